Background: an optimization exercise with open tools, aiming at small area and few clock cycles per item. Do not read the settings as production practice. Where RTL was checked, it was by simulation tests only, not by an equivalence proof against the original. The runs stand in the order in which they began. Some may have run side by side, so a run need not build on the results above it, and the first need not be the original design. Some runs may be left out. An edit can pass the tests and still lose a function that they never use. No functional check of the RTL was part of runs 3 and 6. In runs 10 and 11 the design's own scripts or RTL, not TritonCTS, make the clock network. The flow treats the clock pin as an ideal source. Dropping or thinning the clock tree relies on that and would not hold on a real chip. Power figures rest on the tool's default switching activity, not on a simulated workload.

### design/flow/design.v
`timescale 1ns / 1ps
`default_nettype none
package uoa_pkg;
  localparam int DIST_BITS = 12;
  localparam int TIME_W    = 32;
  localparam int REG_DIST_W = 12;
  localparam int PWM_W      = 10;
  localparam int DUTY_W     = 12;
  localparam int CMD_W      = 3;
  localparam int MODE_W     = 3;
  localparam int CFG_ADDR_W = 3;
  localparam int CFG_DATA_W = 12;
  localparam int CORR_W     = 8;
  localparam int NUM_ENT    = 3;
  localparam int CNT_W      = 2;
  localparam int ENT_W      = CMD_W + 2 * DUTY_W;   
  localparam int CMP_W = ((DIST_BITS > REG_DIST_W) ? DIST_BITS : REG_DIST_W) + 1;
  localparam int OFS_NOW   = 0;
  localparam int OFS_AUTO  = OFS_NOW + TIME_W;
  localparam int OFS_FRONT = OFS_AUTO + 1;
  localparam int OFS_LEFT  = OFS_FRONT + DIST_BITS;
  localparam int OFS_RIGHT = OFS_LEFT + DIST_BITS;
  localparam int OFS_FOK   = OFS_RIGHT + DIST_BITS;
  localparam int OFS_LOK   = OFS_FOK + 1;
  localparam int OFS_ROK   = OFS_LOK + 1;
  localparam int OFS_FST   = OFS_ROK + 1;
  localparam int OFS_LST   = OFS_FST + TIME_W;
  localparam int OFS_RST   = OFS_LST + TIME_W;
  localparam int IN_BITS   = OFS_RST + TIME_W;
  localparam int IN_TDATA_W = ((IN_BITS + 7) / 8) * 8;
  localparam int OFS_CMD   = 0;
  localparam int OFS_LDUTY = OFS_CMD + CMD_W;
  localparam int OFS_RDUTY = OFS_LDUTY + DUTY_W;
  localparam int OFS_MODE  = OFS_RDUTY + DUTY_W;
  localparam int OUT_BITS  = OFS_MODE + MODE_W;
  localparam int OUT_TDATA_W = ((OUT_BITS + 7) / 8) * 8;
  localparam logic [TIME_W-1:0] STALE_MS    = 32'd100;
  localparam logic [TIME_W-1:0] COOLDOWN_MS = 32'd1500;
  localparam logic [TIME_W-1:0] PAUSE_MS    = 32'd300;
  localparam logic [TIME_W-1:0] REVERSE_MS  = 32'd500;
  localparam logic [TIME_W-1:0] TURN_MIN_MS = 32'd300;
  localparam logic [TIME_W-1:0] TURN_MAX_MS = 32'd1500;
  localparam int DEADBAND_MM = 15;
  localparam int MAX_CORR    = 110;
  localparam logic [MODE_W-1:0] M_FWD   = 3'd0;
  localparam logic [MODE_W-1:0] M_PAUSE = 3'd1;
  localparam logic [MODE_W-1:0] M_REV   = 3'd2;
  localparam logic [MODE_W-1:0] M_PL    = 3'd3;
  localparam logic [MODE_W-1:0] M_PR    = 3'd4;
  localparam logic [CMD_W-1:0] CMD_STOP = 3'd0;
  localparam logic [CMD_W-1:0] CMD_FWD  = 3'd1;
  localparam logic [CMD_W-1:0] CMD_BACK = 3'd2;
  localparam logic [CMD_W-1:0] CMD_PL   = 3'd3;
  localparam logic [CMD_W-1:0] CMD_PR   = 3'd4;
  localparam logic [CMD_W-1:0] CMD_DIFF = 3'd5;
  localparam logic [CFG_ADDR_W-1:0] REG_FRONT_STOP   = 3'd0;
  localparam logic [CFG_ADDR_W-1:0] REG_FRONT_CLEAR  = 3'd1;
  localparam logic [CFG_ADDR_W-1:0] REG_SIDE_OPEN    = 3'd2;
  localparam logic [CFG_ADDR_W-1:0] REG_SIDE_BLOCKED = 3'd3;
  localparam logic [CFG_ADDR_W-1:0] REG_JUNC_MARGIN  = 3'd4;
  localparam logic [CFG_ADDR_W-1:0] REG_DRIVE_PWM    = 3'd5;
  localparam logic [CFG_ADDR_W-1:0] REG_TURN_PWM     = 3'd6;
  localparam logic [CFG_ADDR_W-1:0] REG_REVERSE_PWM  = 3'd7;
  typedef logic [DIST_BITS-1:0]        dist_t;
  typedef logic [REG_DIST_W-1:0]       rdist_t;
  typedef logic [PWM_W-1:0]            pwm_t;
  typedef logic [TIME_W-1:0]           ms_t;
  typedef logic [CMP_W-1:0]            cmp_t;
  typedef logic signed [DIST_BITS:0]   err_t;
  typedef logic signed [CORR_W-1:0]    corr_t;
  typedef logic signed [DUTY_W-1:0]    duty_t;
  typedef struct packed {
    ms_t   right_stamp_ms;
    ms_t   left_stamp_ms;
    ms_t   front_stamp_ms;
    logic  right_ok;
    logic  left_ok;
    logic  front_ok;
    dist_t right_mm;
    dist_t left_mm;
    dist_t front_mm;
    logic  auto_enabled;
    ms_t   now_ms;
  } in_t;
  typedef struct packed {
    rdist_t fwd_stop_dist;
    rdist_t fwd_clear_dist;
    rdist_t junc_open_dist;
    rdist_t side_block_dist;
    rdist_t junction_margin_mm;
    pwm_t   drive_pwm;
    pwm_t   turn_pwm;
    pwm_t   reverse_pwm;
  } cfg_t;
  typedef struct packed {
    logic [MODE_W-1:0] mode;
    ms_t               mode_start_ms;
    ms_t               last_junction_ms;
    logic              prefer_left;
  } state_t;
  typedef struct packed {
    logic [CMD_W-1:0] cmd;
    duty_t            left_duty;
    duty_t            right_duty;
  } ent_t;
  typedef struct packed {
    logic [NUM_ENT*ENT_W-1:0] ents;   
    logic [CNT_W-1:0]   cnt;
    logic [MODE_W-1:0]  mode;
  } run_t;
  function automatic ent_t mk_ent(input logic [CMD_W-1:0] cmd, input duty_t l,
                                  input duty_t r);
    mk_ent = {cmd, l, r};
  endfunction
endpackage
`default_nettype wire
`timescale 1ns / 1ps
`default_nettype none
module uoa_cfg (
  input  wire logic                            clk,
  input  wire logic                            rst,
  input  wire logic                            cfg_we,
  input  wire logic [uoa_pkg::CFG_ADDR_W-1:0]  cfg_addr,
  input  wire logic [uoa_pkg::CFG_DATA_W-1:0]  cfg_wdata,
  output uoa_pkg::cfg_t                        cfg
);
  always_ff @(posedge clk) begin
    if (rst) begin
      cfg.fwd_stop_dist      <= uoa_pkg::rdist_t'(250);
      cfg.fwd_clear_dist     <= uoa_pkg::rdist_t'(400);
      cfg.junc_open_dist     <= uoa_pkg::rdist_t'(500);
      cfg.side_block_dist    <= uoa_pkg::rdist_t'(200);
      cfg.junction_margin_mm <= uoa_pkg::rdist_t'(200);
      cfg.drive_pwm          <= uoa_pkg::pwm_t'(500);
      cfg.turn_pwm           <= uoa_pkg::pwm_t'(500);
      cfg.reverse_pwm        <= uoa_pkg::pwm_t'(400);
    end else if (cfg_we) begin
      case (cfg_addr)
        uoa_pkg::REG_FRONT_STOP:   cfg.fwd_stop_dist      <= cfg_wdata[uoa_pkg::REG_DIST_W-1:0];
        uoa_pkg::REG_FRONT_CLEAR:  cfg.fwd_clear_dist     <= cfg_wdata[uoa_pkg::REG_DIST_W-1:0];
        uoa_pkg::REG_SIDE_OPEN:    cfg.junc_open_dist     <= cfg_wdata[uoa_pkg::REG_DIST_W-1:0];
        uoa_pkg::REG_SIDE_BLOCKED: cfg.side_block_dist    <= cfg_wdata[uoa_pkg::REG_DIST_W-1:0];
        uoa_pkg::REG_JUNC_MARGIN:  cfg.junction_margin_mm <= cfg_wdata[uoa_pkg::REG_DIST_W-1:0];
        uoa_pkg::REG_DRIVE_PWM:    cfg.drive_pwm          <= cfg_wdata[uoa_pkg::PWM_W-1:0];
        uoa_pkg::REG_TURN_PWM:     cfg.turn_pwm           <= cfg_wdata[uoa_pkg::PWM_W-1:0];
        uoa_pkg::REG_REVERSE_PWM:  cfg.reverse_pwm        <= cfg_wdata[uoa_pkg::PWM_W-1:0];
        default: ;
      endcase
    end
  end
endmodule
`default_nettype wire
`timescale 1ns / 1ps
`default_nettype none
module uoa_step (
  input  wire uoa_pkg::in_t    tick,
  input  wire uoa_pkg::cfg_t   cfg,
  input  wire uoa_pkg::state_t st,
  output uoa_pkg::state_t      st_next,
  output uoa_pkg::run_t        run
);
  logic            fv, lv, rv;
  logic            cool, choose_left, lb, rb, turn_done;
  uoa_pkg::ms_t    el;
  uoa_pkg::cmp_t   front_c, left_c, right_c, fm;
  uoa_pkg::err_t   err;
  uoa_pkg::corr_t  corr;
  uoa_pkg::duty_t  tp, dp, rp, zero_d;
  uoa_pkg::ent_t   stop_e, pl_e, pr_e, back_e, diff_e, fwd_e;
  uoa_pkg::ent_t   e0, e1, e2;
  logic [uoa_pkg::MODE_W-1:0] n_mode;
  uoa_pkg::ms_t    n_start, n_junc;
  logic            n_pref;
  logic [uoa_pkg::CNT_W-1:0] n_cnt;
  assign fv = tick.front_ok && ((tick.now_ms - tick.front_stamp_ms) <= uoa_pkg::STALE_MS);
  assign lv = tick.left_ok  && ((tick.now_ms - tick.left_stamp_ms)  <= uoa_pkg::STALE_MS);
  assign rv = tick.right_ok && ((tick.now_ms - tick.right_stamp_ms) <= uoa_pkg::STALE_MS);
  assign el   = tick.now_ms - st.mode_start_ms;
  assign cool = (tick.now_ms - st.last_junction_ms) >= uoa_pkg::COOLDOWN_MS;
  assign front_c = uoa_pkg::cmp_t'(tick.front_mm);
  assign left_c  = uoa_pkg::cmp_t'(tick.left_mm);
  assign right_c = uoa_pkg::cmp_t'(tick.right_mm);
  assign fm      = front_c + uoa_pkg::cmp_t'(cfg.junction_margin_mm);
  assign choose_left = (lv && rv) ? (left_c >= right_c) : lv;
  assign lb = !lv || (left_c  < uoa_pkg::cmp_t'(cfg.side_block_dist));
  assign rb = !rv || (right_c < uoa_pkg::cmp_t'(cfg.side_block_dist));
  assign turn_done = ((el >= uoa_pkg::TURN_MIN_MS) &&
                      (front_c >= uoa_pkg::cmp_t'(cfg.fwd_clear_dist))) ||
                     (el >= uoa_pkg::TURN_MAX_MS);
  assign tp     = uoa_pkg::duty_t'({2'b00, cfg.turn_pwm});
  assign dp     = uoa_pkg::duty_t'({2'b00, cfg.drive_pwm});
  assign rp     = uoa_pkg::duty_t'({2'b00, cfg.reverse_pwm});
  assign zero_d = '0;
  assign stop_e = uoa_pkg::mk_ent(uoa_pkg::CMD_STOP, zero_d, zero_d);
  assign pl_e   = uoa_pkg::mk_ent(uoa_pkg::CMD_PL, tp, tp);
  assign pr_e   = uoa_pkg::mk_ent(uoa_pkg::CMD_PR, tp, tp);
  assign back_e = uoa_pkg::mk_ent(uoa_pkg::CMD_BACK, rp, rp);
  assign diff_e = uoa_pkg::mk_ent(uoa_pkg::CMD_DIFF, dp + uoa_pkg::duty_t'(corr),
                                  dp - uoa_pkg::duty_t'(corr));
  assign fwd_e  = uoa_pkg::mk_ent(uoa_pkg::CMD_FWD, dp, dp);
  assign err = uoa_pkg::err_t'({1'b0, tick.right_mm}) - uoa_pkg::err_t'({1'b0, tick.left_mm});
  always_comb begin
    if (err > uoa_pkg::MAX_CORR) begin
      corr = uoa_pkg::corr_t'(uoa_pkg::MAX_CORR);
    end else if (err < -uoa_pkg::MAX_CORR) begin
      corr = uoa_pkg::corr_t'(-uoa_pkg::MAX_CORR);
    end else if ((err > uoa_pkg::DEADBAND_MM) || (err < -uoa_pkg::DEADBAND_MM)) begin
      corr = uoa_pkg::corr_t'(err);
    end else begin
      corr = '0;
    end
  end
  always_comb begin
    n_mode = st.mode;
    n_start = st.mode_start_ms;
    n_junc = st.last_junction_ms;
    n_pref = st.prefer_left;
    e0 = '0;
    e1 = '0;
    e2 = '0;
    n_cnt = '0;
    if (!tick.auto_enabled) begin
      n_mode = uoa_pkg::M_FWD;
      n_start = tick.now_ms;
      n_junc = tick.now_ms;
    end else if (!fv) begin
      e0 = stop_e;
      n_cnt = 2'd1;
    end else begin
      case (st.mode)
        uoa_pkg::M_FWD: begin
          n_cnt = 2'd1;
          if (front_c <= uoa_pkg::cmp_t'(cfg.fwd_stop_dist)) begin
            e0 = stop_e;
            n_pref = choose_left;
            n_mode = uoa_pkg::M_PAUSE;
            n_start = tick.now_ms;
          end else if (cool && lv && rv && (left_c >= uoa_pkg::cmp_t'(cfg.junc_open_dist)) &&
                       (left_c > fm) && (left_c > right_c)) begin
            e0 = pl_e;
            n_mode = uoa_pkg::M_PL;
            n_start = tick.now_ms;
            n_junc = tick.now_ms;
          end else if (cool && lv && rv && (right_c >= uoa_pkg::cmp_t'(cfg.junc_open_dist)) &&
                       (right_c > fm) && (right_c > left_c)) begin
            e0 = pr_e;
            n_mode = uoa_pkg::M_PR;
            n_start = tick.now_ms;
            n_junc = tick.now_ms;
          end else if (lv && rv) begin
            e0 = diff_e;
          end else begin
            e0 = fwd_e;
          end
        end
        uoa_pkg::M_PAUSE: begin
          e0 = stop_e;
          n_cnt = 2'd1;
          if (el >= uoa_pkg::PAUSE_MS) begin
            n_cnt = 2'd2;
            if (lb && rb) begin
              e1 = back_e;
              n_mode = uoa_pkg::M_REV;
            end else if (st.prefer_left) begin
              e1 = pl_e;
              n_mode = uoa_pkg::M_PL;
            end else begin
              e1 = pr_e;
              n_mode = uoa_pkg::M_PR;
            end
            n_start = tick.now_ms;
          end
        end
        uoa_pkg::M_REV: begin
          e0 = back_e;
          n_cnt = 2'd1;
          if (el >= uoa_pkg::REVERSE_MS) begin
            n_cnt = 2'd3;
            e1 = stop_e;
            n_pref = choose_left;
            e2 = choose_left ? pl_e : pr_e;
            n_mode = choose_left ? uoa_pkg::M_PL : uoa_pkg::M_PR;
            n_start = tick.now_ms;
          end
        end
        uoa_pkg::M_PL, uoa_pkg::M_PR: begin
          e0 = (st.mode == uoa_pkg::M_PL) ? pl_e : pr_e;
          n_cnt = 2'd1;
          if (turn_done) begin
            e1 = stop_e;
            n_cnt = 2'd2;
            n_mode = uoa_pkg::M_FWD;
            n_start = tick.now_ms;
            n_junc = tick.now_ms;
          end
        end
        default: begin
          e0 = stop_e;
          n_cnt = 2'd1;
          n_mode = uoa_pkg::M_FWD;
          n_start = tick.now_ms;
          n_junc = tick.now_ms;
        end
      endcase
    end
    st_next = {n_mode, n_start, n_junc, n_pref};
    run = {e2, e1, e0, n_cnt, n_mode};
  end
endmodule
`default_nettype wire
`timescale 1ns / 1ps
`default_nettype none
module uoa_outbuf (
  input  wire logic                          clk,
  input  wire logic                          rst,
  input  wire logic                          load,
  input  wire uoa_pkg::run_t                 run_in,
  input  wire logic                          ready,
  output logic                               valid,
  output uoa_pkg::ent_t                      ent,
  output logic [uoa_pkg::MODE_W-1:0]         mode,
  output logic                               last,
  output logic                               free
);
  uoa_pkg::run_t            run;
  logic [uoa_pkg::CNT_W-1:0] idx;
  logic                      fire;
  assign fire = valid && ready;
  assign last = (idx == (run.cnt - 2'd1));
  assign free = !valid || (fire && last);
  assign mode = run.mode;
  always_comb begin
    case (idx)
      2'd0:    ent = run.ents[0*uoa_pkg::ENT_W +: uoa_pkg::ENT_W];
      2'd1:    ent = run.ents[1*uoa_pkg::ENT_W +: uoa_pkg::ENT_W];
      default: ent = run.ents[2*uoa_pkg::ENT_W +: uoa_pkg::ENT_W];
    endcase
  end
  always_ff @(posedge clk) begin
    if (rst) begin
      valid <= 1'b0;
      idx   <= '0;
    end else begin
      if (fire) begin
        if (last) begin
          valid <= 1'b0;
        end else begin
          idx <= idx + 2'd1;
        end
      end
      if (load) begin
        valid <= (run_in.cnt != 2'd0);
        idx   <= '0;
      end
    end
  end
  always_ff @(posedge clk) begin
    if (load) begin
      run <= run_in;
    end
  end
endmodule
`default_nettype wire
`timescale 1ns / 1ps
`default_nettype none
module ultrasonic_obstacle_avoid_fsm (
  input  wire logic                              clk,
  input  wire logic                              rst,
  input  wire logic                              s_tvalid,
  output logic                                   s_tready,
  input  wire logic [uoa_pkg::IN_TDATA_W-1:0]    s_tdata,
  output logic                                   m_tvalid,
  input  wire logic                              m_tready,
  output logic [uoa_pkg::OUT_TDATA_W-1:0]        m_tdata,
  output logic                                   m_tlast,
  input  wire logic                              cfg_we,
  input  wire logic [uoa_pkg::CFG_ADDR_W-1:0]    cfg_addr,
  input  wire logic [uoa_pkg::CFG_DATA_W-1:0]    cfg_wdata
);
  uoa_pkg::cfg_t   cfg;
  uoa_pkg::in_t    in_q;
  uoa_pkg::in_t    in_d;
  logic            in_valid;
  logic            take;
  logic            ob_free;
  uoa_pkg::state_t st;
  uoa_pkg::state_t st_next;
  uoa_pkg::run_t   run;
  uoa_pkg::ent_t   ent;
  logic [uoa_pkg::MODE_W-1:0] out_mode;
  uoa_cfg u_cfg (
    .clk       (clk),
    .rst       (rst),
    .cfg_we    (cfg_we),
    .cfg_addr  (cfg_addr),
    .cfg_wdata (cfg_wdata),
    .cfg       (cfg)
  );
  assign in_d.now_ms         = s_tdata[uoa_pkg::OFS_NOW   +: uoa_pkg::TIME_W];
  assign in_d.auto_enabled   = s_tdata[uoa_pkg::OFS_AUTO];
  assign in_d.front_mm       = s_tdata[uoa_pkg::OFS_FRONT +: uoa_pkg::DIST_BITS];
  assign in_d.left_mm        = s_tdata[uoa_pkg::OFS_LEFT  +: uoa_pkg::DIST_BITS];
  assign in_d.right_mm       = s_tdata[uoa_pkg::OFS_RIGHT +: uoa_pkg::DIST_BITS];
  assign in_d.front_ok       = s_tdata[uoa_pkg::OFS_FOK];
  assign in_d.left_ok        = s_tdata[uoa_pkg::OFS_LOK];
  assign in_d.right_ok       = s_tdata[uoa_pkg::OFS_ROK];
  assign in_d.front_stamp_ms = s_tdata[uoa_pkg::OFS_FST   +: uoa_pkg::TIME_W];
  assign in_d.left_stamp_ms  = s_tdata[uoa_pkg::OFS_LST   +: uoa_pkg::TIME_W];
  assign in_d.right_stamp_ms = s_tdata[uoa_pkg::OFS_RST   +: uoa_pkg::TIME_W];
  assign take     = in_valid && ob_free;
  assign s_tready = !in_valid || take;
  always_ff @(posedge clk) begin
    if (rst) begin
      in_valid <= 1'b0;
    end else if (s_tvalid && s_tready) begin
      in_valid <= 1'b1;
    end else if (take) begin
      in_valid <= 1'b0;
    end
  end
  always_ff @(posedge clk) begin
    if (s_tvalid && s_tready) begin
      in_q <= in_d;
    end
  end
  uoa_step u_step (
    .tick    (in_q),
    .cfg     (cfg),
    .st      (st),
    .st_next (st_next),
    .run     (run)
  );
  always_ff @(posedge clk) begin
    if (rst) begin
      st.mode             <= uoa_pkg::M_FWD;
      st.mode_start_ms    <= '0;
      st.last_junction_ms <= '0;
      st.prefer_left      <= 1'b1;
    end else if (take) begin
      st <= st_next;
    end
  end
  uoa_outbuf u_outbuf (
    .clk    (clk),
    .rst    (rst),
    .load   (take),
    .run_in (run),
    .ready  (m_tready),
    .valid  (m_tvalid),
    .ent    (ent),
    .mode   (out_mode),
    .last   (m_tlast),
    .free   (ob_free)
  );
  always_comb begin
    m_tdata = '0;
    m_tdata[uoa_pkg::OFS_CMD   +: uoa_pkg::CMD_W]  = ent.cmd;
    m_tdata[uoa_pkg::OFS_LDUTY +: uoa_pkg::DUTY_W] = ent.left_duty;
    m_tdata[uoa_pkg::OFS_RDUTY +: uoa_pkg::DUTY_W] = ent.right_duty;
    m_tdata[uoa_pkg::OFS_MODE  +: uoa_pkg::MODE_W] = out_mode;
  end
endmodule
`default_nettype wire
### design/flow/run.sh
#!/bin/bash
# synth_recipe.tcl (not shown) runs the flow's synth.tcl, then flattens the netlist and writes it again
# the make line also repeats each setting of config.mk as NAME=value (left out here)
make -C /OpenROAD-flow-scripts/flow DESIGN_CONFIG=/design/flow/config.mk WORK_HOME=/design/flow/orfs CLKGATE_MAP_FILE= SYNTH_SCRIPT=/design/flow/synth_recipe.tcl finish
### design/flow/config.mk
export PLATFORM = sky130hd
export DESIGN_NAME = ultrasonic_obstacle_avoid_fsm
export DESIGN_NICKNAME = ultrasonic_obstacle_avoid_fsm
export VERILOG_FILES = /design/flow/design.v
export SDC_FILE = /design/flow/constraint.sdc
export NUM_CORES = 4
export LEC_CHECK = 0
export CAP_MARGIN = 20
export CORE_MARGIN = 2
export CORE_UTILIZATION = 40
export SLEW_MARGIN = 20
### design/flow/constraint.sdc
create_clock -name core_clock -period 8.0 [get_ports {clk}]
set_input_delay 1.6000 -clock core_clock [delete_from_list [all_inputs] [get_ports {clk}]]
set_output_delay 1.6000 -clock core_clock [all_outputs]
set_load 0.01 [all_outputs]
==> results of run 1 <==
-- power by group --
group	switching [mW]	internal (mW)	leakage, nW
Sequential	0.0913	2.20	3.47
Combinational	0.926	0.654	9.08
Clock	0.924	1.31	0.785
Total	1.94	4.16	13.3
-- area by class of cell --
type | instances | area (um^2)
Timing Repair Buffer | 242 | 2390
Fill cell | 7087 | 38900
Tap cell | 959 | 1200
Clock buffer | 55 | 1270
Multi-Input combinational cell | 2574 | 17700
Sequential cell | 386 | 9970
Clock inverter | 33 | 349
Inverter | 288 | 1080
-- worst max-delay path: cells and delay by family (launching register included) --
| family | cells | cell delay (ns) |
|---|---|---|
| buf+inv | 4 | 0.38 |
| xor+xnor | 2 | 0.33 |
| flops | 1 | 0.37 |
| fa+ha+maj | 3 | 0.95 |
| simple gates | 6 | 1.01 |
| compound gates | 14 | 2.80 |
| mux | 1 | 0.26 |
-- registers in the layout, indices dropped and copies added (netlist names) --
register	flops
u_cfg.cfg	90
u_outbuf.idx	2
u_outbuf.run	56
u_outbuf.valid	1
in_q	168
in_valid	1
st	68
-- layout by cell type (no fill, tap or decap), types with 103 or more instances in the layout --
cell type / n
mux2i_1: 103
o21ai_0: 146
a21oi_1: 324
nand2_1: 321
edfxtp_1: 224
nor2_1: 285
ha_1: 298
dfxtp_1: 162
clkdlybuf4s50_1: 219
inv_1: 288
-- metrics by stage --
| stage | util [%] | hold WS (ns) | area [um^2] |
|---|---|---|---|
| final | 46.6 | 0.453 | 34000 |
| after detailed placement | 44.4 | 0.447 | 32300 |
| after CTS | 46.6 | 0.455 | 33900 |
| after floorplan | - | 0.436 | 29400 |
| after global routing | 46.6 | 0.465 | 34000 |
| after global placement | 44.4 | 0.441 | 32300 |
-- metal layers --
layer / vias up / wire (um) / global-route usage, %
met2: 784 / 41100 / 38.5
met1: 12200 / 40900 / 31.6
met5: - / 0 / 0
met4: 0 / 3490 / 8.52
met3: 149 / 5360 / 3.29
li1: 12700 / - / -
-- worst paths after layout --
check	slack (ns)	from	cells past startpoint	to
hold / removal	0.45	u_cfg.cfg[72]	2	u_cfg.cfg[72]
setup / recovery	1.61	in_q[57]	30	u_outbuf.run[14]
hold reg to reg	0.45	u_cfg.cfg[72]	2	u_cfg.cfg[72]
setup reg to reg	1.61	in_q[57]	30	u_outbuf.run[14]
-- cells by family after synthesis --
| group | after synthesis |
|---|---|
| other | 1 |
| muxes | 110 |
| adders and majority gates | 304 |
| buffers and inverters | 434 |
| xor gates and xnor gates | 112 |
| AOI/OAI and AO/OA | 1018 |
| and+or+nand+nor | 1028 |
| DFF | 386 |
==> report_table.html, run 1 <==
<table>
<tr><th>Metric</th><th>Value</th></tr>
<tr><th colspan="2">Die</th></tr>
<tr><td>Overall die width</td><td>275 um</td></tr>
<tr><td>Die Outline Area</td><td>between 70000 and 80000 um^2</td></tr>
<tr><td>I/O pin count</td><td>~220</td></tr>
<tr><td># rows</td><td>99</td></tr>
<tr><td>Y dimension of the die</td><td>275 um</td></tr>
<tr><td>Initial standard-cell utilization of the core</td><td>40.4%</td></tr>
<tr><td>Floorplan Core Area</td><td>72800 um^2</td></tr>
<tr><th colspan="2">Timing</th></tr>
<tr><td>Setup repair after global routing missed its margin</td><td>false</td></tr>
<tr><td>Worst rel slew slack</td><td>28.6%</td></tr>
<tr><td># setup viols final</td><td>0</td></tr>
<tr><td>Worst-margin pin slew</td><td>1.04 ns</td></tr>
<tr><td>Number of hold violations in the final report</td><td>0</td></tr>
<tr><td>Clock Skews</td><td>0.0414 ns</td></tr>
<tr><td>Period utilisation layout</td><td>79.9%</td></tr>
<tr><td>Min Tclk post-route</td><td>6.39 ns</td></tr>
<tr><td>Max-slew violation total from the final report</td><td>0</td></tr>
<tr><td>Fmax</td><td>around 160 MHz</td></tr>
<tr><td>Final critical-path setup slack</td><td>1.61 ns</td></tr>
<tr><td>Setup Total Neg Slack</td><td>0 ns</td></tr>
<tr><th colspan="2">Yosys</th></tr>
<tr><td>Main combinational cell family by area after synthesis</td><td>compound AO/OA/AOI/OAI gates</td></tr>
<tr><td>Top flip-flop cell by instance count after synthesis</td><td>edfxtp_1</td></tr>
<tr><td>Top-count cell post-synth</td><td>a21oi_1</td></tr>
<tr><td>Compound-gate portion of the synthesized area</td><td>23.0%</td></tr>
<tr><td>Mapped cell area</td><td>29400 um^2</td></tr>
<tr><td>Cells after Synth</td><td>3393</td></tr>
<tr><td>Fraction of synthesized area in multiplexers</td><td>3.78%</td></tr>
<tr><td>Ranking of synthesized cells by area</td><td>edfxtp_1 23%, ha_1 13%, dfxtp_1 11%</td></tr>
<tr><td>Fraction of registers with async set or reset after synthesis</td><td>0%</td></tr>
<tr><td>Number of enable flip-flop cells after synthesis</td><td>around 220</td></tr>
<tr><td>Yosys warning count</td><td>4</td></tr>
<tr><td>Distinct cell type count after synthesis</td><td>between 90 and 100</td></tr>
<tr><td>Simple-Gate Fraction of Synth Area</td><td>16.9%</td></tr>
<tr><td>Syn avg cell area</td><td>between 8 and 9 um^2</td></tr>
<tr><td>Top cells by instance count after synthesis</td><td>325 x a21oi_1, 321 x nand2_1, 298 x ha_1, 288 x inv_1, 286 x nor2_1</td></tr>
<tr><td>Post-synthesis adder-cell area fraction</td><td>roughly an eighth</td></tr>
<tr><td>Share of the synthesized area in the top cell type</td><td>22.9%</td></tr>
<tr><td>Sequential area share after synthesis</td><td>33.9%</td></tr>
<tr><td>Post-synth top area cell</td><td>edfxtp_1</td></tr>
<tr><td>Number of flip-flops and latches in the synthesized netlist</td><td>386</td></tr>
<tr><td>Parity-gate share of the synthesized area counting xor and xnor cells</td><td>under 10%</td></tr>
<tr><th colspan="2">GRT</th></tr>
<tr><td>Total overflow reported by the global router</td><td>0</td></tr>
<tr><td>First-pass GRT wire length</td><td>around 140000 um</td></tr>
<tr><td>Number of antenna violations at the first check in global routing</td><td>2</td></tr>
<tr><td>Pin count of the biggest net entering global routing</td><td>approximately 120</td></tr>
<tr><td>Overall Global Routing Usage</td><td>23.5%</td></tr>
<tr><td>Via count of the first global-routing pass</td><td>around 24000</td></tr>
<tr><th colspan="2">Clock network</th></tr>
<tr><td># clock sinks</td><td>around 390</td></tr>
<tr><td>PostCTS Resize Cnt</td><td>0</td></tr>
<tr><td>Setup Fix Bufs, Post-CTS</td><td>0</td></tr>
<tr><td>Clock buffer count from CTS</td><td>between 40 and 50</td></tr>
<tr><td>Buffer levels on the longest clock path</td><td>3</td></tr>
<tr><td>Worst-Skew Late Latency</td><td>0.61 ns</td></tr>
<tr><td>Clock tree from TritonCTS</td><td>done</td></tr>
<tr><td>Reg clk slew, reported paths</td><td>0.06 ns</td></tr>
<tr><td>Root buffer cell</td><td>clkbuf_16</td></tr>
<tr><td>Cts-stage hold buffer count</td><td>0</td></tr>
<tr><td>Maximum level of the CTS H-tree</td><td>2</td></tr>
<tr><th colspan="2">Placed design</th></tr>
<tr><td>Dpl cells</td><td>about 4400</td></tr>
<tr><td>Hpwl dp</td><td>about 69000 um</td></tr>
<tr><td>PortBufs</td><td>220</td></tr>
<tr><td>Placer Congestion</td><td>0.935</td></tr>
<tr><td>Post-place setup slack</td><td>1.58 ns</td></tr>
<tr><th colspan="2">Layout</th></tr>
<tr><td>Synthesis-to-layout area growth</td><td>15.5%</td></tr>
<tr><td>Non-filler cells in the finished layout</td><td>4537</td></tr>
<tr><td>Number of nets in the finished design</td><td>4032</td></tr>
<tr><td>Diodes inserted</td><td>0</td></tr>
<tr><td>Fraction of layout instances using a drive strength above 1</td><td>under 10%</td></tr>
<tr><th colspan="2">Route</th></tr>
<tr><td>First-iteration detailed-routing DRC count</td><td>~2200</td></tr>
<tr><td>Post-DR wirelength/cell</td><td>20.0 um</td></tr>
<tr><td>Vias per inst</td><td>5.69</td></tr>
<tr><td>Number of detailed-route iterations in the first pass</td><td>5</td></tr>
<tr><td>Routed via count</td><td>about 26000</td></tr>
<tr><td>DRC Markers</td><td>0</td></tr>
<tr><td>Post-detailed-route count of antenna-violating nets</td><td>0</td></tr>
<tr><td>WL final</td><td>~91000 um</td></tr>
<tr><th colspan="2">Power and ir drop</th></tr>
<tr><td>Worst IR Drop VDD</td><td>0.172 mV</td></tr>
<tr><td>Static Leakage</td><td>13.3 nW</td></tr>
<tr><td>Overall power</td><td>6.10 mW</td></tr>
<tr><td>Power Dens Cells</td><td>180 nW/um^2</td></tr>
<tr><th colspan="2">Critical path</th></tr>
<tr><td>Most Frequent Cell on Critical Path</td><td>a21oi_1</td></tr>
<tr><td>Worst Path Arrival</td><td>6.72 ns</td></tr>
<tr><td>Nature of the critical path startpoint</td><td>flip-flop</td></tr>
<tr><td>CP max-delay cell</td><td>fa_1</td></tr>
<tr><td>Crit end category</td><td>flip-flop</td></tr>
<tr><td>Slowest Stage Delay on Critical Path</td><td>between 0.3 and 0.4 ns</td></tr>
<tr><td>Startpoint-to-endpoint class of the critical path</td><td>reg -&gt; reg</td></tr>
<tr><td>Biggest fanout along the worst timing path</td><td>5</td></tr>
<tr><td>Data required time of the critical path</td><td>~8.3 ns</td></tr>
<tr><th colspan="2">Status</th></tr>
<tr><td>Outcome</td><td>no timing/DRC/antenna violations</td></tr>
<tr><th colspan="2">Min path</th></tr>
<tr><td>Worst Hold Class</td><td>reg -&gt; reg</td></tr>
<tr><th colspan="2">Job</th></tr>
<tr><td>Max_cap viols</td><td>0</td></tr>
</table>
Testbench counts, summed over its fixed seeds: cycles 12,396, ticks 12,000.
==> run 2, diff against run 1 <==
==> design/flow/design.v (replaced) <==
`timescale 1ns / 1ps
`default_nettype none
package uoa_pkg;
  localparam int DIST_BITS = 12;
  localparam int TIME_W    = 32;
  localparam int REG_DIST_W = 12;
  localparam int PWM_W      = 10;
  localparam int DUTY_W     = 12;
  localparam int CMD_W      = 3;
  localparam int MODE_W     = 3;
  localparam int CFG_ADDR_W = 3;
  localparam int CFG_DATA_W = 12;
  localparam int CORR_W     = 8;
  localparam int NUM_ENT    = 3;
  localparam int CNT_W      = 2;
  localparam int ENT_W      = CMD_W + 2 * DUTY_W;   
  localparam int CMP_W = ((DIST_BITS > REG_DIST_W) ? DIST_BITS : REG_DIST_W) + 1;
  localparam int OFS_NOW   = 0;
  localparam int OFS_AUTO  = OFS_NOW + TIME_W;
  localparam int OFS_FRONT = OFS_AUTO + 1;
  localparam int OFS_LEFT  = OFS_FRONT + DIST_BITS;
  localparam int OFS_RIGHT = OFS_LEFT + DIST_BITS;
  localparam int OFS_FOK   = OFS_RIGHT + DIST_BITS;
  localparam int OFS_LOK   = OFS_FOK + 1;
  localparam int OFS_ROK   = OFS_LOK + 1;
  localparam int OFS_FST   = OFS_ROK + 1;
  localparam int OFS_LST   = OFS_FST + TIME_W;
  localparam int OFS_RST   = OFS_LST + TIME_W;
  localparam int IN_BITS   = OFS_RST + TIME_W;
  localparam int IN_TDATA_W = ((IN_BITS + 7) / 8) * 8;
  localparam int OFS_CMD   = 0;
  localparam int OFS_LDUTY = OFS_CMD + CMD_W;
  localparam int OFS_RDUTY = OFS_LDUTY + DUTY_W;
  localparam int OFS_MODE  = OFS_RDUTY + DUTY_W;
  localparam int OUT_BITS  = OFS_MODE + MODE_W;
  localparam int OUT_TDATA_W = ((OUT_BITS + 7) / 8) * 8;
  localparam logic [TIME_W-1:0] STALE_MS    = 32'd100;
  localparam logic [TIME_W-1:0] COOLDOWN_MS = 32'd1500;
  localparam logic [TIME_W-1:0] PAUSE_MS    = 32'd300;
  localparam logic [TIME_W-1:0] REVERSE_MS  = 32'd500;
  localparam logic [TIME_W-1:0] TURN_MIN_MS = 32'd300;
  localparam logic [TIME_W-1:0] TURN_MAX_MS = 32'd1500;
  localparam int DEADBAND_MM = 15;
  localparam int MAX_CORR    = 110;
  localparam logic [MODE_W-1:0] M_FWD   = 3'd0;
  localparam logic [MODE_W-1:0] M_PAUSE = 3'd1;
  localparam logic [MODE_W-1:0] M_REV   = 3'd2;
  localparam logic [MODE_W-1:0] M_PL    = 3'd3;
  localparam logic [MODE_W-1:0] M_PR    = 3'd4;
  localparam logic [CMD_W-1:0] CMD_STOP = 3'd0;
  localparam logic [CMD_W-1:0] CMD_FWD  = 3'd1;
  localparam logic [CMD_W-1:0] CMD_BACK = 3'd2;
  localparam logic [CMD_W-1:0] CMD_PL   = 3'd3;
  localparam logic [CMD_W-1:0] CMD_PR   = 3'd4;
  localparam logic [CMD_W-1:0] CMD_DIFF = 3'd5;
  localparam logic [CFG_ADDR_W-1:0] REG_FRONT_STOP   = 3'd0;
  localparam logic [CFG_ADDR_W-1:0] REG_FRONT_CLEAR  = 3'd1;
  localparam logic [CFG_ADDR_W-1:0] REG_SIDE_OPEN    = 3'd2;
  localparam logic [CFG_ADDR_W-1:0] REG_SIDE_BLOCKED = 3'd3;
  localparam logic [CFG_ADDR_W-1:0] REG_JUNC_MARGIN  = 3'd4;
  localparam logic [CFG_ADDR_W-1:0] REG_DRIVE_PWM    = 3'd5;
  localparam logic [CFG_ADDR_W-1:0] REG_TURN_PWM     = 3'd6;
  localparam logic [CFG_ADDR_W-1:0] REG_REVERSE_PWM  = 3'd7;
  typedef logic [DIST_BITS-1:0]        dist_t;
  typedef logic [REG_DIST_W-1:0]       rdist_t;
  typedef logic [PWM_W-1:0]            pwm_t;
  typedef logic [TIME_W-1:0]           ms_t;
  typedef logic [CMP_W-1:0]            cmp_t;
  typedef logic signed [DIST_BITS:0]   err_t;
  typedef logic signed [CORR_W-1:0]    corr_t;
  typedef logic signed [DUTY_W-1:0]    duty_t;
  typedef struct packed {
    ms_t   right_stamp_ms;
    ms_t   left_stamp_ms;
    ms_t   front_stamp_ms;
    logic  right_ok;
    logic  left_ok;
    logic  front_ok;
    dist_t right_mm;
    dist_t left_mm;
    dist_t front_mm;
    logic  auto_enabled;
    ms_t   now_ms;
  } in_t;
  typedef struct packed {
    rdist_t fwd_stop_dist;
    rdist_t fwd_clear_dist;
    rdist_t junc_open_dist;
    rdist_t side_block_dist;
    rdist_t junction_margin_mm;
    pwm_t   drive_pwm;
    pwm_t   turn_pwm;
    pwm_t   reverse_pwm;
  } cfg_t;
  typedef struct packed {
    logic [MODE_W-1:0] mode;
    ms_t               mode_start_ms;
    ms_t               last_junction_ms;
    logic              prefer_left;
  } state_t;
  typedef struct packed {
    logic [CMD_W-1:0] cmd;
    duty_t            left_duty;
    duty_t            right_duty;
  } ent_t;
  typedef struct packed {
    logic [NUM_ENT*ENT_W-1:0] ents;   
    logic [CNT_W-1:0]   cnt;
    logic [MODE_W-1:0]  mode;
  } run_t;
  function automatic ent_t mk_ent(input logic [CMD_W-1:0] cmd, input duty_t l,
                                  input duty_t r);
    mk_ent = {cmd, l, r};
  endfunction
endpackage
`default_nettype wire
`timescale 1ns / 1ps
`default_nettype none
module ultrasonic_obstacle_avoid_fsm (
  input  wire logic          clk,
  input  wire logic          rst,
  input  wire logic          s_tvalid,
  output logic               s_tready,
  input  wire logic [167:0]  s_tdata,
  output logic               m_tvalid,
  input  wire logic          m_tready,
  output logic [31:0]        m_tdata,
  output logic               m_tlast,
  input  wire logic          cfg_we,
  input  wire logic [2:0]    cfg_addr,
  input  wire logic [11:0]   cfg_wdata
);
  localparam logic [2:0] M_FWD = 3'd0, M_PAUSE = 3'd1, M_REV = 3'd2,
                         M_PL = 3'd3, M_PR = 3'd4;
  localparam logic [2:0] C_STOP = 3'd0, C_FWD = 3'd1, C_BACK = 3'd2,
                         C_PL = 3'd3, C_PR = 3'd4, C_DIFF = 3'd5;
  function automatic logic lt13(input logic [12:0] a, input logic [12:0] b);
    logic c;
    c = 1'b0;
    for (int i = 0; i < 13; i++) c = (~a[i] & b[i]) | (~(a[i] ^ b[i]) & c);
    lt13 = c;
  endfunction
  function automatic logic [12:0] add13(input logic [12:0] a, input logic [12:0] b,
                                        input logic ci);
    logic c;
    c = ci;
    for (int i = 0; i < 13; i++) begin
      add13[i] = a[i] ^ b[i] ^ c;
      c = (a[i] & b[i]) | ((a[i] ^ b[i]) & c);
    end
  endfunction
  function automatic logic fresh(input logic [31:0] a, input logic [31:0] b);
    logic [6:0] d;
    logic       bw, eq;
    bw = 1'b0;
    for (int i = 0; i < 7; i++) begin
      d[i] = a[i] ^ b[i] ^ bw;
      bw   = (~a[i] & b[i]) | (~(a[i] ^ b[i]) & bw);
    end
    eq = ~(a[7] ^ b[7]) == ~bw;
    for (int i = 8; i < 32; i++) eq = eq & ((~(a[i] ^ b[i])) == (a[i-1] | ~b[i-1]));
    fresh = eq & ~(d[6] & d[5] & (d[4] | d[3] | (d[2] & (d[1] | d[0]))));
  endfunction
  logic [11:0] r_stop, r_clear, r_open, r_block, r_margin;
  logic [9:0]  r_dp, r_tp, r_rp;
  logic [11:0] wd0, wd1;   
  logic [7:0]  wen;
  assign wd0 = cfg_wdata & {12{~rst}};
  assign wd1 = cfg_wdata | {12{rst}};
  always_comb begin
    for (int k = 0; k < 8; k++) wen[k] = rst | (cfg_we & (cfg_addr == 3'(k)));
  end
  always_ff @(posedge clk) begin
    if (wen[0]) r_stop   <= {wd0[11:8], wd1[7:3], wd0[2], wd1[1], wd0[0]};
    if (wen[1]) r_clear  <= {wd0[11:9], wd1[8:7], wd0[6:5], wd1[4], wd0[3:0]};
    if (wen[2]) r_open   <= {wd0[11:9], wd1[8:4], wd0[3], wd1[2], wd0[1:0]};
    if (wen[3]) r_block  <= {wd0[11:8], wd1[7:6], wd0[5:4], wd1[3], wd0[2:0]};
    if (wen[4]) r_margin <= {wd0[11:8], wd1[7:6], wd0[5:4], wd1[3], wd0[2:0]};
    if (wen[5]) r_dp     <= {wd0[9], wd1[8:4], wd0[3], wd1[2], wd0[1:0]};
    if (wen[6]) r_tp     <= {wd0[9], wd1[8:4], wd0[3], wd1[2], wd0[1:0]};
    if (wen[7]) r_rp     <= {wd0[9], wd1[8:7], wd0[6:5], wd1[4], wd0[3:0]};
  end
  logic [31:0] now, fs, ls, rs;
  logic        au, fok, lok, rok;
  logic [11:0] f, l, r;
  assign now = s_tdata[31:0];
  assign au  = s_tdata[32];
  assign f   = s_tdata[44:33];
  assign l   = s_tdata[56:45];
  assign r   = s_tdata[68:57];
  assign fok = s_tdata[69];
  assign lok = s_tdata[70];
  assign rok = s_tdata[71];
  assign fs  = s_tdata[103:72];
  assign ls  = s_tdata[135:104];
  assign rs  = s_tdata[167:136];
  logic [2:0]  mode;
  logic [31:0] start;
  logic        pref;
  logic [1:0]  pend;   
  logic        fv, lv, rv, bv;
  logic        ge300, ge500, ge1500;
  assign fv = fok && fresh(now, fs);
  assign lv = lok && fresh(now, ls);
  assign rv = rok && fresh(now, rs);
  assign bv = lv && rv;
  logic [10:0] el_lo;
  logic        el_bw, el_hi0;
  always_comb begin
    el_bw = 1'b0;
    for (int i = 0; i < 11; i++) begin
      el_lo[i] = now[i] ^ start[i] ^ el_bw;
      el_bw    = (~now[i] & start[i]) | (~(now[i] ^ start[i]) & el_bw);
    end
    el_hi0 = ~(now[11] ^ start[11]) == ~el_bw;
    for (int i = 12; i < 32; i++)
      el_hi0 = el_hi0 & ((~(now[i] ^ start[i])) == (now[i-1] | ~start[i-1]));
  end
  assign ge300  = ~el_hi0 | ~lt13({2'b00, el_lo}, 13'd300);
  assign ge500  = ~el_hi0 | ~lt13({2'b00, el_lo}, 13'd500);
  assign ge1500 = ~el_hi0 | ~lt13({2'b00, el_lo}, 13'd1500);
  logic [12:0] fm, err;
  logic        l_gt_r, r_gt_l, cl, lb, rb;
  logic        jl, jr, fstop, fclear;
  logic [7:0]  corr;
  assign fm     = add13({1'b0, f}, {1'b0, r_margin}, 1'b0);
  assign err    = add13({1'b0, r}, ~{1'b0, l}, 1'b1);    
  assign l_gt_r = err[12];
  assign r_gt_l = ~err[12] & (err[11:0] != 12'd0);
  assign cl     = bv ? ~r_gt_l : lv;
  assign lb     = ~lv | lt13({1'b0, l}, {1'b0, r_block});
  assign rb     = ~rv | lt13({1'b0, r}, {1'b0, r_block});
  assign fstop  = ~lt13({1'b0, r_stop}, {1'b0, f});
  assign fclear = ~lt13({1'b0, f}, {1'b0, r_clear});
  assign jl = ge1500 & bv & ~lt13({1'b0, l}, {1'b0, r_open}) & lt13(fm, {1'b0, l}) & l_gt_r;
  assign jr = ge1500 & bv & ~lt13({1'b0, r}, {1'b0, r_open}) & lt13(fm, {1'b0, r}) & r_gt_l;
  logic big, gt110, lt110;
  assign gt110 = ~err[12] & ((err[11:7] != 5'd0) | (err[6:0] > 7'd110));
  assign lt110 = err[12] & ((err[11:7] != 5'h1f) | (err[6:0] < 7'd18));   
  assign big   = err[12] ? ((err[11:4] != 8'hff) | (err[3:0] == 4'd0))
                         : (err[11:4] != 8'd0);
  always_comb begin
    if (gt110)      corr = 8'd110;
    else if (lt110) corr = 8'h92;   
    else if (big)   corr = err[7:0];
    else            corr = 8'd0;
  end
  logic [1:0]  cnt;
  logic [2:0]  n_mode, cmd;
  logic        upd_start, n_pref;
  always_comb begin
    cnt       = 2'd1;
    n_mode    = mode;
    upd_start = 1'b0;
    n_pref    = pref;
    cmd       = C_STOP;
    if (!au) begin
      cnt       = 2'd0;
      n_mode    = M_FWD;
      upd_start = 1'b1;
    end else if (!fv) begin
      cmd = C_STOP;
    end else begin
      case (mode)
        M_FWD: begin
          if (fstop) begin
            n_pref    = cl;
            n_mode    = M_PAUSE;
            upd_start = 1'b1;
          end else if (jl) begin
            cmd       = C_PL;
            n_mode    = M_PL;
            upd_start = 1'b1;
          end else if (jr) begin
            cmd       = C_PR;
            n_mode    = M_PR;
            upd_start = 1'b1;
          end else if (bv) begin
            cmd = C_DIFF;
          end else begin
            cmd = C_FWD;
          end
        end
        M_PAUSE: begin
          if (ge300) begin
            cnt       = 2'd2;
            upd_start = 1'b1;
            if (lb && rb)  n_mode = M_REV;
            else if (pref) n_mode = M_PL;
            else           n_mode = M_PR;
          end
          cmd = C_STOP;
        end
        M_REV: begin
          if (ge500) begin
            cnt       = 2'd3;
            upd_start = 1'b1;
            n_pref    = cl;
            n_mode    = cl ? M_PL : M_PR;
          end
          cmd = C_BACK;
        end
        default: begin   
          if ((ge300 && fclear) || ge1500) begin
            cnt       = 2'd2;
            upd_start = 1'b1;
            n_mode    = M_FWD;
          end
          cmd = mode;   
        end
      endcase
    end
  end
  logic        o_valid;
  logic [2:0]  o_cmd;
  logic [7:0]  o_corr;
  logic [11:0] dl, dr, dplus, dminus;
  logic [9:0]  dsel;
  logic [12:0] cx;
  always_comb begin
    case (o_cmd)
      C_BACK:        dsel = r_rp;
      C_PL, C_PR:    dsel = r_tp;
      C_FWD, C_DIFF: dsel = r_dp;
      default:       dsel = '0;
    endcase
  end
  assign cx     = {{5{o_corr[7]}}, o_corr};
  assign dplus  = 12'(add13({3'b000, r_dp}, cx, 1'b0));
  assign dminus = 12'(add13({3'b000, r_dp}, ~cx, 1'b1));
  assign dl     = (o_cmd == C_DIFF) ? dplus : {2'b00, dsel};
  assign dr     = (o_cmd == C_DIFF) ? dminus : {2'b00, dsel};
  logic take, fire;
  assign m_tvalid = o_valid;
  assign m_tlast  = (pend == 2'd0);
  assign m_tdata  = {2'b00, mode, dr, dl, o_cmd};
  assign fire     = o_valid && m_tready;
  assign s_tready = (pend == 2'd0) && (!o_valid || m_tready);
  assign take     = s_tvalid && s_tready;
  always_ff @(posedge clk) begin
    if (rst) begin
      o_valid <= 1'b0;
      pend    <= 2'd0;
    end else if (take) begin
      o_valid <= (cnt != 2'd0);
      pend    <= (cnt == 2'd0) ? 2'd0 : cnt - 2'd1;
    end else if (fire) begin
      o_valid <= (pend != 2'd0);
      if (pend != 2'd0) pend <= pend - 2'd1;
    end
  end
  always_ff @(posedge clk) begin
    if (take) begin
      o_cmd  <= cmd;
      o_corr <= corr;
    end else if (fire) begin
      o_cmd  <= (pend == 2'd2 || mode == M_FWD) ? C_STOP : mode;
    end
  end
  always_ff @(posedge clk) begin
    if (rst) begin
      mode <= M_FWD;
      pref <= 1'b1;
    end else if (take) begin
      mode <= n_mode;
      pref <= n_pref;
    end
  end
  always_ff @(posedge clk) begin
    if (rst || (take && upd_start)) start <= now & {32{~rst}};
  end
endmodule
`default_nettype wire
==> report_table.html, run 2 <==
<table>
<tr><th>Metric</th><th>Value</th></tr>
<tr><th colspan="2">Status</th></tr>
<tr><td>Outcome</td><td>no timing/DRC/antenna violations</td></tr>
<tr><th colspan="2">Yosys</th></tr>
<tr><td>Distinct cell type count after synthesis</td><td>76 (-23%)</td></tr>
<tr><td>Top-count cell post-synth</td><td>ha_1</td></tr>
<tr><td>Number of flip-flops and latches in the synthesized netlist</td><td>140 (-64%)</td></tr>
<tr><td>Sequential area share after synthesis</td><td>33.8% (-0.075 points)</td></tr>
<tr><td>Cells after Synth</td><td>1127 (-67%)</td></tr>
<tr><td>Yosys warning count</td><td>1 (-3)</td></tr>
<tr><td>Number of enable flip-flop cells after synthesis</td><td>133 (-41%)</td></tr>
<tr><td>Share of the synthesized area in the top cell type</td><td>32.7% (+9.8 points)</td></tr>
<tr><td>Post-synth top area cell</td><td>edfxtp_1</td></tr>
<tr><td>Syn avg cell area</td><td>10.8 um^2 (+25%)</td></tr>
<tr><td>Top cells by instance count after synthesis</td><td>192 x ha_1, 154 x inv_1, 133 x edfxtp_1, 72 x nor2_1, 67 x fa_1</td></tr>
<tr><td>Top flip-flop cell by instance count after synthesis</td><td>edfxtp_1</td></tr>
<tr><td>Mapped cell area</td><td>12200 um^2 (-58%)</td></tr>
<tr><td>Fraction of registers with async set or reset after synthesis</td><td>0% (unchanged)</td></tr>
<tr><td>Ranking of synthesized cells by area</td><td>edfxtp_1 33%, ha_1 20%, fa_1 11%</td></tr>
<tr><th colspan="2">Clock network</th></tr>
<tr><td>Reg clk slew, reported paths</td><td>0.06 ns (about the same)</td></tr>
<tr><td>Root buffer cell</td><td>clkbuf_16</td></tr>
<tr><td>Maximum level of the CTS H-tree</td><td>4 (+2)</td></tr>
<tr><td>Cts-stage hold buffer count</td><td>0 (unchanged)</td></tr>
<tr><td># clock sinks</td><td>140 (-64%)</td></tr>
<tr><td>Worst-Skew Late Latency</td><td>0.42 ns (-0.19 ns)</td></tr>
<tr><td>Clock buffer count from CTS</td><td>17 (-65%)</td></tr>
<tr><td>Clock tree from TritonCTS</td><td>done</td></tr>
<tr><td>Buffer levels on the longest clock path</td><td>2 (-1)</td></tr>
<tr><th colspan="2">GRT</th></tr>
<tr><td>Global-route track usage on met3</td><td>4.52% (+1.2 points)</td></tr>
<tr><td>Met1 global-route usage</td><td>28.3% (-3.2 points)</td></tr>
<tr><td>Number of antenna violations at the first check in global routing</td><td>1 (-1)</td></tr>
<tr><td>Busiest grt layer</td><td>met2</td></tr>
<tr><td>Via count of the first global-routing pass</td><td>10000 (-59%)</td></tr>
<tr><td>First-pass GRT wire length</td><td>55500 um (-60%)</td></tr>
<tr><td>Met2 layer usage reported by global route</td><td>40.8% (+2.3 points)</td></tr>
<tr><td>Total overflow reported by the global router</td><td>0 (unchanged)</td></tr>
<tr><td>Overall Global Routing Usage</td><td>23.4% (-0.097 points)</td></tr>
<tr><td>Pin count of the biggest net entering global routing</td><td>69 (-44%)</td></tr>
<tr><th colspan="2">Timing</th></tr>
<tr><td>Max-slew violation total from the final report</td><td>0 (unchanged)</td></tr>
<tr><td>WHS</td><td>0.513 ns (+0.0600 ns)</td></tr>
<tr><td>Period utilisation layout</td><td>97.7% (+18 points)</td></tr>
<tr><td># setup viols final</td><td>0 (unchanged)</td></tr>
<tr><td>Number of hold violations in the final report</td><td>0 (unchanged)</td></tr>
<tr><td>Worst-margin pin slew</td><td>0.945 ns (-0.0997 ns)</td></tr>
<tr><td>Min Tclk post-route</td><td>7.82 ns (+1.43 ns)</td></tr>
<tr><td>Fmax</td><td>128 MHz (-18%)</td></tr>
<tr><td>Worst rel slew slack</td><td>36.9% (+8.3 points)</td></tr>
<tr><td>Clock Skews</td><td>0.0157 ns (-0.0256 ns)</td></tr>
<tr><td>Setup repair after global routing missed its margin</td><td>false</td></tr>
<tr><th colspan="2">Layout</th></tr>
<tr><td>Commonest cells after routing, fill and taps aside</td><td>212 x clkdlybuf4s50_1, 190 x ha_1, 149 x inv_1, 133 x edfxtp_1, 72 x nor2_1</td></tr>
<tr><td>Combined area of the multi-input logic cells</td><td>7560 um^2 (-57%)</td></tr>
<tr><td>Register with the most flip-flops</td><td>start</td></tr>
<tr><td>Fraction of layout instances using a drive strength above 1</td><td>11.7% (+6.9 points)</td></tr>
<tr><td>Leading cell type in the layout, fill and taps excluded</td><td>clkdlybuf4s50_1</td></tr>
<tr><td>Number of nets in the finished design</td><td>1851 (-54%)</td></tr>
<tr><td>Fin area</td><td>16000 um^2 (-53%)</td></tr>
<tr><td>Fill cells</td><td>2693 (-62%)</td></tr>
<tr><td>Diodes inserted</td><td>0 (unchanged)</td></tr>
<tr><td>Synthesis-to-layout area growth</td><td>31.1%</td></tr>
<tr><td>Sequential Area</td><td>4130 um^2 (-59%)</td></tr>
<tr><td>Max reg flops</td><td>32 (-81%)</td></tr>
<tr><th colspan="2">Critical path</th></tr>
<tr><td>Worst Path Arrival</td><td>7.95 ns (+1.23 ns)</td></tr>
<tr><td>Nature of the critical path startpoint</td><td>primary input</td></tr>
<tr><td>Data required time of the critical path</td><td>8.14 ns (-0.19 ns)</td></tr>
<tr><td>Startpoint-to-endpoint class of the critical path</td><td>in -&gt; reg</td></tr>
<tr><td>Crit end category</td><td>flip-flop</td></tr>
<tr><td>Biggest fanout along the worst timing path</td><td>5 (unchanged)</td></tr>
<tr><th colspan="2">Min path</th></tr>
<tr><td>Worst Hold Class</td><td>reg -&gt; reg</td></tr>
<tr><th colspan="2">Route</th></tr>
<tr><td>Post-DR wirelength/cell</td><td>20.1 um (+0.23%)</td></tr>
<tr><td>Number of detailed-route iterations in the first pass</td><td>5 (unchanged)</td></tr>
<tr><td>Vias per inst</td><td>5.29 (-7.0%)</td></tr>
<tr><td>Routed via count</td><td>9566 (-63%)</td></tr>
<tr><td>WL final</td><td>36300 um (-60%)</td></tr>
<tr><td>Post-detailed-route count of antenna-violating nets</td><td>0 (unchanged)</td></tr>
<tr><td>First-iteration detailed-routing DRC count</td><td>592 (-73%)</td></tr>
<tr><td>DRC Markers</td><td>0 (unchanged)</td></tr>
<tr><th colspan="2">Power and ir drop</th></tr>
<tr><td>Combinational share of power</td><td>40.9% (+15 points)</td></tr>
<tr><td>Worst IR Drop VDD</td><td>0.135 mV (-21%)</td></tr>
<tr><td>Proportion of total power due to net switching</td><td>34.4% (+2.6 points)</td></tr>
<tr><td>Internal power summed over all cells</td><td>1.91 mW (-54%)</td></tr>
<tr><td>Switching power total</td><td>1.00 mW (-48%)</td></tr>
<tr><td>Power Dens Cells</td><td>182 nW/um^2 (+1.2%)</td></tr>
<tr><td>Share of power burned in the clock network</td><td>25.6% (-11 points)</td></tr>
<tr><td>Static Leakage</td><td>6.89 nW (-48%)</td></tr>
<tr><td>Reg power frac</td><td>33.5% (-4.0 points)</td></tr>
<tr><th colspan="2">Die</th></tr>
<tr><td>Y dimension of the die</td><td>179 um (-35%)</td></tr>
<tr><td>Floorplan Core Area</td><td>29900 um^2 (-59%)</td></tr>
<tr><td>Overall die width</td><td>179 um (-35%)</td></tr>
<tr><td>I/O pin count</td><td>223 (unchanged)</td></tr>
<tr><td># rows</td><td>63 (-36%)</td></tr>
<tr><td>Initial standard-cell utilization of the core</td><td>40.9% (+0.53 points)</td></tr>
<tr><td>Die Outline Area</td><td>32000 um^2 (-58%)</td></tr>
<tr><th colspan="2">Placed design</th></tr>
<tr><td>Hpwl dp</td><td>30300 um (-56%)</td></tr>
<tr><td>PortBufs</td><td>220 (unchanged)</td></tr>
<tr><td>Placer Congestion</td><td>0.885 (-5.3%)</td></tr>
<tr><td>Placed cell area</td><td>15200 um^2 (-53%)</td></tr>
<tr><th colspan="2">Job</th></tr>
<tr><td>Max_cap viols</td><td>0 (unchanged)</td></tr>
</table>
==> run 2: cell types whose count changed after synthesis, sizes merged, moves of 106 or more <==
cell | before | now
a21oi | 326 | 44
dfxtp | 162 | 7
ha | 298 | 192
inv | 288 | 154
nand2 | 322 | 51
nor2 | 286 | 72
o21ai | 158 | 29
==> run 2: per-stage QoR <==
| step | worst slack, ns | instances | TNS, ns | power, mW | util, % |
|---|---|---|---|---|---|
| after floorplan | 0.00617 | 1128 | 0 | 1.64 | - |
| after global placement | -0.731 | 1765 | -24.23 | 2.12 | 51.0 |
| after detailed placement | -0.866 | 1765 | -29.27 | 2.14 | 51.0 |
| after CTS | -0.142 | 1805 | -2.23 | 2.93 | 53.5 |
| after global routing | 0.0477 | 1807 | 0 | 3.10 | 53.6 |
| final | 0.183 | 1807 | 0 | 2.91 | 53.6 |
==> run 2: path summary, 6_finish.rpt <==
path	from	end	slack (ns)	depth (start not counted)
worst min register to register	pend[0]	pend[0]	0.51	2
worst min-delay path	pend[0]	pend[0]	0.51	2
worst max register to register	r_margin[0]	start[25]	1.07	27
worst max-delay path	s_tdata[45]	start[25]	0.18	26
==> run 2: metal layers <==
layer | vias up | share of wire [%] | wire, um
met3 | 67 | 5.7 | 2080
met4 | 2 | 4.0 | 1450
met5 | - | 0.030 | 11
met1 | 4579 | 42 | 15100
met2 | 343 | 48 | 17600
li1 | 4575 | - | -
==> run 2: worst max-delay path: stages <==
cell	delay [ns]
dlygate4sd2_1	0.23
ha_1	0.15
inv_1	0.04
fa_2	0.33
fa_2	0.35
fa_2	0.35
fa_2	0.35
fa_2	0.36
fa_2	0.35
fa_2	0.36
fa_2	0.35
fa_2	0.35
fa_2	0.34
fa_1	0.52
nor2_1	0.07
nand4b_1	0.13
o21ai_2	0.10
a2111oi_4	0.30
buf_4	0.18
and2_1	0.13
a41oi_2	0.15
a211o_1	0.30
a21boi_2	0.16
or2_4	0.17
buf_12	0.13
buf_12	0.11
==> run 2: timing repair <==
| action | in CTS | in global routing |
|---|---|---|
| gates cloned | 3 | 0 |
| setup buffers | 6 | 3 |
| endpoints found under the setup margin | 35 | 35 |
| gates resized for setup | 38 | 10 |
| pin swaps | 21 | 18 |
==> run 2: kinds of logic (layout without fill, tap and decap cells) <==
| logic type | count (synthesis) | after routing | synth area share, % |
|---|---|---|---|
| DFF | 140 | 140 | 33.8 |
| xor gates and xnor gates | 100 | 100 | 7.23 |
| and+or+nand+nor | 265 | 265 | 11.6 |
| AOI/OAI and AO/OA | 177 | 177 | 10.1 |
| buffers and inverters | 173 | 462 | 5.49 |
| muxes | 12 | 12 | 1.10 |
| adders and majority gates | 259 | 259 | 30.6 |
| other | 1 | 2 | 0.0307 |
==> run 2: area by class of cell <==
class | count | share of cell area (%)
repair buffers | 276 | 16.9
inverters | 154 | 3.61
multi-input cells | 815 | 47.2
well taps | 390 | 3.05
clock inverters | 14 | 0.797
flip-flops and latches | 140 | 25.8
clock buffers | 18 | 2.68
==> run 2: power by group through the flow <==
stage | logic (mW) | clock network, mW | registers [mW]
final | 1.19 | 0.746 | 0.976
after global routing | 1.33 | 0.783 | 0.987
after CTS | 1.20 | 0.755 | 0.976
after detailed placement | 1.15 | 0 | 0.991
after global placement | 1.13 | 0 | 0.989
after floorplan | 0.682 | 0 | 0.961
Testbench counts for the RTL of run 2, summed over its fixed seeds: cycles 12,388, ticks 12,000.
==> run 3, diff against run 2 <==
--- a/design/flow/design.v
+++ b/design/flow/design.v
@@ -248,5 +248,5 @@
   logic [1:0]  cnt;
   logic [2:0]  n_mode, cmd;
-  logic        upd_start, n_pref;
+  logic        upd_start, n_pref, diff;
   always_comb begin
     cnt       = 2'd1;
@@ -255,4 +255,5 @@
     n_pref    = pref;
     cmd       = C_STOP;
+    diff      = 1'b0;
     if (!au) begin
       cnt       = 2'd0;
@@ -277,5 +278,6 @@
             upd_start = 1'b1;
           end else if (bv) begin
-            cmd = C_DIFF;
+            cmd  = C_DIFF;
+            diff = 1'b1;
           end else begin
             cmd = C_FWD;
@@ -312,12 +314,20 @@
     end
   end
-  logic        o_valid;
-  logic [2:0]  o_cmd;
-  logic [7:0]  o_corr;
+  logic [2:0]  ocmd;
+  logic        odiff;
+  always_comb begin
+    if (pend == 2'd0) begin
+      ocmd  = cmd;
+      odiff = diff;
+    end else begin
+      ocmd  = (pend == 2'd2 || mode == M_FWD) ? C_STOP : mode;
+      odiff = 1'b0;
+    end
+  end
   logic [11:0] dl, dr, dplus, dminus;
   logic [9:0]  dsel;
   logic [12:0] cx;
   always_comb begin
-    case (o_cmd)
+    case (ocmd)
       C_BACK:        dsel = r_rp;
       C_PL, C_PR:    dsel = r_tp;
@@ -326,34 +336,22 @@
     endcase
   end
-  assign cx     = {{5{o_corr[7]}}, o_corr};
+  assign cx     = {{5{corr[7]}}, corr};
   assign dplus  = 12'(add13({3'b000, r_dp}, cx, 1'b0));
   assign dminus = 12'(add13({3'b000, r_dp}, ~cx, 1'b1));
-  assign dl     = (o_cmd == C_DIFF) ? dplus : {2'b00, dsel};
-  assign dr     = (o_cmd == C_DIFF) ? dminus : {2'b00, dsel};
-  logic take, fire;
-  assign m_tvalid = o_valid;
-  assign m_tlast  = (pend == 2'd0);
-  assign m_tdata  = {2'b00, mode, dr, dl, o_cmd};
-  assign fire     = o_valid && m_tready;
-  assign s_tready = (pend == 2'd0) && (!o_valid || m_tready);
+  assign dl     = odiff ? dplus : {2'b00, dsel};
+  assign dr     = odiff ? dminus : {2'b00, dsel};
+  logic take;
+  assign m_tvalid = (pend != 2'd0) || (s_tvalid && (cnt != 2'd0));
+  assign m_tlast  = (pend == 2'd0) ? (cnt == 2'd1) : (pend == 2'd1);
+  assign m_tdata  = {2'b00, (pend == 2'd0) ? n_mode : mode, dr, dl, ocmd};
+  assign s_tready = (pend == 2'd0) && ((cnt == 2'd0) || m_tready);
   assign take     = s_tvalid && s_tready;
   always_ff @(posedge clk) begin
     if (rst) begin
-      o_valid <= 1'b0;
-      pend    <= 2'd0;
-    end else if (take) begin
-      o_valid <= (cnt != 2'd0);
-      pend    <= (cnt == 2'd0) ? 2'd0 : cnt - 2'd1;
-    end else if (fire) begin
-      o_valid <= (pend != 2'd0);
-      if (pend != 2'd0) pend <= pend - 2'd1;
-    end
-  end
-  always_ff @(posedge clk) begin
-    if (take) begin
-      o_cmd  <= cmd;
-      o_corr <= corr;
-    end else if (fire) begin
-      o_cmd  <= (pend == 2'd2 || mode == M_FWD) ? C_STOP : mode;
+      pend <= 2'd0;
+    end else if (pend != 2'd0) begin
+      if (m_tready) pend <= pend - 2'd1;
+    end else if (take && (cnt != 2'd0)) begin
+      pend <= cnt - 2'd1;
     end
   end
==> report_table.html, run 3 <==
<table>
<tr><th>Metric</th><th>Value</th></tr>
<tr><th colspan="2">Status</th></tr>
<tr><td>Outcome</td><td>finished with violations</td></tr>
<tr><td>SO Faults</td><td>negative setup slack</td></tr>
<tr><th colspan="2">Layout</th></tr>
<tr><td>Max reg flops</td><td>32 (unchanged)</td></tr>
<tr><td>Fraction of layout instances using a drive strength above 1</td><td>28.7% (+17 points)</td></tr>
<tr><td>Synthesis-to-layout area growth</td><td>46.4%</td></tr>
<tr><td>Diodes inserted</td><td>0 (unchanged)</td></tr>
<tr><td>Number of nets in the finished design</td><td>1983 (+7.1%)</td></tr>
<tr><td>Leading cell type in the layout, fill and taps excluded</td><td>ha_1</td></tr>
<tr><td>Commonest cells after routing, fill and taps aside</td><td>182 x ha_1, 177 x clkdlybuf4s50_1, 154 x buf_4, 144 x inv_1, 122 x edfxtp_1</td></tr>
<tr><td>Non-filler cells in the finished layout</td><td>1939 (+7.3%)</td></tr>
<tr><td>Register with the most flip-flops</td><td>start</td></tr>
<tr><th colspan="2">Die</th></tr>
<tr><td>Y dimension of the die</td><td>176 um (-1.4%)</td></tr>
<tr><td># rows</td><td>63 (unchanged)</td></tr>
<tr><td>Die Outline Area</td><td>31100 um^2 (-2.8%)</td></tr>
<tr><td>I/O pin count</td><td>223 (unchanged)</td></tr>
<tr><td>Overall die width</td><td>176 um (-1.4%)</td></tr>
<tr><td>Initial standard-cell utilization of the core</td><td>40.3% (-0.55 points)</td></tr>
<tr><td>Floorplan Core Area</td><td>29400 um^2 (-1.6%)</td></tr>
<tr><th colspan="2">Clock network</th></tr>
<tr><td>Clock buffer count from CTS</td><td>17 (unchanged)</td></tr>
<tr><td>Buffer levels on the longest clock path</td><td>2 (unchanged)</td></tr>
<tr><td># clock sinks</td><td>128 (-8.6%)</td></tr>
<tr><td>Cts-stage hold buffer count</td><td>0 (unchanged)</td></tr>
<tr><td>Reg clk slew, reported paths</td><td>0.06 ns (about the same)</td></tr>
<tr><td>Clock tree from TritonCTS</td><td>done</td></tr>
<tr><td>Root buffer cell</td><td>clkbuf_16</td></tr>
<tr><td>Maximum level of the CTS H-tree</td><td>4 (unchanged)</td></tr>
<tr><td>Worst-Skew Late Latency</td><td>0.43 ns (about the same)</td></tr>
<tr><th colspan="2">Timing</th></tr>
<tr><td>Min Tclk post-route</td><td>11.67 ns (+3.86 ns)</td></tr>
<tr><td>Number of hold violations in the final report</td><td>0 (unchanged)</td></tr>
<tr><td>Final critical-path setup slack</td><td>-3.67 ns (-3.86 ns)</td></tr>
<tr><td># setup viols final</td><td>71 (+71)</td></tr>
<tr><td>Clock Skews</td><td>0.0110 ns (-0.00473 ns)</td></tr>
<tr><td>Period utilisation layout</td><td>146% (+48 points)</td></tr>
<tr><td>Fmax</td><td>85.7 MHz (-33%)</td></tr>
<tr><td>Worst-margin pin slew</td><td>0.913 ns (-0.0311 ns)</td></tr>
<tr><td>Setup repair after global routing missed its margin</td><td>true</td></tr>
<tr><td>Worst rel slew slack</td><td>39.0% (+2.1 points)</td></tr>
<tr><td>Max-slew violation total from the final report</td><td>0 (unchanged)</td></tr>
<tr><th colspan="2">Route</th></tr>
<tr><td>DRC Markers</td><td>0 (unchanged)</td></tr>
<tr><td>Post-detailed-route count of antenna-violating nets</td><td>0 (unchanged)</td></tr>
<tr><td>WL final</td><td>37400 um (+3.3%)</td></tr>
<tr><td>Number of detailed-route iterations in the first pass</td><td>5 (unchanged)</td></tr>
<tr><td>Vias per inst</td><td>5.15 (-2.7%)</td></tr>
<tr><td>Post-DR wirelength/cell</td><td>19.3 um (-3.8%)</td></tr>
<tr><td>Routed via count</td><td>9992 (+4.5%)</td></tr>
<tr><td>First-iteration detailed-routing DRC count</td><td>468 (-21%)</td></tr>
<tr><th colspan="2">GRT</th></tr>
<tr><td>Pin count of the biggest net entering global routing</td><td>69 (unchanged)</td></tr>
<tr><td>Via count of the first global-routing pass</td><td>10800 (+8.1%)</td></tr>
<tr><td>Number of antenna violations at the first check in global routing</td><td>0 (-1)</td></tr>
<tr><td>Overall Global Routing Usage</td><td>24.9% (+1.5 points)</td></tr>
<tr><td>First-pass GRT wire length</td><td>58200 um (+4.8%)</td></tr>
<tr><td>Total overflow reported by the global router</td><td>0 (unchanged)</td></tr>
<tr><th colspan="2">Yosys</th></tr>
<tr><td>Mapped cell area</td><td>11900 um^2 (-2.9%)</td></tr>
<tr><td>Number of enable flip-flop cells after synthesis</td><td>122 (-8.3%)</td></tr>
<tr><td>Distinct cell type count after synthesis</td><td>76 (unchanged)</td></tr>
<tr><td>Top-count cell post-synth</td><td>ha_1</td></tr>
<tr><td>Share of the synthesized area in the top cell type</td><td>30.9% (-1.8 points)</td></tr>
<tr><td>Top cells by instance count after synthesis</td><td>192 x ha_1, 164 x inv_1, 122 x edfxtp_1, 67 x fa_1, 66 x nand2_1</td></tr>
<tr><td>Syn avg cell area</td><td>10.5 um^2 (-2.8%)</td></tr>
<tr><td>Yosys warning count</td><td>1 (unchanged)</td></tr>
<tr><td>Ranking of synthesized cells by area</td><td>edfxtp_1 31%, ha_1 20%, fa_1 11%</td></tr>
<tr><td>Sequential area share after synthesis</td><td>31.9% (-1.9 points)</td></tr>
<tr><td>Number of flip-flops and latches in the synthesized netlist</td><td>128 (-8.6%)</td></tr>
<tr><td>Cells after Synth</td><td>1126 (-0.089%)</td></tr>
<tr><td>Post-synth top area cell</td><td>edfxtp_1</td></tr>
<tr><td>Fraction of registers with async set or reset after synthesis</td><td>0% (unchanged)</td></tr>
<tr><td>Top flip-flop cell by instance count after synthesis</td><td>edfxtp_1</td></tr>
<tr><th colspan="2">Critical path</th></tr>
<tr><td>Biggest fanout along the worst timing path</td><td>3 (-2)</td></tr>
<tr><td>Cell family with the largest share of critical-path delay</td><td>adder cells</td></tr>
<tr><td>Crit end category</td><td>primary output</td></tr>
<tr><td>Most Frequent Cell on Critical Path</td><td>fa_2</td></tr>
<tr><td>Worst Path Arrival</td><td>10.07 ns (+2.12 ns)</td></tr>
<tr><td>CP max-delay cell</td><td>fa_1</td></tr>
<tr><td>Nature of the critical path startpoint</td><td>primary input</td></tr>
<tr><td>Startpoint-to-endpoint class of the critical path</td><td>in -&gt; out</td></tr>
<tr><td>Data required time of the critical path</td><td>6.40 ns (-1.74 ns)</td></tr>
<tr><td>Buf/Inv on CP</td><td>9 (+4)</td></tr>
<tr><td>Slowest Stage Delay on Critical Path</td><td>0.51 ns (about the same)</td></tr>
<tr><th colspan="2">Power and ir drop</th></tr>
<tr><td>Worst IR Drop VDD</td><td>0.0989 mV (-27%)</td></tr>
<tr><td>Overall power</td><td>2.53 mW (-13%)</td></tr>
<tr><td>Static Leakage</td><td>7.59 nW (+10%)</td></tr>
<tr><td>Power Dens Cells</td><td>145 nW/um^2 (-20%)</td></tr>
<tr><th colspan="2">Placed design</th></tr>
<tr><td>Hpwl dp</td><td>30400 um (+0.17%)</td></tr>
<tr><td>Dpl cells</td><td>1852 (+4.9%)</td></tr>
<tr><td>PortBufs</td><td>220 (unchanged)</td></tr>
<tr><td>Placer Congestion</td><td>0.906 (+2.4%)</td></tr>
<tr><th colspan="2">Min path</th></tr>
<tr><td>Worst Hold Class</td><td>reg -&gt; reg</td></tr>
<tr><th colspan="2">Job</th></tr>
<tr><td>Max_cap viols</td><td>0 (unchanged)</td></tr>
</table>
==> run 3: worst paths after layout <==
kind                from  depth (start not counted)     endpoint  slack, ns
min              pend[1]                          2      pend[1]       0.55
min reg2reg      pend[1]                          2      pend[1]       0.55
max          s_tdata[57]                         38  m_tdata[24]      -3.67
max reg2reg     start[1]                         41      pend[0]       0.30
==> run 3: layout make-up <==
type                       count  area [um^2]
clock inverter                15          150
inverter                     164          643
clock buffer                  17          425
sequential                   128         3780
tap                          390          488
multi-input combinational    815         8130
timing repair buffer         410         3750
fill                        2524        12000
==> run 3: through the flow <==
stage / instance area, um^2 / setup slack, ns / utilization, % / setup TNS, ns / hold WS (ns)
floorplan: 12300 / -3.16 / - / -54.97 / 0.497
global placement: 15900 / -4.38 / 54.2 / -135.80 / 0.540
detailed placement: 15900 / -4.52 / 54.2 / -139.41 / 0.541
CTS: 17200 / -3.89 / 58.5 / -95.74 / 0.550
global route: 17400 / -3.99 / 59.1 / -101.46 / 0.598
finish: 17400 / -3.67 / 59.1 / -84.90 / 0.553
==> run 3: repair_timing <==
action / 4_1_cts / 5_1_grt
pin swaps: 53 / 33
setup buffers: 50 / 21
endpoints found under the setup margin: 70 / 71
gates cloned: 3 / 0
gates resized for setup: 224 / 59
==> run 3: report_power, final <==
group | internal (mW) | switching (mW) | leakage (nW) | total [mW]
clock | 0.437 | 0.327 | 0.276 | 0.764
sequential | 0.798 | 0.0253 | 1.26 | 0.824
combinational | 0.469 | 0.468 | 6.05 | 0.938
==> run 3: cells by family (layout without fill, tap and decap cells) <==
family                   after synthesis  after routing  share of synthesized area (%)
adder cells (fa/ha/maj)              259            259                           31.6
AND/OR/NAND/NOR                      253            253                           11.1
AO/OA/AOI/OAI                        200            200                           11.8
buffers and inverters                184            606                           6.00
flip-flops                           128            128                           31.9
XOR/XNOR                             100            100                           7.51
other                                  1              2                         0.0316
multiplexers                           1              1                         0.0844
==> run 3: routing by layer <==
layer	vias to the layer above	share of wire, %	GRT usage, %
met1	4816	41	29.9
met2	284	51	45.2
met5	-	0	0
met4	0	3.1	8.37
li1	4842	-	-
met3	50	5.4	4.07
==> run 3: worst min-delay path: stages, from the launching register on <==
cell	delay [ns]
dfxtp_1	0.37
nand2_1	0.08
a21oi_1	0.05
==> run 4, diff against run 3 <==
--- a/design/flow/design.v
+++ b/design/flow/design.v
@@ -138,5 +138,5 @@
     logic c;
     c = 1'b0;
-    for (int i = 0; i < 13; i++) c = (~a[i] & b[i]) | (~(a[i] ^ b[i]) & c);
+    for (int i = 0; i < 13; i++) c = (~a[i] & b[i]) | (~a[i] & c) | (b[i] & c);
     lt13 = c;
   endfunction
@@ -150,14 +150,14 @@
     end
   endfunction
-  function automatic logic fresh(input logic [31:0] a, input logic [31:0] b);
+  function automatic logic fresh(input logic [31:0] na, input logic [31:0] b);
     logic [6:0] d;
     logic       bw, eq;
     bw = 1'b0;
     for (int i = 0; i < 7; i++) begin
-      d[i] = a[i] ^ b[i] ^ bw;
-      bw   = (~a[i] & b[i]) | (~(a[i] ^ b[i]) & bw);
+      d[i] = ~na[i] ^ b[i] ^ bw;
+      bw   = (na[i] & b[i]) | ((na[i] ^ b[i]) & bw);
     end
-    eq = ~(a[7] ^ b[7]) == ~bw;
-    for (int i = 8; i < 32; i++) eq = eq & ((~(a[i] ^ b[i])) == (a[i-1] | ~b[i-1]));
+    eq = (na[7] ^ b[7]) ^ bw;
+    for (int i = 8; i < 32; i++) eq = eq & ((na[i] ^ b[i]) ^ (na[i-1] & b[i-1]));
     fresh = eq & ~(d[6] & d[5] & (d[4] | d[3] | (d[2] & (d[1] | d[0]))));
   endfunction
@@ -201,7 +201,9 @@
   logic        fv, lv, rv, bv;
   logic        ge300, ge500, ge1500;
-  assign fv = fok && fresh(now, fs);
-  assign lv = lok && fresh(now, ls);
-  assign rv = rok && fresh(now, rs);
+  logic [31:0] nnow;
+  assign nnow = ~now;
+  assign fv = fok && fresh(nnow, fs);
+  assign lv = lok && fresh(nnow, ls);
+  assign rv = rok && fresh(nnow, rs);
   assign bv = lv && rv;
   logic [10:0] el_lo;
@@ -210,10 +212,10 @@
     el_bw = 1'b0;
     for (int i = 0; i < 11; i++) begin
-      el_lo[i] = now[i] ^ start[i] ^ el_bw;
-      el_bw    = (~now[i] & start[i]) | (~(now[i] ^ start[i]) & el_bw);
+      el_lo[i] = ~nnow[i] ^ start[i] ^ el_bw;
+      el_bw    = (nnow[i] & start[i]) | ((nnow[i] ^ start[i]) & el_bw);
     end
-    el_hi0 = ~(now[11] ^ start[11]) == ~el_bw;
+    el_hi0 = (nnow[11] ^ start[11]) ^ el_bw;
     for (int i = 12; i < 32; i++)
-      el_hi0 = el_hi0 & ((~(now[i] ^ start[i])) == (now[i-1] | ~start[i-1]));
+      el_hi0 = el_hi0 & ((nnow[i] ^ start[i]) ^ (nnow[i-1] & start[i-1]));
   end
   assign ge300  = ~el_hi0 | ~lt13({2'b00, el_lo}, 13'd300);
@@ -248,5 +250,5 @@
   logic [1:0]  cnt;
   logic [2:0]  n_mode, cmd;
-  logic        upd_start, n_pref, diff;
+  logic        upd_start, n_pref;
   always_comb begin
     cnt       = 2'd1;
@@ -255,5 +257,4 @@
     n_pref    = pref;
     cmd       = C_STOP;
-    diff      = 1'b0;
     if (!au) begin
       cnt       = 2'd0;
@@ -278,6 +279,5 @@
             upd_start = 1'b1;
           end else if (bv) begin
-            cmd  = C_DIFF;
-            diff = 1'b1;
+            cmd = C_DIFF;
           end else begin
             cmd = C_FWD;
@@ -314,20 +314,12 @@
     end
   end
-  logic [2:0]  ocmd;
-  logic        odiff;
-  always_comb begin
-    if (pend == 2'd0) begin
-      ocmd  = cmd;
-      odiff = diff;
-    end else begin
-      ocmd  = (pend == 2'd2 || mode == M_FWD) ? C_STOP : mode;
-      odiff = 1'b0;
-    end
-  end
+  logic        o_valid;
+  logic [2:0]  o_cmd;
+  logic [7:0]  o_corr;
   logic [11:0] dl, dr, dplus, dminus;
   logic [9:0]  dsel;
   logic [12:0] cx;
   always_comb begin
-    case (ocmd)
+    case (o_cmd)
       C_BACK:        dsel = r_rp;
       C_PL, C_PR:    dsel = r_tp;
@@ -336,22 +328,34 @@
     endcase
   end
-  assign cx     = {{5{corr[7]}}, corr};
+  assign cx     = {{5{o_corr[7]}}, o_corr};
   assign dplus  = 12'(add13({3'b000, r_dp}, cx, 1'b0));
   assign dminus = 12'(add13({3'b000, r_dp}, ~cx, 1'b1));
-  assign dl     = odiff ? dplus : {2'b00, dsel};
-  assign dr     = odiff ? dminus : {2'b00, dsel};
-  logic take;
-  assign m_tvalid = (pend != 2'd0) || (s_tvalid && (cnt != 2'd0));
-  assign m_tlast  = (pend == 2'd0) ? (cnt == 2'd1) : (pend == 2'd1);
-  assign m_tdata  = {2'b00, (pend == 2'd0) ? n_mode : mode, dr, dl, ocmd};
-  assign s_tready = (pend == 2'd0) && ((cnt == 2'd0) || m_tready);
+  assign dl     = (o_cmd == C_DIFF) ? dplus : {2'b00, dsel};
+  assign dr     = (o_cmd == C_DIFF) ? dminus : {2'b00, dsel};
+  logic take, fire;
+  assign m_tvalid = o_valid;
+  assign m_tlast  = (pend == 2'd0);
+  assign m_tdata  = {2'b00, mode, dr, dl, o_cmd};
+  assign fire     = o_valid && m_tready;
+  assign s_tready = (pend == 2'd0) && (!o_valid || m_tready);
   assign take     = s_tvalid && s_tready;
   always_ff @(posedge clk) begin
     if (rst) begin
-      pend <= 2'd0;
-    end else if (pend != 2'd0) begin
-      if (m_tready) pend <= pend - 2'd1;
-    end else if (take && (cnt != 2'd0)) begin
-      pend <= cnt - 2'd1;
+      o_valid <= 1'b0;
+      pend    <= 2'd0;
+    end else if (take) begin
+      o_valid <= (cnt != 2'd0);
+      pend    <= (cnt == 2'd0) ? 2'd0 : cnt - 2'd1;
+    end else if (fire) begin
+      o_valid <= (pend != 2'd0);
+      if (pend != 2'd0) pend <= pend - 2'd1;
+    end
+  end
+  always_ff @(posedge clk) begin
+    if (take) begin
+      o_cmd  <= cmd;
+      o_corr <= corr;
+    end else if (fire) begin
+      o_cmd  <= (pend == 2'd2 || mode == M_FWD) ? C_STOP : mode;
     end
   end
==> report_table.html, run 4 <==
<table>
<tr><th>Metric</th><th>Value</th></tr>
<tr><th colspan="2">Status</th></tr>
<tr><td>Outcome</td><td>no timing/DRC/antenna violations</td></tr>
<tr><th colspan="2">GRT</th></tr>
<tr><td>Total overflow reported by the global router</td><td>0 (unchanged)</td></tr>
<tr><td>Number of antenna violations at the first check in global routing</td><td>1 (+1)</td></tr>
<tr><td>First-pass GRT wire length</td><td>55000 um (-5.4%)</td></tr>
<tr><td>Via count of the first global-routing pass</td><td>9671 (-11%)</td></tr>
<tr><td>Overall Global Routing Usage</td><td>23.9% (-1.0 points)</td></tr>
<tr><td>Pin count of the biggest net entering global routing</td><td>69 (unchanged)</td></tr>
<tr><th colspan="2">Yosys</th></tr>
<tr><td>Ranking of synthesized cells by area</td><td>edfxtp_1 34%, fa_1 12%, ha_1 11%</td></tr>
<tr><td>Yosys warning count</td><td>1 (unchanged)</td></tr>
<tr><td>Syn avg cell area</td><td>10.5 um^2 (-0.28%)</td></tr>
<tr><td>Share of the synthesized area in the top cell type</td><td>34.3% (+3.5 points)</td></tr>
<tr><td>Number of flip-flops and latches in the synthesized netlist</td><td>140 (+9.4%)</td></tr>
<tr><td>Distinct cell type count after synthesis</td><td>84 (+11%)</td></tr>
<tr><td>Post-synth top area cell</td><td>edfxtp_1</td></tr>
<tr><td>Top cells by instance count after synthesis</td><td>144 x inv_1, 133 x edfxtp_1, 104 x ha_1, 79 x xor2_1, 76 x nor2_1</td></tr>
<tr><td>Mapped cell area</td><td>11600 um^2 (-2.0%)</td></tr>
<tr><td>Fraction of registers with async set or reset after synthesis</td><td>0% (unchanged)</td></tr>
<tr><td>Number of enable flip-flop cells after synthesis</td><td>133 (+9.0%)</td></tr>
<tr><td>Sequential area share after synthesis</td><td>35.5% (+3.7 points)</td></tr>
<tr><td>Cells after Synth</td><td>1107 (-1.7%)</td></tr>
<tr><td>Top flip-flop cell by instance count after synthesis</td><td>edfxtp_1</td></tr>
<tr><td>Top-count cell post-synth</td><td>inv_1</td></tr>
<tr><th colspan="2">Timing</th></tr>
<tr><td>Final critical-path setup slack</td><td>0.305 ns (+3.98 ns)</td></tr>
<tr><td>Fmax</td><td>130 MHz (+52%)</td></tr>
<tr><td>Clock Skews</td><td>0.0108 ns (-0.000232 ns)</td></tr>
<tr><td># setup viols final</td><td>0 (-100%)</td></tr>
<tr><td>Period utilisation layout</td><td>96.2% (-50 points)</td></tr>
<tr><td>Min Tclk post-route</td><td>7.69 ns (-3.98 ns)</td></tr>
<tr><td>Worst rel slew slack</td><td>25.2% (-14 points)</td></tr>
<tr><td>WHS</td><td>0.504 ns (-0.0484 ns)</td></tr>
<tr><td>Number of hold violations in the final report</td><td>0 (unchanged)</td></tr>
<tr><td>Worst-margin pin slew</td><td>1.12 ns (+0.206 ns)</td></tr>
<tr><td>Max-slew violation total from the final report</td><td>0 (unchanged)</td></tr>
<tr><th colspan="2">Clock network</th></tr>
<tr><td>Worst-Skew Late Latency</td><td>0.43 ns (about the same)</td></tr>
<tr><td>PostCTS Resize Cnt</td><td>0 (-100%)</td></tr>
<tr><td>Root buffer cell</td><td>clkbuf_16</td></tr>
<tr><td># clock sinks</td><td>140 (+9.4%)</td></tr>
<tr><td>Buffer levels on the longest clock path</td><td>2 (unchanged)</td></tr>
<tr><td>Maximum level of the CTS H-tree</td><td>4 (unchanged)</td></tr>
<tr><td>Clock buffer count from CTS</td><td>17 (unchanged)</td></tr>
<tr><td>Clock tree from TritonCTS</td><td>done</td></tr>
<tr><td>Setup Fix Bufs, Post-CTS</td><td>0 (-100%)</td></tr>
<tr><td>Reg clk slew, reported paths</td><td>0.07 ns (about the same)</td></tr>
<tr><td>Cts-stage hold buffer count</td><td>0 (unchanged)</td></tr>
<tr><th colspan="2">Placed design</th></tr>
<tr><td>Placed cell area</td><td>14500 um^2 (-9.3%)</td></tr>
<tr><td>Post-place setup slack</td><td>-0.388 ns (+4.13 ns)</td></tr>
<tr><td>Dpl cells</td><td>1723 (-7.0%)</td></tr>
<tr><td>Hpwl dp</td><td>29500 um (-2.7%)</td></tr>
<tr><td>PortBufs</td><td>220 (unchanged)</td></tr>
<tr><td>Placer Congestion</td><td>0.886 (-2.3%)</td></tr>
<tr><th colspan="2">Critical path</th></tr>
<tr><td>Slowest Stage Delay on Critical Path</td><td>0.49 ns (-0.02 ns)</td></tr>
<tr><td>CP max-delay cell</td><td>clkdlybuf4s50_1</td></tr>
<tr><td>Biggest fanout along the worst timing path</td><td>11 (+8)</td></tr>
<tr><td>Number of cells traversed by the worst register-to-register path</td><td>20 (-51%)</td></tr>
<tr><td>Cell family with the largest share of critical-path delay</td><td>adder cells</td></tr>
<tr><td>Startpoint-to-endpoint class of the critical path</td><td>in -&gt; reg</td></tr>
<tr><td>Most Frequent Cell on Critical Path</td><td>fa_1</td></tr>
<tr><td>Buf/Inv on CP</td><td>4 (-5)</td></tr>
<tr><td>Nature of the critical path startpoint</td><td>primary input</td></tr>
<tr><td>Worst Path Arrival</td><td>7.83 ns (-2.24 ns)</td></tr>
<tr><td>Cell chain of the critical path</td><td>clkdlybuf4s50_1, inv_1, ha_1, a31oi_1, fa_1, fa_1, fa_1, fa_1, fa_1, fa_1, fa_1, fa_1, inv_1, fa_1, o21bai_1, a31o_2, nor3_1, o2111ai_2, and4_4, o21a_1, nand2b_4, clkbuf_16</td></tr>
<tr><td>Stages on the worst setup path</td><td>22 (-42%)</td></tr>
<tr><td>Crit end category</td><td>flip-flop</td></tr>
<tr><td>Data required time of the critical path</td><td>8.14 ns (+1.74 ns)</td></tr>
<tr><th colspan="2">Die</th></tr>
<tr><td>Y dimension of the die</td><td>175 um (-0.96%)</td></tr>
<tr><td>Die Outline Area</td><td>30500 um^2 (-1.9%)</td></tr>
<tr><td>Initial standard-cell utilization of the core</td><td>40.5% (+0.17 points)</td></tr>
<tr><td>Floorplan Core Area</td><td>28700 um^2 (-2.4%)</td></tr>
<tr><td>I/O pin count</td><td>223 (unchanged)</td></tr>
<tr><td># rows</td><td>62 (-1.6%)</td></tr>
<tr><td>Overall die width</td><td>175 um (-0.96%)</td></tr>
<tr><th colspan="2">Route</th></tr>
<tr><td>Routed via count</td><td>9389 (-6.0%)</td></tr>
<tr><td>DRC Markers</td><td>0 (unchanged)</td></tr>
<tr><td>First-iteration detailed-routing DRC count</td><td>646 (+38%)</td></tr>
<tr><td>Post-DR wirelength/cell</td><td>20.3 um (+5.0%)</td></tr>
<tr><td>WL final</td><td>35600 um (-4.9%)</td></tr>
<tr><td>Number of detailed-route iterations in the first pass</td><td>7 (+2)</td></tr>
<tr><td>Post-detailed-route count of antenna-violating nets</td><td>0 (unchanged)</td></tr>
<tr><td>Vias per inst</td><td>5.35 (+3.8%)</td></tr>
<tr><th colspan="2">Min path</th></tr>
<tr><td>Worst Hold Class</td><td>reg -&gt; reg</td></tr>
<tr><td>WHS Path Cells</td><td>2 (unchanged)</td></tr>
<tr><th colspan="2">Layout</th></tr>
<tr><td>Leading cell type in the layout, fill and taps excluded</td><td>clkdlybuf4s50_1</td></tr>
<tr><td>Fraction of layout instances using a drive strength above 1</td><td>8.45% (-20 points)</td></tr>
<tr><td>Fill cells</td><td>2545 (+0.83%)</td></tr>
<tr><td>Synthesis-to-layout area growth</td><td>30.0%</td></tr>
<tr><td>Diodes inserted</td><td>0 (unchanged)</td></tr>
<tr><td>Commonest cells after routing, fill and taps aside</td><td>219 x clkdlybuf4s50_1, 144 x inv_1, 133 x edfxtp_1, 104 x ha_1, 79 x xor2_1</td></tr>
<tr><td>Non-filler cells in the finished layout</td><td>1756 (-9.4%)</td></tr>
<tr><td>Max reg flops</td><td>32 (unchanged)</td></tr>
<tr><td>Register with the most flip-flops</td><td>start</td></tr>
<tr><td>Number of nets in the finished design</td><td>1718 (-13%)</td></tr>
<tr><td>Fin area</td><td>15100 um^2 (-13%)</td></tr>
<tr><th colspan="2">Power and ir drop</th></tr>
<tr><td>Switching power total</td><td>0.880 mW (+7.2%)</td></tr>
<tr><td>Share of power burned in the clock network</td><td>30.2% (about the same)</td></tr>
<tr><td>Static Leakage</td><td>6.25 nW (-18%)</td></tr>
<tr><td>Worst IR Drop VDD</td><td>0.158 mV (+60%)</td></tr>
<tr><td>Proportion of total power due to net switching</td><td>33.3% (+0.80 points)</td></tr>
<tr><td>Combinational share of power</td><td>33.9% (-3.2 points)</td></tr>
<tr><td>Reg power frac</td><td>35.9% (+3.3 points)</td></tr>
<tr><td>Internal power summed over all cells</td><td>1.76 mW (+3.4%)</td></tr>
<tr><td>Power Dens Cells</td><td>175 nW/um^2 (+20%)</td></tr>
<tr><th colspan="2">Job</th></tr>
<tr><td>Max_cap viols</td><td>0 (unchanged)</td></tr>
</table>
## run 4: cell count changes after synthesis, sizes merged, moves of 19 or more
cell,previous run,this run
ha,192,104
nand2b,1,23
maj3,0,21
nor2,55,76
inv,164,145
nor2b,24,43
## run 4: per-stage QoR
step	TNS, ns	total power, mW	util (%)
2_1_floorplan	0	1.46	-
3_3_place_gp	-8.09	1.84	50.3
3_5_place_dp	-14.13	1.85	50.3
4_1_cts	0	2.65	52.4
5_1_grt	-0.00473	2.79	52.7
6_report	0	2.64	52.7
## run 4: final cells by class
type,instances,area [um^2],share of cell area (%)
clock buffers,17,425,2.81
inverters,145,544,3.60
clock inverters,15,168,1.11
multi-input cells,803,6890,45.6
repair buffers,252,2470,16.4
flip-flops and latches,140,4130,27.4
well taps,384,480,3.18
## run 4: power by group through the flow
stage               Combinational, mW  Sequential, mW  Clock, mW
CTS                             0.892           0.950      0.807
detailed placement              0.885           0.965          0
floorplan                       0.522           0.937          0
global placement                0.879           0.964          0
global route                    0.996           0.960      0.835
finish                          0.896           0.949      0.798
## run 4: tightest hold or removal path: cells and delay by family, from the launching register on
family	cells	cell delay, ns
AND/OR/NAND/NOR	1	0.09
flip-flops	1	0.31
AO/OA/AOI/OAI	1	0.05
## run 4: kinds of logic (layout without fill, tap and decap cells)
family	Yosys count	in the layout	share of synthesized area [%]
AO/OA/AOI/OAI	186	186	11.2
XOR/XNOR	101	101	7.61
flip-flops	140	140	35.5
AND/OR/NAND/NOR	308	308	14.1
adder cells (fa/ha/maj)	192	192	24.6
buffers and inverters	165	429	5.61
multiplexers	14	14	1.33
other	1	2	0.0322
## run 4: layer usage
| metal | part of all wire (%) | global-route usage, % | wire length [um] |
|---|---|---|---|
| met5 | 0.036 | 0 | 13 |
| met4 | 1.8 | 6.67 | 629 |
| met3 | 6.4 | 4.09 | 2260 |
| met2 | 52 | 43.6 | 18400 |
| met1 | 40 | 29.0 | 14300 |
## run 4: final timing paths
| path | startpoint | to | slack [ns] |
|---|---|---|---|
| worst max-delay path | s_tdata[1] | start[11] | 0.31 |
| worst min-delay path | pend[0] | pend[0] | 0.50 |
| worst max register to register | start[1] | start[11] | 1.66 |
| worst min register to register | pend[0] | pend[0] | 0.50 |
Testbench counts for the RTL of run 4, summed over its fixed seeds: cycles 12,388, ticks 12,000.
==> run 5, diff against run 4 <==
==> design/flow/flow/run.sh (new file) <==
#!/bin/bash
# Standard layout (standard.sh, standard synthesis) with two changes:
# the port buffers use the smallest buffer cell, and after global routing
# the resizer downsizes gates on paths with positive slack (power recovery).
set -euo pipefail
cat >> config.mk <<'EOT'
export BUFFER_PORTS_ARGS = -buffer_cell sky130_fd_sc_hd__buf_1
export RECOVER_POWER = 100
EOT
bash standard.sh > standard.log 2>&1
==> design/flow/standard.sh (new file) <==
#!/bin/bash
# synth_recipe.tcl (not shown) runs the flow's synth.tcl, then flattens the netlist and writes it again
# the make line also repeats each setting of config.mk as NAME=value (left out here)
make -C /OpenROAD-flow-scripts/flow DESIGN_CONFIG=/design/flow/config.mk WORK_HOME=/design/flow/orfs CLKGATE_MAP_FILE= SYNTH_SCRIPT=/design/flow/synth_recipe.tcl "${@:-finish}"
--- a/design/flow/config.mk
+++ b/design/flow/config.mk
@@ -9,3 +9,8 @@
 export CORE_MARGIN = 2
 export CORE_UTILIZATION = 40
+export CTS_BUF_LIST = sky130_fd_sc_hd__clkbuf_4 sky130_fd_sc_hd__clkbuf_8
+export CTS_CLUSTER_DIAMETER = 100
+export CTS_CLUSTER_SIZE = 30
 export SLEW_MARGIN = 20
+export BUFFER_PORTS_ARGS = -buffer_cell sky130_fd_sc_hd__buf_1
+export RECOVER_POWER = 100
removed: design/flow/run.sh
==> report_table.html, run 5 <==
<table>
<tr><th>Metric</th><th>Value</th></tr>
<tr><th colspan="2">GRT</th></tr>
<tr><td>Number of antenna violations at the first check in global routing</td><td>0 (-1)</td></tr>
<tr><td>Overall Global Routing Usage</td><td>22.9% (-1.0 points)</td></tr>
<tr><td>Pin count of the biggest net entering global routing</td><td>69 (unchanged)</td></tr>
<tr><td>Via count of the first global-routing pass</td><td>9376 (-3.1%)</td></tr>
<tr><td>First-pass GRT wire length</td><td>52900 um (-4.0%)</td></tr>
<tr><td>Total overflow reported by the global router</td><td>0 (unchanged)</td></tr>
<tr><th colspan="2">Yosys</th></tr>
<tr><td>Number of flip-flops and latches in the synthesized netlist</td><td>140 (unchanged)</td></tr>
<tr><td>Top cells by instance count after synthesis</td><td>144 x inv_1, 133 x edfxtp_1, 104 x ha_1, 79 x xor2_1, 76 x nor2_1</td></tr>
<tr><td>Top-count cell post-synth</td><td>inv_1</td></tr>
<tr><td>Syn avg cell area</td><td>10.5 um^2 (unchanged)</td></tr>
<tr><td>Yosys warning count</td><td>1 (unchanged)</td></tr>
<tr><td>Sequential area share after synthesis</td><td>35.5% (unchanged)</td></tr>
<tr><td>Cells after Synth</td><td>1107 (unchanged)</td></tr>
<tr><td>Share of the synthesized area in the top cell type</td><td>34.3% (unchanged)</td></tr>
<tr><td>Number of enable flip-flop cells after synthesis</td><td>133 (unchanged)</td></tr>
<tr><td>Fraction of registers with async set or reset after synthesis</td><td>0% (unchanged)</td></tr>
<tr><td>Ranking of synthesized cells by area</td><td>edfxtp_1 34%, fa_1 12%, ha_1 11%</td></tr>
<tr><td>Distinct cell type count after synthesis</td><td>84 (unchanged)</td></tr>
<tr><td>Post-synth top area cell</td><td>edfxtp_1</td></tr>
<tr><td>Top flip-flop cell by instance count after synthesis</td><td>edfxtp_1</td></tr>
<tr><td>Mapped cell area</td><td>11600 um^2 (unchanged)</td></tr>
<tr><th colspan="2">Timing</th></tr>
<tr><td>Max-slew violation total from the final report</td><td>69 (+69)</td></tr>
<tr><td>Fmax</td><td>132 MHz (+1.4%)</td></tr>
<tr><td>Clock Skews</td><td>0.0211 ns (+0.0103 ns)</td></tr>
<tr><td>Number of hold violations in the final report</td><td>0 (unchanged)</td></tr>
<tr><td>Min Tclk post-route</td><td>7.58 ns (-0.110 ns)</td></tr>
<tr><td>Worst rel slew slack</td><td>-109% (-130 points)</td></tr>
<tr><td>Period utilisation layout</td><td>94.8% (-1.4 points)</td></tr>
<tr><td>Worst-margin pin slew</td><td>3.13 ns (+2.01 ns)</td></tr>
<tr><td>Setup repair after global routing missed its margin</td><td>false</td></tr>
<tr><td>Final critical-path setup slack</td><td>0.415 ns (+0.110 ns)</td></tr>
<tr><td># setup viols final</td><td>0 (unchanged)</td></tr>
<tr><th colspan="2">Die</th></tr>
<tr><td>Y dimension of the die</td><td>175 um (unchanged)</td></tr>
<tr><td>Overall die width</td><td>175 um (unchanged)</td></tr>
<tr><td>Die Outline Area</td><td>30500 um^2 (unchanged)</td></tr>
<tr><td>Initial standard-cell utilization of the core</td><td>40.5% (unchanged)</td></tr>
<tr><td># rows</td><td>62 (unchanged)</td></tr>
<tr><td>Floorplan Core Area</td><td>28700 um^2 (unchanged)</td></tr>
<tr><td>I/O pin count</td><td>223 (unchanged)</td></tr>
<tr><th colspan="2">Route</th></tr>
<tr><td>Number of detailed-route iterations in the first pass</td><td>8 (+1)</td></tr>
<tr><td>Vias per inst</td><td>5.34 (about the same)</td></tr>
<tr><td>Post-detailed-route count of antenna-violating nets</td><td>0 (unchanged)</td></tr>
<tr><td>Routed via count</td><td>9286 (-1.1%)</td></tr>
<tr><td>DRC Markers</td><td>0 (unchanged)</td></tr>
<tr><td>Post-DR wirelength/cell</td><td>19.7 um (-2.7%)</td></tr>
<tr><td>WL final</td><td>34300 um (-3.7%)</td></tr>
<tr><td>First-iteration detailed-routing DRC count</td><td>624 (-3.4%)</td></tr>
<tr><th colspan="2">Critical path</th></tr>
<tr><td>Cell chain of the critical path</td><td>buf_1, inv_1, ha_1, inv_1, fa_1, fa_1, fa_1, fa_1, fa_1, fa_1, fa_1, fa_1, fa_1, fa_1, inv_1, fa_1, nand2_1, nor4_1, a21oi_1, o2111ai_1, and4_4, o21a_1, nand2b_2, buf_6</td></tr>
<tr><td>Buf/Inv on CP</td><td>5 (+1)</td></tr>
<tr><td>Stages on the worst setup path</td><td>24 (+9.1%)</td></tr>
<tr><td>Biggest fanout along the worst timing path</td><td>18 (+7)</td></tr>
<tr><td>Crit end category</td><td>flip-flop</td></tr>
<tr><td>Worst reg2reg path startpoint</td><td>r_margin[0]</td></tr>
<tr><td>Worst setup path endpoint</td><td>start[14]</td></tr>
<tr><td>Data required time of the critical path</td><td>8.14 ns (about the same)</td></tr>
<tr><td>Startpoint-to-endpoint class of the critical path</td><td>in -&gt; reg</td></tr>
<tr><td>Worst Path Arrival</td><td>7.73 ns (-0.10 ns)</td></tr>
<tr><td>Slowest Stage Delay on Critical Path</td><td>0.44 ns (-0.05 ns)</td></tr>
<tr><td>FF-to-FF End</td><td>start[14]</td></tr>
<tr><td>Most Frequent Cell on Critical Path</td><td>fa_1</td></tr>
<tr><td>Number of cells traversed by the worst register-to-register path</td><td>23 (+15%)</td></tr>
<tr><td>CP max-delay cell</td><td>fa_1</td></tr>
<tr><td>Start point of the critical path</td><td>s_tdata[57]</td></tr>
<tr><td>Cell family with the largest share of critical-path delay</td><td>adder cells</td></tr>
<tr><td>Flop2flop setup slack</td><td>1.45 ns (-0.21 ns)</td></tr>
<tr><td>Nature of the critical path startpoint</td><td>primary input</td></tr>
<tr><th colspan="2">Clock network</th></tr>
<tr><td>Cts-stage hold buffer count</td><td>0 (unchanged)</td></tr>
<tr><td>Buffer levels on the longest clock path</td><td>2 (unchanged)</td></tr>
<tr><td>Root buffer cell</td><td>clkbuf_8</td></tr>
<tr><td>Reg clk slew, reported paths</td><td>0.09 ns (+0.02 ns)</td></tr>
<tr><td>Clock buffer count from CTS</td><td>17 (unchanged)</td></tr>
<tr><td>Worst-Skew Late Latency</td><td>0.45 ns (+0.02 ns)</td></tr>
<tr><td>PostCTS Resize Cnt</td><td>0 (unchanged)</td></tr>
<tr><td>Clock tree from TritonCTS</td><td>done</td></tr>
<tr><td>Maximum level of the CTS H-tree</td><td>4 (unchanged)</td></tr>
<tr><td>Setup Fix Bufs, Post-CTS</td><td>0 (unchanged)</td></tr>
<tr><td># clock sinks</td><td>140 (unchanged)</td></tr>
<tr><th colspan="2">Status</th></tr>
<tr><td>Outcome</td><td>finished with violations</td></tr>
<tr><td>SO Faults</td><td>max-capacitance violations, max-slew violations</td></tr>
<tr><th colspan="2">Layout</th></tr>
<tr><td>Fraction of layout instances using a drive strength above 1</td><td>5.83% (-2.6 points)</td></tr>
<tr><td>Register with the most flip-flops</td><td>start</td></tr>
<tr><td>Leading cell type in the layout, fill and taps excluded</td><td>buf_1</td></tr>
<tr><td>Synthesis-to-layout area growth</td><td>14.9%</td></tr>
<tr><td>Sequential Area</td><td>4130 um^2 (unchanged)</td></tr>
<tr><td>Max reg flops</td><td>32 (unchanged)</td></tr>
<tr><td>Commonest cells after routing, fill and taps aside</td><td>219 x buf_1, 144 x inv_1, 133 x edfxtp_1, 104 x ha_1, 79 x xor2_1</td></tr>
<tr><td>Fin area</td><td>13400 um^2 (-12%)</td></tr>
<tr><td>Diodes inserted</td><td>0 (unchanged)</td></tr>
<tr><td>Number of nets in the finished design</td><td>1700 (-1.0%)</td></tr>
<tr><td>Combined area of the multi-input logic cells</td><td>6840 um^2 (-0.67%)</td></tr>
<tr><td>Fill cells</td><td>2761 (+8.5%)</td></tr>
<tr><th colspan="2">Power and ir drop</th></tr>
<tr><td>Static Leakage</td><td>5.46 nW (-13%)</td></tr>
<tr><td>Worst IR Drop VDD</td><td>0.117 mV (-26%)</td></tr>
<tr><td>Combinational share of power</td><td>32.9% (-1.0 points)</td></tr>
<tr><td>Overall power</td><td>2.33 mW (-12%)</td></tr>
<tr><td>Power Dens Cells</td><td>174 nW/um^2 (-0.30%)</td></tr>
<tr><td>Switching power total</td><td>0.839 mW (-4.7%)</td></tr>
<tr><td>Proportion of total power due to net switching</td><td>36.0% (+2.7 points)</td></tr>
<tr><td>Share of power burned in the clock network</td><td>26.4% (-3.8 points)</td></tr>
<tr><td>Reg power frac</td><td>40.7% (+4.8 points)</td></tr>
<tr><td>Internal power summed over all cells</td><td>1.49 mW (-15%)</td></tr>
<tr><th colspan="2">Placed design</th></tr>
<tr><td>Hpwl dp</td><td>28600 um (-3.3%)</td></tr>
<tr><td>Post-place setup slack</td><td>-0.0566 ns (+0.332 ns)</td></tr>
<tr><td>Placed cell area</td><td>13000 um^2 (-10%)</td></tr>
<tr><td>PortBufs</td><td>220 (unchanged)</td></tr>
<tr><td>Placer Congestion</td><td>0.903 (+2.0%)</td></tr>
<tr><th colspan="2">Job</th></tr>
<tr><td>Max_cap viols</td><td>1 (+1)</td></tr>
<tr><th colspan="2">Min path</th></tr>
<tr><td>Worst Hold Class</td><td>reg -&gt; reg</td></tr>
</table>
## run 5: cell types whose count changed in the layout (fill, tap and decap cells not counted), sizes merged
cell	before	now
bufinv	1	2
clkinvlp	1	3
clkdlybuf4s50	219	0
inv	156	152
buf	32	228
clkbuf	18	24
## run 5: routing by layer
layer  vias up  part of all wire (%)  GRT usage (%)
met5         -                     0              0
met4         0                   2.1           5.45
met3        39                   6.6           4.64
met2       380                    50           41.2
met1      4444                    41           28.1
li1       4423                     -              -
## run 5: worst min-delay path by stage
stage,start,to,slack [ns],cells after the start
floorplan,pend[0],pend[0],0.48,2
global placement,pend[0],pend[0],0.49,2
detailed placement,pend[0],pend[0],0.50,2
CTS,pend[0],pend[0],0.51,2
global route,pend[0],pend[0],0.54,2
finish,pend[0],pend[0],0.51,2
## run 5: cell type report
cell class | count | share of cell area [%]
Inverter | 145 | 4.07
Timing Repair Buffer | 234 | 7.01
Multi-Input combinational cell | 803 | 51.2
Sequential cell | 140 | 30.9
Clock buffer | 18 | 1.81
Tap cell | 384 | 3.60
Clock inverter | 14 | 1.34
## run 5: metrics by stage
| step | instances | hold WS (ns) | TNS [ns] | util [%] |
|---|---|---|---|---|
| after floorplan | 1108 | 0.478 | 0 | - |
| after global placement | 1706 | 0.488 | 0 | 45.2 |
| after detailed placement | 1706 | 0.495 | -1.38 | 45.2 |
| after CTS | 1738 | 0.508 | 0 | 46.6 |
| after global routing | 1738 | 0.538 | 0 | 46.5 |
| final | 1738 | 0.508 | 0 | 46.5 |
## run 5: kinds of logic (layout without fill, tap and decap cells)
group	count (synthesis)	after routing	share of synthesized area [%]
and+or+nand+nor	308	308	14.1
adders and majority gates	192	192	24.6
AOI/OAI and AO/OA	186	186	11.2
buffers and inverters	165	411	5.61
DFF	140	140	35.5
xor gates and xnor gates	101	101	7.61
muxes	14	14	1.33
other	1	2	0.0322
## run 5: tightest hold or removal path, stage by stage (launching register included)
cell      delay (ns)
dfxtp_1         0.32
nor2_1          0.09
a211oi_1        0.05
## run 5: power by group through the flow
| stage | Sequential, mW | Clock (mW) | Combinational, mW |
|---|---|---|---|
| after CTS | 0.949 | 0.626 | 0.773 |
| after global routing | 0.959 | 0.656 | 0.863 |
| after detailed placement | 0.966 | 0 | 0.768 |
| after floorplan | 0.937 | 0 | 0.522 |
| final | 0.949 | 0.615 | 0.767 |
| after global placement | 0.965 | 0 | 0.758 |
==> run 6, diff against run 5 <==
--- a/design/flow/design.v
+++ b/design/flow/design.v
@@ -223,5 +223,6 @@
   assign ge1500 = ~el_hi0 | ~lt13({2'b00, el_lo}, 13'd1500);
   logic [12:0] fm, err;
-  logic        l_gt_r, r_gt_l, cl, lb, rb;
+  logic        l_gt_r, r_gt_l, cl, sel_l, blocked;
+  logic [11:0] x;
   logic        jl, jr, fstop, fclear;
   logic [7:0]  corr;
@@ -231,10 +232,13 @@
   assign r_gt_l = ~err[12] & (err[11:0] != 12'd0);
   assign cl     = bv ? ~r_gt_l : lv;
-  assign lb     = ~lv | lt13({1'b0, l}, {1'b0, r_block});
-  assign rb     = ~rv | lt13({1'b0, r}, {1'b0, r_block});
+  assign sel_l   = lv & (~rv | ~r_gt_l);
+  assign x       = sel_l ? l : r;
+  assign blocked = (~lv & ~rv) | lt13({1'b0, x}, {1'b0, r_block});
   assign fstop  = ~lt13({1'b0, r_stop}, {1'b0, f});
   assign fclear = ~lt13({1'b0, f}, {1'b0, r_clear});
-  assign jl = ge1500 & bv & ~lt13({1'b0, l}, {1'b0, r_open}) & lt13(fm, {1'b0, l}) & l_gt_r;
-  assign jr = ge1500 & bv & ~lt13({1'b0, r}, {1'b0, r_open}) & lt13(fm, {1'b0, r}) & r_gt_l;
+  logic junc;
+  assign junc = ge1500 & bv & ~lt13({1'b0, x}, {1'b0, r_open}) & lt13(fm, {1'b0, x});
+  assign jl   = junc & l_gt_r;
+  assign jr   = junc & r_gt_l;
   logic big, gt110, lt110;
   assign gt110 = ~err[12] & ((err[11:7] != 5'd0) | (err[6:0] > 7'd110));
@@ -288,5 +292,5 @@
             cnt       = 2'd2;
             upd_start = 1'b1;
-            if (lb && rb)  n_mode = M_REV;
+            if (blocked)   n_mode = M_REV;
             else if (pref) n_mode = M_PL;
             else           n_mode = M_PR;
==> design/flow/flow/run.sh (replaced) <==
#!/bin/bash
# Layout: the standard flow (standard.sh) with two changes:
#  - synthesis maps the logic with an area-oriented ABC script (flow/area.abc);
#    every other synthesis step is the standard one, so the registers are the
#    standard synthesis's
#  - the port buffers are the smallest buffer cell (buf_1)
# make's output goes to standard.log, each ORFS step's to orfs/logs/.
set -euo pipefail
here=$(pwd)
sed 's|^source \$::env(SCRIPTS_DIR)/synth_preamble.tcl$|&\nset abc_args [lreplace $abc_args 1 1 '"$here"'/flow/area.abc]|' \
  "$FLOW_HOME/scripts/synth.tcl" > my_synth.tcl
grep -q 'flow/area.abc' my_synth.tcl
sed 's|source \$::env(SCRIPTS_DIR)/synth.tcl|source '"$here"'/my_synth.tcl|' synth_recipe.tcl > my_synth_recipe.tcl
grep -q my_synth.tcl my_synth_recipe.tcl
echo 'export BUFFER_PORTS_ARGS = -buffer_cell sky130_fd_sc_hd__buf_1' >> config.mk
sed 's|SYNTH_SCRIPT=[^ ]*|SYNTH_SCRIPT='"$here"'/my_synth_recipe.tcl|' standard.sh > my_standard.sh
grep -q my_synth_recipe my_standard.sh
bash my_standard.sh > standard.log 2>&1
==> design/flow/flow/area.abc (new file) <==
strash
&get -n
&fraig -x
&put
dc2
strash
&get -n
&dch -f
&nf -R 1000
&put
--- a/design/flow/config.mk
+++ b/design/flow/config.mk
@@ -14,3 +14,2 @@
 export SLEW_MARGIN = 20
 export BUFFER_PORTS_ARGS = -buffer_cell sky130_fd_sc_hd__buf_1
-export RECOVER_POWER = 100
==> report_table.html, run 6 <==
<table>
<tr><th>Metric</th><th>Value</th></tr>
<tr><th colspan="2">Yosys</th></tr>
<tr><td>Syn avg cell area</td><td>10.7 um^2 (+2.0%)</td></tr>
<tr><td>Ranking of synthesized cells by area</td><td>edfxtp_1 38%, fa_1 13%, ha_1 12%</td></tr>
<tr><td>Distinct cell type count after synthesis</td><td>58 (-31%)</td></tr>
<tr><td>Mapped cell area</td><td>10600 um^2 (-8.9%)</td></tr>
<tr><td>Post-synth top area cell</td><td>edfxtp_1</td></tr>
<tr><td>Top-count cell post-synth</td><td>edfxtp_1</td></tr>
<tr><td>Fraction of registers with async set or reset after synthesis</td><td>0% (unchanged)</td></tr>
<tr><td>Number of enable flip-flop cells after synthesis</td><td>133 (unchanged)</td></tr>
<tr><td>Top flip-flop cell by instance count after synthesis</td><td>edfxtp_1</td></tr>
<tr><td>Share of the synthesized area in the top cell type</td><td>37.7% (+3.3 points)</td></tr>
<tr><td>Cells after Synth</td><td>989 (-11%)</td></tr>
<tr><td>Yosys warning count</td><td>1 (unchanged)</td></tr>
<tr><td>Sequential area share after synthesis</td><td>39.0% (+3.5 points)</td></tr>
<tr><td>Number of flip-flops and latches in the synthesized netlist</td><td>140 (unchanged)</td></tr>
<tr><td>Top cells by instance count after synthesis</td><td>133 x edfxtp_1, 130 x clkinv_1, 104 x ha_1, 86 x nor2_1, 76 x nand2_1</td></tr>
<tr><th colspan="2">Timing</th></tr>
<tr><td>Setup repair after global routing missed its margin</td><td>true</td></tr>
<tr><td>Max-slew violation total from the final report</td><td>0 (-100%)</td></tr>
<tr><td>Worst rel slew slack</td><td>31.9% (+140 points)</td></tr>
<tr><td>Fmax</td><td>93.5 MHz (-29%)</td></tr>
<tr><td>Clock Skews</td><td>0.0191 ns (-0.00193 ns)</td></tr>
<tr><td>Setup Total Neg Slack</td><td>-100.65 ns (-100.65 ns)</td></tr>
<tr><td>Period utilisation layout</td><td>134% (+39 points)</td></tr>
<tr><td>Number of hold violations in the final report</td><td>0 (unchanged)</td></tr>
<tr><td>Final critical-path setup slack</td><td>-2.70 ns (-3.11 ns)</td></tr>
<tr><td>WHS</td><td>0.520 ns (+0.0125 ns)</td></tr>
<tr><td>Worst-margin pin slew</td><td>1.02 ns (-2.11 ns)</td></tr>
<tr><td>Min Tclk post-route</td><td>10.70 ns (+3.11 ns)</td></tr>
<tr><td># setup viols final</td><td>38 (+38)</td></tr>
<tr><th colspan="2">Layout</th></tr>
<tr><td>Number of nets in the finished design</td><td>1713 (+0.76%)</td></tr>
<tr><td>Max reg flops</td><td>32 (unchanged)</td></tr>
<tr><td>Synthesis-to-layout area growth</td><td>26.8%</td></tr>
<tr><td>Leading cell type in the layout, fill and taps excluded</td><td>buf_1</td></tr>
<tr><td>Commonest cells after routing, fill and taps aside</td><td>216 x buf_1, 133 x edfxtp_1, 127 x clkinv_1, 118 x buf_4, 103 x ha_1</td></tr>
<tr><td>Register with the most flip-flops</td><td>start</td></tr>
<tr><td>Fraction of layout instances using a drive strength above 1</td><td>15.2% (+9.3 points)</td></tr>
<tr><td>Final core utilization</td><td>51.6% (+5.0 points)</td></tr>
<tr><th colspan="2">Critical path</th></tr>
<tr><td>Crit end category</td><td>flip-flop</td></tr>
<tr><td>Data required time of the critical path</td><td>8.17 ns (+0.03 ns)</td></tr>
<tr><td>Nature of the critical path startpoint</td><td>primary input</td></tr>
<tr><td>Startpoint-to-endpoint class of the critical path</td><td>in -&gt; reg</td></tr>
<tr><td>Biggest fanout along the worst timing path</td><td>10 (-8)</td></tr>
<tr><td>Slowest Stage Delay on Critical Path</td><td>0.49 ns (+0.05 ns)</td></tr>
<tr><td>Worst Path Arrival</td><td>10.87 ns (+3.14 ns)</td></tr>
<tr><td>Cell family with the largest share of critical-path delay</td><td>adder cells</td></tr>
<tr><td>Buf/Inv on CP</td><td>6 (+1)</td></tr>
<tr><td>Most Frequent Cell on Critical Path</td><td>fa_2</td></tr>
<tr><td>CP max-delay cell</td><td>fa_1</td></tr>
<tr><th colspan="2">Route</th></tr>
<tr><td>Routed via count</td><td>8867 (-4.5%)</td></tr>
<tr><td>Number of detailed-route iterations in the first pass</td><td>6 (-2)</td></tr>
<tr><td>WL final</td><td>31700 um (-7.7%)</td></tr>
<tr><td>Vias per inst</td><td>5.21 (-2.5%)</td></tr>
<tr><td>First-iteration detailed-routing DRC count</td><td>435 (-30%)</td></tr>
<tr><td>DRC Markers</td><td>0 (unchanged)</td></tr>
<tr><td>Post-DR wirelength/cell</td><td>18.6 um (-5.7%)</td></tr>
<tr><td>Post-detailed-route count of antenna-violating nets</td><td>0 (unchanged)</td></tr>
<tr><th colspan="2">Die</th></tr>
<tr><td># rows</td><td>59 (-4.8%)</td></tr>
<tr><td>Die Outline Area</td><td>27800 um^2 (-8.7%)</td></tr>
<tr><td>I/O pin count</td><td>223 (unchanged)</td></tr>
<tr><td>Initial standard-cell utilization of the core</td><td>40.7% (+0.15 points)</td></tr>
<tr><td>Overall die width</td><td>167 um (-4.4%)</td></tr>
<tr><td>Y dimension of the die</td><td>167 um (-4.4%)</td></tr>
<tr><td>Floorplan Core Area</td><td>26100 um^2 (-9.2%)</td></tr>
<tr><th colspan="2">GRT</th></tr>
<tr><td>Via count of the first global-routing pass</td><td>9116 (-2.8%)</td></tr>
<tr><td>Pin count of the biggest net entering global routing</td><td>49 (-29%)</td></tr>
<tr><td>Total overflow reported by the global router</td><td>0 (unchanged)</td></tr>
<tr><td>First-pass GRT wire length</td><td>48800 um (-7.7%)</td></tr>
<tr><td>Overall Global Routing Usage</td><td>23.0% (+0.060 points)</td></tr>
<tr><td>Number of antenna violations at the first check in global routing</td><td>0 (unchanged)</td></tr>
<tr><th colspan="2">Placed design</th></tr>
<tr><td>PortBufs</td><td>220 (unchanged)</td></tr>
<tr><td>Hpwl dp</td><td>26800 um (-6.1%)</td></tr>
<tr><td>Post-place setup slack</td><td>-3.23 ns (-3.17 ns)</td></tr>
<tr><td>Placer Congestion</td><td>0.978 (+8.3%)</td></tr>
<tr><th colspan="2">Clock network</th></tr>
<tr><td>Clock tree from TritonCTS</td><td>done</td></tr>
<tr><td>Maximum level of the CTS H-tree</td><td>4 (unchanged)</td></tr>
<tr><td>Reg clk slew, reported paths</td><td>0.08 ns (about the same)</td></tr>
<tr><td>Buffer levels on the longest clock path</td><td>2 (unchanged)</td></tr>
<tr><td>Clock buffer count from CTS</td><td>17 (unchanged)</td></tr>
<tr><td>Root buffer cell</td><td>clkbuf_8</td></tr>
<tr><td># clock sinks</td><td>140 (unchanged)</td></tr>
<tr><td>Cts-stage hold buffer count</td><td>0 (unchanged)</td></tr>
<tr><td>Worst-Skew Late Latency</td><td>0.46 ns (about the same)</td></tr>
<tr><th colspan="2">Job</th></tr>
<tr><td>Max_cap viols</td><td>0 (-1)</td></tr>
<tr><th colspan="2">Power and ir drop</th></tr>
<tr><td>Overall power</td><td>2.26 mW (-3.1%)</td></tr>
<tr><td>Combinational share of power</td><td>34.9% (+2.0 points)</td></tr>
<tr><td>Worst IR Drop VDD</td><td>0.110 mV (-5.4%)</td></tr>
<tr><td>Share of power burned in the clock network</td><td>23.6% (-2.8 points)</td></tr>
<tr><td>Internal power summed over all cells</td><td>1.46 mW (-2.2%)</td></tr>
<tr><td>Static Leakage</td><td>5.11 nW (-6.3%)</td></tr>
<tr><td>Reg power frac</td><td>41.5% (+0.8 points)</td></tr>
<tr><td>Proportion of total power due to net switching</td><td>35.4% (-0.56 points)</td></tr>
<tr><td>Switching power total</td><td>0.800 mW (-4.6%)</td></tr>
<tr><td>Power Dens Cells</td><td>168 nW/um^2 (-3.6%)</td></tr>
<tr><th colspan="2">Min path</th></tr>
<tr><td>Worst Hold Class</td><td>reg -&gt; reg</td></tr>
<tr><th colspan="2">Status</th></tr>
<tr><td>SO Faults</td><td>negative setup slack</td></tr>
<tr><td>Outcome</td><td>finished with violations</td></tr>
</table>
run 6: cell types whose count changed in the layout (fill, tap and decap cells not counted), moves of 10 or more:
cell and change:
xor2_1 -51, or2_0 +15, nand2b_1 -16, inv_1 -144, nor2b_1 -21, nand4_1 -25
mux2_2 -10, o21ai_0 +11, buf_4 +111, fa_2 +13, clkinv_1 +127, fa_1 -13
nand2_1 +18
run 6: worst register-to-register path: stages (launching register included):
cell      delay (ns)
edfxtp_1        0.39
ha_1            0.28
a31oi_1         0.09
fa_1            0.39
fa_1            0.39
fa_2            0.36
fa_1            0.39
fa_2            0.35
fa_1            0.38
fa_1            0.40
fa_1            0.38
clkinv_1        0.07
fa_2            0.22
xnor2_1         0.09
and4b_1         0.26
nand2_1         0.05
or4_1           0.49
or4_4           0.46
nor2_1          0.18
a2111o_1        0.16
nor4_1          0.05
buf_4           0.14
a211oi_2        0.28
o21ai_1         0.13
a21oi_2         0.21
clkinv_4        0.11
buf_12          0.14
buf_12          0.13
run 6: area by class of cell:
class | instances | area, um^2
diodes | 1 | 2.50
clock buffers | 17 | 234
clock inverters | 14 | 128
fillers | 2450 | 12600
inverters | 130 | 510
multi-input cells | 717 | 6110
flip-flops and latches | 140 | 4130
well taps | 335 | 419
repair buffers | 348 | 1900
run 6: per-stage QoR:
stage               cell area [um^2]  cells
global placement               12800   1656
floorplan                      10700    990
finish                         13400   1702
detailed placement             12800   1656
global route                   13400   1701
CTS                            13400   1700
run 6: power groups by stage:
stage | clock, mW | sequential [mW] | combinational, mW
2_1_floorplan | 0 | 0.939 | 0.482
3_3_place_gp | 0 | 0.953 | 0.765
3_5_place_dp | 0 | 0.954 | 0.773
4_1_cts | 0.545 | 0.938 | 0.794
5_1_grt | 0.577 | 0.947 | 0.891
6_report | 0.534 | 0.937 | 0.789
run 6: final timing paths:
path                     from   endpoint  slack [ns]  cells past startpoint
setup / recovery  s_tdata[57]  start[29]       -2.70                     40
hold / removal        pend[0]    pend[0]        0.52                      2
setup reg to reg     start[1]  start[29]        0.80                     27
hold reg to reg       pend[0]    pend[0]        0.52                      2
run 6: kinds of logic (layout without fill, tap and decap cells):
kind of cell / after synthesis / count (layout) / share of synthesized area (%)
AND/OR/NAND/NOR: 268 / 268 / 12.1
other: 1 / 3 / 0.0354
flip-flops: 140 / 140 / 39.0
multiplexers: 1 / 1 / 0.0944
adder cells (fa/ha/maj): 187 / 187 / 26.4
XOR/XNOR: 52 / 52 / 4.30
AO/OA/AOI/OAI: 207 / 207 / 13.2
buffers and inverters: 133 / 509 / 4.82
run 6: routing by layer:
| metal | global-route usage, % | vias up | wire [um] |
|---|---|---|---|
| met5 | 0 | - | 0 |
| met4 | 7.12 | 0 | 771 |
| met3 | 4.56 | 35 | 1760 |
| met2 | 42.4 | 306 | 16400 |
| met1 | 26.7 | 4213 | 12800 |
| li1 | - | 4313 | - |
run 6: repair_timing:
item,in CTS,in global routing
pin swaps,6,4
resized for setup,13,17
cloned,1,0
setup buffers,12,3
endpoints found under the setup margin,38,40
==> run 7, diff against run 6 <==
--- a/design/flow/design.v
+++ b/design/flow/design.v
@@ -223,6 +223,5 @@
   assign ge1500 = ~el_hi0 | ~lt13({2'b00, el_lo}, 13'd1500);
   logic [12:0] fm, err;
-  logic        l_gt_r, r_gt_l, cl, sel_l, blocked;
-  logic [11:0] x;
+  logic        l_gt_r, r_gt_l, cl, lb, rb;
   logic        jl, jr, fstop, fclear;
   logic [7:0]  corr;
@@ -232,13 +231,10 @@
   assign r_gt_l = ~err[12] & (err[11:0] != 12'd0);
   assign cl     = bv ? ~r_gt_l : lv;
-  assign sel_l   = lv & (~rv | ~r_gt_l);
-  assign x       = sel_l ? l : r;
-  assign blocked = (~lv & ~rv) | lt13({1'b0, x}, {1'b0, r_block});
+  assign lb     = ~lv | lt13({1'b0, l}, {1'b0, r_block});
+  assign rb     = ~rv | lt13({1'b0, r}, {1'b0, r_block});
   assign fstop  = ~lt13({1'b0, r_stop}, {1'b0, f});
   assign fclear = ~lt13({1'b0, f}, {1'b0, r_clear});
-  logic junc;
-  assign junc = ge1500 & bv & ~lt13({1'b0, x}, {1'b0, r_open}) & lt13(fm, {1'b0, x});
-  assign jl   = junc & l_gt_r;
-  assign jr   = junc & r_gt_l;
+  assign jl = ge1500 & bv & ~lt13({1'b0, l}, {1'b0, r_open}) & lt13(fm, {1'b0, l}) & l_gt_r;
+  assign jr = ge1500 & bv & ~lt13({1'b0, r}, {1'b0, r_open}) & lt13(fm, {1'b0, r}) & r_gt_l;
   logic big, gt110, lt110;
   assign gt110 = ~err[12] & ((err[11:7] != 5'd0) | (err[6:0] > 7'd110));
@@ -292,5 +288,5 @@
             cnt       = 2'd2;
             upd_start = 1'b1;
-            if (blocked)   n_mode = M_REV;
+            if (lb && rb)  n_mode = M_REV;
             else if (pref) n_mode = M_PL;
             else           n_mode = M_PR;
==> design/flow/run.sh (new file) <==
#!/bin/bash
# synth_recipe.tcl (not shown) runs the flow's synth.tcl, then flattens the netlist and writes it again
# the make line also repeats each setting of config.mk as NAME=value (left out here)
make -C /OpenROAD-flow-scripts/flow DESIGN_CONFIG=/design/flow/config.mk WORK_HOME=/design/flow/orfs CLKGATE_MAP_FILE= SYNTH_SCRIPT=/design/flow/synth_recipe.tcl finish
--- a/design/flow/config.mk
+++ b/design/flow/config.mk
@@ -13,3 +13,2 @@
 export CTS_CLUSTER_SIZE = 30
 export SLEW_MARGIN = 20
-export BUFFER_PORTS_ARGS = -buffer_cell sky130_fd_sc_hd__buf_1
removed: design/flow/flow/run.sh
removed: design/flow/flow/area.abc
removed: design/flow/standard.sh
==> report_table.html, run 7 <==
<table>
<tr><th>Metric</th><th>Value</th></tr>
<tr><th colspan="2">Route</th></tr>
<tr><td>DRC Markers</td><td>0 (unchanged)</td></tr>
<tr><td>WL final</td><td>35500 um (+12%)</td></tr>
<tr><td>Vias per inst</td><td>5.32 (+2.2%)</td></tr>
<tr><td>Post-DR wirelength/cell</td><td>20.2 um (+8.5%)</td></tr>
<tr><td>Number of detailed-route iterations in the first pass</td><td>7 (+1)</td></tr>
<tr><td>Routed via count</td><td>9346 (+5.4%)</td></tr>
<tr><td>Post-detailed-route count of antenna-violating nets</td><td>0 (unchanged)</td></tr>
<tr><td>First-iteration detailed-routing DRC count</td><td>736 (+69%)</td></tr>
<tr><th colspan="2">Critical path</th></tr>
<tr><td>Cell family with the largest share of critical-path delay</td><td>adder cells</td></tr>
<tr><td>CP max-delay cell</td><td>clkdlybuf4s50_1</td></tr>
<tr><td>Data required time of the critical path</td><td>8.18 ns (about the same)</td></tr>
<tr><td>Cell chain of the critical path</td><td>clkdlybuf4s50_1, ha_1, fa_1, inv_1, fa_1, fa_1, fa_1, fa_1, fa_1, fa_1, fa_1, fa_1, fa_1, inv_1, fa_1, o2111ai_2, nor2_1, a21oi_2, nor2b_2, nand3b_1, and4_4, o21a_1, nand2b_4, clkbuf_16</td></tr>
<tr><td>Biggest fanout along the worst timing path</td><td>11 (+1)</td></tr>
<tr><td>Buf/Inv on CP</td><td>4 (-2)</td></tr>
<tr><td>Slowest Stage Delay on Critical Path</td><td>0.48 ns (about the same)</td></tr>
<tr><td>Startpoint-to-endpoint class of the critical path</td><td>in -&gt; reg</td></tr>
<tr><td>Most Frequent Cell on Critical Path</td><td>fa_1</td></tr>
<tr><td>Nature of the critical path startpoint</td><td>primary input</td></tr>
<tr><td>Crit end category</td><td>flip-flop</td></tr>
<tr><td>Worst Path Arrival</td><td>7.87 ns (-3.00 ns)</td></tr>
<tr><th colspan="2">Yosys</th></tr>
<tr><td>Fraction of registers with async set or reset after synthesis</td><td>0% (unchanged)</td></tr>
<tr><td>Top cells by instance count after synthesis</td><td>144 x inv_1, 133 x edfxtp_1, 104 x ha_1, 79 x xor2_1, 76 x nor2_1</td></tr>
<tr><td>Share of the synthesized area in the top cell type</td><td>34.3% (-3.3 points)</td></tr>
<tr><td>Distinct cell type count after synthesis</td><td>84 (+45%)</td></tr>
<tr><td>Post-synth top area cell</td><td>edfxtp_1</td></tr>
<tr><td>Top-count cell post-synth</td><td>inv_1</td></tr>
<tr><td>Top flip-flop cell by instance count after synthesis</td><td>edfxtp_1</td></tr>
<tr><td>Syn avg cell area</td><td>10.5 um^2 (-2.0%)</td></tr>
<tr><td>Yosys warning count</td><td>1 (unchanged)</td></tr>
<tr><td>Mapped cell area</td><td>11600 um^2 (+9.7%)</td></tr>
<tr><td>Sequential area share after synthesis</td><td>35.5% (-3.5 points)</td></tr>
<tr><td>Ranking of synthesized cells by area</td><td>edfxtp_1 34%, fa_1 12%, ha_1 11%</td></tr>
<tr><td>Number of enable flip-flop cells after synthesis</td><td>133 (unchanged)</td></tr>
<tr><td>Cells after Synth</td><td>1107 (+12%)</td></tr>
<tr><td>Number of flip-flops and latches in the synthesized netlist</td><td>140 (unchanged)</td></tr>
<tr><th colspan="2">Layout</th></tr>
<tr><td>Fraction of layout instances using a drive strength above 1</td><td>8.31% (-6.8 points)</td></tr>
<tr><td>Final core utilization</td><td>52.0% (+0.40 points)</td></tr>
<tr><td>Commonest cells after routing, fill and taps aside</td><td>219 x clkdlybuf4s50_1, 144 x inv_1, 133 x edfxtp_1, 104 x ha_1, 79 x xor2_1</td></tr>
<tr><td>Max reg flops</td><td>32 (unchanged)</td></tr>
<tr><td>Leading cell type in the layout, fill and taps excluded</td><td>clkdlybuf4s50_1</td></tr>
<tr><td>Number of nets in the finished design</td><td>1718 (+0.29%)</td></tr>
<tr><td>Fill cells</td><td>2575 (+5.1%)</td></tr>
<tr><td>Register with the most flip-flops</td><td>start</td></tr>
<tr><td>Synthesis-to-layout area growth</td><td>28.3%</td></tr>
<tr><td>Diodes inserted</td><td>0 (-1)</td></tr>
<tr><td>Sequential Area</td><td>4130 um^2 (unchanged)</td></tr>
<tr><td>Combined area of the multi-input logic cells</td><td>6890 um^2 (+13%)</td></tr>
<tr><th colspan="2">GRT</th></tr>
<tr><td>Via count of the first global-routing pass</td><td>9637 (+5.7%)</td></tr>
<tr><td>Total overflow reported by the global router</td><td>0 (unchanged)</td></tr>
<tr><td>First-pass GRT wire length</td><td>54900 um (+13%)</td></tr>
<tr><td>Pin count of the biggest net entering global routing</td><td>69 (+41%)</td></tr>
<tr><td>Number of antenna violations at the first check in global routing</td><td>1 (+1)</td></tr>
<tr><td>Overall Global Routing Usage</td><td>23.9% (+0.91 points)</td></tr>
<tr><th colspan="2">Min path</th></tr>
<tr><td>Worst Hold Class</td><td>reg -&gt; reg</td></tr>
<tr><th colspan="2">Clock network</th></tr>
<tr><td>Maximum level of the CTS H-tree</td><td>4 (unchanged)</td></tr>
<tr><td>Buffer levels on the longest clock path</td><td>2 (unchanged)</td></tr>
<tr><td>Root buffer cell</td><td>clkbuf_8</td></tr>
<tr><td>Reg clk slew, reported paths</td><td>0.09 ns (about the same)</td></tr>
<tr><td>Cts-stage hold buffer count</td><td>0 (unchanged)</td></tr>
<tr><td>Clock tree from TritonCTS</td><td>done</td></tr>
<tr><td>Worst-Skew Late Latency</td><td>0.46 ns (about the same)</td></tr>
<tr><td># clock sinks</td><td>140 (unchanged)</td></tr>
<tr><td>Clock buffer count from CTS</td><td>17 (unchanged)</td></tr>
<tr><th colspan="2">Die</th></tr>
<tr><td>Initial standard-cell utilization of the core</td><td>40.5% (-0.15 points)</td></tr>
<tr><td>Floorplan Core Area</td><td>28700 um^2 (+10%)</td></tr>
<tr><td># rows</td><td>62 (+5.1%)</td></tr>
<tr><td>Y dimension of the die</td><td>175 um (+4.6%)</td></tr>
<tr><td>I/O pin count</td><td>223 (unchanged)</td></tr>
<tr><td>Die Outline Area</td><td>30500 um^2 (+9.5%)</td></tr>
<tr><td>Overall die width</td><td>175 um (+4.6%)</td></tr>
<tr><th colspan="2">Timing</th></tr>
<tr><td>Clock Skews</td><td>0.0151 ns (-0.00407 ns)</td></tr>
<tr><td>Worst-margin pin slew</td><td>1.12 ns (+0.105 ns)</td></tr>
<tr><td>Number of hold violations in the final report</td><td>0 (unchanged)</td></tr>
<tr><td>Worst rel slew slack</td><td>24.9% (-7.0 points)</td></tr>
<tr><td># setup viols final</td><td>0 (-100%)</td></tr>
<tr><td>Period utilisation layout</td><td>96.1% (-38 points)</td></tr>
<tr><td>Setup Total Neg Slack</td><td>0 ns (+100.65 ns)</td></tr>
<tr><td>Max-slew violation total from the final report</td><td>0 (unchanged)</td></tr>
<tr><td>Fmax</td><td>130 MHz (+39%)</td></tr>
<tr><td>Min Tclk post-route</td><td>7.69 ns (-3.01 ns)</td></tr>
<tr><th colspan="2">Placed design</th></tr>
<tr><td>Placer Congestion</td><td>0.886 (-9.5%)</td></tr>
<tr><td>Hpwl dp</td><td>29500 um (+10%)</td></tr>
<tr><td>PortBufs</td><td>220 (unchanged)</td></tr>
<tr><th colspan="2">Status</th></tr>
<tr><td>Outcome</td><td>no timing/DRC/antenna violations</td></tr>
<tr><th colspan="2">Power and ir drop</th></tr>
<tr><td>Combinational share of power</td><td>36.8% (+1.9 points)</td></tr>
<tr><td>Reg power frac</td><td>39.0% (-2.5 points)</td></tr>
<tr><td>Worst IR Drop VDD</td><td>0.106 mV (-4.2%)</td></tr>
<tr><td>Switching power total</td><td>0.854 mW (+6.7%)</td></tr>
<tr><td>Proportion of total power due to net switching</td><td>35.1% (-0.32 points)</td></tr>
<tr><td>Power Dens Cells</td><td>163 nW/um^2 (-2.9%)</td></tr>
<tr><td>Static Leakage</td><td>6.17 nW (+21%)</td></tr>
<tr><td>Overall power</td><td>2.43 mW (+7.7%)</td></tr>
<tr><td>Share of power burned in the clock network</td><td>24.3% (+0.7 points)</td></tr>
<tr><td>Internal power summed over all cells</td><td>1.58 mW (+8.3%)</td></tr>
<tr><th colspan="2">Job</th></tr>
<tr><td>Max_cap viols</td><td>0 (unchanged)</td></tr>
</table>
-- run 7: changes by cell type after synthesis, moves of 20 or more --
cell / change
clkinv_1: -130
xor2_1: +51
nand4_1: +25
inv_1: +144
nor2b_1: +21
nand2_1: -20
-- run 7: final timing paths --
path / endpoint / slack (ns) / depth (start not counted) / startpoint
worst max-delay path: start[24] / 0.31 / 24 / s_tdata[33]
worst min-delay path: pend[0] / 0.51 / 2 / pend[0]
worst max register to register: start[24] / 1.61 / 23 / r_margin[0]
worst min register to register: pend[0] / 0.51 / 2 / pend[0]
-- run 7: cell families after synthesis --
logic type | share of synthesized area (%)
DFF | 35.5
other | 0.0322
AOI/OAI and AO/OA | 11.2
buffers and inverters | 5.61
adders and majority gates | 24.6
xor gates and xnor gates | 7.61
and+or+nand+nor | 14.1
muxes | 1.33
-- run 7: power groups by stage --
stage               Sequential (mW)  Clock, mW  Combinational, mW
floorplan                     0.937          0              0.522
global placement              0.964          0              0.879
detailed placement            0.965          0              0.885
CTS                           0.949      0.599              0.891
global route                  0.959      0.624              0.995
finish                        0.948      0.591              0.895
-- run 7: timing repair --
| item | in CTS | in global routing |
|---|---|---|
| endpoints found under the setup margin | 0 | 34 |
| setup buffers | 0 | 0 |
| resized for setup | 0 | 9 |
-- run 7: layout make-up --
class                           instances  share of cell area (%)
Clock buffer                           17                    1.57
Clock inverter                         15                    1.12
Inverter                              145                    3.65
Multi-Input combinational cell        803                    46.2
Sequential cell                       140                    27.7
Tap cell                              384                    3.22
Timing Repair Buffer                  252                    16.6
-- run 7: routing by layer --
metal | vias to the layer above | track usage [%] | share of wire (%)
met5 | - | 0 | 0.037
met4 | 2 | 6.11 | 1.7
met3 | 43 | 4.42 | 6.4
met2 | 375 | 43.5 | 52
met1 | 4464 | 28.9 | 40
li1 | 4462 | - | -
-- run 7: through the flow --
stage	std cells	area, um^2	worst slack (ns)	hold WS [ns]
after floorplan	1108	11600	0.229	0.478
after global placement	1723	14500	-0.243	0.491
after detailed placement	1723	14500	-0.388	0.500
after CTS	1755	14900	0.163	0.514
after global routing	1756	14900	-0.00520	0.573
final	1756	14900	0.308	0.508
-- run 7: worst register-to-register path: cells and delay by family (launching register included) --
kind,cells,cell delay (ns)
AO/OA/AOI/OAI,3,0.57
AND/OR/NAND/NOR,5,0.70
adder cells (fa/ha/maj),12,4.20
buffers and inverters,3,0.30
flip-flops,1,0.34
Testbench counts for the RTL of run 7, summed over its fixed seeds: cycles 12,388, ticks 12,000.
==> run 8, diff against run 7 <==
==> design/flow/flow/run.sh (new file) <==
#!/bin/bash
# Layout: the standard flow (standard.sh) with two changes:
#  - synthesis maps the logic with an area-oriented ABC script (flow/area.abc);
#    every other synthesis step is the standard one, so the registers are the
#    standard synthesis's
#  - the port buffers are the smallest buffer cell (buf_1)
# make's output goes to standard.log, each ORFS step's to orfs/logs/.
set -euo pipefail
here=$(pwd)
sed 's|^source \$::env(SCRIPTS_DIR)/synth_preamble.tcl$|&\nset abc_args [lreplace $abc_args 1 1 '"$here"'/flow/area.abc]|' \
  "$FLOW_HOME/scripts/synth.tcl" > my_synth.tcl
grep -q 'flow/area.abc' my_synth.tcl
sed 's|source \$::env(SCRIPTS_DIR)/synth.tcl|source '"$here"'/my_synth.tcl|' synth_recipe.tcl > my_synth_recipe.tcl
grep -q my_synth.tcl my_synth_recipe.tcl
echo 'export BUFFER_PORTS_ARGS = -buffer_cell sky130_fd_sc_hd__buf_1' >> config.mk
sed 's|SYNTH_SCRIPT=[^ ]*|SYNTH_SCRIPT='"$here"'/my_synth_recipe.tcl|' standard.sh > my_standard.sh
grep -q my_synth_recipe my_standard.sh
bash my_standard.sh > standard.log 2>&1
==> design/flow/flow/area.abc (new file) <==
strash
&get -n
&fraig -x
&put
dc2
strash
&get -n
&dch -f
&nf -R 1000
&put
==> design/flow/standard.sh (new file) <==
#!/bin/bash
# synth_recipe.tcl (not shown) runs the flow's synth.tcl, then flattens the netlist and writes it again
# the make line also repeats each setting of config.mk as NAME=value (left out here)
make -C /OpenROAD-flow-scripts/flow DESIGN_CONFIG=/design/flow/config.mk WORK_HOME=/design/flow/orfs CLKGATE_MAP_FILE= SYNTH_SCRIPT=/design/flow/synth_recipe.tcl "${@:-finish}"
--- a/design/flow/config.mk
+++ b/design/flow/config.mk
@@ -13,2 +13,3 @@
 export CTS_CLUSTER_SIZE = 30
 export SLEW_MARGIN = 20
+export BUFFER_PORTS_ARGS = -buffer_cell sky130_fd_sc_hd__buf_1
removed: design/flow/run.sh
==> report_table.html, run 8 <==
<table>
<tr><th>Metric</th><th>Value</th></tr>
<tr><th colspan="2">Yosys</th></tr>
<tr><td>Top-count cell post-synth</td><td>clkinv_1</td></tr>
<tr><td>Sequential area share after synthesis</td><td>38.0% (+2.4 points)</td></tr>
<tr><td>Share of the synthesized area in the top cell type</td><td>36.7% (+2.4 points)</td></tr>
<tr><td>Number of enable flip-flop cells after synthesis</td><td>133 (unchanged)</td></tr>
<tr><td>Number of flip-flops and latches in the synthesized netlist</td><td>140 (unchanged)</td></tr>
<tr><td>Post-synth top area cell</td><td>edfxtp_1</td></tr>
<tr><td>Syn avg cell area</td><td>10.4 um^2 (-0.57%)</td></tr>
<tr><td>Distinct cell type count after synthesis</td><td>59 (-30%)</td></tr>
<tr><td>Yosys warning count</td><td>1 (unchanged)</td></tr>
<tr><td>Fraction of registers with async set or reset after synthesis</td><td>0% (unchanged)</td></tr>
<tr><td>Mapped cell area</td><td>10900 um^2 (-6.4%)</td></tr>
<tr><td>Cells after Synth</td><td>1042 (-5.9%)</td></tr>
<tr><td>Top flip-flop cell by instance count after synthesis</td><td>edfxtp_1</td></tr>
<tr><td>Top cells by instance count after synthesis</td><td>144 x clkinv_1, 133 x edfxtp_1, 104 x ha_1, 89 x nor2_1, 78 x nand2_1</td></tr>
<tr><td>Ranking of synthesized cells by area</td><td>edfxtp_1 37%, fa_1 12%, ha_1 12%</td></tr>
<tr><th colspan="2">Layout</th></tr>
<tr><td>Diodes inserted</td><td>0 (unchanged)</td></tr>
<tr><td>Combined area of the multi-input logic cells</td><td>6200 um^2 (-10%)</td></tr>
<tr><td>Synthesis-to-layout area growth</td><td>17.0%</td></tr>
<tr><td>Fill cells</td><td>2604 (+1.1%)</td></tr>
<tr><td>Fin area</td><td>12700 um^2 (-15%)</td></tr>
<tr><td>Max reg flops</td><td>32 (unchanged)</td></tr>
<tr><td>Sequential Area</td><td>4130 um^2 (unchanged)</td></tr>
<tr><td>Number of nets in the finished design</td><td>1661 (-3.3%)</td></tr>
<tr><td>Final core utilization</td><td>47.5% (-4.4 points)</td></tr>
<tr><td>Commonest cells after routing, fill and taps aside</td><td>219 x buf_1, 143 x clkinv_1, 133 x edfxtp_1, 104 x ha_1, 89 x nor2_1</td></tr>
<tr><td>Register with the most flip-flops</td><td>start</td></tr>
<tr><td>Non-filler cells in the finished layout</td><td>1656 (-5.7%)</td></tr>
<tr><td>Leading cell type in the layout, fill and taps excluded</td><td>buf_1</td></tr>
<tr><td>Fraction of layout instances using a drive strength above 1</td><td>4.49% (-3.8 points)</td></tr>
<tr><th colspan="2">Clock network</th></tr>
<tr><td>Clock tree from TritonCTS</td><td>done</td></tr>
<tr><td>Reg clk slew, reported paths</td><td>0.09 ns (about the same)</td></tr>
<tr><td>Worst-Skew Late Latency</td><td>0.46 ns (about the same)</td></tr>
<tr><td># clock sinks</td><td>140 (unchanged)</td></tr>
<tr><td>Maximum level of the CTS H-tree</td><td>4 (unchanged)</td></tr>
<tr><td>Root buffer cell</td><td>clkbuf_8</td></tr>
<tr><td>Buffer levels on the longest clock path</td><td>2 (unchanged)</td></tr>
<tr><td>Clock buffer count from CTS</td><td>17 (unchanged)</td></tr>
<tr><td>Cts-stage hold buffer count</td><td>0 (unchanged)</td></tr>
<tr><th colspan="2">Critical path</th></tr>
<tr><td>FF-to-FF End</td><td>start[16]</td></tr>
<tr><td>Worst Path Arrival</td><td>7.83 ns (-0.04 ns)</td></tr>
<tr><td>Startpoint-to-endpoint class of the critical path</td><td>in -&gt; reg</td></tr>
<tr><td>Nature of the critical path startpoint</td><td>primary input</td></tr>
<tr><td>Data required time of the critical path</td><td>8.18 ns (about the same)</td></tr>
<tr><td>Biggest fanout along the worst timing path</td><td>11 (unchanged)</td></tr>
<tr><td>Number of cells traversed by the worst register-to-register path</td><td>28 (+22%)</td></tr>
<tr><td>Worst reg2reg path startpoint</td><td>r_margin[0]</td></tr>
<tr><td>CP max-delay cell</td><td>fa_1</td></tr>
<tr><td>Most Frequent Cell on Critical Path</td><td>fa_1</td></tr>
<tr><td>Slowest Stage Delay on Critical Path</td><td>0.42 ns (-0.06 ns)</td></tr>
<tr><td>Flop2flop setup slack</td><td>1.26 ns (-0.35 ns)</td></tr>
<tr><td>Crit end category</td><td>flip-flop</td></tr>
<tr><th colspan="2">Route</th></tr>
<tr><td>Post-DR wirelength/cell</td><td>19.3 um (-4.4%)</td></tr>
<tr><td>Post-detailed-route count of antenna-violating nets</td><td>0 (unchanged)</td></tr>
<tr><td>Routed via count</td><td>9127 (-2.3%)</td></tr>
<tr><td>WL final</td><td>32000 um (-9.8%)</td></tr>
<tr><td>Number of detailed-route iterations in the first pass</td><td>7 (unchanged)</td></tr>
<tr><td>First-iteration detailed-routing DRC count</td><td>628 (-15%)</td></tr>
<tr><td>Vias per inst</td><td>5.51 (+3.6%)</td></tr>
<tr><td>DRC Markers</td><td>0 (unchanged)</td></tr>
<tr><th colspan="2">Timing</th></tr>
<tr><td>Period utilisation layout</td><td>95.6% (-0.56 points)</td></tr>
<tr><td>Clock Skews</td><td>0.0131 ns (-0.00200 ns)</td></tr>
<tr><td>Number of hold violations in the final report</td><td>0 (unchanged)</td></tr>
<tr><td>Worst rel slew slack</td><td>30.6% (+5.7 points)</td></tr>
<tr><td>Worst-margin pin slew</td><td>1.04 ns (-0.0829 ns)</td></tr>
<tr><td>Min Tclk post-route</td><td>7.65 ns (-0.0447 ns)</td></tr>
<tr><td># setup viols final</td><td>0 (unchanged)</td></tr>
<tr><td>Max-slew violation total from the final report</td><td>0 (unchanged)</td></tr>
<tr><td>Final critical-path setup slack</td><td>0.353 ns (+0.0447 ns)</td></tr>
<tr><td>Fmax</td><td>131 MHz (+0.58%)</td></tr>
<tr><th colspan="2">Power and ir drop</th></tr>
<tr><td>Power Dens Cells</td><td>181 nW/um^2 (+11%)</td></tr>
<tr><td>Static Leakage</td><td>4.62 nW (-25%)</td></tr>
<tr><td>Worst IR Drop VDD</td><td>0.112 mV (+5.5%)</td></tr>
<tr><th colspan="2">Placed design</th></tr>
<tr><td>Placed cell area</td><td>12300 um^2 (-15%)</td></tr>
<tr><td>Hpwl dp</td><td>26400 um (-11%)</td></tr>
<tr><td>PortBufs</td><td>220 (unchanged)</td></tr>
<tr><td>Post-place setup slack</td><td>-0.261 ns (+0.127 ns)</td></tr>
<tr><td>Placer Congestion</td><td>0.941 (+6.2%)</td></tr>
<tr><td>Dpl cells</td><td>1623 (-5.8%)</td></tr>
<tr><th colspan="2">Die</th></tr>
<tr><td>I/O pin count</td><td>223 (unchanged)</td></tr>
<tr><td>Die Outline Area</td><td>28500 um^2 (-6.3%)</td></tr>
<tr><td>Y dimension of the die</td><td>169 um (-3.2%)</td></tr>
<tr><td>Overall die width</td><td>169 um (-3.2%)</td></tr>
<tr><td>Floorplan Core Area</td><td>26800 um^2 (-6.6%)</td></tr>
<tr><td># rows</td><td>60 (-3.2%)</td></tr>
<tr><td>Initial standard-cell utilization of the core</td><td>40.6% (+0.093 points)</td></tr>
<tr><th colspan="2">Min path</th></tr>
<tr><td>WHS Path Cells</td><td>2 (unchanged)</td></tr>
<tr><td>Worst Hold Class</td><td>reg -&gt; reg</td></tr>
<tr><td>Hold EP</td><td>pend[0]</td></tr>
<tr><td>Hold Path Origin</td><td>pend[0]</td></tr>
<tr><th colspan="2">GRT</th></tr>
<tr><td>Via count of the first global-routing pass</td><td>9268 (-3.8%)</td></tr>
<tr><td>Number of antenna violations at the first check in global routing</td><td>0 (-1)</td></tr>
<tr><td>First-pass GRT wire length</td><td>49200 um (-10%)</td></tr>
<tr><td>Overall Global Routing Usage</td><td>22.8% (-1.1 points)</td></tr>
<tr><td>Pin count of the biggest net entering global routing</td><td>66 (-4.3%)</td></tr>
<tr><td>Total overflow reported by the global router</td><td>0 (unchanged)</td></tr>
<tr><th colspan="2">Job</th></tr>
<tr><td>Max_cap viols</td><td>0 (unchanged)</td></tr>
<tr><th colspan="2">Status</th></tr>
<tr><td>Outcome</td><td>no timing/DRC/antenna violations</td></tr>
</table>
[run 8: changes by cell type after synthesis, sizes merged, moves of 13 or more]
| cell | previous run | this run |
|---|---|---|
| clkinv | 0 | 144 |
| inv | 145 | 0 |
| maj3 | 21 | 1 |
| nand2 | 56 | 78 |
| nand2b | 23 | 6 |
| nand4 | 35 | 12 |
| nor2 | 76 | 89 |
| nor2b | 43 | 22 |
| o22ai | 11 | 42 |
| xor2 | 79 | 27 |
[run 8: logic make-up after synthesis]
| group | share of synthesized area, % |
|---|---|
| and+or+nand+nor | 12.9 |
| AOI/OAI and AO/OA | 14.7 |
| xor gates and xnor gates | 4.75 |
| DFF | 38.0 |
| adders and majority gates | 24.4 |
| other | 0.0345 |
| buffers and inverters | 5.17 |
[run 8: final cells by class]
cell class              instances  area share, %
multi-input cells             756           48.7
inverters                     144           4.25
clock buffers                  18           1.90
flip-flops and latches        140           32.5
clock inverters                14           1.25
repair buffers                243           8.11
well taps                     341           3.35
[run 8: power by group]
group          switching [mW]  leakage, nW  internal (mW)
clock network           0.299        0.193          0.287
logic                   0.467         3.05          0.317
registers              0.0464         1.38          0.891
total                   0.812         4.62           1.50
[run 8: worst max-delay path by stage]
stage	from	endpoint	cells past startpoint
after floorplan	s_tdata[33]	start[0]	27
after global placement	s_tdata[33]	start[17]	29
after detailed placement	s_tdata[33]	start[22]	29
after CTS	s_tdata[33]	start[17]	29
after global routing	s_tdata[33]	start[16]	29
final	s_tdata[33]	start[16]	29
[run 8: metrics by stage]
| stage | hold WS [ns] | setup TNS [ns] | power (mW) |
|---|---|---|---|
| floorplan | 0.477 | 0 | 1.46 |
| global placement | 0.495 | -5.75 | 1.72 |
| detailed placement | 0.500 | -8.05 | 1.73 |
| CTS | 0.515 | 0 | 2.32 |
| global route | 0.563 | -0.00446 | 2.46 |
| finish | 0.520 | 0 | 2.31 |
[run 8: critical path, delay by kind of cell]
family                   cells  cell delay [ns]
AO/OA/AOI/OAI                2             0.28
adder cells (fa/ha/maj)     12             4.21
AND/OR/NAND/NOR             10             1.18
buffers and inverters        5             0.56
[run 8: layer usage]
metal | part of all wire, % | routed length, um | track usage [%]
met4 | 4.6 | 1470 | 11.5
met1 | 39 | 12600 | 25.7
met2 | 50 | 15800 | 41.1
met5 | 0 | 0 | 0
met3 | 6.6 | 2120 | 4.30
[run 8: repair_timing]
item                                   in CTS  in global routing
setup buffers                               0                  0
endpoints found under the hold margin       0                  0
setup endpoints to repair                   0                 32
gates resized for setup                     0                  3
==> run 9, diff against run 8 <==
--- a/design/flow/config.mk
+++ b/design/flow/config.mk
@@ -9,7 +9,6 @@
 export CORE_MARGIN = 2
 export CORE_UTILIZATION = 40
-export CTS_BUF_LIST = sky130_fd_sc_hd__clkbuf_4 sky130_fd_sc_hd__clkbuf_8
-export CTS_CLUSTER_DIAMETER = 100
-export CTS_CLUSTER_SIZE = 30
+export CTS_BUF_LIST = sky130_fd_sc_hd__clkbuf_8
+export GPL_TIMING_DRIVEN = 0
 export SLEW_MARGIN = 20
 export BUFFER_PORTS_ARGS = -buffer_cell sky130_fd_sc_hd__buf_1
==> report_table.html, run 9 <==
<table>
<tr><th>Metric</th><th>Value</th></tr>
<tr><th colspan="2">Yosys</th></tr>
<tr><td>Yosys warning count</td><td>1 (unchanged)</td></tr>
<tr><td>Top flip-flop cell by instance count after synthesis</td><td>edfxtp_1</td></tr>
<tr><td>Syn avg cell area</td><td>10.4 um^2 (unchanged)</td></tr>
<tr><td>Top-count cell post-synth</td><td>clkinv_1</td></tr>
<tr><td>Post-synth top area cell</td><td>edfxtp_1</td></tr>
<tr><td>Share of the synthesized area in the top cell type</td><td>36.7% (unchanged)</td></tr>
<tr><td>Cells after Synth</td><td>1042 (unchanged)</td></tr>
<tr><td>Number of enable flip-flop cells after synthesis</td><td>133 (unchanged)</td></tr>
<tr><td>Fraction of registers with async set or reset after synthesis</td><td>0% (unchanged)</td></tr>
<tr><td>Distinct cell type count after synthesis</td><td>59 (unchanged)</td></tr>
<tr><td>Sequential area share after synthesis</td><td>38.0% (unchanged)</td></tr>
<tr><td>Number of flip-flops and latches in the synthesized netlist</td><td>140 (unchanged)</td></tr>
<tr><td>Mapped cell area</td><td>10900 um^2 (unchanged)</td></tr>
<tr><td>Ranking of synthesized cells by area</td><td>edfxtp_1 37%, fa_1 12%, ha_1 12%</td></tr>
<tr><td>Top cells by instance count after synthesis</td><td>144 x clkinv_1, 133 x edfxtp_1, 104 x ha_1, 89 x nor2_1, 78 x nand2_1</td></tr>
<tr><th colspan="2">Route</th></tr>
<tr><td>Routed via count</td><td>9038 (-0.98%)</td></tr>
<tr><td>WL final</td><td>32100 um (+0.45%)</td></tr>
<tr><td>Post-DR wirelength/cell</td><td>19.5 um (+1.2%)</td></tr>
<tr><td>First-iteration detailed-routing DRC count</td><td>543 (-14%)</td></tr>
<tr><td>Post-detailed-route count of antenna-violating nets</td><td>0 (unchanged)</td></tr>
<tr><td>Number of detailed-route iterations in the first pass</td><td>8 (+1)</td></tr>
<tr><td>Vias per inst</td><td>5.50 (-0.25%)</td></tr>
<tr><td>DRC Markers</td><td>0 (unchanged)</td></tr>
<tr><th colspan="2">Critical path</th></tr>
<tr><td>Slowest Stage Delay on Critical Path</td><td>0.48 ns (+0.06 ns)</td></tr>
<tr><td>CP max-delay cell</td><td>fa_2</td></tr>
<tr><td>Most Frequent Cell on Critical Path</td><td>fa_1</td></tr>
<tr><td>Nature of the critical path startpoint</td><td>primary input</td></tr>
<tr><td>Start point of the critical path</td><td>s_tdata[57]</td></tr>
<tr><td>Worst reg2reg path startpoint</td><td>r_margin[0]</td></tr>
<tr><td>Worst Path Arrival</td><td>7.89 ns (+0.06 ns)</td></tr>
<tr><td>Data required time of the critical path</td><td>8.16 ns (-0.02 ns)</td></tr>
<tr><td>Cell family with the largest share of critical-path delay</td><td>adder cells</td></tr>
<tr><td>Crit end category</td><td>flip-flop</td></tr>
<tr><td>Biggest fanout along the worst timing path</td><td>8 (-3)</td></tr>
<tr><td>Startpoint-to-endpoint class of the critical path</td><td>in -&gt; reg</td></tr>
<tr><td>Buf/Inv on CP</td><td>7 (+2)</td></tr>
<tr><th colspan="2">Clock network</th></tr>
<tr><td>Clock buffer count from CTS</td><td>17 (unchanged)</td></tr>
<tr><td>Root buffer cell</td><td>clkbuf_8</td></tr>
<tr><td>Maximum level of the CTS H-tree</td><td>4 (unchanged)</td></tr>
<tr><td>Buffer levels on the longest clock path</td><td>2 (unchanged)</td></tr>
<tr><td># clock sinks</td><td>140 (unchanged)</td></tr>
<tr><td>Reg clk slew, reported paths</td><td>0.08 ns (about the same)</td></tr>
<tr><td>Worst-Skew Late Latency</td><td>0.45 ns (about the same)</td></tr>
<tr><td>Clock tree from TritonCTS</td><td>done</td></tr>
<tr><th colspan="2">Die</th></tr>
<tr><td># rows</td><td>60 (unchanged)</td></tr>
<tr><td>Floorplan Core Area</td><td>26800 um^2 (unchanged)</td></tr>
<tr><td>Die Outline Area</td><td>28500 um^2 (unchanged)</td></tr>
<tr><td>Y dimension of the die</td><td>169 um (unchanged)</td></tr>
<tr><td>Overall die width</td><td>169 um (unchanged)</td></tr>
<tr><td>I/O pin count</td><td>223 (unchanged)</td></tr>
<tr><td>Initial standard-cell utilization of the core</td><td>40.6% (unchanged)</td></tr>
<tr><th colspan="2">Power and ir drop</th></tr>
<tr><td>Share of power burned in the clock network</td><td>25.3% (about the same)</td></tr>
<tr><td>Internal power summed over all cells</td><td>1.49 mW (-0.65%)</td></tr>
<tr><td>Static Leakage</td><td>4.57 nW (-1.0%)</td></tr>
<tr><td>Worst IR Drop VDD</td><td>0.0948 mV (-15%)</td></tr>
<tr><td>Reg power frac</td><td>40.7% (about the same)</td></tr>
<tr><td>Overall power</td><td>2.30 mW (-0.29%)</td></tr>
<tr><td>Proportion of total power due to net switching</td><td>35.4% (+0.23 points)</td></tr>
<tr><td>Power Dens Cells</td><td>181 nW/um^2 (-0.11%)</td></tr>
<tr><td>Combinational share of power</td><td>34.1% (about the same)</td></tr>
<tr><td>Switching power total</td><td>0.815 mW (+0.36%)</td></tr>
<tr><th colspan="2">GRT</th></tr>
<tr><td>Overall Global Routing Usage</td><td>22.7% (-0.091 points)</td></tr>
<tr><td>Total overflow reported by the global router</td><td>0 (unchanged)</td></tr>
<tr><td>Pin count of the biggest net entering global routing</td><td>39 (-41%)</td></tr>
<tr><td>Via count of the first global-routing pass</td><td>9042 (-2.4%)</td></tr>
<tr><td>First-pass GRT wire length</td><td>49000 um (-0.42%)</td></tr>
<tr><td>Number of antenna violations at the first check in global routing</td><td>0 (unchanged)</td></tr>
<tr><th colspan="2">Layout</th></tr>
<tr><td>Synthesis-to-layout area growth</td><td>16.8%</td></tr>
<tr><td>Number of nets in the finished design</td><td>1649 (-0.72%)</td></tr>
<tr><td>Fraction of layout instances using a drive strength above 1</td><td>4.99% (+0.50 points)</td></tr>
<tr><td>Non-filler cells in the finished layout</td><td>1644 (-0.72%)</td></tr>
<tr><td>Diodes inserted</td><td>0 (unchanged)</td></tr>
<tr><td>Register with the most flip-flops</td><td>start</td></tr>
<tr><td>Commonest cells after routing, fill and taps aside</td><td>217 x buf_1, 142 x clkinv_1, 133 x edfxtp_1, 104 x ha_1, 86 x nor2_1</td></tr>
<tr><td>Leading cell type in the layout, fill and taps excluded</td><td>buf_1</td></tr>
<tr><td>Final core utilization</td><td>47.4% (-0.089 points)</td></tr>
<tr><td>Fill cells</td><td>2620 (+0.61%)</td></tr>
<tr><td>Max reg flops</td><td>32 (unchanged)</td></tr>
<tr><th colspan="2">Timing</th></tr>
<tr><td># setup viols final</td><td>0 (unchanged)</td></tr>
<tr><td>Final critical-path setup slack</td><td>0.266 ns (-0.0871 ns)</td></tr>
<tr><td>Period utilisation layout</td><td>96.7% (+1.1 points)</td></tr>
<tr><td>Clock Skews</td><td>0.0136 ns (+0.000563 ns)</td></tr>
<tr><td>Worst-margin pin slew</td><td>1.02 ns (-0.0196 ns)</td></tr>
<tr><td>WHS</td><td>0.521 ns (+0.00122 ns)</td></tr>
<tr><td>Worst rel slew slack</td><td>31.9% (+1.3 points)</td></tr>
<tr><td>Fmax</td><td>129 MHz (-1.1%)</td></tr>
<tr><td>Max-slew violation total from the final report</td><td>0 (unchanged)</td></tr>
<tr><td>Setup repair after global routing missed its margin</td><td>false</td></tr>
<tr><td>Number of hold violations in the final report</td><td>0 (unchanged)</td></tr>
<tr><td>Min Tclk post-route</td><td>7.73 ns (+0.0871 ns)</td></tr>
<tr><th colspan="2">Job</th></tr>
<tr><td>Max_cap viols</td><td>0 (unchanged)</td></tr>
<tr><th colspan="2">Status</th></tr>
<tr><td>Outcome</td><td>no timing/DRC/antenna violations</td></tr>
<tr><th colspan="2">Min path</th></tr>
<tr><td>Worst Hold Class</td><td>reg -&gt; reg</td></tr>
<tr><td>Hold Path Origin</td><td>pend[1]</td></tr>
<tr><th colspan="2">Placed design</th></tr>
<tr><td>Hpwl dp</td><td>26200 um (-0.61%)</td></tr>
<tr><td>Post-place setup slack</td><td>-0.868 ns (-0.607 ns)</td></tr>
<tr><td>PortBufs</td><td>220 (unchanged)</td></tr>
<tr><td>Placer Congestion</td><td>0.912 (-3.0%)</td></tr>
<tr><td>Dpl cells</td><td>1605 (-1.1%)</td></tr>
</table>
[run 9: cell counts after synthesis]
Identical to the previous run, type by type.
[run 9: worst register-to-register path, cell delays in order (launching register included)]
cell,delay (ns)
edfxtp_1,0.33
ha_1,0.16
fa_2,0.20
clkinv_1,0.07
fa_1,0.38
fa_1,0.40
fa_2,0.35
fa_2,0.35
fa_1,0.39
fa_1,0.40
fa_2,0.36
fa_1,0.38
fa_1,0.37
clkinv_1,0.07
fa_2,0.46
clkinv_1,0.08
a221oi_1,0.12
nor4_2,0.29
nand2_1,0.11
and2_0,0.18
nand2b_1,0.16
o211ai_1,0.16
nand2_1,0.12
a21oi_2,0.22
nor2_4,0.07
buf_12,0.15
buf_12,0.13
inv_8,0.07
[run 9: cell families after synthesis]
logic type                 share of synthesized area [%]
adders and majority gates                           24.4
buffers and inverters                               5.17
xor gates and xnor gates                            4.75
other                                             0.0345
AOI/OAI and AO/OA                                   14.7
and+or+nand+nor                                     12.9
DFF                                                 38.0
[run 9: timing repair]
item / in CTS / in global routing
gates resized for setup: 4 / 23
setup buffers: 0 / 4
hold buffers: 0 / 0
gates cloned: 1 / 2
pin swaps: 0 / 10
setup endpoints to repair: 32 / 35
[run 9: metrics by stage]
step	TNS [ns]	cell area (um^2)
after CTS	0	12600
final	0	12700
after global placement	-28.33	12100
after global routing	0	12700
after detailed placement	-28.22	12200
after floorplan	0	10900
[run 9: worst paths after layout]
path | to | slack (ns) | depth (start not counted)
setup / recovery | start[11] | 0.27 | 27
hold / removal | pend[1] | 0.52 | 2
setup reg to reg | start[11] | 1.21 | 27
hold reg to reg | pend[1] | 0.52 | 2
[run 9: layout make-up]
type | count | area (um^2) | area share [%]
inverter | 144 | 548 | 4.31
buffer | 3 | 22.5 | 0.177
clock buffer | 17 | 234 | 1.84
tap | 341 | 427 | 3.36
clock inverter | 15 | 163 | 1.28
multi-input combinational | 756 | 6260 | 49.2
timing repair inverter | 3 | 21.3 | 0.167
timing repair buffer | 225 | 905 | 7.12
sequential | 140 | 4130 | 32.5
[run 9: per-layer routing]
layer | vias to the layer above | GRT usage [%] | share of wire (%)
met5 | - | 0 | 0
met4 | 0 | 8.25 | 3.5
met3 | 56 | 4.23 | 6.5
met2 | 383 | 41.1 | 50
met1 | 4290 | 26.7 | 40
li1 | 4309 | - | -
[run 9: power groups by stage]
stage / combinational [mW] / clock [mW] / sequential, mW
4_1_cts: 0.772 / 0.594 / 0.936
5_1_grt: 0.884 / 0.621 / 0.946
2_1_floorplan: 0.513 / 0 / 0.943
3_5_place_dp: 0.764 / 0 / 0.952
3_3_place_gp: 0.756 / 0 / 0.950
6_report: 0.784 / 0.582 / 0.936
==> run 10, diff against run 9 <==
==> design/flow/flow/run.sh (replaced) <==
#!/bin/bash
# Layout: the standard flow (standard.sh) run on a copy of the ORFS
# scripts with three changes:
#  - synthesis maps the logic with an area-oriented ABC script (flow/area.abc);
#    every other synthesis step is the standard one, so the registers are the
#    standard synthesis's
#  - the port buffers are the smallest buffer cell (buf_1)
#  - the CTS step builds a small two-level clock tree (flow/clock_tree.tcl)
#    instead of running clock_tree_synthesis; the rest of the step (placement
#    legalisation, timing repair) is unchanged
# make's output goes to standard.log, each ORFS step's to orfs/logs/.
set -euo pipefail
here=$(pwd)
rm -rf myscripts
cp -r "$FLOW_HOME/scripts" myscripts
sed -i 's|^source \$::env(SCRIPTS_DIR)/synth_preamble.tcl$|&\nset abc_args [lreplace $abc_args 1 1 '"$here"'/flow/area.abc]|' myscripts/synth.tcl
grep -q 'flow/area.abc' myscripts/synth.tcl
sed -i 's|^log_cmd clock_tree_synthesis {\*}\$cts_args$|source '"$here"'/flow/clock_tree.tcl|' myscripts/cts.tcl
grep -q 'flow/clock_tree.tcl' myscripts/cts.tcl
echo 'export BUFFER_PORTS_ARGS = -buffer_cell sky130_fd_sc_hd__buf_1' >> config.mk
sed 's|make -C |FLOW_CLOCK_PORT=clk make SCRIPTS_DIR='"$here"'/myscripts -C |' standard.sh > my_standard.sh
grep -q myscripts my_standard.sh
bash my_standard.sh > standard.log 2>&1
==> design/flow/flow/clock_tree.tcl (new file) <==
# Clock tree, sourced by the CTS step in place of clock_tree_synthesis:
# the clock port drives one root buffer, which drives a grid of leaf buffers,
# each driving the flip-flops nearest to it (sinks split into NCOL columns by
# x, each column into NROW groups by y). Every register sees the same two
# buffer levels.
set ncol 4
set nrow 4
set leaf_master sky130_fd_sc_hd__clkbuf_4
set root_master sky130_fd_sc_hd__clkbuf_16

set block [ord::get_db_block]
set db [ord::get_db]

set clknet [$block findNet [get_name [get_ports $::env(FLOW_CLOCK_PORT)]]]
set pts {}
foreach it [$clknet getITerms] {
  set bb [[$it getInst] getBBox]
  lappend pts [list $it [expr {([$bb xMin] + [$bb xMax]) / 2}] [expr {([$bb yMin] + [$bb yMax]) / 2}]]
}
puts "clock_tree: [llength $pts] sinks"
set pts [lsort -integer -index 1 $pts]
set percol [expr {int(ceil([llength $pts] / double($ncol)))}]
set groups {}
for {set c 0} {$c < $ncol} {incr c} {
  set col [lsort -integer -index 2 [lrange $pts [expr {$c * $percol}] [expr {($c + 1) * $percol - 1}]]]
  set perrow [expr {int(ceil([llength $col] / double($nrow)))}]
  for {set r 0} {$r < $nrow} {incr r} {
    set g [lrange $col [expr {$r * $perrow}] [expr {($r + 1) * $perrow - 1}]]
    if {[llength $g] > 0} { lappend groups $g }
  }
}
set rootnet [odb::dbNet_create $block clknet_root]
$rootnet setSigType CLOCK
set sx 0
set sy 0
set k 0
foreach g $groups {
  set net [odb::dbNet_create $block clknet_leaf_$k]
  $net setSigType CLOCK
  set cx 0
  set cy 0
  foreach p $g {
    set it [lindex $p 0]
    $it disconnect
    $it connect $net
    incr cx [lindex $p 1]
    incr cy [lindex $p 2]
  }
  set cx [expr {$cx / [llength $g]}]
  set cy [expr {$cy / [llength $g]}]
  set b [odb::dbInst_create $block [$db findMaster $leaf_master] clkbuf_leaf_$k]
  $b setLocation $cx $cy
  $b setPlacementStatus PLACED
  [$b findITerm A] connect $rootnet
  [$b findITerm X] connect $net
  incr sx $cx
  incr sy $cy
  incr k
}
set r [odb::dbInst_create $block [$db findMaster $root_master] clkbuf_root]
$r setLocation [expr {$sx / $k}] [expr {$sy / $k}]
$r setPlacementStatus PLACED
[$r findITerm A] connect $clknet
[$r findITerm X] connect $rootnet
puts "clock_tree: root and $k leaf buffers"
set_propagated_clock [all_clocks]
--- a/design/flow/config.mk
+++ b/design/flow/config.mk
@@ -9,5 +9,4 @@
 export CORE_MARGIN = 2
 export CORE_UTILIZATION = 40
-export CTS_BUF_LIST = sky130_fd_sc_hd__clkbuf_8
 export GPL_TIMING_DRIVEN = 0
 export SLEW_MARGIN = 20
==> report_table.html, run 10 <==
<table>
<tr><th>Metric</th><th>Value</th></tr>
<tr><th colspan="2">Status</th></tr>
<tr><td>Outcome</td><td>no timing/DRC/antenna violations</td></tr>
<tr><th colspan="2">Die</th></tr>
<tr><td>Floorplan Core Area</td><td>26800 um^2 (unchanged)</td></tr>
<tr><td>Die Outline Area</td><td>28500 um^2 (unchanged)</td></tr>
<tr><td>Overall die width</td><td>169 um (unchanged)</td></tr>
<tr><td>Initial standard-cell utilization of the core</td><td>40.6% (unchanged)</td></tr>
<tr><td>Y dimension of the die</td><td>169 um (unchanged)</td></tr>
<tr><td># rows</td><td>60 (unchanged)</td></tr>
<tr><td>I/O pin count</td><td>223 (unchanged)</td></tr>
<tr><th colspan="2">Route</th></tr>
<tr><td>First-iteration detailed-routing DRC count</td><td>433 (-20%)</td></tr>
<tr><td>Post-detailed-route count of antenna-violating nets</td><td>0 (unchanged)</td></tr>
<tr><td>Vias per inst</td><td>5.55 (+1.0%)</td></tr>
<tr><td>Post-DR wirelength/cell</td><td>19.7 um (+0.64%)</td></tr>
<tr><td>DRC Markers</td><td>0 (unchanged)</td></tr>
<tr><td>Number of detailed-route iterations in the first pass</td><td>5 (-3)</td></tr>
<tr><td>WL final</td><td>32000 um (-0.27%)</td></tr>
<tr><td>Routed via count</td><td>9048 (+0.11%)</td></tr>
<tr><th colspan="2">Min path</th></tr>
<tr><td>Worst Hold Class</td><td>reg -&gt; reg</td></tr>
<tr><td>Hold Path Origin</td><td>pend[0]</td></tr>
<tr><th colspan="2">Job</th></tr>
<tr><td>Max_cap viols</td><td>0 (unchanged)</td></tr>
<tr><th colspan="2">Yosys</th></tr>
<tr><td>Number of flip-flops and latches in the synthesized netlist</td><td>140 (unchanged)</td></tr>
<tr><td>Share of the synthesized area in the top cell type</td><td>36.7% (unchanged)</td></tr>
<tr><td>Top-count cell post-synth</td><td>clkinv_1</td></tr>
<tr><td>Top cells by instance count after synthesis</td><td>144 x clkinv_1, 133 x edfxtp_1, 104 x ha_1, 89 x nor2_1, 78 x nand2_1</td></tr>
<tr><td>Top flip-flop cell by instance count after synthesis</td><td>edfxtp_1</td></tr>
<tr><td>Yosys warning count</td><td>1 (unchanged)</td></tr>
<tr><td>Mapped cell area</td><td>10900 um^2 (unchanged)</td></tr>
<tr><td>Ranking of synthesized cells by area</td><td>edfxtp_1 37%, fa_1 12%, ha_1 12%</td></tr>
<tr><td>Post-synth top area cell</td><td>edfxtp_1</td></tr>
<tr><td>Cells after Synth</td><td>1042 (unchanged)</td></tr>
<tr><td>Fraction of registers with async set or reset after synthesis</td><td>0% (unchanged)</td></tr>
<tr><td>Syn avg cell area</td><td>10.4 um^2 (unchanged)</td></tr>
<tr><td>Distinct cell type count after synthesis</td><td>59 (unchanged)</td></tr>
<tr><td>Sequential area share after synthesis</td><td>38.0% (unchanged)</td></tr>
<tr><td>Number of enable flip-flop cells after synthesis</td><td>133 (unchanged)</td></tr>
<tr><th colspan="2">Clock network</th></tr>
<tr><td>Worst-Skew Late Latency</td><td>0.40 ns (-0.05 ns)</td></tr>
<tr><td>Reg clk slew, reported paths</td><td>0.09 ns (about the same)</td></tr>
<tr><td>Cts-stage hold buffer count</td><td>0 (unchanged)</td></tr>
<tr><th colspan="2">Layout</th></tr>
<tr><td>Sequential Area</td><td>4130 um^2 (unchanged)</td></tr>
<tr><td>Fraction of layout instances using a drive strength above 1</td><td>3.65% (-1.3 points)</td></tr>
<tr><td>Number of nets in the finished design</td><td>1649 (unchanged)</td></tr>
<tr><td>Max reg flops</td><td>32 (unchanged)</td></tr>
<tr><td>Diodes inserted</td><td>0 (unchanged)</td></tr>
<tr><td>Register with the most flip-flops</td><td>start</td></tr>
<tr><td>Fin area</td><td>12400 um^2 (-2.2%)</td></tr>
<tr><td>Combined area of the multi-input logic cells</td><td>6260 um^2 (about the same)</td></tr>
<tr><td>Final core utilization</td><td>46.4% (-1.0 points)</td></tr>
<tr><td>Leading cell type in the layout, fill and taps excluded</td><td>buf_1</td></tr>
<tr><td>Fill cells</td><td>2647 (+1.0%)</td></tr>
<tr><td>Synthesis-to-layout area growth</td><td>14.3%</td></tr>
<tr><td>Commonest cells after routing, fill and taps aside</td><td>217 x buf_1, 141 x clkinv_1, 133 x edfxtp_1, 104 x ha_1, 86 x nor2_1</td></tr>
<tr><th colspan="2">Timing</th></tr>
<tr><td>Min Tclk post-route</td><td>7.71 ns (-0.0234 ns)</td></tr>
<tr><td>Period utilisation layout</td><td>96.4% (-0.29 points)</td></tr>
<tr><td>Fmax</td><td>130 MHz (+0.30%)</td></tr>
<tr><td>Clock Skews</td><td>0.0198 ns (+0.00620 ns)</td></tr>
<tr><td>Worst-margin pin slew</td><td>1.03 ns (+0.0122 ns)</td></tr>
<tr><td>Max-slew violation total from the final report</td><td>0 (unchanged)</td></tr>
<tr><td>Number of hold violations in the final report</td><td>0 (unchanged)</td></tr>
<tr><td>Worst rel slew slack</td><td>31.1% (-0.81 points)</td></tr>
<tr><td># setup viols final</td><td>0 (unchanged)</td></tr>
<tr><th colspan="2">Power and ir drop</th></tr>
<tr><td>Share of power burned in the clock network</td><td>17.0% (-8.3 points)</td></tr>
<tr><td>Reg power frac</td><td>45.3% (+4.6 points)</td></tr>
<tr><td>Worst IR Drop VDD</td><td>0.0978 mV (+3.2%)</td></tr>
<tr><td>Proportion of total power due to net switching</td><td>36.3% (+0.90 points)</td></tr>
<tr><td>Power Dens Cells</td><td>166 nW/um^2 (-8.2%)</td></tr>
<tr><td>Static Leakage</td><td>4.46 nW (-2.4%)</td></tr>
<tr><td>Internal power summed over all cells</td><td>1.32 mW (-11%)</td></tr>
<tr><td>Switching power total</td><td>0.751 mW (-7.9%)</td></tr>
<tr><td>Combinational share of power</td><td>37.7% (+3.6 points)</td></tr>
<tr><td>Overall power</td><td>2.07 mW (-10%)</td></tr>
<tr><th colspan="2">Critical path</th></tr>
<tr><td>Startpoint-to-endpoint class of the critical path</td><td>in -&gt; reg</td></tr>
<tr><td>Start point of the critical path</td><td>s_tdata[57]</td></tr>
<tr><td>Worst Path Arrival</td><td>7.82 ns (-0.07 ns)</td></tr>
<tr><td>Biggest fanout along the worst timing path</td><td>8 (unchanged)</td></tr>
<tr><td>Data required time of the critical path</td><td>8.11 ns (-0.05 ns)</td></tr>
<tr><td>Worst reg2reg path startpoint</td><td>r_margin[0]</td></tr>
<tr><td>Nature of the critical path startpoint</td><td>primary input</td></tr>
<tr><td>Flop2flop setup slack</td><td>1.31 ns (+0.10 ns)</td></tr>
<tr><td>Crit end category</td><td>flip-flop</td></tr>
<tr><th colspan="2">Placed design</th></tr>
<tr><td>Placed cell area</td><td>12200 um^2 (unchanged)</td></tr>
<tr><td>Placer Congestion</td><td>0.912 (unchanged)</td></tr>
<tr><td>Hpwl dp</td><td>26200 um (unchanged)</td></tr>
<tr><td>PortBufs</td><td>220 (unchanged)</td></tr>
<tr><th colspan="2">GRT</th></tr>
<tr><td>Number of antenna violations at the first check in global routing</td><td>0 (unchanged)</td></tr>
<tr><td>Via count of the first global-routing pass</td><td>9059 (+0.19%)</td></tr>
<tr><td>Pin count of the biggest net entering global routing</td><td>39 (unchanged)</td></tr>
<tr><td>First-pass GRT wire length</td><td>49300 um (+0.61%)</td></tr>
<tr><td>Total overflow reported by the global router</td><td>0 (unchanged)</td></tr>
<tr><td>Overall Global Routing Usage</td><td>22.2% (-0.46 points)</td></tr>
</table>
-- run 10: path summary, 6_finish.rpt --
kind                                   to  depth (start not counted)
worst min register to register    pend[0]                          2
worst min-delay path              pend[0]                          2
worst max-delay path            start[17]                         25
worst max register to register  start[17]                         27
-- run 10: through the flow --
step / worst slack, ns / TNS (ns) / hold WS (ns) / std cells
2_1_floorplan: 0.174 / 0 / 0.477 / 1043
3_3_place_gp: -0.874 / -28.33 / 0.493 / 1604
3_5_place_dp: -0.868 / -28.22 / 0.510 / 1605
4_1_cts: 0.0331 / 0 / 0.526 / 1624
5_1_grt: -0.0439 / -0.519 / 0.564 / 1629
6_report: 0.289 / 0 / 0.524 / 1629
-- run 10: power by group through the flow --
stage / clock (mW) / combinational [mW] / sequential (mW)
global placement: 0 / 0.756 / 0.950
CTS: 0.371 / 0.774 / 0.935
floorplan: 0 / 0.513 / 0.943
detailed placement: 0 / 0.764 / 0.952
global route: 0.394 / 0.880 / 0.946
finish: 0.352 / 0.780 / 0.935
-- run 10: kinds of logic (layout without fill, tap and decap cells) --
family	count (synthesis)	in the layout	share of synthesized area [%]
compound gates	231	231	14.7
xor+xnor	59	59	4.75
fa+ha+maj	172	172	24.4
buf+inv	147	392	5.17
flops	140	140	38.0
other cells	1	2	0.0345
simple gates	292	292	12.9
-- run 10: what timing repair did --
action,in CTS,in global routing
pin swaps,1,13
gates cloned,1,2
setup buffers,1,3
gates resized for setup,6,18
setup endpoints to repair,32,35
-- run 10: cell type report --
class | count | share of cell area, %
Buffer | 20 | 1.35
Inverter | 144 | 4.39
Multi-Input combinational cell | 756 | 50.3
Sequential cell | 140 | 33.2
Tap cell | 341 | 3.43
Timing Repair Buffer | 225 | 7.07
Timing Repair inverter | 3 | 0.211
-- run 10: metal layers --
metal / vias up / share of wire (%) / track usage, %
li1: 4305 / - / -
met2: 350 / 50 / 41.4
met5: - / 0 / 0
met3: 65 / 6.4 / 3.02
met4: 0 / 3.8 / 6.30
met1: 4328 / 40 / 26.7
-- run 10: worst max-delay path: stages --
cell and delay (ns):
buf_1 0.09, clkinv_1 0.08, ha_1 0.15, clkinv_1 0.07, fa_1 0.39, fa_1 0.39
fa_1 0.39, fa_1 0.39, fa_1 0.39, fa_2 0.35, fa_1 0.38, fa_1 0.39
fa_1 0.38, fa_1 0.37, clkinv_1 0.07, fa_2 0.48, nand3_4 0.10, nor4_1 0.07
nor3_1 0.24, nand4_1 0.18, o211ai_1 0.30, nand2_1 0.12, a21oi_2 0.19, nor2_4 0.12
clkinv_4 0.12
==> run 11, diff against run 10 <==
--- a/design/flow/config.mk
+++ b/design/flow/config.mk
@@ -8,5 +8,5 @@
 export CAP_MARGIN = 20
 export CORE_MARGIN = 2
-export CORE_UTILIZATION = 40
+export CORE_UTILIZATION = 65
 export GPL_TIMING_DRIVEN = 0
 export SLEW_MARGIN = 20
==> report_table.html, run 11 <==
<table>
<tr><th>Metric</th><th>Value</th></tr>
<tr><th colspan="2">Critical path</th></tr>
<tr><td>Buf/Inv on CP</td><td>5 (unchanged)</td></tr>
<tr><td>Crit end category</td><td>flip-flop</td></tr>
<tr><td>Stages on the worst setup path</td><td>25 (unchanged)</td></tr>
<tr><td>Flop2flop setup slack</td><td>1.31 ns (about the same)</td></tr>
<tr><td>Worst Path Arrival</td><td>7.80 ns (-0.02 ns)</td></tr>
<tr><td>Most Frequent Cell on Critical Path</td><td>fa_1</td></tr>
<tr><td>Worst setup path endpoint</td><td>start[9]</td></tr>
<tr><td>Start point of the critical path</td><td>s_tdata[57]</td></tr>
<tr><td>Cell family with the largest share of critical-path delay</td><td>adder cells</td></tr>
<tr><td>Biggest fanout along the worst timing path</td><td>8 (unchanged)</td></tr>
<tr><td>Startpoint-to-endpoint class of the critical path</td><td>in -&gt; reg</td></tr>
<tr><td>Number of cells traversed by the worst register-to-register path</td><td>27 (unchanged)</td></tr>
<tr><td>Worst reg2reg path startpoint</td><td>r_margin[0]</td></tr>
<tr><td>FF-to-FF End</td><td>start[9]</td></tr>
<tr><td>Slowest Stage Delay on Critical Path</td><td>0.44 ns (-0.04 ns)</td></tr>
<tr><td>CP max-delay cell</td><td>fa_1</td></tr>
<tr><td>Nature of the critical path startpoint</td><td>primary input</td></tr>
<tr><td>Data required time of the critical path</td><td>8.10 ns (about the same)</td></tr>
<tr><th colspan="2">Timing</th></tr>
<tr><td>Worst-margin pin slew</td><td>1.07 ns (+0.0383 ns)</td></tr>
<tr><td>Clock Skews</td><td>0.0269 ns (+0.00704 ns)</td></tr>
<tr><td>Fmax</td><td>130 MHz (about the same)</td></tr>
<tr><td>Max-slew violation total from the final report</td><td>0 (unchanged)</td></tr>
<tr><td>Period utilisation layout</td><td>96.3% (about the same)</td></tr>
<tr><td>Number of hold violations in the final report</td><td>0 (unchanged)</td></tr>
<tr><td># setup viols final</td><td>0 (unchanged)</td></tr>
<tr><td>Min Tclk post-route</td><td>7.71 ns (-0.00532 ns)</td></tr>
<tr><td>WHS</td><td>0.503 ns (-0.0209 ns)</td></tr>
<tr><td>Worst rel slew slack</td><td>28.4% (-2.7 points)</td></tr>
<tr><th colspan="2">Power and ir drop</th></tr>
<tr><td>Power Dens Cells</td><td>167 nW/um^2 (+0.22%)</td></tr>
<tr><td>Static Leakage</td><td>4.46 nW (about the same)</td></tr>
<tr><td>Worst IR Drop VDD</td><td>0.109 mV (+12%)</td></tr>
<tr><td>Overall power</td><td>2.04 mW (-1.3%)</td></tr>
<tr><th colspan="2">Die</th></tr>
<tr><td>Y dimension of the die</td><td>133 um (-21%)</td></tr>
<tr><td>Floorplan Core Area</td><td>16500 um^2 (-39%)</td></tr>
<tr><td>Initial standard-cell utilization of the core</td><td>66.1% (+25 points)</td></tr>
<tr><td>Die Outline Area</td><td>17800 um^2 (-38%)</td></tr>
<tr><td>Overall die width</td><td>133 um (-21%)</td></tr>
<tr><td>I/O pin count</td><td>223 (unchanged)</td></tr>
<tr><td># rows</td><td>47 (-22%)</td></tr>
<tr><th colspan="2">GRT</th></tr>
<tr><td>Pin count of the biggest net entering global routing</td><td>44 (+13%)</td></tr>
<tr><td>Via count of the first global-routing pass</td><td>9227 (+1.9%)</td></tr>
<tr><td>Overall Global Routing Usage</td><td>32.7% (+11 points)</td></tr>
<tr><td>Total overflow reported by the global router</td><td>0 (unchanged)</td></tr>
<tr><td>First-pass GRT wire length</td><td>45800 um (-7.1%)</td></tr>
<tr><td>Number of antenna violations at the first check in global routing</td><td>0 (unchanged)</td></tr>
<tr><th colspan="2">Placed design</th></tr>
<tr><td>Placer Congestion</td><td>0.991 (+8.6%)</td></tr>
<tr><td>PortBufs</td><td>220 (unchanged)</td></tr>
<tr><td>Dpl cells</td><td>1484 (-7.5%)</td></tr>
<tr><td>Hpwl dp</td><td>23300 um (-11%)</td></tr>
<tr><th colspan="2">Yosys</th></tr>
<tr><td>Share of the synthesized area in the top cell type</td><td>36.7% (unchanged)</td></tr>
<tr><td>Distinct cell type count after synthesis</td><td>59 (unchanged)</td></tr>
<tr><td>Yosys warning count</td><td>1 (unchanged)</td></tr>
<tr><td>Post-synth top area cell</td><td>edfxtp_1</td></tr>
<tr><td>Top cells by instance count after synthesis</td><td>144 x clkinv_1, 133 x edfxtp_1, 104 x ha_1, 89 x nor2_1, 78 x nand2_1</td></tr>
<tr><td>Mapped cell area</td><td>10900 um^2 (unchanged)</td></tr>
<tr><td>Top-count cell post-synth</td><td>clkinv_1</td></tr>
<tr><td>Number of flip-flops and latches in the synthesized netlist</td><td>140 (unchanged)</td></tr>
<tr><td>Ranking of synthesized cells by area</td><td>edfxtp_1 37%, fa_1 12%, ha_1 12%</td></tr>
<tr><td>Fraction of registers with async set or reset after synthesis</td><td>0% (unchanged)</td></tr>
<tr><td>Sequential area share after synthesis</td><td>38.0% (unchanged)</td></tr>
<tr><td>Syn avg cell area</td><td>10.4 um^2 (unchanged)</td></tr>
<tr><td>Cells after Synth</td><td>1042 (unchanged)</td></tr>
<tr><td>Number of enable flip-flop cells after synthesis</td><td>133 (unchanged)</td></tr>
<tr><td>Top flip-flop cell by instance count after synthesis</td><td>edfxtp_1</td></tr>
<tr><th colspan="2">Status</th></tr>
<tr><td>Outcome</td><td>no timing/DRC/antenna violations</td></tr>
<tr><th colspan="2">Route</th></tr>
<tr><td>Number of detailed-route iterations in the first pass</td><td>5 (unchanged)</td></tr>
<tr><td>Vias per inst</td><td>6.06 (+9.1%)</td></tr>
<tr><td>Post-detailed-route count of antenna-violating nets</td><td>0 (unchanged)</td></tr>
<tr><td>Wire length on met2</td><td>14400 um (-10%)</td></tr>
<tr><td>DRC Markers</td><td>0 (unchanged)</td></tr>
<tr><td>Routed via count</td><td>9148 (+1.1%)</td></tr>
<tr><td>Routed met3 length</td><td>2230 um (+9.1%)</td></tr>
<tr><td>First-iteration detailed-routing DRC count</td><td>576 (+33%)</td></tr>
<tr><td>WL final</td><td>28800 um (-10%)</td></tr>
<tr><td>Top metal layer carrying routed signals</td><td>met4</td></tr>
<tr><td>Routed metal-1 wirelength</td><td>10600 um (-17%)</td></tr>
<tr><td>Post-DR wirelength/cell</td><td>19.1 um (-2.8%)</td></tr>
<tr><th colspan="2">Clock network</th></tr>
<tr><td>Worst-Skew Late Latency</td><td>0.40 ns (about the same)</td></tr>
<tr><td>Cts-stage hold buffer count</td><td>0 (unchanged)</td></tr>
<tr><td>Reg clk slew, reported paths</td><td>0.09 ns (about the same)</td></tr>
<tr><th colspan="2">Layout</th></tr>
<tr><td>Register with the most flip-flops</td><td>start</td></tr>
<tr><td>Non-filler cells in the finished layout</td><td>1509 (-7.4%)</td></tr>
<tr><td>Commonest cells after routing, fill and taps aside</td><td>217 x buf_1, 141 x clkinv_1, 133 x edfxtp_1, 104 x ha_1, 86 x nor2_1</td></tr>
<tr><td>Final core utilization</td><td>74.4% (+28 points)</td></tr>
<tr><td>Leading cell type in the layout, fill and taps excluded</td><td>buf_1</td></tr>
<tr><td>Max reg flops</td><td>32 (unchanged)</td></tr>
<tr><td>Number of nets in the finished design</td><td>1649 (unchanged)</td></tr>
<tr><td>Fraction of layout instances using a drive strength above 1</td><td>3.18% (-0.47 points)</td></tr>
<tr><td>Synthesis-to-layout area growth</td><td>12.5%</td></tr>
<tr><th colspan="2">Job</th></tr>
<tr><td>Max_cap viols</td><td>0 (unchanged)</td></tr>
<tr><th colspan="2">Min path</th></tr>
<tr><td>WHS Path Cells</td><td>2 (unchanged)</td></tr>
<tr><td>Worst Hold Class</td><td>reg -&gt; reg</td></tr>
</table>
==> run 11: worst min-delay path, stage by stage (launching register included) <==
cell      delay [ns]
dfxtp_1         0.32
nor2_1          0.09
a211oi_1        0.05
==> run 11: worst min-delay path by stage <==
stage,startpoint,end,slack (ns)
3_3_place_gp,pend[0],pend[0],0.50
6_report,pend[0],pend[0],0.50
3_5_place_dp,pend[0],pend[0],0.49
2_1_floorplan,pend[0],pend[0],0.48
4_1_cts,pend[0],pend[0],0.51
5_1_grt,pend[1],pend[1],0.54
==> run 11: logic make-up after synthesis <==
group | synth area share [%]
AND/OR/NAND/NOR | 12.9
AO/OA/AOI/OAI | 14.7
adder cells (fa/ha/maj) | 24.4
buffers and inverters | 5.17
flip-flops | 38.0
XOR/XNOR | 4.75
other | 0.0345
==> run 11: where the power goes <==
part	internal [mW]	switching (mW)
registers	0.890	0.0446
logic	0.308	0.460
clock network	0.116	0.221
total	1.31	0.725
==> run 11: through the flow <==
| step | instance area [um^2] | setup TNS [ns] | setup slack (ns) |
|---|---|---|---|
| after global placement | 12000 | -23.04 | -0.717 |
| after global routing | 12200 | -0.204 | -0.0277 |
| final | 12200 | 0 | 0.294 |
| after detailed placement | 12000 | -23.74 | -0.738 |
| after CTS | 12200 | 0 | 0.0495 |
| after floorplan | 10900 | 0 | 0.174 |
==> run 11: layer usage <==
metal  global-route usage [%]  vias to the layer above
met1                     38.4                     4307
li1                         -                     4310
met3                     4.19                       91
met2                     60.2                      440
met5                        0                        -
met4                     14.4                        0
==> run 11: area by class of cell <==
type	instances	area, um^2
tap	220	275
multi-input combinational	756	6220
sequential	140	4130
timing repair inverter	3	21.3
inverter	144	546
antenna	1	2.50
buffer	20	168
timing repair buffer	225	880
fill	1251	4220
==> run 11: repair_timing <==
action,CTS,global route
pin swaps,0,6
gates cloned,1,2
endpoints found under the setup margin,32,35
setup buffers,0,4
gates resized for setup,4,12

[port drivers added, routing unchanged]
The results above use ideal ports. As a check the final layouts listed here were re-extracted and re-timed, cells and wires unchanged.
Step 1: set_driving_cell puts a clkbuf_16 on clk and a buf_2 on each other input, an assumption about the parent block.
Step 2, shift: input delay + t, output delay - t, t = (earliest + latest rising clock arrival at the registers) / 2. This alone moves slack from input paths to output paths.
Slacks: ideal ports / drivers / drivers and shift; pairs: ideal ports / drivers.
| run | t, ns | setup slack, ns | worst hold slack (ns) | worst slew at a driven data input, ns | pins driven straight from the clock port |
|---|---|---|---|---|---|
| run 1 | 0.651 | 1.610 / 1.610 / 1.610 | 0.453 / 0.453 / 0.453 | 0.05 | 1 |
| run 2 | 0.462 | 0.183 / 0.204 / -0.258 | 0.513 / 0.513 / 0.513 | 0.07 | 1 |
| run 3 | 0.467 | -3.675 / -3.726 / -3.726 | 0.553 / 0.553 / 0.553 | 0.07 | 1 |
| run 4 | 0.471 | 0.305 / 0.323 / -0.148 | 0.504 / 0.504 / 0.504 | 0.07 | 1 |
| run 5 | 0.488 | 0.415 / 0.440 / -0.048 | 0.508 / 0.508 / 0.508 | 0.07 | 1 |
| run 6 | 0.486 | -2.699 / -2.704 / -3.190 | 0.520 / 0.520 / 0.520 | 0.10 | 1 |
| run 7 | 0.496 | 0.308 / 0.324 / -0.172 | 0.508 / 0.508 / 0.508 | 0.07 | 1 |
| run 8 | 0.487 | 0.353 / 0.365 / -0.122 | 0.520 / 0.520 / 0.520 | 0.08 | 1 |
| run 9 | 0.485 | 0.266 / 0.285 / -0.200 | 0.521 / 0.521 / 0.521 | 0.07 | 1 |
| run 10 | 0.432 | 0.289 / 0.305 / -0.127 | 0.524 / 0.524 / 0.524 | 0.07 | 1 |
| run 11 | 0.426 | 0.294 / 0.318 / -0.108 | 0.503 / 0.503 / 0.503 | 0.07 | 1 |
For run 6, which loses most, drivers alone change the setup slack by -0.005 ns; drivers and shift together by -0.491 ns.
